Context: an optimization exercise on an open-source flow, tuned for small area and few clock cycles per item. The choices shown serve that exercise and are no tape-out recipe.
Where RTL was checked, it was by simulation tests only, not by an equivalence proof against the original.
Runs are listed by start time; runs that overlapped did not see each other's results, and the first one shown may already differ from the original design.
Not every run is shown, and edits may drop behaviour that the tests do not exercise.
Function not checked in runs 15 and 16: the RTL went through the layout flow alone.
No activity file was given, so power comes from the tool's default toggle rates.

`design/flow/design.v`:
```
module sha3_padder #(
  parameter int D = 256,
  parameter logic [7:0] SUFFIX = 8'h06,
  localparam int R = 1600 - 2 * D
) (
  input  logic         clk,
  input  logic         reset,
  input  logic [7:0]   in_data,
  input  logic         in_valid,
  input  logic         in_last,
  input  logic         in_empty,
  output logic         in_ready,
  output logic [R-1:0] block,
  output logic         block_valid,
  output logic         block_last,
  input  logic         block_ready
);
  localparam int NB = R / 8;
  localparam int CW = $clog2(NB);
  localparam int PW = CW + 3;
  typedef enum logic {FILL, OUT} state_t;
  state_t         state, state_n;
  logic [CW-1:0]  cnt, cnt_n;
  logic [R-1:0]   buffer, buf_n;
  logic           pad_pending, pad_n;
  logic           last_r, last_n;
  logic [PW-1:0]  pos, pos1;
  logic           at_end;
  assign pos    = {cnt, 3'b000};
  assign pos1   = pos + PW'(8);
  assign at_end = (cnt == CW'(NB - 1));
  assign in_ready    = (state == FILL) && reset;
  assign block_valid = (state == OUT);
  assign block_last  = last_r;
  assign block       = buffer;
  always_ff @(posedge clk) begin
    if (!reset) begin
      state       <= FILL;
      cnt         <= '0;
      buffer      <= '0;
      pad_pending <= 1'b0;
      last_r      <= 1'b0;
    end else begin
      state       <= state_n;
      cnt         <= cnt_n;
      buffer      <= buf_n;
      pad_pending <= pad_n;
      last_r      <= last_n;
    end
  end
  always_comb begin
    state_n = state;
    cnt_n   = cnt;
    buf_n   = buffer;
    pad_n   = pad_pending;
    last_n  = last_r;
    unique case (state)
      FILL: begin
        if (in_valid) begin
          if (!in_last) begin
            buf_n[pos +: 8] = in_data;
            if (at_end) begin
              state_n = OUT;
              last_n  = 1'b0;
              cnt_n   = '0;
            end else begin
              cnt_n = cnt + CW'(1);
            end
          end else if (in_empty) begin
            buf_n[pos +: 8]   = SUFFIX;
            buf_n[R-1 -: 8]   = buf_n[R-1 -: 8] | 8'h80;
            state_n = OUT;
            last_n  = 1'b1;
          end else if (at_end) begin
            buf_n[pos +: 8] = in_data;
            state_n = OUT;
            last_n  = 1'b0;
            pad_n   = 1'b1;
          end else begin
            buf_n[pos +: 8]  = in_data;
            buf_n[pos1 +: 8] = SUFFIX;
            buf_n[R-1 -: 8]  = buf_n[R-1 -: 8] | 8'h80;
            state_n = OUT;
            last_n  = 1'b1;
          end
        end
      end
      OUT: begin
        if (block_ready) begin
          buf_n = '0;
          if (pad_pending) begin
            buf_n[7:0]      = SUFFIX;
            buf_n[R-1 -: 8] = 8'h80;
            last_n = 1'b1;
            pad_n  = 1'b0;
          end else begin
            cnt_n   = '0;
            state_n = FILL;
            last_n  = 1'b0;
          end
        end
      end
    endcase
  end
endmodule
```
`design/flow/run.sh`:
```
#!/bin/bash
# synth_recipe.tcl (not shown) runs the flow's synth.tcl, then flattens the netlist and writes it again
# the make line also repeats each setting of config.mk as NAME=value (left out here)
make -C /OpenROAD-flow-scripts/flow DESIGN_CONFIG=/design/flow/config.mk WORK_HOME=/design/flow/orfs CLKGATE_MAP_FILE= SYNTH_SCRIPT=/design/flow/synth_recipe.tcl finish
```
`design/flow/config.mk`:
```
export PLATFORM = sky130hd
export DESIGN_NAME = sha3_padder
export DESIGN_NICKNAME = sha3_padder
export VERILOG_FILES = /design/flow/design.v
export SDC_FILE = /design/flow/constraint.sdc
export NUM_CORES = 4
export LEC_CHECK = 0
export CAP_MARGIN = 20
export CORE_MARGIN = 2
export CORE_UTILIZATION = 40
export SLEW_MARGIN = 20
```
`design/flow/constraint.sdc`:
```
create_clock -name core_clock -period 6.0 [get_ports {clk}]
set_input_delay 1.2000 -clock core_clock [delete_from_list [all_inputs] [get_ports {clk}]]
set_output_delay 1.2000 -clock core_clock [all_outputs]
set_load 0.01 [all_outputs]
```
==> qor.log, run 1 <==
INFO  floorplanning  boundary_pins=1105
INFO  clocking       clockBufferDepth=3
INFO  synthesis      post_synth_instance_area=0.04842mm^2
INFO  sta            setup_total_negative_slack=0ns
INFO  global_routing initial_antenna_violation_count=8
INFO  power_and_ir_drop post-layout-total-power=17190uW
INFO  placement      pre_cts_ws=1.202ns
INFO  synthesis      post-synth-top-count-cell=sky130_fd_sc_hd__dfxtp_1
INFO  clocking       cts-htree-levels=4
INFO  synthesis      yosys_register_bits=1099
INFO  clocking       cts.clk_slew.worst_paths=0.06ns
INFO  synthesis      synth-async-reset-ratio=0
INFO  clocking       cts_made_buffers=131
INFO  global_routing grt_usage=0.3973
INFO  finish         area_growth=36.51%
INFO  critical_path  cp_endpoint=buffer[38]$_SDFFE_PN0P_
INFO  finish         final_layout_size_suffix_gt1_frac=0.1004
INFO  sta            finalMaxSlewViolations=0
INFO  drt            drt_pre_antenna_iters=9
INFO  sta            setup_viol=0
INFO  clocking       clock_tree.root_cell=sky130_fd_sc_hd__clkbuf_16
INFO  synthesis      avgSynthCellArea=8.608um^2
INFO  synthesis      synth_fp_nets=5644
INFO  min_path       worstHoldPathType=register to register
INFO  global_routing grt_start_max_net_pins=261
INFO  power_and_ir_drop vdd_ir_drop_max=0.2915mV
INFO  critical_path  worst_setup_path_start_kind=register
INFO  drt            drc=0
INFO  global_routing grt_first_pass_wirelength=360000um
INFO  finish         instances_no_fill=8302
INFO  outcome        run_status=finished clean
INFO  finish         finalNetCount=6614
INFO  critical_path  regToRegEndpoint=buffer[38]$_SDFFE_PN0P_
INFO  synthesis      synth_cells=5625
INFO  critical_path  path_cells=buf_4, ha_1, or4b_1, o31ai_4, xor2_2, nand2_1, nor4_4, buf_4, a311oi_1, o21a_1, a32o_1
INFO  critical_path  setup.worst_path.class=register to register
INFO  drt            detail-route-antenna-nets=0
INFO  critical_path  worst-r2r-cell-count=11
INFO  sta            fmax=197.6MHz
INFO  critical_path  data_arrival_time_of_the_critical_path=5.70ns
INFO  synthesis      yosys_warnings=1
INFO  critical_path  critPathSlowestCell=sky130_fd_sc_hd__nor4_4
INFO  clocking       cts-resized-gates=0
INFO  floorplanning  die_span_y=351.9um
INFO  floorplanning  row_count=127
INFO  sta            setup_repair_after_global_routing_missed_its_margin=no
INFO  drt            viasPerCell=6.122
INFO  synthesis      yosysTopAreaCellShare=0.4544
INFO  synthesis      yosys-top-cells-area=sky130_fd_sc_hd__dfxtp_1, sky130_fd_sc_hd__a21boi_0, sky130_fd_sc_hd__o21ai_0
INFO  drt            detailed_route_wl=259200um
INFO  synthesis      cell_type_with_the_largest_total_area_after_synthesis=sky130_fd_sc_hd__dfxtp_1
INFO  floorplanning  design.die.area=0.1238mm^2
INFO  sta            tightestPinTransition=1.235ns
INFO  sta            maxSlewHeadroom=0.1720
INFO  run            cap_viol_max_count=0
INFO  power_and_ir_drop power.density=260.0mW/mm^2
INFO  critical_path  regToRegStartpoint=cnt[0]$_SDFFE_PN0P_
INFO  sta            period_share=0.8433
INFO  floorplanning  initial_utilization=0.4036
INFO  global_routing globalRouteOverflowTotal=0
INFO  clocking       post_cts.repair.setup_buffers=0
INFO  global_routing number_of_global_route_vias_before_repair=46760
INFO  synthesis      yosys_most_used_dff=sky130_fd_sc_hd__dfxtp_1
INFO  critical_path  crit_path_end_kind=register
INFO  synthesis      synth_cell_type_count=90
INFO  floorplanning  core_area=0.1200mm^2
INFO  synthesis      synth_commonest_cells=sky130_fd_sc_hd__dfxtp_1, sky130_fd_sc_hd__nand2_1, sky130_fd_sc_hd__o21ai_0, sky130_fd_sc_hd__a21boi_0, sky130_fd_sc_hd__clkbuf_1
INFO  critical_path  rrSetupSlack=0.94ns
INFO  critical_path  timing.critical_path.required=6.64ns
INFO  drt            num_vias=50830
INFO  clocking       cts_tree=done
INFO  critical_path  launch_point_of_the_critical_path=cnt[0]$_SDFFE_PN0P_
INFO  clocking       cts.sinks=1099
INFO  sta            clock-skew-final=0.01868ns
INFO  power_and_ir_drop power_leakage=0.02182uW
INFO  finish         antenna-diode-count=0
INFO  sta            period_needed=5.060ns
INFO  drt            drt_iter0_drc=6318
INFO  critical_path  critical_path.most_common_cell=sky130_fd_sc_hd__buf_4
INFO  placement      dp.final_hpwl=188400um
INFO  placement      placement.io_buffers=1104
INFO  clocking       clkLatencyLatePin=0.76ns
INFO  placement      finalWeightedCongestion=1.006
INFO  clocking       post_cts_hold_buffer_count=0
INFO  drt            post_drt_wl_per_cell=31.23um
INFO  critical_path  maximum_fanout_encountered_on_the_critical_timing_path=17
INFO  floorplanning  fp.dieW=351.9um
INFO  synthesis      sequential_to_total_area_share_from_yosys_stat=0.4544
INFO  sta            finalHoldViolations=0
INFO  synthesis      number_of_enable_flip_flop_cells_after_synthesis=0
INFO  placement      post-place-cells=8073
INFO  critical_path  critical-path-max-stage-delay=0.83ns
INFO  sta            worst_slack=0.9404ns
-- placed cells by master (no fill, tap or decap), types with 46 or more instances in the layout --
| cell type | instances |
|---|---|
| sky130_fd_sc_hd__nand2_1 | 719 |
| sky130_fd_sc_hd__dfxtp_1 | 1098 |
| sky130_fd_sc_hd__a21boi_0 | 473 |
| sky130_fd_sc_hd__nor2b_1 | 256 |
| sky130_fd_sc_hd__nor2_1 | 321 |
| sky130_fd_sc_hd__nor4_1 | 46 |
| sky130_fd_sc_hd__o221ai_1 | 68 |
| sky130_fd_sc_hd__a31oi_1 | 57 |
| sky130_fd_sc_hd__a21oi_1 | 200 |
| sky130_fd_sc_hd__o221a_2 | 81 |
| sky130_fd_sc_hd__nand3_1 | 63 |
| sky130_fd_sc_hd__a2bb2o_1 | 48 |
| sky130_fd_sc_hd__a211oi_1 | 140 |
| sky130_fd_sc_hd__buf_4 | 224 |
| sky130_fd_sc_hd__clkdlybuf4s50_1 | 1100 |
| sky130_fd_sc_hd__clkbuf_16 | 138 |
| sky130_fd_sc_hd__o21ai_0 | 639 |
| sky130_fd_sc_hd__a22oi_1 | 273 |
-- flip-flops by register name, indices dropped and copies added, names as in the netlist --
register and count:
cnt 8, pad_pending 1, last_r 1, state 1, buffer 1088
-- worst max-delay path, delay by kind of cell, from the launching register on --
family          cells  cell delay [ns]
buf+inv             2             0.56
xor+xnor            1             0.77
flops               1             0.66
simple gates        3             1.94
fa+ha+maj           1             0.23
compound gates      4             0.77
-- metal layers --
| metal | routed length [um] | GRT usage | vias to the layer above |
|---|---|---|---|
| met5 | 54 | 0 | - |
| met4 | 19600 | 0.2627 | 8 |
| met3 | 28580 | 0.1339 | 688 |
| met2 | 113100 | 0.6047 | 2923 |
| met1 | 97940 | 0.4757 | 24730 |
| li1 | - | - | 22470 |
-- logic make-up after synthesis --
logic type	Yosys count	share of synthesized area
xor+xnor	11	0.002533
mux	37	0.007649
flops	1099	0.4544
compound gates	2294	0.3307
simple gates	1647	0.1593
buf+inv	532	0.04414
fa+ha+maj	5	0.001292
-- power breakdown --
part	total, uW	switching, uW	internal [uW]
registers	7410	56.8	7360
logic	1670	1220	452
clock network	8100	3310	4790
-- how the worst min path moves through the flow --
| stage | start | end | cells after the start |
|---|---|---|---|
| final | buffer[578]$_SDFFE_PN0P_ | buffer[578]$_SDFFE_PN0P_ | 2 |
| after CTS | buffer[8]$_SDFFE_PN0P_ | buffer[8]$_SDFFE_PN0P_ | 2 |
| after detailed placement | buffer[578]$_SDFFE_PN0P_ | buffer[578]$_SDFFE_PN0P_ | 2 |
| after global routing | buffer[287]$_SDFFE_PN0P_ | buffer[287]$_SDFFE_PN0P_ | 1 |
| after floorplan | pad_pending$_SDFFE_PN0P_ | pad_pending$_SDFFE_PN0P_ | 2 |
| after global placement | buffer[8]$_SDFFE_PN0P_ | buffer[8]$_SDFFE_PN0P_ | 2 |
-- through the flow --
| step | hold WS [ns] | area [um^2] | utilization |
|---|---|---|---|
| after floorplan | 0.4531 | 48420 | - |
| final | 0.4551 | 66100 | 0.5510 |
| after detailed placement | 0.4449 | 61740 | 0.5146 |
| after global placement | 0.4386 | 61700 | 0.5143 |
| after CTS | 0.4554 | 66050 | 0.5506 |
| after global routing | 0.4708 | 66100 | 0.5510 |
-- layout make-up --
| type | instances | area, um^2 |
|---|---|---|
| fillers | 10960 | 53870 |
| clock buffers | 192 | 3846 |
| well taps | 1612 | 2017 |
| clock inverters | 36 | 467.9 |
| multi-input cells | 3994 | 24590 |
| inverters | 21 | 78.83 |
| repair buffers | 1348 | 13090 |
| flip-flops and latches | 1099 | 22000 |
Testbench counts, summed over its fixed seeds: cycles 69,768, bytes 68,856.
==> inputs of run 2 (changes only) <==
==> design/flow/design.v (replaced) <==
module sha3_padder #(
  parameter int D = 256,
  parameter logic [7:0] SUFFIX = 8'h06,
  localparam int R = 1600 - 2 * D
) (
  input  logic         clk,
  input  logic         reset,
  input  logic [7:0]   in_data,
  input  logic         in_valid,
  input  logic         in_last,
  input  logic         in_empty,
  output logic         in_ready,
  output logic [R-1:0] block,
  output logic         block_valid,
  output logic         block_last,
  input  logic         block_ready
);
  localparam int NB = R / 8;
  localparam int CW = $clog2(NB);
  localparam int NH = (NB + 15) / 16;
  logic [CW-1:0] cnt, cnt_n;
  logic          full, full_n;
  logic          last_r, last_n;
  logic          sfx, sfx_n;
  logic [R-1:0]  buffer;
  logic          xfer, free, take, wr, wr_sfx, at_end;
  logic [7:0]    bus;
  logic [15:0]   dlo;
  logic [NH-1:0] dhi;
  logic [NB-1:0] wsel;
  assign xfer   = full & block_ready;
  assign free   = ~full | block_ready;
  assign take   = free & ~sfx & in_valid;
  assign at_end = (cnt == CW'(NB - 1));
  assign wr_sfx = (free & sfx) | (take & in_last & in_empty);
  assign wr     = wr_sfx | (take & ~(in_last & in_empty));
  assign bus    = wr_sfx ? SUFFIX : in_data;
  assign in_ready    = free & ~sfx & reset;
  assign block_valid = full;
  assign block_last  = last_r;
  always_comb begin
    for (int i = 0; i < 16; i++) dlo[i] = (cnt[3:0] == 4'(i));
    for (int j = 0; j < NH; j++) dhi[j] = wr & reset & (cnt[CW-1:4] == (CW-4)'(j));
    for (int k = 0; k < NB; k++) wsel[k] = dlo[k % 16] & dhi[k / 16];
  end
  always_comb begin
    cnt_n  = cnt;
    full_n = full & ~xfer;
    last_n = last_r;
    sfx_n  = sfx;
    if (free & sfx) begin
      sfx_n  = 1'b0;
      full_n = 1'b1;
      last_n = 1'b1;
      cnt_n  = '0;
    end else if (take) begin
      if (in_last & in_empty) begin
        full_n = 1'b1;
        last_n = 1'b1;
        cnt_n  = '0;
      end else begin
        if (in_last) sfx_n = 1'b1;
        if (at_end) begin
          full_n = 1'b1;
          last_n = 1'b0;
          cnt_n  = '0;
        end else begin
          cnt_n = cnt + CW'(1);
        end
      end
    end
  end
  always_ff @(posedge clk) begin
    if (!reset) begin
      cnt    <= '0;
      full   <= 1'b0;
      last_r <= 1'b0;
      sfx    <= 1'b0;
    end else begin
      cnt    <= cnt_n;
      full   <= full_n;
      last_r <= last_n;
      sfx    <= sfx_n;
    end
  end
  logic keep;
  assign keep = reset & ~xfer;
  always_ff @(posedge clk) begin
    for (int k = 0; k < NB; k++)
      buffer[8*k +: 8] <= ({8{wsel[k]}} & bus) | ({8{keep}} & buffer[8*k +: 8]);
  end
  assign block = {buffer[R-1] | last_r, buffer[R-2:0]};
endmodule
==> run 2 against run 1 <==
  * Sequential power shrank 1%
  * Critical endpoint is now in_ready
  * Clock-buffer cell count shrank 22
  * Clock skew grew 0.020 ns
  * Critical path type is now input port to primary output
==> qor.log, run 2 <==
INFO  clocking       post_cts_hold_buffer_count=0 [unchanged]
INFO  clocking       cts-htree-levels=3 [-1]
INFO  clocking       cts_tree=done
INFO  sta            finalHoldViolations=0 [unchanged]
INFO  sta            period_share=0.7022 [-0.1411]
INFO  global_routing number_of_global_route_vias_before_repair=25910 [-45%]
INFO  floorplanning  core_area=0.1051mm^2 [-12%]
INFO  global_routing grt_usage=0.2633 [-0.1339]
INFO  synthesis      cell_type_with_the_largest_total_area_after_synthesis=sky130_fd_sc_hd__dfxtp_1
INFO  synthesis      yosysTopAreaCellShare=0.5204 [+0.06598]
INFO  synthesis      synth_xor_area_frac=0.001450 [-0.001082]
INFO  placement      finalWeightedCongestion=0.8176 [-19%]
INFO  finish         fillCellCount=9541 [-13%]
INFO  clocking       clkLatencyLatePin=0.71ns [-0.05 ns]
INFO  synthesis      synthAdderAreaFrac=0.001184 [-0.0001083]
INFO  critical_path  setup.worst_path.class=input port to primary output
INFO  synthesis      synth_cell_type_count=37 [-59%]
INFO  clocking       post_cts.repair.setup_buffers=0 [unchanged]
INFO  critical_path  data_arrival_time_of_the_critical_path=3.01ns [-2.69 ns]
INFO  finish         post-route-cell-area=0.05034mm^2 [-24%]
INFO  synthesis      post_synth_instance_area=0.04228mm^2 [-13%]
INFO  placement      pre_cts_ws=1.658ns [+0.4564 ns]
INFO  critical_path  cp_endpoint=in_ready
INFO  drt            drt_pre_antenna_iters=5 [-4]
INFO  floorplanning  row_count=119 [-6.3%]
INFO  finish         final_layout_size_suffix_gt1_frac=0.09065 [-0.009803]
INFO  clocking       cts.sinks=1099 [unchanged]
INFO  clocking       cts_made_buffers=113 [-14%]
INFO  min_path       worstHoldPathType=register to register
INFO  finish         instances_no_fill=5188 [-38%]
INFO  clocking       cts.clk_slew.worst_paths=0.06ns [about the same]
INFO  synthesis      sequential_to_total_area_share_from_yosys_stat=0.5204 [+0.06598]
INFO  critical_path  launch_point_of_the_critical_path=block_ready
INFO  critical_path  critPathSlowestCell=sky130_fd_sc_hd__nor2b_1
INFO  global_routing initial_antenna_violation_count=3 [-5]
INFO  finish         finalNetCount=3721 [-44%]
INFO  sta            setup_total_negative_slack=0ns [unchanged]
INFO  global_routing grt_start_max_net_pins=164 [-37%]
INFO  synthesis      avgSynthCellArea=11.23um^2 [+30%]
INFO  critical_path  regToRegStartpoint=full$_SDFF_PN0_
INFO  drt            viasPerCell=5.313 [-13%]
INFO  floorplanning  fp.dieW=329.1um [-6.5%]
INFO  critical_path  critical_path.n_buffers_inverters=2 [unchanged]
INFO  synthesis      synth_simple_gate_area_share=0.03184 [-0.1275]
INFO  critical_path  timing.critical_path.required=4.80ns [-1.84 ns]
INFO  critical_path  critical-path-max-stage-delay=0.65ns [-0.18 ns]
INFO  run            cap_viol_max_count=0 [unchanged]
INFO  sta            period_needed=4.213ns [-0.8466 ns]
INFO  synthesis      yosys_most_used_dff=sky130_fd_sc_hd__dfxtp_1
INFO  synthesis      synth_cells=3766 [-33%]
INFO  sta            maxSlewHeadroom=0.2336 [+0.06163]
INFO  synthesis      yosys_warnings=1 [unchanged]
INFO  placement      dp.final_hpwl=103200um [-45%]
INFO  sta            fmax=237.4MHz [+20%]
INFO  critical_path  rrSetupSlack=2.84ns [+1.90 ns]
INFO  placement      placement.io_buffers=1104 [unchanged]
INFO  drt            detailed_route_wl=151200um [-42%]
INFO  critical_path  path_cells=clkdlybuf4s50_1, nor2b_1, nor3b_1, clkdlybuf4s50_1
INFO  global_routing globalRouteOverflowTotal=0 [unchanged]
INFO  finish         postLayoutCoreUtil=0.4789 [-0.07206]
INFO  synthesis      yosys_register_bits=1099 [unchanged]
INFO  placement      post-place-cells=4979 [-38%]
INFO  sta            worst_slack=1.787ns [+0.8466 ns]
INFO  finish         top_register=buffer
INFO  drt            post_drt_wl_per_cell=29.14um [-6.7%]
INFO  clocking       clock_tree.root_cell=sky130_fd_sc_hd__clkbuf_16
INFO  power_and_ir_drop power.density=296.0mW/mm^2 [+14%]
INFO  critical_path  worst_setup_path_start_kind=input port
INFO  critical_path  regToRegEndpoint=buffer[133]$_DFF_P_
INFO  synthesis      number_of_enable_flip_flop_cells_after_synthesis=0 [unchanged]
INFO  critical_path  maximum_fanout_encountered_on_the_critical_timing_path=12 [-5]
INFO  synthesis      yosys-top-cells-area=sky130_fd_sc_hd__dfxtp_1, sky130_fd_sc_hd__a22o_1, sky130_fd_sc_hd__buf_4
INFO  sta            tightestPinTransition=1.147ns [-0.08849 ns]
INFO  synthesis      synth-async-reset-ratio=0 [unchanged]
INFO  floorplanning  boundary_pins=1105 [unchanged]
INFO  global_routing grt_first_pass_wirelength=207500um [-42%]
INFO  outcome        run_status=finished clean
INFO  clocking       clockBufferDepth=3 [unchanged]
INFO  finish         final_common_cell=sky130_fd_sc_hd__clkdlybuf4s50_1
INFO  synthesis      post-synth-top-count-cell=sky130_fd_sc_hd__dfxtp_1
INFO  synthesis      synth_mux_area_frac=0 [-0.007649]
INFO  finish         highest_count_cells_in_the_layout_ignoring_fill_and_taps=sky130_fd_sc_hd__clkdlybuf4s50_1, sky130_fd_sc_hd__dfxtp_1, sky130_fd_sc_hd__a22o_1
INFO  clocking       cts-resized-gates=0 [unchanged]
INFO  finish         top_regs=buffer: 1088 flops, cnt: 8 flops
INFO  power_and_ir_drop vdd_ir_drop_max=0.2273mV [-22%]
INFO  sta            finalMaxSlewViolations=0 [unchanged]
INFO  drt            detail-route-antenna-nets=0 [unchanged]
INFO  critical_path  kind_of_cell_with_the_highest_combined_delay_on_the_critical_path=buffers and inverters
INFO  sta            setup_repair_after_global_routing_missed_its_margin=no
INFO  sta            setup_viol=0 [unchanged]
INFO  finish         area_growth=19.07%
INFO  floorplanning  die_span_y=329.1um [-6.5%]
INFO  floorplanning  design.die.area=0.1083mm^2 [-13%]
INFO  critical_path  critical_path_cell_count=4 [-7]
INFO  sta            clock-skew-final=0.03858ns [+0.01990 ns]
INFO  power_and_ir_drop power_leakage=0.01857uW [-15%]
INFO  synthesis      main_combinational_cell_family_by_area_after_synthesis=compound AO/OA/AOI/OAI gates
INFO  synthesis      synth_compound_gate_area_share=0.2273 [-0.1034]
INFO  critical_path  crit_path_end_kind=primary output
INFO  critical_path  worst-r2r-cell-count=5 [-6]
INFO  critical_path  critical_path.most_common_cell=sky130_fd_sc_hd__clkdlybuf4s50_1
INFO  placement      dpl_cell_area=0.04666mm^2 [-24%]
INFO  finish         largest_reg_flops=1088 [unchanged]
INFO  drt            num_vias=27570 [-46%]
INFO  synthesis      synth_commonest_cells=sky130_fd_sc_hd__dfxtp_1, sky130_fd_sc_hd__buf_4, sky130_fd_sc_hd__a22o_1, sky130_fd_sc_hd__clkbuf_1, sky130_fd_sc_hd__nor2_1
INFO  synthesis      synth_fp_nets=3784 [-33%]
INFO  drt            drc=0 [unchanged]
INFO  floorplanning  initial_utilization=0.4022 [-0.001381]
INFO  drt            drt_iter0_drc=2427 [-62%]
==> run 2: changes by cell type in the layout (fill, tap and decap cells not counted), sizes merged, moves of 146 or more <==
cell,delta
a22o,+1079
nand2,-713
o21ai,-641
a21boi,-480
a22oi,-273
nor2b,-246
nor2,-212
a21oi,-202
buf,-185
a211oi,-146
==> run 2: report_power, final <==
group          internal, uW  switching (uW)
combinational           108             482
clock                  3950            3040
sequential             7310            10.7
total                 11400            3530
==> run 2: worst register-to-register path: stages, from the launching register on <==
cell                      delay [ns]
sky130_fd_sc_hd__dfxtp_1        0.45
sky130_fd_sc_hd__nor2b_1        0.67
sky130_fd_sc_hd__nor2_2         0.39
sky130_fd_sc_hd__nor2b_4        0.88
sky130_fd_sc_hd__buf_4          0.50
sky130_fd_sc_hd__a22o_1         0.20
==> run 2: cell families (layout without fill, tap and decap cells) <==
group                    after synthesis  in the layout
AO/OA/AOI/OAI                       1100           1100
adder cells (fa/ha/maj)                4              4
XOR/XNOR                               7              7
flip-flops                          1099           1099
other                                  0              2
buffers and inverters               1347           1376
AND/OR/NAND/NOR                      209            209
==> run 2: worst min-delay path by stage <==
stage	from	end	slack, ns	cells past startpoint
after floorplan	buffer[1087]$_DFF_P_	buffer[1087]$_DFF_P_	0.44	1
after global placement	buffer[402]$_DFF_P_	buffer[402]$_DFF_P_	0.46	1
after detailed placement	buffer[798]$_DFF_P_	buffer[798]$_DFF_P_	0.46	1
after CTS	buffer[758]$_DFF_P_	buffer[758]$_DFF_P_	0.48	1
after global routing	buffer[891]$_DFF_P_	buffer[891]$_DFF_P_	0.49	1
final	buffer[115]$_DFF_P_	buffer[115]$_DFF_P_	0.48	1
==> run 2: through the flow <==
step           total power [uW]  hold slack [ns]
6_report                  14900           0.4757
3_3_place_gp               8073           0.4603
4_1_cts                   15000           0.4798
3_5_place_dp               8073           0.4628
5_1_grt                   15310           0.4852
2_1_floorplan              7807           0.4408
==> run 2: layout make-up <==
class | instances | area, um^2 | share of cell area
Clock buffer | 170 | 3316 | 0.06586
Sequential cell | 1099 | 22000 | 0.4370
Inverter | 2 | 7.507 | 0.0001491
Antenna cell | 2 | 5.005 | 0.00009942
Timing Repair Buffer | 1167 | 11760 | 0.2336
Multi-Input combinational cell | 1320 | 11150 | 0.2215
Tap cell | 1391 | 1740 | 0.03457
Clock inverter | 37 | 361.6 | 0.007183
==> run 2: metal layers <==
layer,share of wire,track usage
met3,0.080,0.06811
met1,0.40,0.3229
met2,0.49,0.4425
met5,0.00011,0
met4,0.037,0.1005
Testbench counts for the RTL of run 2, summed over its fixed seeds: cycles 69,248, bytes 68,856.
==> inputs of run 3 (changes only) <==
==> design/flow/flow/run.sh (new file) <==
#!/bin/bash
# Standard ORFS flow (standard.sh, unchanged synthesis), with the
# port buffers made from the smallest buffer cell.
set -o pipefail
cp standard.sh standard_sh.log
export BUFFER_PORTS_ARGS="-buffer_cell sky130_fd_sc_hd__buf_1"
bash standard.sh > flow_standard.log 2>&1
==> design/flow/standard.sh (new file) <==
#!/bin/bash
# synth_recipe.tcl (not shown) runs the flow's synth.tcl, then flattens the netlist and writes it again
# the make line also repeats each setting of config.mk as NAME=value (left out here)
make -C /OpenROAD-flow-scripts/flow DESIGN_CONFIG=/design/flow/config.mk WORK_HOME=/design/flow/orfs CLKGATE_MAP_FILE= SYNTH_SCRIPT=/design/flow/synth_recipe.tcl "${@:-finish}"
removed: design/flow/run.sh
==> run 3 against run 2 <==
  * Still clean on timing, DRC and antenna
  * Clock-buffer cell count decreased by 15
  * Area after synthesis is the same
  * Sequential cell count unchanged
  * Sequential share of layout area up 6.9 points
  * Register-to-register slack better by 0.08 ns
  * Global-route usage fell by 2.3 points
  * Synthesized cell count unchanged
  * Final cell count stayed put
  * Clock skew fell by 0.0068 ns
  * Critical path depth is the same
  * Maximum frequency rose by 23%
  * Combinational power shrank 4.4%
  * Largest cell class unchanged
==> qor.log, run 3 <==
INFO  synthesis      synth_cells=3766 [unchanged]
INFO  drt            viasPerCell=5.334 [+0.40%]
INFO  clocking       clkLatencyLatePin=0.69ns [-0.02 ns]
INFO  drt            num_vias=27680 [+0.40%]
INFO  clocking       cts-resized-gates=0 [unchanged]
INFO  floorplanning  core_area=0.1051mm^2 [unchanged]
INFO  finish         final_layout_size_suffix_gt1_frac=0.09388 [+0.003236]
INFO  drt            post_drt_wl_per_cell=26.87um [-7.8%]
INFO  critical_path  critPathSlowestCell=sky130_fd_sc_hd__nor2b_1
INFO  critical_path  setup.worst_path.class=input port to primary output
INFO  finish         area_growth=2.871%
INFO  power_and_ir_drop power.density=341.7mW/mm^2 [+15%]
INFO  global_routing initial_antenna_violation_count=3 [unchanged]
INFO  synthesis      post_synth_instance_area=0.04228mm^2 [unchanged]
INFO  synthesis      yosys_register_bits=1099 [unchanged]
INFO  critical_path  kind_of_cell_with_the_highest_combined_delay_on_the_critical_path=simple AND/OR/NAND/NOR gates
INFO  finish         post-route-cell-area=0.04349mm^2 [-14%]
INFO  global_routing grt_first_pass_wirelength=191900um [-7.5%]
INFO  placement      dp.final_hpwl=93790um [-9.2%]
INFO  drt            drc=0 [unchanged]
INFO  critical_path  data_arrival_time_of_the_critical_path=2.23ns [-0.78 ns]
INFO  sta            finalMaxSlewViolations=0 [unchanged]
INFO  synthesis      yosys-top-cells-area=sky130_fd_sc_hd__dfxtp_1, sky130_fd_sc_hd__a22o_1, sky130_fd_sc_hd__buf_4
INFO  critical_path  critical_path.n_buffers_inverters=2 [unchanged]
INFO  sta            period_share=0.5724 [-0.1298]
INFO  sta            period_needed=3.434ns [-0.7788 ns]
INFO  sta            maxSlewHeadroom=0.2804 [+0.04678]
INFO  synthesis      number_of_enable_flip_flop_cells_after_synthesis=0 [unchanged]
INFO  finish         final_common_cell=sky130_fd_sc_hd__buf_1
INFO  power_and_ir_drop post-layout-total-power=14860uW [-0.27%]
INFO  floorplanning  initial_utilization=0.4022 [unchanged]
INFO  power_and_ir_drop power_leakage=0.01619uW [-13%]
INFO  sta            setup_total_negative_slack=0ns [unchanged]
INFO  synthesis      cell_type_with_the_largest_total_area_after_synthesis=sky130_fd_sc_hd__dfxtp_1
INFO  finish         largest_reg_flops=1088 [unchanged]
INFO  critical_path  path_cells=buf_1, nor2b_1, nor3b_1, buf_1
INFO  finish         top_regs=buffer: 1088 flops, cnt: 8 flops
INFO  finish         top_register=buffer
INFO  synthesis      sequential_to_total_area_share_from_yosys_stat=0.5204 [unchanged]
INFO  sta            setup_viol=0 [unchanged]
INFO  outcome        run_status=finished clean
INFO  clocking       cts.sinks=1099 [unchanged]
INFO  global_routing globalRouteOverflowTotal=0 [unchanged]
INFO  sta            final.hold.worst_slack=0.4743ns [-0.001374 ns]
INFO  synthesis      avgSynthCellArea=11.23um^2 [unchanged]
INFO  synthesis      post-synth-top-count-cell=sky130_fd_sc_hd__dfxtp_1
INFO  synthesis      synth-async-reset-ratio=0 [unchanged]
INFO  sta            tightestPinTransition=1.078ns [-0.06855 ns]
INFO  floorplanning  boundary_pins=1105 [unchanged]
INFO  floorplanning  design.die.area=0.1083mm^2 [unchanged]
INFO  critical_path  worst_setup_path_start_kind=input port
INFO  clocking       cts.clk_slew.worst_paths=0.06ns [about the same]
INFO  sta            fmax=291.2MHz [+23%]
INFO  synthesis      yosys_warnings=1 [unchanged]
INFO  critical_path  timing.critical_path.required=4.80ns [about the same]
INFO  drt            detail-route-antenna-nets=0 [unchanged]
INFO  clocking       cts_tree=done
INFO  synthesis      yosys_most_used_dff=sky130_fd_sc_hd__dfxtp_1
INFO  global_routing number_of_global_route_vias_before_repair=25080 [-3.2%]
INFO  drt            drt_iter0_drc=2606 [+7.4%]
INFO  synthesis      synth_fp_nets=3784 [unchanged]
INFO  clocking       post_cts.repair.setup_buffers=0 [unchanged]
INFO  drt            detailed_route_wl=139400um [-7.8%]
INFO  clocking       clock_tree.root_cell=sky130_fd_sc_hd__clkbuf_16
INFO  critical_path  critical-path-max-stage-delay=0.59ns [-0.06 ns]
INFO  critical_path  critical_path.most_common_cell=sky130_fd_sc_hd__buf_1
INFO  placement      dpl_cell_area=0.03979mm^2 [-15%]
INFO  critical_path  crit_path_end_kind=primary output
INFO  sta            clock-skew-final=0.03175ns [-0.006832 ns]
INFO  power_and_ir_drop vdd_ir_drop_max=0.2368mV [+4.2%]
INFO  drt            drt_pre_antenna_iters=6 [+1]
INFO  synthesis      synth_cell_type_count=37 [unchanged]
INFO  sta            setup_repair_after_global_routing_missed_its_margin=no
INFO  clocking       post_cts_hold_buffer_count=0 [unchanged]
INFO  clocking       cts-htree-levels=3 [unchanged]
INFO  placement      finalWeightedCongestion=0.8256 [+0.98%]
INFO  synthesis      yosysTopAreaCellShare=0.5204 [unchanged]
INFO  placement      placement.io_buffers=1104 [unchanged]
INFO  clocking       clockBufferDepth=3 [unchanged]
INFO  global_routing grt_start_max_net_pins=171 [+4.3%]
INFO  run            cap_viol_max_count=0 [unchanged]
INFO  floorplanning  row_count=119 [unchanged]
INFO  synthesis      synth_commonest_cells=sky130_fd_sc_hd__dfxtp_1, sky130_fd_sc_hd__buf_4, sky130_fd_sc_hd__a22o_1, sky130_fd_sc_hd__clkbuf_1, sky130_fd_sc_hd__nor2_1
INFO  critical_path  maximum_fanout_encountered_on_the_critical_timing_path=12 [unchanged]
INFO  global_routing grt_usage=0.2404 [-0.02287]
INFO  floorplanning  fp.dieW=329.1um [unchanged]
INFO  sta            worst_slack=2.566ns [+0.7788 ns]
INFO  finish         highest_count_cells_in_the_layout_ignoring_fill_and_taps=sky130_fd_sc_hd__buf_1, sky130_fd_sc_hd__dfxtp_1, sky130_fd_sc_hd__a22o_1
INFO  min_path       worstHoldPathType=register to register
INFO  sta            finalHoldViolations=0 [unchanged]
INFO  clocking       cts_made_buffers=109 [-3.5%]
INFO  finish         finalNetCount=3720 [-0.027%]
INFO  placement      pre_cts_ws=2.142ns [+0.4842 ns]
INFO  floorplanning  die_span_y=329.1um [unchanged]
==> run 3: cell counts after synthesis <==
No cell type changed its count.
==> run 3: worst register-to-register path, cell delays in order (launching register included) <==
cell                      delay, ns
sky130_fd_sc_hd__dfxtp_1       0.59
sky130_fd_sc_hd__nor2b_1       0.56
sky130_fd_sc_hd__nand2_1       0.39
sky130_fd_sc_hd__buf_4         0.35
sky130_fd_sc_hd__nor2_2        0.87
sky130_fd_sc_hd__a22o_1        0.25
==> run 3: cell type report <==
cell class,count,area (um^2)
fill,10340,61630
sequential,1099,22000
multi-input combinational,1320,11150
timing repair buffer,1170,4902
clock buffer,155,3181
tap,1391,1740
clock inverter,46,500.5
antenna,5,12.51
inverter,2,7.507
==> run 3: worst paths after layout <==
kind / start / to / slack, ns / depth (start not counted)
min reg2reg: buffer[217]$_DFF_P_ / buffer[217]$_DFF_P_ / 0.47 / 1
min: buffer[217]$_DFF_P_ / buffer[217]$_DFF_P_ / 0.47 / 1
max: block_ready / in_ready / 2.57 / 4
max reg2reg: cnt[2]$_SDFFE_PP0N_ / buffer[544]$_DFF_P_ / 2.92 / 5
==> run 3: report_power, final <==
group          internal, uW  leakage (uW)  switching, uW
clock network          4040       0.00183           2940
registers              7310       0.00885           9.31
logic                  92.4       0.00551            472
==> run 3: metrics by stage <==
| step | cells | util |
|---|---|---|
| global placement | 4981 | 0.3785 |
| finish | 5188 | 0.4138 |
| floorplan | 3766 | - |
| global route | 5184 | 0.4137 |
| CTS | 5182 | 0.4136 |
| detailed placement | 4981 | 0.3785 |
==> run 3: metal layers <==
layer | up-vias | GRT usage | share of wire
li1 | 12270 | - | -
met1 | 13840 | 0.3050 | 0.41
met2 | 1328 | 0.3913 | 0.47
met3 | 238 | 0.05721 | 0.079
met4 | 0 | 0.1009 | 0.042
met5 | - | 0 | 0
==> run 3: kinds of logic (layout without fill, tap and decap cells) <==
family	count (synthesis)	in the layout	share of synthesized area
compound gates	1100	1100	0.2273
xor+xnor	7	7	0.001450
fa+ha+maj	4	4	0.001184
buf+inv	1347	1373	0.2178
flops	1099	1099	0.5204
other cells	0	5	0
simple gates	209	209	0.03184
==> inputs of run 4 (changes only) <==
--- a/design/flow/config.mk
+++ b/design/flow/config.mk
@@ -5,7 +5,8 @@
 export SDC_FILE = /design/flow/constraint.sdc
 export NUM_CORES = 4
 export LEC_CHECK = 0
+export ABC_AREA = 1
 export CAP_MARGIN = 20
 export CORE_MARGIN = 2
-export CORE_UTILIZATION = 40
+export CORE_UTILIZATION = 55
 export SLEW_MARGIN = 20
==> run 4 against run 3 <==
  * The run now fails in 3_2_place_iop
  * Synthesized cell count rose by 40%
  * Area after synthesis rose by 3.6%
==> qor.log, run 4 <==
INFO  outcome        run_status=aborted with a tool error
INFO  outcome        last-stage-reached=3_2_place_iop
INFO  outcome        toolErrorMsg=[ERROR PPL-0024] Number of IO pins (1105) exceeds maximum number of available positions (1032). Increase the die perimeter from 1144.58um to 1502.80um.
INFO  synthesis      post-synth-top-count-cell=sky130_fd_sc_hd__nand2_1
INFO  floorplanning  row_count=103 [-13%]
INFO  synthesis      synth_compound_gate_area_share=0.09445 [-0.1329]
INFO  synthesis      yosysTopAreaCellShare=0.5025 [-0.01787]
INFO  synthesis      cell_type_with_the_largest_total_area_after_synthesis=sky130_fd_sc_hd__dfxtp_1
INFO  synthesis      main_combinational_cell_family_by_area_after_synthesis=buffers and inverters
INFO  synthesis      synth_mux_area_frac=0 [unchanged]
INFO  synthesis      synth_xor_area_frac=0.0004001 [-0.001050]
INFO  synthesis      yosys_register_bits=1099 [unchanged]
INFO  floorplanning  initial_utilization=0.5551 [+0.1529]
INFO  synthesis      synth-async-reset-ratio=0 [unchanged]
INFO  synthesis      synth_cells=5291 [+40%]
INFO  synthesis      number_of_enable_flip_flop_cells_after_synthesis=0 [unchanged]
INFO  synthesis      yosys_most_used_dff=sky130_fd_sc_hd__dfxtp_1
INFO  synthesis      synth_commonest_cells=sky130_fd_sc_hd__nand2_1, sky130_fd_sc_hd__dfxtp_1, sky130_fd_sc_hd__buf_4, sky130_fd_sc_hd__o21ai_0, sky130_fd_sc_hd__o21ai_1
INFO  floorplanning  die_span_y=286.1um [-13%]
INFO  synthesis      yosys-top-cells-area=sky130_fd_sc_hd__dfxtp_1, sky130_fd_sc_hd__buf_4, sky130_fd_sc_hd__nand2_1
INFO  synthesis      synth_simple_gate_area_share=0.1773 [+0.1454]
INFO  synthesis      post_synth_instance_area=0.04378mm^2 [+3.6%]
INFO  synthesis      synthAdderAreaFrac=0.001143 [-0.00004066]
INFO  synthesis      avgSynthCellArea=8.275um^2 [-26%]
INFO  synthesis      synth_fp_nets=5309 [+40%]
INFO  synthesis      synth_cell_type_count=30 [-19%]
INFO  synthesis      yosys_warnings=1 [unchanged]
INFO  floorplanning  fp.dieW=286.1um [-13%]
INFO  synthesis      sequential_to_total_area_share_from_yosys_stat=0.5025 [-0.01787]
## run 4: cell count changes after synthesis, sizes merged, moves of 19 or more
cell / delta
nand2: +1659
o21ai: +818
inv: +129
a22o: -1088
clkbuf: +19
clkinv: +32
nor2: -117
nand3: +133
buf: -23
## run 4: cells by family after synthesis
logic type,Yosys count
adders and majority gates,4
buffers and inverters,1504
DFF,1099
xor gates and xnor gates,2
AOI/OAI and AO/OA,825
and+or+nand+nor,1857
==> inputs of run 5 (changes only) <==
--- a/design/flow/config.mk
+++ b/design/flow/config.mk
@@ -5,8 +5,10 @@
 export SDC_FILE = /design/flow/constraint.sdc
 export NUM_CORES = 4
 export LEC_CHECK = 0
-export ABC_AREA = 1
 export CAP_MARGIN = 20
 export CORE_MARGIN = 2
-export CORE_UTILIZATION = 55
+export CORE_UTILIZATION = 40
+export CTS_BUF_LIST = sky130_fd_sc_hd__clkbuf_16
+export CTS_CLUSTER_DIAMETER = 60
+export CTS_CLUSTER_SIZE = 30
 export SLEW_MARGIN = 20
==> run 5 against run 4 <==
  * The run now finishes clean
  * Synthesized cell count fell by 29%
  * Area after synthesis is 3.4% lower
==> qor.log, run 5 <==
INFO  outcome        run_status=finished clean
INFO  synthesis      synth_commonest_cells=sky130_fd_sc_hd__dfxtp_1, sky130_fd_sc_hd__buf_4, sky130_fd_sc_hd__a22o_1, sky130_fd_sc_hd__clkbuf_1, sky130_fd_sc_hd__nor2_1
INFO  synthesis      post_synth_instance_area=0.04228mm^2 [-3.4%]
INFO  critical_path  timing.critical_path.required=4.80ns
INFO  sta            setup_total_negative_slack=0ns
INFO  finish         post-route-cell-area=0.04286mm^2
INFO  run            cap_viol_max_count=0
INFO  sta            tightestPinTransition=1.082ns
INFO  finish         finalNetCount=3694
INFO  min_path       worstHoldPathType=register to register
INFO  synthesis      cell_type_with_the_largest_total_area_after_synthesis=sky130_fd_sc_hd__dfxtp_1
INFO  global_routing grt_start_max_net_pins=171
INFO  placement      dpl_cell_area=0.03979mm^2
INFO  drt            drt_pre_antenna_iters=7
INFO  drt            detailed_route_wl=138700um
INFO  clocking       clkLatencyLatePin=0.69ns
INFO  power_and_ir_drop power.density=327.2mW/mm^2
INFO  floorplanning  die_span_y=329.1um [+15%]
INFO  critical_path  crit_path_end_kind=primary output
INFO  sta            period_needed=3.427ns
INFO  global_routing grt_first_pass_wirelength=190500um
INFO  power_and_ir_drop power_leakage=0.01582uW
INFO  sta            finalHoldViolations=0
INFO  synthesis      yosys-top-cells-area=sky130_fd_sc_hd__dfxtp_1, sky130_fd_sc_hd__a22o_1, sky130_fd_sc_hd__buf_4
INFO  critical_path  maximum_fanout_encountered_on_the_critical_timing_path=12
INFO  finish         final_layout_size_suffix_gt1_frac=0.08600
INFO  sta            finalMaxSlewViolations=0
INFO  placement      placement.io_buffers=1104
INFO  finish         top_regs=buffer: 1088 flops, cnt: 8 flops
INFO  critical_path  rrSetupSlack=2.95ns
INFO  clocking       cts.sinks=1099
INFO  synthesis      yosys_warnings=1 [unchanged]
INFO  drt            post_drt_wl_per_cell=26.98um
INFO  finish         highest_count_cells_in_the_layout_ignoring_fill_and_taps=sky130_fd_sc_hd__buf_1, sky130_fd_sc_hd__dfxtp_1, sky130_fd_sc_hd__a22o_1
INFO  sta            period_share=0.5712
INFO  placement      finalWeightedCongestion=0.8256
INFO  global_routing number_of_global_route_vias_before_repair=24800
INFO  clocking       clock_tree.root_cell=sky130_fd_sc_hd__clkbuf_16
INFO  synthesis      post-synth-top-count-cell=sky130_fd_sc_hd__dfxtp_1
INFO  floorplanning  boundary_pins=1105
INFO  sta            maxSlewHeadroom=0.2762
INFO  sta            fmax=291.8MHz
INFO  drt            drc=0
INFO  floorplanning  initial_utilization=0.4022 [-0.1529]
INFO  synthesis      synth_fp_nets=3784 [-29%]
INFO  min_path       worst_hold_path.endpoint=buffer[879]$_DFF_P_
INFO  clocking       cts.clk_slew.worst_paths=0.07ns
INFO  sta            setup_repair_after_global_routing_missed_its_margin=no
INFO  clocking       cts-htree-levels=3
INFO  synthesis      sequential_to_total_area_share_from_yosys_stat=0.5204 [+0.01787]
INFO  critical_path  regToRegEndpoint=buffer[544]$_DFF_P_
INFO  floorplanning  design.die.area=0.1083mm^2
INFO  min_path       hold_path_depth=1
INFO  global_routing grt_usage=0.2389
INFO  drt            viasPerCell=5.335
INFO  critical_path  data_arrival_time_of_the_critical_path=2.23ns
INFO  synthesis      yosys_register_bits=1099 [unchanged]
INFO  clocking       cts-resized-gates=0
INFO  floorplanning  fp.dieW=329.1um [+15%]
INFO  finish         final_common_cell=sky130_fd_sc_hd__buf_1
INFO  drt            detail-route-antenna-nets=0
INFO  placement      dp.final_hpwl=93790um
INFO  synthesis      yosys_most_used_dff=sky130_fd_sc_hd__dfxtp_1
INFO  finish         postLayoutCoreUtil=0.4078
INFO  critical_path  worst_setup_path_start_kind=input port
INFO  critical_path  regToRegStartpoint=cnt[2]$_SDFFE_PP0N_
INFO  global_routing initial_antenna_violation_count=4
INFO  critical_path  worst-r2r-cell-count=5
INFO  sta            clock-skew-final=0.03979ns
INFO  synthesis      number_of_enable_flip_flop_cells_after_synthesis=0 [unchanged]
INFO  finish         top_register=buffer
INFO  global_routing globalRouteOverflowTotal=0
INFO  finish         area_growth=1.382%
INFO  clocking       cts_tree=done
INFO  finish         largest_reg_flops=1088
INFO  sta            setup_viol=0
INFO  clocking       cts_made_buffers=83
INFO  synthesis      yosysTopAreaCellShare=0.5204 [+0.01787]
INFO  min_path       launch_instance_of_the_worst_min_delay_path=buffer[879]$_DFF_P_
INFO  synthesis      synth_cells=3766 [-29%]
INFO  drt            drt_iter0_drc=2669
INFO  floorplanning  core_area=0.1051mm^2
INFO  synthesis      synth-async-reset-ratio=0 [unchanged]
INFO  critical_path  launch_point_of_the_critical_path=block_ready
INFO  critical_path  setup.worst_path.class=input port to primary output
INFO  power_and_ir_drop vdd_ir_drop_max=0.2708mV
INFO  floorplanning  row_count=119 [+16%]
INFO  power_and_ir_drop post-layout-total-power=14020uW
INFO  synthesis      avgSynthCellArea=11.23um^2 [+36%]
INFO  clocking       clockBufferDepth=3
INFO  clocking       post_cts.repair.setup_buffers=0
INFO  synthesis      synth_cell_type_count=37 [+23%]
INFO  drt            num_vias=27430
INFO  clocking       post_cts_hold_buffer_count=0
-- run 5: changes by cell type after synthesis, sizes merged, moves of 32 or more --
cell / delta
a22o: +1088
clkinv: -32
inv: -129
nand2: -1659
nand3: -133
nor2: +117
o21ai: -818
-- run 5: cell families after synthesis --
| kind of cell | Yosys count | synth area share |
|---|---|---|
| fa+ha+maj | 4 | 0.001184 |
| flops | 1099 | 0.5204 |
| simple gates | 209 | 0.03184 |
| compound gates | 1100 | 0.2273 |
| buf+inv | 1347 | 0.2178 |
| xor+xnor | 7 | 0.001450 |
-- run 5: per-stage QoR --
step	hold WS [ns]	cells	setup slack, ns
after floorplan	0.4408	3766	3.012
after global placement	0.4593	4981	2.108
after detailed placement	0.4616	4981	2.142
after CTS	0.4814	5134	2.590
after global routing	0.4840	5136	2.436
final	0.4777	5141	2.573
-- run 5: area by class of cell --
class | count | area [um^2]
fill | 10400 | 62250
sequential | 1099 | 22000
multi-input combinational | 1320 | 11150
timing repair buffer | 1170 | 4902
clock buffer | 84 | 2102
tap | 1391 | 1740
clock inverter | 69 | 947.2
antenna | 6 | 15.01
inverter | 2 | 7.507
-- run 5: how the worst max path moves through the flow --
stage,slack (ns),to,cells after the start
6_report,2.57,in_ready,4
5_1_grt,2.44,in_ready,4
4_1_cts,2.59,in_ready,4
3_5_place_dp,2.14,buffer[411]$_DFF_P_,5
3_3_place_gp,2.11,buffer[403]$_DFF_P_,5
2_1_floorplan,3.01,in_ready,3
-- run 5: routing by layer --
layer	global-route usage	vias up	share of wire
li1	-	12240	-
met1	0.3037	13710	0.41
met2	0.3886	1243	0.47
met3	0.05709	240	0.076
met4	0.09872	0	0.044
met5	0	-	0
-- run 5: worst max-delay path, stage by stage --
cell and delay, ns:
sky130_fd_sc_hd__buf_1 0.12, sky130_fd_sc_hd__nor2b_1 0.60, sky130_fd_sc_hd__nor3b_1 0.11, sky130_fd_sc_hd__buf_1 0.20
-- run 5: power by group --
group          total, uW  internal (uW)  switching (uW)
sequential          7310           7300            9.30
clock               6150           2990            3170
combinational        565           92.3             472
total              14000          10400            3650
==> inputs of run 6 (changes only) <==
--- a/design/flow/config.mk
+++ b/design/flow/config.mk
@@ -9,6 +9,6 @@
 export CORE_MARGIN = 2
 export CORE_UTILIZATION = 40
 export CTS_BUF_LIST = sky130_fd_sc_hd__clkbuf_16
-export CTS_CLUSTER_DIAMETER = 60
+export CTS_CLUSTER_DIAMETER = 90
 export CTS_CLUSTER_SIZE = 30
 export SLEW_MARGIN = 20
==> run 6 against run 5 <==
  * Sequential share of layout area rose by 2.0 points
  * Die area did not move
  * Maximum frequency fell by 0.19%
  * Area after synthesis did not move
  * Final cell count fell by 1.9%
  * Critical path depth did not move
  * Register-to-register slack got worse by 0.02 ns
  * Combinational power barely moved
  * Worst setup slack got worse by 0.0066 ns
  * Clock-buffer cell count fell by 35
  * Largest cell class unchanged
  * Largest power group unchanged
  * Highest routed layer unchanged
==> qor.log, run 6 <==
INFO  sta            period_share=0.5723 [+0.001100]
INFO  finish         top_register=buffer
INFO  synthesis      number_of_enable_flip_flop_cells_after_synthesis=0 [unchanged]
INFO  synthesis      yosys_register_bits=1099 [unchanged]
INFO  sta            worst_slack=2.566ns [-0.006600 ns]
INFO  global_routing initial_antenna_violation_count=0 [-4]
INFO  placement      finalWeightedCongestion=0.8256 [unchanged]
INFO  clocking       cts.sinks=1099 [unchanged]
INFO  synthesis      synth_fp_nets=3784 [unchanged]
INFO  critical_path  worst_setup_path_start_kind=input port
INFO  critical_path  critical-path-max-stage-delay=0.59ns [about the same]
INFO  critical_path  data_arrival_time_of_the_critical_path=2.23ns [about the same]
INFO  placement      pre_cts_ws=2.142ns [unchanged]
INFO  critical_path  critical_path.most_common_cell=sky130_fd_sc_hd__buf_1
INFO  outcome        run_status=finished clean
INFO  power_and_ir_drop power_leakage=0.01505uW [-4.9%]
INFO  synthesis      yosys-top-cells-area=sky130_fd_sc_hd__dfxtp_1, sky130_fd_sc_hd__a22o_1, sky130_fd_sc_hd__buf_4
INFO  clocking       cts-resized-gates=0 [unchanged]
INFO  global_routing grt_first_pass_wirelength=190300um [-0.10%]
INFO  sta            tightestPinTransition=1.077ns [-0.004270 ns]
INFO  drt            post_drt_wl_per_cell=27.33um [+1.3%]
INFO  critical_path  path_cells=buf_1, nor2b_1, nor3b_1, buf_1
INFO  power_and_ir_drop post-layout-total-power=11840uW [-16%]
INFO  run            cap_viol_max_count=0 [unchanged]
INFO  floorplanning  boundary_pins=1105 [unchanged]
INFO  synthesis      yosysTopAreaCellShare=0.5204 [unchanged]
INFO  critical_path  maximum_fanout_encountered_on_the_critical_timing_path=12 [unchanged]
INFO  synthesis      post-synth-top-count-cell=sky130_fd_sc_hd__dfxtp_1
INFO  synthesis      synth_commonest_cells=sky130_fd_sc_hd__dfxtp_1, sky130_fd_sc_hd__buf_4, sky130_fd_sc_hd__a22o_1, sky130_fd_sc_hd__clkbuf_1, sky130_fd_sc_hd__nor2_1
INFO  clocking       clkLatencyLatePin=0.66ns [-0.03 ns]
INFO  critical_path  critical_path.n_buffers_inverters=2 [unchanged]
INFO  drt            viasPerCell=5.403 [+1.3%]
INFO  drt            drt_pre_antenna_iters=5 [-2]
INFO  sta            final.hold.worst_slack=0.4855ns [+0.007810 ns]
INFO  sta            setup_total_negative_slack=0ns [unchanged]
INFO  global_routing grt_start_max_net_pins=171 [unchanged]
INFO  synthesis      synth-async-reset-ratio=0 [unchanged]
INFO  sta            finalHoldViolations=0 [unchanged]
INFO  min_path       worstHoldPathType=register to register
INFO  clocking       post_cts_hold_buffer_count=0 [unchanged]
INFO  clocking       clock_tree.root_cell=sky130_fd_sc_hd__clkbuf_16
INFO  floorplanning  design.die.area=0.1083mm^2 [unchanged]
INFO  floorplanning  row_count=119 [unchanged]
INFO  critical_path  crit_path_end_kind=primary output
INFO  floorplanning  die_span_y=329.1um [unchanged]
INFO  sta            setup_repair_after_global_routing_missed_its_margin=no
INFO  synthesis      sequential_to_total_area_share_from_yosys_stat=0.5204 [unchanged]
INFO  clocking       cts.clk_slew.worst_paths=0.08ns [about the same]
INFO  global_routing globalRouteOverflowTotal=0 [unchanged]
INFO  drt            num_vias=27260 [-0.63%]
INFO  drt            detail-route-antenna-nets=0 [unchanged]
INFO  clocking       clockBufferDepth=3 [unchanged]
INFO  sta            clock-skew-final=0.04434ns [+0.004548 ns]
INFO  critical_path  critPathSlowestCell=sky130_fd_sc_hd__nor2b_1
INFO  floorplanning  core_area=0.1051mm^2 [unchanged]
INFO  drt            drt_iter0_drc=2507 [-6.1%]
INFO  floorplanning  initial_utilization=0.4022 [unchanged]
INFO  floorplanning  fp.dieW=329.1um [unchanged]
INFO  clocking       cts_tree=done
INFO  synthesis      synth_cell_type_count=37 [unchanged]
INFO  finish         area_growth=-2.486%
INFO  clocking       post_cts.repair.setup_buffers=0 [unchanged]
INFO  synthesis      post_synth_instance_area=0.04228mm^2 [unchanged]
INFO  global_routing grt_usage=0.2371 [-0.001885]
INFO  finish         final_common_cell=sky130_fd_sc_hd__buf_1
INFO  global_routing number_of_global_route_vias_before_repair=24420 [-1.6%]
INFO  sta            setup_viol=0 [unchanged]
INFO  finish         final_layout_size_suffix_gt1_frac=0.06301 [-0.02299]
INFO  sta            finalMaxSlewViolations=0 [unchanged]
INFO  synthesis      synth_cells=3766 [unchanged]
INFO  finish         finalNetCount=3658 [-0.97%]
INFO  synthesis      avgSynthCellArea=11.23um^2 [unchanged]
INFO  sta            period_needed=3.434ns [+0.006600 ns]
INFO  clocking       cts_made_buffers=47 [-43%]
INFO  power_and_ir_drop power.density=287.3mW/mm^2 [-12%]
INFO  clocking       cts-htree-levels=2 [-1]
INFO  sta            maxSlewHeadroom=0.2809 [+0.004738]
INFO  finish         highest_count_cells_in_the_layout_ignoring_fill_and_taps=sky130_fd_sc_hd__buf_1, sky130_fd_sc_hd__dfxtp_1, sky130_fd_sc_hd__a22o_1
INFO  synthesis      cell_type_with_the_largest_total_area_after_synthesis=sky130_fd_sc_hd__dfxtp_1
INFO  finish         top_regs=buffer: 1088 flops, cnt: 8 flops
INFO  placement      dp.final_hpwl=93790um [unchanged]
INFO  synthesis      yosys_most_used_dff=sky130_fd_sc_hd__dfxtp_1
INFO  critical_path  kind_of_cell_with_the_highest_combined_delay_on_the_critical_path=simple AND/OR/NAND/NOR gates
INFO  drt            drc=0 [unchanged]
INFO  finish         largest_reg_flops=1088 [unchanged]
INFO  synthesis      yosys_warnings=1 [unchanged]
INFO  sta            fmax=291.2MHz [-0.19%]
INFO  power_and_ir_drop vdd_ir_drop_max=0.2600mV [-4.0%]
INFO  critical_path  setup.worst_path.class=input port to primary output
INFO  drt            detailed_route_wl=137900um [-0.58%]
INFO  critical_path  timing.critical_path.required=4.80ns [about the same]
INFO  placement      placement.io_buffers=1104 [unchanged]
run 6: cell counts after synthesis:
Identical to the previous run, type by type.
run 6: path summary, 6_finish.rpt:
| kind | startpoint | endpoint | slack, ns | depth (start not counted) |
|---|---|---|---|---|
| worst max-delay path | block_ready | in_ready | 2.57 | 4 |
| worst min-delay path | buffer[590]$_DFF_P_ | buffer[590]$_DFF_P_ | 0.49 | 1 |
| worst max register to register | cnt[2]$_SDFFE_PP0N_ | buffer[546]$_DFF_P_ | 2.93 | 5 |
| worst min register to register | buffer[590]$_DFF_P_ | buffer[590]$_DFF_P_ | 0.49 | 1 |
run 6: kinds of logic (layout without fill, tap and decap cells):
group	after synthesis	count (layout)	synth area share
buffers and inverters	1347	1231	0.2178
other	0	4	0
DFF	1099	1099	0.5204
and+or+nand+nor	209	209	0.03184
AOI/OAI and AO/OA	1100	1100	0.2273
adders and majority gates	4	4	0.001184
xor gates and xnor gates	7	7	0.001450
run 6: area by class of cell:
type	count	area, um^2
Fill cell	10530	63890
Sequential cell	1099	22000
Multi-Input combinational cell	1320	11150
Timing Repair Buffer	1170	4902
Tap cell	1391	1740
Clock buffer	49	1226
Clock inverter	10	192.7
Antenna cell	4	10.01
Inverter	2	7.507
run 6: power breakdown:
part	total (uW)	switching (uW)	leakage [uW]	internal [uW]
Sequential	7310	9.33	0.00885	7300
Clock	3970	2420	0.000693	1540
Combinational	566	474	0.00551	92.3
Total	11800	2900	0.0150	8940
run 6: metal layers:
layer | routed length, um | track usage | vias up
li1 | - | - | 12060
met1 | 56720 | 0.3073 | 13770
met2 | 66980 | 0.3977 | 1241
met3 | 9846 | 0.04649 | 190
met4 | 4333 | 0.07273 | 0
met5 | 0 | 0 | -
run 6: through the flow:
step | utilization | cells | instance area, um^2
floorplan | - | 3766 | 42280
global placement | 0.3785 | 4981 | 39790
detailed placement | 0.3785 | 4981 | 39790
CTS | 0.3920 | 5040 | 41210
global route | 0.3921 | 5041 | 41220
finish | 0.3922 | 5045 | 41230
==> inputs of run 7 (changes only) <==
==> design/flow/flow/run.sh (replaced) <==
#!/bin/bash
# Standard ORFS flow (standard.sh, unchanged synthesis), with the
# port buffers made from the smallest buffer cell and the synthesized logic
# cells set to their smallest drive before placement (repair_design then
# sizes up whatever needs it).
set -o pipefail
cp standard.sh standard_sh.log
export BUFFER_PORTS_ARGS="-buffer_cell sky130_fd_sc_hd__buf_1"
export POST_FLOORPLAN_TCL="$(pwd)/flow/downsize.tcl"
bash standard.sh > flow_standard.log 2>&1
==> design/flow/flow/downsize.tcl (new file) <==
# Downsize every logic cell to the smallest drive of its family (same function).
set db [ord::get_db]
set block [ord::get_db_block]
set n 0
foreach inst [$block getInsts] {
  set m [[$inst getMaster] getName]
  if {[regexp {^(sky130_fd_sc_hd__[a-z0-9]+)_([0-9]+)$} $m -> base drv]} {
    if {[regexp {^sky130_fd_sc_hd__(df|edf|sdf|dl|clk|buf|tap|fill|decap|conb|diode)} $m]} { continue }
    set best $m
    set barea [[$inst getMaster] getArea]
    foreach d {0 1 2} {
      set cand ${base}_$d
      set cm [$db findMaster $cand]
      if {$cm ne "NULL" && [$cm getArea] < $barea} { set best $cand; set barea [$cm getArea] }
    }
    if {$best ne $m} {
      replace_cell [get_cells [$inst getName]] $best
      incr n
    }
  }
}
puts "downsize: replaced $n cells"
--- a/design/flow/config.mk
+++ b/design/flow/config.mk
@@ -9,6 +9,7 @@
 export CORE_MARGIN = 2
 export CORE_UTILIZATION = 40
 export CTS_BUF_LIST = sky130_fd_sc_hd__clkbuf_16
-export CTS_CLUSTER_DIAMETER = 90
-export CTS_CLUSTER_SIZE = 30
+export CTS_CLUSTER_DIAMETER = 80
+export CTS_CLUSTER_SIZE = 32
+export PLACE_DENSITY = 0.85
 export SLEW_MARGIN = 20
==> run 7 against run 6 <==
  * Global-route usage fell by 2.6 points
  * Area after synthesis did not move
  * Still clean
  * Clock-buffer cell count fell by 4
  * Critical endpoint unchanged
  * Highest routed layer is now met5
==> qor.log, run 7 <==
INFO  clocking       clockBufferDepth=3 [unchanged]
INFO  power_and_ir_drop power_leakage=0.01489uW [-1.1%]
INFO  sta            clock-skew-final=0.04241ns [-0.001935 ns]
INFO  drt            viasPerCell=5.636 [+4.3%]
INFO  synthesis      synth_cells=3766 [unchanged]
INFO  critical_path  data_arrival_time_of_the_critical_path=2.27ns [+0.04 ns]
INFO  sta            fmax=288.1MHz [-1.1%]
INFO  sta            period_share=0.5785 [+0.006178]
INFO  critical_path  setup.worst_path.class=input port to primary output
INFO  synthesis      cell_type_with_the_largest_total_area_after_synthesis=sky130_fd_sc_hd__dfxtp_1
INFO  outcome        run_status=finished clean
INFO  clocking       clock_tree.root_cell=sky130_fd_sc_hd__clkbuf_16
INFO  min_path       launch_instance_of_the_worst_min_delay_path=buffer[1075]$_DFF_P_
INFO  finish         final_common_cell=sky130_fd_sc_hd__buf_1
INFO  critical_path  launch_point_of_the_critical_path=block_ready
INFO  synthesis      avgSynthCellArea=11.23um^2 [unchanged]
INFO  finish         area_growth=-4.164%
INFO  placement      post-place-cells=4981 [unchanged]
INFO  global_routing grt_first_pass_wirelength=174400um [-8.3%]
INFO  global_routing globalRouteOverflowTotal=0 [unchanged]
INFO  floorplanning  design.die.area=0.1083mm^2 [unchanged]
INFO  clocking       post_cts_hold_buffer_count=0 [unchanged]
INFO  finish         fillCellCount=9964 [-5.4%]
INFO  placement      finalWeightedCongestion=0.8537 [+3.4%]
INFO  critical_path  crit_path_end_kind=primary output
INFO  finish         instances_no_fill=5037 [-0.16%]
INFO  clocking       cts-htree-levels=2 [unchanged]
INFO  synthesis      yosys_register_bits=1099 [unchanged]
INFO  global_routing initial_antenna_violation_count=7 [+7]
INFO  drt            detailed_route_wl=124800um [-9.5%]
INFO  critical_path  worst-r2r-cell-count=6 [+1]
INFO  synthesis      synth_fp_nets=3784 [unchanged]
INFO  synthesis      yosys_warnings=1 [unchanged]
INFO  synthesis      yosys_most_used_dff=sky130_fd_sc_hd__dfxtp_1
INFO  floorplanning  row_count=119 [unchanged]
INFO  synthesis      yosys-top-cells-area=sky130_fd_sc_hd__dfxtp_1, sky130_fd_sc_hd__a22o_1, sky130_fd_sc_hd__buf_4
INFO  global_routing grt_start_max_net_pins=236 [+38%]
INFO  power_and_ir_drop power.switching_fraction=0.2351 [-0.01000]
INFO  power_and_ir_drop power.internal=8818uW [-1.4%]
INFO  critical_path  worst_setup_path_start_kind=input port
INFO  synthesis      synth_commonest_cells=sky130_fd_sc_hd__dfxtp_1, sky130_fd_sc_hd__buf_4, sky130_fd_sc_hd__a22o_1, sky130_fd_sc_hd__clkbuf_1, sky130_fd_sc_hd__nor2_1
INFO  critical_path  maximum_fanout_encountered_on_the_critical_timing_path=12 [unchanged]
INFO  min_path       hold_path_depth=1 [unchanged]
INFO  floorplanning  core_area=0.1051mm^2 [unchanged]
INFO  min_path       worst_hold_path.endpoint=buffer[1075]$_DFF_P_
INFO  sta            period_needed=3.471ns [+0.03707 ns]
INFO  run            cap_viol_max_count=0 [unchanged]
INFO  finish         finalNetCount=3652 [-0.16%]
INFO  drt            post_drt_wl_per_cell=24.77um [-9.4%]
INFO  sta            finalMaxSlewViolations=0 [unchanged]
INFO  drt            detail-route-antenna-nets=0 [unchanged]
INFO  clocking       cts_tree=done
INFO  finish         final_layout_size_suffix_gt1_frac=0.03623 [-0.02678]
INFO  clocking       cts.sinks=1099 [unchanged]
INFO  floorplanning  boundary_pins=1105 [unchanged]
INFO  critical_path  regToRegEndpoint=buffer[313]$_DFF_P_
INFO  finish         largest_reg_flops=1088 [unchanged]
INFO  global_routing grt_usage=0.2109 [-0.02612]
INFO  clocking       cts-resized-gates=0 [unchanged]
INFO  floorplanning  initial_utilization=0.4022 [unchanged]
INFO  drt            drt_iter0_drc=3310 [+32%]
INFO  clocking       clkLatencyLatePin=0.64ns [-0.02 ns]
INFO  finish         top_regs=buffer: 1088 flops, cnt: 8 flops
INFO  synthesis      sequential_to_total_area_share_from_yosys_stat=0.5204 [unchanged]
INFO  synthesis      post_synth_instance_area=0.04228mm^2 [unchanged]
INFO  sta            setup_repair_after_global_routing_missed_its_margin=no
INFO  power_and_ir_drop power.density=284.5mW/mm^2 [-0.96%]
INFO  sta            maxSlewHeadroom=0.1247 [-0.1562]
INFO  sta            setup_viol=0 [unchanged]
INFO  synthesis      synth-async-reset-ratio=0 [unchanged]
INFO  clocking       post_cts.repair.setup_buffers=0 [unchanged]
INFO  critical_path  critical_path.most_common_cell=sky130_fd_sc_hd__buf_1
INFO  clocking       cts.clk_slew.worst_paths=0.11ns [+0.03 ns]
INFO  finish         highest_count_cells_in_the_layout_ignoring_fill_and_taps=sky130_fd_sc_hd__buf_1, sky130_fd_sc_hd__dfxtp_1, sky130_fd_sc_hd__a22o_1
INFO  sta            tightestPinTransition=1.313ns [+0.2355 ns]
INFO  critical_path  critPathSlowestCell=sky130_fd_sc_hd__nor2b_1
INFO  critical_path  timing.critical_path.required=4.80ns [about the same]
INFO  clocking       cts_made_buffers=42 [-11%]
INFO  drt            drt_pre_antenna_iters=6 [+1]
INFO  finish         top_register=buffer
INFO  floorplanning  fp.dieW=329.1um [unchanged]
INFO  min_path       worstHoldPathType=register to register
INFO  critical_path  critical-path-max-stage-delay=0.61ns [+0.02 ns]
INFO  power_and_ir_drop power.switching=2711uW [-6.6%]
INFO  power_and_ir_drop vdd_ir_drop_max=0.3437mV [+32%]
INFO  sta            setup_total_negative_slack=0ns [unchanged]
INFO  global_routing number_of_global_route_vias_before_repair=25390 [+4.0%]
INFO  placement      placement.io_buffers=1104 [unchanged]
INFO  synthesis      number_of_enable_flip_flop_cells_after_synthesis=0 [unchanged]
INFO  critical_path  path_cells=buf_1, nor2b_1, nor3b_1, buf_1
INFO  critical_path  rrSetupSlack=3.05ns [+0.12 ns]
INFO  synthesis      yosysTopAreaCellShare=0.5204 [unchanged]
INFO  sta            finalHoldViolations=0 [unchanged]
INFO  synthesis      synth_cell_type_count=37 [unchanged]
INFO  floorplanning  die_span_y=329.1um [unchanged]
INFO  placement      dp.final_hpwl=85240um [-9.1%]
INFO  critical_path  regToRegStartpoint=cnt[2]$_SDFFE_PP0N_
INFO  drt            num_vias=28390 [+4.2%]
INFO  power_and_ir_drop combinationalPowerShare=0.048 [about the same]
INFO  drt            drc=0 [unchanged]
INFO  power_and_ir_drop power.sequential.fraction=0.634 [+0.017]
INFO  synthesis      post-synth-top-count-cell=sky130_fd_sc_hd__dfxtp_1
INFO  power_and_ir_drop clockPowerShare=0.318 [-0.017]
## run 7: cell counts after synthesis
No cell type changed its count.
## run 7: through the flow
step,hold slack (ns),power (uW),utilization,worst slack [ns],area (um^2)
after floorplan,0.4408,7807,-,3.012,42280
after global placement,0.4532,8006,0.3734,2.128,39250
after detailed placement,0.4573,8013,0.3734,2.097,39250
after CTS,0.4893,11540,0.3853,2.566,40510
after global routing,0.4989,11830,0.3854,2.436,40510
final,0.4866,11530,0.3855,2.529,40520
## run 7: worst max path at each step
stage	end	slack (ns)	cells after the start
3_3_place_gp	buffer[193]$_DFF_P_	2.13	4
2_1_floorplan	in_ready	3.01	3
3_5_place_dp	buffer[193]$_DFF_P_	2.10	4
4_1_cts	in_ready	2.57	4
6_report	in_ready	2.53	4
5_1_grt	in_ready	2.44	4
## run 7: worst max-delay path, delay by kind of cell
family / cells / cell delay (ns)
and+or+nand+nor: 2 / 0.75
buffers and inverters: 2 / 0.31
## run 7: final cells by class
| type | instances | area, um^2 | share of cell area |
|---|---|---|---|
| Antenna cell | 3 | 7.507 | 0.0001853 |
| Clock buffer | 45 | 1126 | 0.02779 |
| Clock inverter | 8 | 128.9 | 0.003181 |
| Inverter | 2 | 7.507 | 0.0001853 |
| Multi-Input combinational cell | 1320 | 10690 | 0.2638 |
| Sequential cell | 1099 | 22000 | 0.5430 |
| Tap cell | 1391 | 1740 | 0.04295 |
| Timing Repair Buffer | 1169 | 4820 | 0.1189 |
## run 7: power by group through the flow
stage | combinational [uW] | sequential [uW] | clock, uW
6_report | 548 | 7310 | 3670
3_3_place_gp | 526 | 7480 | 0
5_1_grt | 565 | 7320 | 3940
4_1_cts | 532 | 7310 | 3690
2_1_floorplan | 331 | 7480 | 0
3_5_place_dp | 532 | 7480 | 0
## run 7: logic make-up (layout without fill, tap and decap cells)
family,count (synthesis),after routing,synth area share
adders and majority gates,4,4,0.001184
DFF,1099,1099,0.5204
other,0,3,0
and+or+nand+nor,209,209,0.03184
AOI/OAI and AO/OA,1100,1100,0.2273
buffers and inverters,1347,1224,0.2178
xor gates and xnor gates,7,7,0.001450
## run 7: per-layer routing
layer  GRT usage  up-vias  part of all wire  wire length (um)
met2      0.3353     2049              0.46             57900
met1      0.2733    13980              0.38             47710
li1            -    12060                 -                 -
met3     0.04812      309              0.11             13590
met4     0.09407        2             0.045              5559
met5           0        -           0.00012                15
==> inputs of run 8 (changes only) <==
==> design/flow/flow/run.sh (replaced) <==
#!/bin/bash
# Standard ORFS flow (standard.sh, unchanged synthesis), with the
# port buffers made from the smallest buffer cell, IO pins allowed one track
# apart (so the die can be smaller), and the synthesized logic
# cells set to their smallest drive before placement (repair_design then
# sizes up whatever needs it).
set -o pipefail
cp standard.sh standard_sh.log
export BUFFER_PORTS_ARGS="-buffer_cell sky130_fd_sc_hd__buf_1"
export PLACE_PINS_ARGS="-min_distance 1 -min_distance_in_tracks"
export POST_FLOORPLAN_TCL="$(pwd)/flow/downsize.tcl"
bash standard.sh > flow_standard.log 2>&1
--- a/design/flow/config.mk
+++ b/design/flow/config.mk
@@ -7,7 +7,7 @@
 export LEC_CHECK = 0
 export CAP_MARGIN = 20
 export CORE_MARGIN = 2
-export CORE_UTILIZATION = 40
+export CORE_UTILIZATION = 55
 export CTS_BUF_LIST = sky130_fd_sc_hd__clkbuf_16
 export CTS_CLUSTER_DIAMETER = 80
 export CTS_CLUSTER_SIZE = 32
==> run 8 against run 7 <==
  * Largest power group unchanged
  * Final cell count fell by 7.3%
  * Clock skew rose by 0.0071 ns
  * Die area fell by 27%
  * Maximum frequency fell by 13%
  * Register-to-register slack got worse by 0.36 ns
  * Total power rose by 0.52%
  * Non-clock buffer count fell by 12
  * Highest routed layer unchanged
  * Combinational power fell by 3.8%
  * Sequential share of layout area rose by 0.66 points
  * Critical endpoint unchanged
  * Wire length rose by 2.9%
  * Via count rose by 0.83%
  * Sequential cell count did not move
==> qor.log, run 8 <==
INFO  drt            detailed_route_wl=128400um [+2.9%]
INFO  finish         largest_reg_flops=1088 [unchanged]
INFO  critical_path  regToRegEndpoint=buffer[414]$_DFF_P_
INFO  critical_path  critical-path-max-stage-delay=0.93ns [+0.32 ns]
INFO  clocking       cts_made_buffers=44 [+4.8%]
INFO  min_path       worstHoldPathType=register to register
INFO  synthesis      cell_type_with_the_largest_total_area_after_synthesis=sky130_fd_sc_hd__dfxtp_1
INFO  global_routing globalRouteOverflowTotal=0 [unchanged]
INFO  clocking       cts.sinks=1099 [unchanged]
INFO  critical_path  worst_setup_path_start_kind=input port
INFO  clocking       clkLatencyLatePin=0.63ns [about the same]
INFO  drt            detail-route-antenna-nets=0 [unchanged]
INFO  critical_path  worst-r2r-cell-count=6 [unchanged]
INFO  clocking       cts_tree=done
INFO  synthesis      synth_cell_type_count=37 [unchanged]
INFO  synthesis      post-synth-top-count-cell=sky130_fd_sc_hd__dfxtp_1
INFO  finish         finalNetCount=3642 [-0.27%]
INFO  floorplanning  die_span_y=281.3um [-15%]
INFO  sta            final.hold.worst_slack=0.4882ns [+0.001608 ns]
INFO  finish         fillCellCount=6496 [-35%]
INFO  synthesis      number_of_enable_flip_flop_cells_after_synthesis=0 [unchanged]
INFO  global_routing grt_start_max_net_pins=175 [-26%]
INFO  sta            maxSlewHeadroom=0.2382 [+0.1135]
INFO  synthesis      synth_cells=3766 [unchanged]
INFO  synthesis      yosys-top-cells-area=sky130_fd_sc_hd__dfxtp_1, sky130_fd_sc_hd__a22o_1, sky130_fd_sc_hd__buf_4
INFO  clocking       cts-htree-levels=2 [unchanged]
INFO  drt            drt_iter0_drc=3709 [+12%]
INFO  floorplanning  design.die.area=0.07910mm^2 [-27%]
INFO  placement      pre_cts_ws=1.902ns [-0.1956 ns]
INFO  synthesis      yosys_most_used_dff=sky130_fd_sc_hd__dfxtp_1
INFO  critical_path  crit_path_end_kind=primary output
INFO  drt            drt_pre_antenna_iters=13 [+7]
INFO  clocking       post_cts_hold_buffer_count=0 [unchanged]
INFO  synthesis      yosys_warnings=1 [unchanged]
INFO  sta            finalHoldViolations=0 [unchanged]
INFO  synthesis      yosys_register_bits=1099 [unchanged]
INFO  global_routing grt_usage=0.3044 [+0.09350]
INFO  clocking       clockBufferDepth=3 [unchanged]
INFO  synthesis      post_synth_instance_area=0.04228mm^2 [unchanged]
INFO  sta            setup_total_negative_slack=0ns [unchanged]
INFO  drt            drc=0 [unchanged]
INFO  placement      finalWeightedCongestion=0.9159 [+7.3%]
INFO  sta            period_needed=4.010ns [+0.5388 ns]
INFO  critical_path  critical_path.n_buffers_inverters=2 [unchanged]
INFO  critical_path  maximum_fanout_encountered_on_the_critical_timing_path=12 [unchanged]
INFO  floorplanning  boundary_pins=1105 [unchanged]
INFO  drt            num_vias=28630 [+0.83%]
INFO  global_routing initial_antenna_violation_count=5 [-2]
INFO  finish         highest_count_cells_in_the_layout_ignoring_fill_and_taps=sky130_fd_sc_hd__buf_1, sky130_fd_sc_hd__dfxtp_1, sky130_fd_sc_hd__a22o_1
INFO  power_and_ir_drop power_leakage=0.01486uW [-0.18%]
INFO  synthesis      synth-async-reset-ratio=0 [unchanged]
INFO  sta            clock-skew-final=0.04948ns [+0.007073 ns]
INFO  global_routing number_of_global_route_vias_before_repair=25510 [+0.44%]
INFO  finish         final_layout_size_suffix_gt1_frac=0.03355 [-0.002681]
INFO  critical_path  kind_of_cell_with_the_highest_combined_delay_on_the_critical_path=simple AND/OR/NAND/NOR gates
INFO  finish         final_common_cell=sky130_fd_sc_hd__buf_1
INFO  floorplanning  row_count=101 [-15%]
INFO  critical_path  critical_path.most_common_cell=sky130_fd_sc_hd__buf_1
INFO  sta            setup_repair_after_global_routing_missed_its_margin=no
INFO  floorplanning  initial_utilization=0.5558 [+0.1535]
INFO  sta            setup_viol=0 [unchanged]
INFO  clocking       cts-resized-gates=0 [unchanged]
INFO  floorplanning  core_area=0.07608mm^2 [-28%]
INFO  clocking       post_cts.repair.setup_buffers=0 [unchanged]
INFO  sta            worst_slack=1.990ns [-0.5388 ns]
INFO  placement      dpl_cell_area=0.03866mm^2 [-1.5%]
INFO  critical_path  setup.worst_path.class=input port to primary output
INFO  power_and_ir_drop power.density=289.5mW/mm^2 [+1.8%]
INFO  sta            period_share=0.6683 [+0.08979]
INFO  critical_path  path_cells=buf_1, nor2b_1, nor3b_1, buf_1
INFO  run            cap_viol_max_count=0 [unchanged]
INFO  critical_path  data_arrival_time_of_the_critical_path=2.81ns [+0.54 ns]
INFO  global_routing grt_first_pass_wirelength=181800um [+4.2%]
INFO  min_path       hold_path_depth=1 [unchanged]
INFO  critical_path  regToRegStartpoint=full$_SDFF_PN0_
INFO  sta            finalMaxSlewViolations=0 [unchanged]
INFO  floorplanning  fp.dieW=281.3um [-15%]
INFO  min_path       worst_hold_path.endpoint=buffer[140]$_DFF_P_
INFO  outcome        run_status=finished clean
INFO  critical_path  launch_point_of_the_critical_path=block_ready
INFO  min_path       launch_instance_of_the_worst_min_delay_path=buffer[140]$_DFF_P_
INFO  finish         area_growth=-5.321%
INFO  power_and_ir_drop vdd_ir_drop_max=0.1923mV [-44%]
INFO  finish         top_register=buffer
INFO  sta            tightestPinTransition=1.143ns [-0.1702 ns]
INFO  synthesis      sequential_to_total_area_share_from_yosys_stat=0.5204 [unchanged]
INFO  synthesis      synth_commonest_cells=sky130_fd_sc_hd__dfxtp_1, sky130_fd_sc_hd__buf_4, sky130_fd_sc_hd__a22o_1, sky130_fd_sc_hd__clkbuf_1, sky130_fd_sc_hd__nor2_1
INFO  synthesis      yosysTopAreaCellShare=0.5204 [unchanged]
INFO  finish         top_regs=buffer: 1088 flops, cnt: 8 flops
INFO  clocking       cts.clk_slew.worst_paths=0.09ns [-0.02 ns]
INFO  synthesis      synth_fp_nets=3784 [unchanged]
INFO  synthesis      avgSynthCellArea=11.23um^2 [unchanged]
INFO  placement      placement.io_buffers=1104 [unchanged]
INFO  sta            fmax=249.4MHz [-13%]
INFO  critical_path  rrSetupSlack=2.69ns [-0.36 ns]
INFO  placement      dp.final_hpwl=83800um [-1.7%]
INFO  critical_path  timing.critical_path.required=4.80ns [about the same]
INFO  drt            post_drt_wl_per_cell=27.50um [+11%]
INFO  critical_path  critPathSlowestCell=sky130_fd_sc_hd__nor3b_1
INFO  finish         post-route-cell-area=0.04003mm^2 [-1.2%]
INFO  clocking       clock_tree.root_cell=sky130_fd_sc_hd__clkbuf_16
INFO  drt            viasPerCell=6.130 [+8.8%]
[run 8: cell count changes in the layout (fill, tap and decap cells not counted), moves of 2 or more]
cell | before | now
sky130_fd_sc_hd__buf_12 | 15 | 13
sky130_fd_sc_hd__buf_4 | 50 | 37
sky130_fd_sc_hd__clkinvlp_4 | 1 | 3
sky130_fd_sc_hd__inv_16 | 0 | 3
sky130_fd_sc_hd__nor2_1 | 146 | 149
sky130_fd_sc_hd__nor2_2 | 4 | 1
[run 8: where the power goes]
group / total, uW / leakage [uW] / internal (uW) / switching [uW]
logic: 527 / 0.00538 / 74.5 / 452
clock network: 3750 / 0.000630 / 1430 / 2320
registers: 7320 / 0.00885 / 7300 / 10.8
total: 11600 / 0.0149 / 8800 / 2790
[run 8: layer usage]
metal	up-vias	global-route usage	share of wire
li1	12020	-	-
met1	14090	0.3941	0.39
met2	2108	0.4215	0.41
met3	404	0.1370	0.14
met4	8	0.1590	0.060
met5	-	0.01689	0.0011
[run 8: worst reg2reg max path: cells and delay by family (launching register included)]
kind,cells,cell delay (ns)
buffers and inverters,2,0.61
AOI/OAI and AO/OA,1,0.35
and+or+nand+nor,3,1.86
DFF,1,0.43
[run 8: area by class of cell]
type	count	area (um^2)	area share
multi-input combinational	1320	10680	0.2669
antenna	4	10.01	0.0002501
timing repair buffer	1157	4736	0.1183
clock buffer	45	1126	0.02813
clock inverter	13	177.7	0.004438
tap	1030	1289	0.03219
sequential	1099	22000	0.5496
inverter	2	7.507	0.0001875
[run 8: stage by stage]
stage                     cells    util  power, uW
final                      4670  0.5262      11590
after global routing       4670  0.5262      11870
after CTS                  4663  0.5253      11590
after detailed placement   4605  0.5082       7995
after global placement     4605  0.5082       7992
after floorplan            3766       -       7807
[run 8: worst max path at each step]
stage,depth (start not counted),endpoint,slack (ns)
after global routing,4,in_ready,2.09
after CTS,4,in_ready,2.25
after detailed placement,7,buffer[350]$_DFF_P_,1.90
final,4,in_ready,1.99
after global placement,7,buffer[406]$_DFF_P_,1.95
after floorplan,3,in_ready,3.01
[run 8: cells by family after synthesis]
| family | synth area share |
|---|---|
| AND/OR/NAND/NOR | 0.03184 |
| adder cells (fa/ha/maj) | 0.001184 |
| XOR/XNOR | 0.001450 |
| AO/OA/AOI/OAI | 0.2273 |
| buffers and inverters | 0.2178 |
| flip-flops | 0.5204 |
==> inputs of run 9 (changes only) <==
--- a/design/flow/config.mk
+++ b/design/flow/config.mk
@@ -5,11 +5,11 @@
 export SDC_FILE = /design/flow/constraint.sdc
 export NUM_CORES = 4
 export LEC_CHECK = 0
-export CAP_MARGIN = 20
+export CAP_MARGIN = 0
 export CORE_MARGIN = 2
 export CORE_UTILIZATION = 55
 export CTS_BUF_LIST = sky130_fd_sc_hd__clkbuf_16
 export CTS_CLUSTER_DIAMETER = 80
 export CTS_CLUSTER_SIZE = 32
 export PLACE_DENSITY = 0.85
-export SLEW_MARGIN = 20
+export SLEW_MARGIN = 0
==> run 9 against run 8 <==
  * The run now fails in 5_1_grt
  * Synthesized cell count did not move
  * Area after synthesis unchanged
==> qor.log, run 9 <==
INFO  clocking       cts_made_buffers=44 [unchanged]
INFO  clocking       post_cts.repair.setup_buffers=0 [unchanged]
INFO  synthesis      number_of_enable_flip_flop_cells_after_synthesis=0 [unchanged]
INFO  global_routing grt_start_max_net_pins=175
INFO  clocking       cts-resized-gates=0 [unchanged]
INFO  placement      dp.final_hpwl=83810um [about the same]
INFO  synthesis      cell_type_with_the_largest_total_area_after_synthesis=sky130_fd_sc_hd__dfxtp_1
INFO  clocking       post_cts_hold_buffer_count=0 [unchanged]
INFO  synthesis      yosys-top-cells-area=sky130_fd_sc_hd__dfxtp_1, sky130_fd_sc_hd__a22o_1, sky130_fd_sc_hd__buf_4
INFO  floorplanning  die_span_y=281.3um [unchanged]
INFO  global_routing grt_first_pass_wirelength=183200um
INFO  placement      dpl_cell_area=0.03866mm^2 [about the same]
INFO  clocking       clock_tree.root_cell=sky130_fd_sc_hd__clkbuf_16
INFO  placement      placement.io_buffers=1104 [unchanged]
INFO  clocking       cts.sinks=1099 [unchanged]
INFO  outcome        toolErrorMsg=[ERROR GRT-0116] Global routing finished with congestion. Check the congestion regions in the DRC Viewer.
INFO  floorplanning  initial_utilization=0.5558 [unchanged]
INFO  synthesis      synth_fp_nets=3784 [unchanged]
INFO  synthesis      synth-async-reset-ratio=0 [unchanged]
INFO  synthesis      avgSynthCellArea=11.23um^2 [unchanged]
INFO  placement      finalWeightedCongestion=0.9159 [unchanged]
INFO  synthesis      post-synth-top-count-cell=sky130_fd_sc_hd__dfxtp_1
INFO  outcome        last-stage-reached=5_1_grt
INFO  global_routing globalRouteOverflowTotal=2
INFO  synthesis      sequential_to_total_area_share_from_yosys_stat=0.5204 [unchanged]
INFO  synthesis      synth_cells=3766 [unchanged]
INFO  synthesis      synth_commonest_cells=sky130_fd_sc_hd__dfxtp_1, sky130_fd_sc_hd__buf_4, sky130_fd_sc_hd__a22o_1, sky130_fd_sc_hd__clkbuf_1, sky130_fd_sc_hd__nor2_1
INFO  global_routing grt_usage=0.3097
INFO  synthesis      post_synth_instance_area=0.04228mm^2 [unchanged]
INFO  floorplanning  row_count=101 [unchanged]
INFO  floorplanning  fp.dieW=281.3um [unchanged]
INFO  clocking       clockBufferDepth=3 [unchanged]
INFO  floorplanning  boundary_pins=1105 [unchanged]
INFO  synthesis      yosys_register_bits=1099 [unchanged]
INFO  synthesis      yosys_warnings=1 [unchanged]
INFO  global_routing number_of_global_route_vias_before_repair=27390
INFO  synthesis      yosysTopAreaCellShare=0.5204 [unchanged]
INFO  synthesis      synth_cell_type_count=37 [unchanged]
INFO  clocking       cts-htree-levels=2 [unchanged]
INFO  outcome        run_status=aborted with a tool error
INFO  synthesis      yosys_most_used_dff=sky130_fd_sc_hd__dfxtp_1
## run 9: cell counts after synthesis
Identical to the previous run, type by type.
## run 9: power groups by stage
stage	Combinational (uW)	Clock [uW]	Sequential, uW
after detailed placement	515	0	7480
after CTS	514	3750	7310
after floorplan	331	0	7480
after global placement	512	0	7480
## run 9: worst max path at each step
stage           startpoint                   to  cells past startpoint
2_1_floorplan  block_ready             in_ready                      3
4_1_cts        block_ready             in_ready                      4
3_5_place_dp         reset  buffer[608]$_DFF_P_                      5
3_3_place_gp   block_ready  buffer[406]$_DFF_P_                      7
## run 9: stage by stage
stage                     worst slack [ns]  power (uW)  std cells  utilization  hold slack (ns)
after global placement               1.947        7992       4605       0.5082           0.4536
after CTS                            2.259       11580       4662       0.5253           0.4910
after floorplan                      3.012        7807       3766            -           0.4408
after detailed placement             1.902        7995       4605       0.5082           0.4619
## run 9: cells by family after synthesis
group	after synthesis	synth area share
AND/OR/NAND/NOR	209	0.03184
flip-flops	1099	0.5204
AO/OA/AOI/OAI	1100	0.2273
adder cells (fa/ha/maj)	4	0.001184
buffers and inverters	1347	0.2178
XOR/XNOR	7	0.001450
## run 9: routing by layer
metal	global-route usage	GRT overflow
met1	0.3689	0
met2	0.4569	1
met3	0.1495	0
met4	0.1686	1
met5	0.01001	0
==> inputs of run 10 (changes only) <==
==> design/flow/config.mk (replaced) <==
export PLATFORM = sky130hd
export DESIGN_NAME = sha3_padder
export DESIGN_NICKNAME = sha3_padder
export VERILOG_FILES = /design/flow/design.v
export SDC_FILE = /design/flow/constraint.sdc
export NUM_CORES = 4
export LEC_CHECK = 0
export CAP_MARGIN = 20
export CORE_MARGIN = 2
export CORE_UTILIZATION = 55
export CTS_BUF_LIST = sky130_fd_sc_hd__clkbuf_8
export CTS_CLUSTER_DIAMETER = 60
export CTS_CLUSTER_SIZE = 16
export PLACE_DENSITY = 0.85
export SLEW_MARGIN = 20
==> run 10 against run 9 <==
  * Area after synthesis unchanged
  * The flow again stops in 5_1_grt
  * Synthesized cell count unchanged
==> qor.log, run 10 <==
INFO  clocking       cts-htree-levels=3 [+1]
INFO  floorplanning  initial_utilization=0.5558 [unchanged]
INFO  floorplanning  row_count=101 [unchanged]
INFO  synthesis      synth_cells=3766 [unchanged]
INFO  global_routing grt_first_pass_wirelength=185000um
INFO  synthesis      yosys-top-cells-area=sky130_fd_sc_hd__dfxtp_1, sky130_fd_sc_hd__a22o_1, sky130_fd_sc_hd__buf_4
INFO  global_routing globalRouteOverflowTotal=2
INFO  clocking       cts-resized-gates=0 [unchanged]
INFO  clocking       cts.sinks=1099 [unchanged]
INFO  clocking       clock_tree.root_cell=sky130_fd_sc_hd__clkbuf_8
INFO  global_routing number_of_global_route_vias_before_repair=27910
INFO  placement      finalWeightedCongestion=0.9159 [unchanged]
INFO  synthesis      synth_cell_type_count=37 [unchanged]
INFO  synthesis      cell_type_with_the_largest_total_area_after_synthesis=sky130_fd_sc_hd__dfxtp_1
INFO  synthesis      yosys_register_bits=1099 [unchanged]
INFO  synthesis      synth_commonest_cells=sky130_fd_sc_hd__dfxtp_1, sky130_fd_sc_hd__buf_4, sky130_fd_sc_hd__a22o_1, sky130_fd_sc_hd__clkbuf_1, sky130_fd_sc_hd__nor2_1
INFO  global_routing grt_usage=0.3135
INFO  synthesis      post-synth-top-count-cell=sky130_fd_sc_hd__dfxtp_1
INFO  synthesis      number_of_enable_flip_flop_cells_after_synthesis=0 [unchanged]
INFO  synthesis      synth-async-reset-ratio=0 [unchanged]
INFO  global_routing grt_start_max_net_pins=175
INFO  floorplanning  fp.dieW=281.3um [unchanged]
INFO  synthesis      yosys_warnings=1 [unchanged]
INFO  floorplanning  boundary_pins=1105 [unchanged]
INFO  clocking       cts_made_buffers=84 [+91%]
INFO  synthesis      yosys_most_used_dff=sky130_fd_sc_hd__dfxtp_1
INFO  outcome        last-stage-reached=5_1_grt
INFO  synthesis      post_synth_instance_area=0.04228mm^2 [unchanged]
INFO  placement      dp.final_hpwl=83800um [about the same]
INFO  outcome        toolErrorMsg=[ERROR GRT-0116] Global routing finished with congestion. Check the congestion regions in the DRC Viewer.
INFO  floorplanning  die_span_y=281.3um [unchanged]
INFO  clocking       clockBufferDepth=3 [unchanged]
INFO  synthesis      synth_fp_nets=3784 [unchanged]
INFO  synthesis      sequential_to_total_area_share_from_yosys_stat=0.5204 [unchanged]
INFO  synthesis      avgSynthCellArea=11.23um^2 [unchanged]
INFO  placement      placement.io_buffers=1104 [unchanged]
INFO  clocking       post_cts_hold_buffer_count=0 [unchanged]
INFO  outcome        run_status=aborted with a tool error
INFO  clocking       post_cts.repair.setup_buffers=0 [unchanged]
INFO  synthesis      yosysTopAreaCellShare=0.5204 [unchanged]
==> run 10: cell counts after synthesis <==
No cell type changed its count.
==> run 10: routing by layer <==
| layer | track usage | GRT overflow |
|---|---|---|
| met5 | 0.01438 | 0 |
| met4 | 0.1671 | 1 |
| met3 | 0.1607 | 0 |
| met2 | 0.4560 | 1 |
| met1 | 0.3738 | 0 |
==> run 10: how the worst min path moves through the flow <==
stage | slack, ns | cells after the start | start | to
2_1_floorplan | 0.44 | 1 | buffer[1087]$_DFF_P_ | buffer[1087]$_DFF_P_
4_1_cts | 0.49 | 1 | buffer[494]$_DFF_P_ | buffer[494]$_DFF_P_
3_3_place_gp | 0.45 | 1 | buffer[1087]$_DFF_P_ | buffer[1087]$_DFF_P_
3_5_place_dp | 0.46 | 1 | buffer[752]$_DFF_P_ | buffer[752]$_DFF_P_
==> run 10: through the flow <==
stage | cells | cell area [um^2] | setup slack (ns) | util
2_1_floorplan | 3766 | 42280 | 3.012 | -
3_3_place_gp | 4605 | 38660 | 1.947 | 0.5082
3_5_place_dp | 4605 | 38660 | 1.902 | 0.5082
4_1_cts | 4711 | 40070 | 2.260 | 0.5267
==> run 10: power groups by stage <==
| stage | registers [uW] | clock network, uW | logic, uW |
|---|---|---|---|
| after CTS | 7310 | 3820 | 516 |
| after detailed placement | 7480 | 0 | 515 |
| after global placement | 7480 | 0 | 512 |
| after floorplan | 7480 | 0 | 331 |
==> run 10: cell families after synthesis <==
kind of cell | count (synthesis) | share of synthesized area
flops | 1099 | 0.5204
buf+inv | 1347 | 0.2178
compound gates | 1100 | 0.2273
fa+ha+maj | 4 | 0.001184
simple gates | 209 | 0.03184
xor+xnor | 7 | 0.001450
==> inputs of run 11 (changes only) <==
==> design/flow/flow/run.sh (replaced) <==
#!/bin/bash
# Standard ORFS flow (standard.sh, unchanged synthesis), with the
# port buffers made from the smallest buffer cell and the synthesized logic
# cells set to their smallest drive before placement (repair_design then
# sizes up whatever needs it).
set -o pipefail
cp standard.sh standard_sh.log
export BUFFER_PORTS_ARGS="-buffer_cell sky130_fd_sc_hd__buf_1"
export POST_FLOORPLAN_TCL="$(pwd)/flow/downsize.tcl"
bash standard.sh > flow_standard.log 2>&1
==> design/flow/config.mk (replaced) <==
export PLATFORM = sky130hd
export DESIGN_NAME = sha3_padder
export DESIGN_NICKNAME = sha3_padder
export VERILOG_FILES = /design/flow/design.v
export SDC_FILE = /design/flow/constraint.sdc
export NUM_CORES = 4
export LEC_CHECK = 0
export CAP_MARGIN = 0
export CORE_MARGIN = 2
export CORE_UTILIZATION = 40
export CTS_BUF_LIST = sky130_fd_sc_hd__clkbuf_16
export CTS_CLUSTER_DIAMETER = 80
export CTS_CLUSTER_SIZE = 32
export PLACE_DENSITY = 0.85
export SLEW_MARGIN = 0
==> run 11 against run 10 <==
  * Area after synthesis stayed put
  * Synthesized cell count stayed put
  * The run now finishes clean
==> qor.log, run 11 <==
INFO  sta            period_needed=3.461ns
INFO  critical_path  critical_path.n_buffers_inverters=2
INFO  sta            clock-skew-final=0.04184ns
INFO  sta            finalHoldViolations=0
INFO  global_routing grt_start_max_net_pins=236
INFO  placement      dp.final_hpwl=85240um [+1.7%]
INFO  critical_path  worst_setup_path_start_kind=input port
INFO  critical_path  kind_of_cell_with_the_highest_combined_delay_on_the_critical_path=simple AND/OR/NAND/NOR gates
INFO  clocking       cts_made_buffers=42 [-50%]
INFO  global_routing initial_antenna_violation_count=7
INFO  critical_path  crit_path_end_kind=primary output
INFO  critical_path  path_cells=buf_1, nor2b_1, nor3b_1, buf_1
INFO  placement      placement.io_buffers=1104 [unchanged]
INFO  finish         final_common_cell=sky130_fd_sc_hd__buf_1
INFO  drt            detailed_route_wl=124800um
INFO  outcome        run_status=finished clean
INFO  floorplanning  row_count=119 [+18%]
INFO  drt            viasPerCell=5.614
INFO  floorplanning  core_area=0.1051mm^2
INFO  finish         top_register=buffer
INFO  finish         largest_reg_flops=1088
INFO  finish         top_regs=buffer: 1088 flops, cnt: 8 flops
INFO  synthesis      yosys-top-cells-area=sky130_fd_sc_hd__dfxtp_1, sky130_fd_sc_hd__a22o_1, sky130_fd_sc_hd__buf_4
INFO  clocking       clockBufferDepth=3 [unchanged]
INFO  finish         finalNetCount=3652
INFO  min_path       worstHoldPathType=register to register
INFO  floorplanning  fp.dieW=329.1um [+17%]
INFO  drt            drc=0
INFO  clocking       post_cts_hold_buffer_count=0 [unchanged]
INFO  clocking       cts_tree=done
INFO  synthesis      sequential_to_total_area_share_from_yosys_stat=0.5204 [unchanged]
INFO  critical_path  data_arrival_time_of_the_critical_path=2.26ns
INFO  sta            setup_viol=0
INFO  synthesis      synth_cell_type_count=37 [unchanged]
INFO  synthesis      number_of_enable_flip_flop_cells_after_synthesis=0 [unchanged]
INFO  sta            fmax=288.9MHz
INFO  synthesis      synth_commonest_cells=sky130_fd_sc_hd__dfxtp_1, sky130_fd_sc_hd__buf_4, sky130_fd_sc_hd__a22o_1, sky130_fd_sc_hd__clkbuf_1, sky130_fd_sc_hd__nor2_1
INFO  global_routing grt_met3_usage=0.04812
INFO  drt            drt_iter0_drc=3150
INFO  global_routing globalRouteMet1Util=0.2733
INFO  placement      finalWeightedCongestion=0.8537 [-6.8%]
INFO  sta            period_share=0.5769
INFO  finish         area_growth=-4.181%
INFO  floorplanning  boundary_pins=1105 [unchanged]
INFO  sta            maxSlewHeadroom=0.2031
INFO  drt            post_drt_wl_per_cell=24.78um
INFO  power_and_ir_drop power_leakage=0.01489uW
INFO  finish         highest_count_cells_in_the_layout_ignoring_fill_and_taps=sky130_fd_sc_hd__buf_1, sky130_fd_sc_hd__dfxtp_1, sky130_fd_sc_hd__a22o_1
INFO  drt            num_vias=28270
INFO  synthesis      yosysTopAreaCellShare=0.5204 [unchanged]
INFO  global_routing global_route.usage.met2=0.3353
INFO  critical_path  maximum_fanout_encountered_on_the_critical_timing_path=12
INFO  critical_path  timing.critical_path.required=4.80ns
INFO  sta            setup_repair_after_global_routing_missed_its_margin=no
INFO  clocking       clock_tree.root_cell=sky130_fd_sc_hd__clkbuf_16
INFO  finish         post-route-cell-area=0.04051mm^2
INFO  drt            detail-route-antenna-nets=0
INFO  synthesis      post_synth_instance_area=0.04228mm^2 [unchanged]
INFO  floorplanning  design.die.area=0.1083mm^2
INFO  synthesis      synth_cells=3766 [unchanged]
INFO  floorplanning  initial_utilization=0.4022 [-0.1535]
INFO  finish         final_layout_size_suffix_gt1_frac=0.03568
INFO  clocking       cts-htree-levels=2 [-1]
INFO  critical_path  critical_path.most_common_cell=sky130_fd_sc_hd__buf_1
INFO  synthesis      yosys_register_bits=1099 [unchanged]
INFO  global_routing grt_first_pass_wirelength=174400um
INFO  run            cap_viol_max_count=0
INFO  synthesis      synth_fp_nets=3784 [unchanged]
INFO  global_routing globalRouteOverflowTotal=0
INFO  finish         postLayoutCoreUtil=0.3854
INFO  drt            drt_pre_antenna_iters=8
INFO  sta            setup_total_negative_slack=0ns
INFO  floorplanning  die_span_y=329.1um [+17%]
INFO  placement      dpl_cell_area=0.03925mm^2 [+1.5%]
INFO  clocking       cts.sinks=1099 [unchanged]
INFO  sta            finalMaxSlewViolations=0
INFO  critical_path  setup.worst_path.class=input port to primary output
INFO  clocking       cts.clk_slew.worst_paths=0.11ns
INFO  clocking       clkLatencyLatePin=0.64ns
INFO  global_routing most_crowded_layer_gr=met2
INFO  global_routing grt_usage=0.2109
INFO  critical_path  critical-path-max-stage-delay=0.61ns
INFO  synthesis      cell_type_with_the_largest_total_area_after_synthesis=sky130_fd_sc_hd__dfxtp_1
INFO  power_and_ir_drop power.density=284.6mW/mm^2
INFO  clocking       cts-resized-gates=0 [unchanged]
INFO  synthesis      post-synth-top-count-cell=sky130_fd_sc_hd__dfxtp_1
INFO  sta            tightestPinTransition=1.191ns
INFO  critical_path  critPathSlowestCell=sky130_fd_sc_hd__nor2b_1
INFO  global_routing number_of_global_route_vias_before_repair=25390
INFO  synthesis      yosys_warnings=1 [unchanged]
INFO  power_and_ir_drop vdd_ir_drop_max=0.3418mV
INFO  synthesis      avgSynthCellArea=11.23um^2 [unchanged]
INFO  synthesis      synth-async-reset-ratio=0 [unchanged]
INFO  clocking       post_cts.repair.setup_buffers=0 [unchanged]
INFO  synthesis      yosys_most_used_dff=sky130_fd_sc_hd__dfxtp_1
==> run 11: cell counts after synthesis <==
No cell type changed its count.
==> run 11: final cells by class <==
class	count	area, um^2
inverters	2	7.507
diodes	2	5.005
multi-input cells	1320	10680
well taps	1391	1740
clock inverters	8	128.9
fillers	9966	64610
flip-flops and latches	1099	22000
repair buffers	1169	4820
clock buffers	45	1126
==> run 11: kinds of logic (layout without fill, tap and decap cells) <==
logic type | count (synthesis) | after routing | synth area share
AOI/OAI and AO/OA | 1100 | 1100 | 0.2273
xor gates and xnor gates | 7 | 7 | 0.001450
adders and majority gates | 4 | 4 | 0.001184
buffers and inverters | 1347 | 1224 | 0.2178
DFF | 1099 | 1099 | 0.5204
other | 0 | 2 | 0
and+or+nand+nor | 209 | 209 | 0.03184
==> run 11: stage by stage <==
step                cells  setup WS (ns)  hold slack (ns)  power, uW
finish               5036          2.539           0.4864      11530
global route         5034          2.436           0.4989      11820
CTS                  5034          2.566           0.4893      11540
detailed placement   4981          2.097           0.4573       8013
global placement     4981          2.128           0.4532       8006
floorplan            3766          3.012           0.4408       7807
==> run 11: power by group <==
| group | internal (uW) | switching (uW) |
|---|---|---|
| logic | 81.9 | 462 |
| clock network | 1430 | 2240 |
| registers | 7300 | 10.6 |
| total | 8820 | 2710 |
==> run 11: worst paths after layout <==
kind                                        endpoint  slack (ns)            startpoint  cells after the start
worst min register to register  buffer[1075]$_DFF_P_        0.49  buffer[1075]$_DFF_P_                      1
worst min-delay path            buffer[1075]$_DFF_P_        0.49  buffer[1075]$_DFF_P_                      1
worst max-delay path                        in_ready        2.54           block_ready                      4
worst max register to register   buffer[193]$_DFF_P_        3.03       full$_SDFF_PN0_                      5
==> run 11: metal layers <==
| layer | share of wire | routed length, um |
|---|---|---|
| met1 | 0.39 | 48330 |
| met2 | 0.46 | 57910 |
| met3 | 0.10 | 12960 |
| met4 | 0.045 | 5589 |
| met5 | 0.00012 | 15 |
==> inputs of run 12 (changes only) <==
==> design/flow/config.mk (replaced) <==
export PLATFORM = sky130hd
export DESIGN_NAME = sha3_padder
export DESIGN_NICKNAME = sha3_padder
export VERILOG_FILES = /design/flow/design.v
export SDC_FILE = /design/flow/constraint.sdc
export NUM_CORES = 4
export LEC_CHECK = 0
export CAP_MARGIN = 20
export CORE_MARGIN = 2
export CORE_UTILIZATION = 40
export CTS_BUF_LIST = sky130_fd_sc_hd__clkbuf_8
export CTS_CLUSTER_DIAMETER = 60
export CTS_CLUSTER_SIZE = 16
export PLACE_DENSITY = 0.85
export SLEW_MARGIN = 20
==> run 12 against run 11 <==
  * Still clean on timing, DRC and antenna
  * Die area stayed put
  * Clock power is 2% higher
  * Clock skew is 0.036 ns higher
  * Sequential power hardly changed
  * Wire length hardly changed
  * Cell area is 0.31% higher
  * Critical path type unchanged
  * Critical endpoint unchanged
  * Largest cell class unchanged
  * Largest power group unchanged
==> qor.log, run 12 <==
INFO  outcome        run_status=finished clean
INFO  sta            fmax=289.1MHz [about the same]
INFO  drt            detail-route-antenna-nets=0 [unchanged]
INFO  sta            setup_viol=0 [unchanged]
INFO  clocking       post_cts_hold_buffer_count=0 [unchanged]
INFO  critical_path  regToRegEndpoint=buffer[193]$_DFF_P_
INFO  clocking       cts-htree-levels=3 [+1]
INFO  critical_path  critical-path-max-stage-delay=0.61ns [about the same]
INFO  clocking       clockBufferDepth=3 [unchanged]
INFO  run            cap_viol_max_count=0 [unchanged]
INFO  drt            drt_pre_antenna_iters=8 [unchanged]
INFO  critical_path  data_arrival_time_of_the_critical_path=2.26ns [about the same]
INFO  critical_path  setup.worst_path.class=input port to primary output
INFO  sta            period_needed=3.459ns [-0.001790 ns]
INFO  finish         fillCellCount=9973 [+0.070%]
INFO  global_routing grt_met3_usage=0.05528 [+0.007166]
INFO  power_and_ir_drop vdd_ir_drop_max=0.2735mV [-20%]
INFO  synthesis      yosys-top-cells-area=sky130_fd_sc_hd__dfxtp_1, sky130_fd_sc_hd__a22o_1, sky130_fd_sc_hd__buf_4
INFO  synthesis      number_of_enable_flip_flop_cells_after_synthesis=0 [unchanged]
INFO  critical_path  critical_path.most_common_cell=sky130_fd_sc_hd__buf_1
INFO  global_routing initial_antenna_violation_count=9 [+2]
INFO  global_routing number_of_global_route_vias_before_repair=25830 [+1.7%]
INFO  synthesis      yosys_warnings=1 [unchanged]
INFO  critical_path  path_cells=buf_1, nor2b_1, nor3b_1, buf_1
INFO  finish         top_regs=buffer: 1088 flops, cnt: 8 flops
INFO  synthesis      yosys_most_used_dff=sky130_fd_sc_hd__dfxtp_1
INFO  placement      finalWeightedCongestion=0.8537 [unchanged]
INFO  synthesis      synth_cell_type_count=37 [unchanged]
INFO  clocking       cts-resized-gates=0 [unchanged]
INFO  finish         final_layout_size_suffix_gt1_frac=0.04874 [+0.01306]
INFO  min_path       worstHoldPathType=register to register
INFO  synthesis      synth_commonest_cells=sky130_fd_sc_hd__dfxtp_1, sky130_fd_sc_hd__buf_4, sky130_fd_sc_hd__a22o_1, sky130_fd_sc_hd__clkbuf_1, sky130_fd_sc_hd__nor2_1
INFO  critical_path  regToRegStartpoint=full$_SDFF_PN0_
INFO  sta            clock-skew-final=0.07833ns [+0.03649 ns]
INFO  global_routing global_route.usage.met2=0.3323 [-0.003060]
INFO  drt            viasPerCell=5.567 [-0.83%]
INFO  sta            finalHoldViolations=0 [unchanged]
INFO  global_routing most_crowded_layer_gr=met2
INFO  power_and_ir_drop power.switching=2858uW [+5.4%]
INFO  power_and_ir_drop power.sequential.fraction=0.629 [-0.006]
INFO  drt            drc=0 [unchanged]
INFO  finish         multi_input_area=0.01069mm^2 [about the same]
INFO  critical_path  maximum_fanout_encountered_on_the_critical_timing_path=12 [unchanged]
INFO  finish         largest_reg_flops=1088 [unchanged]
INFO  min_path       hold_path_depth=1 [unchanged]
INFO  floorplanning  fp.dieW=329.1um [unchanged]
INFO  floorplanning  initial_utilization=0.4022 [unchanged]
INFO  global_routing grt_first_pass_wirelength=175300um [+0.48%]
INFO  global_routing grt_start_max_net_pins=236 [unchanged]
INFO  sta            period_share=0.5766 [about the same]
INFO  clocking       cts_made_buffers=83 [+98%]
INFO  floorplanning  boundary_pins=1105 [unchanged]
INFO  power_and_ir_drop clockPowerShare=0.324 [+0.006]
INFO  sta            maxSlewHeadroom=0.2267 [+0.02362]
INFO  finish         post-route-cell-area=0.04064mm^2 [+0.31%]
INFO  sta            finalMaxSlewViolations=0 [unchanged]
INFO  finish         top_register=buffer
INFO  power_and_ir_drop combinationalPowerShare=0.047 [about the same]
INFO  finish         area_growth=-3.883%
INFO  synthesis      synth_cells=3766 [unchanged]
INFO  synthesis      yosys_register_bits=1099 [unchanged]
INFO  finish         layout.area.seq=0.02200mm^2 [unchanged]
INFO  min_path       worst_hold_path.endpoint=buffer[1075]$_DFF_P_
INFO  drt            drt_iter0_drc=3086 [-2.0%]
INFO  min_path       launch_instance_of_the_worst_min_delay_path=buffer[1075]$_DFF_P_
INFO  floorplanning  die_span_y=329.1um [unchanged]
INFO  sta            setup_repair_after_global_routing_missed_its_margin=no
INFO  global_routing globalRouteMet1Util=0.2742 [+0.0008699]
INFO  synthesis      post_synth_instance_area=0.04228mm^2 [unchanged]
INFO  floorplanning  core_area=0.1051mm^2 [unchanged]
INFO  finish         highest_count_cells_in_the_layout_ignoring_fill_and_taps=sky130_fd_sc_hd__buf_1, sky130_fd_sc_hd__dfxtp_1, sky130_fd_sc_hd__a22o_1
INFO  drt            post_drt_wl_per_cell=24.53um [-1.0%]
INFO  synthesis      cell_type_with_the_largest_total_area_after_synthesis=sky130_fd_sc_hd__dfxtp_1
INFO  power_and_ir_drop power_leakage=0.01499uW [+0.67%]
INFO  clocking       clkLatencyLatePin=0.77ns [+0.13 ns]
INFO  critical_path  crit_path_end_kind=primary output
INFO  synthesis      synth_fp_nets=3784 [unchanged]
INFO  synthesis      sequential_to_total_area_share_from_yosys_stat=0.5204 [unchanged]
INFO  finish         finalNetCount=3693 [+1.1%]
INFO  clocking       clock_tree.root_cell=sky130_fd_sc_hd__clkbuf_8
INFO  power_and_ir_drop power.internal=8758uW [-0.68%]
INFO  synthesis      synth-async-reset-ratio=0 [unchanged]
INFO  clocking       cts.clk_slew.worst_paths=0.10ns [about the same]
INFO  power_and_ir_drop power.switching_fraction=0.2460 [+0.01091]
INFO  synthesis      yosysTopAreaCellShare=0.5204 [unchanged]
INFO  floorplanning  row_count=119 [unchanged]
INFO  clocking       cts_tree=done
INFO  global_routing grt_usage=0.2128 [+0.001823]
INFO  placement      dpl_cell_area=0.03925mm^2 [unchanged]
INFO  clocking       cts.sinks=1099 [unchanged]
INFO  placement      dp.final_hpwl=85240um [unchanged]
INFO  critical_path  rrSetupSlack=3.05ns [+0.02 ns]
INFO  floorplanning  design.die.area=0.1083mm^2 [unchanged]
INFO  critical_path  worst_setup_path_start_kind=input port
INFO  sta            tightestPinTransition=1.156ns [-0.03530 ns]
INFO  power_and_ir_drop power.density=285.8mW/mm^2 [+0.45%]
INFO  critical_path  critPathSlowestCell=sky130_fd_sc_hd__nor2b_1
INFO  critical_path  worst-r2r-cell-count=5 [unchanged]
INFO  sta            setup_total_negative_slack=0ns [unchanged]
INFO  critical_path  timing.critical_path.required=4.80ns [about the same]
INFO  synthesis      avgSynthCellArea=11.23um^2 [unchanged]
INFO  critical_path  critical_path.n_buffers_inverters=2 [unchanged]
INFO  finish         final_common_cell=sky130_fd_sc_hd__buf_1
INFO  drt            num_vias=28330 [+0.19%]
INFO  synthesis      post-synth-top-count-cell=sky130_fd_sc_hd__dfxtp_1
INFO  drt            detailed_route_wl=124800um [about the same]
INFO  global_routing globalRouteOverflowTotal=0 [unchanged]
INFO  critical_path  kind_of_cell_with_the_highest_combined_delay_on_the_critical_path=simple AND/OR/NAND/NOR gates
INFO  placement      placement.io_buffers=1104 [unchanged]
INFO  clocking       post_cts.repair.setup_buffers=0 [unchanged]
## run 12: cell counts after synthesis
No cell type changed its count.
## run 12: worst max path at each step
stage	startpoint	end	slack [ns]	cells after the start
after global routing	block_ready	in_ready	2.44	4
after detailed placement	in_data[1]	buffer[193]$_DFF_P_	2.10	4
after global placement	in_data[1]	buffer[193]$_DFF_P_	2.13	4
after CTS	block_ready	in_ready	2.57	4
final	block_ready	in_ready	2.54	4
after floorplan	block_ready	in_ready	3.01	3
## run 12: logic make-up after synthesis
family                     Yosys count  share of synthesized area
buffers and inverters             1347                     0.2178
and+or+nand+nor                    209                    0.03184
adders and majority gates            4                   0.001184
AOI/OAI and AO/OA                 1100                     0.2273
xor gates and xnor gates             7                   0.001450
DFF                               1099                     0.5204
## run 12: layout make-up
cell class              instances  area share
flip-flops and latches       1099      0.5414
clock buffers                  85     0.02879
multi-input cells            1320      0.2630
repair buffers               1169      0.1186
well taps                    1391     0.04283
diodes                          4   0.0002463
inverters                       2   0.0001847
clock inverters                18    0.004957
## run 12: power groups by stage
stage	clock (uW)	combinational, uW	sequential, uW
2_1_floorplan	0	331	7480
3_3_place_gp	0	526	7480
3_5_place_dp	0	532	7480
4_1_cts	3780	532	7310
5_1_grt	4070	566	7310
6_report	3760	545	7310
## run 12: stage by stage
step / hold WS (ns) / util / setup WS (ns) / cells / total power, uW
finish: 0.4826 / 0.3866 / 2.541 / 5088 / 11620
global route: 0.4942 / 0.3866 / 2.436 / 5088 / 11950
CTS: 0.4832 / 0.3864 / 2.566 / 5084 / 11630
detailed placement: 0.4573 / 0.3734 / 2.097 / 4981 / 8013
global placement: 0.4532 / 0.3734 / 2.128 / 4981 / 8006
floorplan: 0.4408 / - / 3.012 / 3766 / 7807
## run 12: routing by layer
metal / vias to the layer above / wire length (um) / share of wire
li1: 12130 / - / -
met1: 13920 / 48250 / 0.39
met2: 1945 / 57140 / 0.46
met3: 327 / 13460 / 0.11
met4: 2 / 5918 / 0.047
met5: - / 15 / 0.00012
==> inputs of run 13 (changes only) <==
--- a/design/flow/config.mk
+++ b/design/flow/config.mk
@@ -8,8 +8,9 @@
 export CAP_MARGIN = 20
 export CORE_MARGIN = 2
 export CORE_UTILIZATION = 40
-export CTS_BUF_LIST = sky130_fd_sc_hd__clkbuf_8
-export CTS_CLUSTER_DIAMETER = 60
-export CTS_CLUSTER_SIZE = 16
+export CTS_BUF_LIST = sky130_fd_sc_hd__clkbuf_16
+export CTS_CLUSTER_DIAMETER = 80
+export CTS_CLUSTER_SIZE = 32
+export GPL_TIMING_DRIVEN = 0
 export PLACE_DENSITY = 0.85
 export SLEW_MARGIN = 20
==> run 13 against run 12 <==
  * Largest power group unchanged
  * Core utilization grew 8.2 points
  * Maximum frequency shrank 6.0%
  * Critical path depth is 2 higher
  * Worst setup slack lost 0.22 ns
  * First-iteration DRC count decreased by 2.0%
  * Combinational power increased by 26%
  * Final cell count is 24% higher
  * Via count up 20%
  * Highest routed layer unchanged
==> qor.log, run 13 <==
INFO  sta            setup_repair_after_global_routing_missed_its_margin=no
INFO  drt            detail-route-antenna-nets=0 [unchanged]
INFO  synthesis      yosys-top-cells-area=sky130_fd_sc_hd__dfxtp_1, sky130_fd_sc_hd__a22o_1, sky130_fd_sc_hd__buf_4
INFO  synthesis      yosys_register_bits=1099 [unchanged]
INFO  min_path       worst_hold_path.endpoint=buffer[724]$_DFF_P_
INFO  finish         area_growth=16.54%
INFO  clocking       clkLatencyLatePin=0.67ns [-0.10 ns]
INFO  critical_path  regToRegStartpoint=full$_SDFF_PN0_
INFO  drt            wl_met3=16990um [+26%]
INFO  power_and_ir_drop power.switching=3042uW [+6.5%]
INFO  floorplanning  core_area=0.1051mm^2 [unchanged]
INFO  clocking       cts_tree=done
INFO  clocking       clockBufferDepth=3 [unchanged]
INFO  finish         top_register=buffer
INFO  power_and_ir_drop power.sequential.fraction=0.610 [-0.019]
INFO  critical_path  timing.critical_path.required=6.57ns [+1.77 ns]
INFO  synthesis      synth_commonest_cells=sky130_fd_sc_hd__dfxtp_1, sky130_fd_sc_hd__buf_4, sky130_fd_sc_hd__a22o_1, sky130_fd_sc_hd__clkbuf_1, sky130_fd_sc_hd__nor2_1
INFO  floorplanning  boundary_pins=1105 [unchanged]
INFO  finish         post-route-cell-area=0.04927mm^2 [+21%]
INFO  power_and_ir_drop combinationalPowerShare=0.057 [+0.010]
INFO  power_and_ir_drop power.internal=8940uW [+2.1%]
INFO  power_and_ir_drop power.density=243.2mW/mm^2 [-15%]
INFO  drt            detailed_route_wl=160000um [+28%]
INFO  synthesis      yosys_warnings=1 [unchanged]
INFO  global_routing grt_start_max_net_pins=33 [-86%]
INFO  drt            drt_pre_antenna_iters=5 [-3]
INFO  finish         largest_reg_flops=1088 [unchanged]
INFO  synthesis      synth_fp_nets=3784 [unchanged]
INFO  floorplanning  design.die.area=0.1083mm^2 [unchanged]
INFO  sta            tightestPinTransition=1.374ns [+0.2184 ns]
INFO  placement      placement.io_buffers=1104 [unchanged]
INFO  sta            period_needed=3.679ns [+0.2198 ns]
INFO  synthesis      synth_cells=3766 [unchanged]
INFO  clocking       cts.sinks=1099 [unchanged]
INFO  placement      dp.final_hpwl=118700um [+39%]
INFO  clocking       post_cts_hold_buffer_count=0 [unchanged]
INFO  power_and_ir_drop power.switching_fraction=0.2539 [+0.007901]
INFO  synthesis      synth-async-reset-ratio=0 [unchanged]
INFO  global_routing number_of_global_route_vias_before_repair=31770 [+23%]
INFO  critical_path  critical-path-max-stage-delay=1.07ns [+0.46 ns]
INFO  synthesis      avgSynthCellArea=11.23um^2 [unchanged]
INFO  power_and_ir_drop clockPowerShare=0.332 [+0.008]
INFO  outcome        run_status=finished clean
INFO  sta            maxSlewHeadroom=0.08391 [-0.1428]
INFO  finish         finalNetCount=4938 [+34%]
INFO  min_path       hold_path_depth=1 [unchanged]
INFO  clocking       cts_made_buffers=45 [-46%]
INFO  global_routing grt_first_pass_wirelength=219500um [+25%]
INFO  sta            fmax=271.8MHz [-6.0%]
INFO  critical_path  setup.worst_path.class=input port to register
INFO  clocking       clock_tree.root_cell=sky130_fd_sc_hd__clkbuf_16
INFO  synthesis      synth_cell_type_count=37 [unchanged]
INFO  sta            clock-skew-final=0.05129ns [-0.02704 ns]
INFO  critical_path  maximum_fanout_encountered_on_the_critical_timing_path=11 [-1]
INFO  critical_path  worst-r2r-cell-count=5 [unchanged]
INFO  sta            finalHoldViolations=0 [unchanged]
INFO  synthesis      yosysTopAreaCellShare=0.5204 [unchanged]
INFO  sta            setup_total_negative_slack=0ns [unchanged]
INFO  floorplanning  die_span_y=329.1um [unchanged]
INFO  critical_path  critical_path.most_common_cell=sky130_fd_sc_hd__clkbuf_1
INFO  sta            period_share=0.6132 [+0.03663]
INFO  drt            maxUsedRoutingLayer=met5
INFO  drt            viasPerCell=5.387 [-3.2%]
INFO  global_routing globalRouteOverflowTotal=0 [unchanged]
INFO  finish         final_layout_size_suffix_gt1_frac=0.2491 [+0.2003]
INFO  clocking       cts-htree-levels=2 [-1]
INFO  clocking       cts.clk_slew.worst_paths=0.09ns [about the same]
INFO  floorplanning  initial_utilization=0.4022 [unchanged]
INFO  critical_path  path_cells=buf_1, a21boi_0, buf_2, clkbuf_1, clkbuf_1, a22o_1
INFO  finish         top_regs=buffer: 1088 flops, cnt: 8 flops
INFO  min_path       worstHoldPathType=register to register
INFO  power_and_ir_drop vdd_ir_drop_max=0.1978mV [-28%]
INFO  sta            setup_viol=0 [unchanged]
INFO  placement      finalWeightedCongestion=0.9214 [+7.9%]
INFO  synthesis      number_of_enable_flip_flop_cells_after_synthesis=0 [unchanged]
INFO  sta            final.hold.worst_slack=0.4894ns [+0.006788 ns]
INFO  run            cap_viol_max_count=0 [unchanged]
INFO  synthesis      cell_type_with_the_largest_total_area_after_synthesis=sky130_fd_sc_hd__dfxtp_1
INFO  sta            finalMaxSlewViolations=0 [unchanged]
INFO  global_routing initial_antenna_violation_count=10 [+1]
INFO  placement      dpl_cell_area=0.04782mm^2 [+22%]
INFO  global_routing grt_usage=0.2742 [+0.06148]
INFO  finish         final_common_cell=sky130_fd_sc_hd__buf_1
INFO  drt            routed-wl-met2=72160um [+26%]
INFO  floorplanning  fp.dieW=329.1um [unchanged]
INFO  power_and_ir_drop post-layout-total-power=11980uW [+3.2%]
INFO  power_and_ir_drop power_leakage=0.02098uW [+40%]
INFO  critical_path  crit_path_end_kind=register
INFO  critical_path  critPathSlowestCell=sky130_fd_sc_hd__clkbuf_1
INFO  synthesis      yosys_most_used_dff=sky130_fd_sc_hd__dfxtp_1
INFO  drt            post_drt_wl_per_cell=25.26um [+3.0%]
INFO  critical_path  data_arrival_time_of_the_critical_path=4.25ns [+1.99 ns]
INFO  finish         highest_count_cells_in_the_layout_ignoring_fill_and_taps=sky130_fd_sc_hd__buf_1, sky130_fd_sc_hd__dfxtp_1, sky130_fd_sc_hd__buf_4
INFO  finish         postLayoutCoreUtil=0.4687 [+0.08215]
INFO  floorplanning  row_count=119 [unchanged]
INFO  critical_path  rrSetupSlack=2.81ns [-0.24 ns]
INFO  clocking       post_cts.repair.setup_buffers=0 [unchanged]
INFO  clocking       cts-resized-gates=0 [unchanged]
INFO  min_path       launch_instance_of_the_worst_min_delay_path=buffer[724]$_DFF_P_
INFO  synthesis      post_synth_instance_area=0.04228mm^2 [unchanged]
INFO  drt            drt-met1-wl=59800um [+24%]
INFO  synthesis      sequential_to_total_area_share_from_yosys_stat=0.5204 [unchanged]
INFO  critical_path  regToRegEndpoint=buffer[320]$_DFF_P_
INFO  drt            drc=0 [unchanged]
INFO  critical_path  worst_setup_path_start_kind=input port
INFO  synthesis      post-synth-top-count-cell=sky130_fd_sc_hd__dfxtp_1
INFO  drt            num_vias=34110 [+20%]
INFO  drt            drt_iter0_drc=3025 [-2.0%]
[run 13: cell types whose count changed in the layout (fill, tap and decap cells not counted), sizes merged]
cell	change
clkinv	+4
inv	-7
diode	+3
buf	+1093
clkinvlp	-1
clkbuf	+152
[run 13: worst max path at each step]
stage                      from             endpoint  slack, ns
finish                    reset  buffer[320]$_DFF_P_       2.32
global route              reset  buffer[315]$_DFF_P_       2.43
CTS                       reset  buffer[734]$_DFF_P_       2.57
detailed placement        reset  buffer[733]$_DFF_P_       1.88
global placement       in_valid  buffer[354]$_DFF_P_       1.21
floorplan           block_ready             in_ready       3.01
[run 13: cells by family (layout without fill, tap and decap cells)]
logic type | count (synthesis) | after routing | share of synthesized area
fa+ha+maj | 4 | 4 | 0.001184
buf+inv | 1347 | 2515 | 0.2178
compound gates | 1100 | 1100 | 0.2273
flops | 1099 | 1099 | 0.5204
simple gates | 209 | 209 | 0.03184
xor+xnor | 7 | 7 | 0.001450
other cells | 0 | 7 | 0
[run 13: worst max-delay path, delay by kind of cell]
kind,cells,cell delay [ns]
compound gates,2,0.50
buf+inv,4,2.54
[run 13: stage by stage]
| stage | std cells | worst slack (ns) |
|---|---|---|
| after CTS | 6325 | 2.573 |
| after global routing | 6329 | 2.426 |
| final | 6332 | 2.321 |
| after floorplan | 3766 | 3.012 |
| after global placement | 6261 | 1.205 |
| after detailed placement | 6264 | 1.876 |
[run 13: layout make-up]
type                    instances  area, um^2
plain buffers                1345        9213
repair buffers               1107        4189
clock buffers                  47        1176
fillers                      9471       55840
multi-input cells            1320       10680
well taps                    1391        1740
flip-flops and latches       1099       22000
clock inverters                14       252.7
diodes                          7       17.52
inverters                       2       7.507
[run 13: metal layers]
metal / vias to the layer above / GRT usage
li1: 14650 / -
met1: 16850 / 0.3324
met2: 2137 / 0.4329
met3: 468 / 0.07804
met4: 2 / 0.1635
met5: - / 0
[run 13: power by group through the flow]
stage                     combinational [uW]  sequential (uW)  clock (uW)
final                                    688             7320        3980
after global routing                     705             7320        4200
after CTS                                672             7310        3950
after detailed placement                 670             7480           0
after global placement                   651             7480           0
after floorplan                          331             7480           0
==> inputs of run 14 (changes only) <==
--- a/design/flow/config.mk
+++ b/design/flow/config.mk
@@ -8,9 +8,8 @@
 export CAP_MARGIN = 20
 export CORE_MARGIN = 2
 export CORE_UTILIZATION = 40
-export CTS_BUF_LIST = sky130_fd_sc_hd__clkbuf_16
-export CTS_CLUSTER_DIAMETER = 80
-export CTS_CLUSTER_SIZE = 32
-export GPL_TIMING_DRIVEN = 0
+export CTS_BUF_LIST = sky130_fd_sc_hd__clkbuf_8
+export CTS_CLUSTER_DIAMETER = 65
+export CTS_CLUSTER_SIZE = 19
 export PLACE_DENSITY = 0.85
 export SLEW_MARGIN = 20
==> run 14 against run 13 <==
  * Area after synthesis stayed put
  * Maximum frequency up 6.3%
  * Final cell count shrank 20%
  * Combinational power decreased by 21%
  * Largest cell class unchanged
  * Global-route usage fell by 6.2 points
  * Clock skew increased by 0.022 ns
  * Die area stayed put
  * Hold slack lost 0.0064 ns
==> qor.log, run 14 <==
INFO  outcome        run_status=finished clean
INFO  finish         final_layout_size_suffix_gt1_frac=0.04722 [-0.2019]
INFO  run            cap_viol_max_count=0 [unchanged]
INFO  global_routing grt_start_max_net_pins=236 [+620%]
INFO  drt            viasPerCell=5.585 [+3.7%]
INFO  power_and_ir_drop vdd_ir_drop_max=0.2416mV [+22%]
INFO  sta            clock-skew-final=0.07302ns [+0.02173 ns]
INFO  global_routing globalRouteOverflowTotal=0 [unchanged]
INFO  finish         area_growth=-4.045%
INFO  synthesis      post-synth-top-count-cell=sky130_fd_sc_hd__dfxtp_1
INFO  sta            tightestPinTransition=1.220ns [-0.1540 ns]
INFO  clocking       cts-htree-levels=3 [+1]
INFO  placement      placement.io_buffers=1104 [unchanged]
INFO  sta            worst_slack=2.540ns [+0.2191 ns]
INFO  placement      dpl_cell_area=0.03925mm^2 [-18%]
INFO  critical_path  data_arrival_time_of_the_critical_path=2.26ns [-1.99 ns]
INFO  synthesis      synth_fp_nets=3784 [unchanged]
INFO  clocking       clkLatencyLatePin=0.75ns [+0.08 ns]
INFO  synthesis      yosysTopAreaCellShare=0.5204 [unchanged]
INFO  drt            detail-route-antenna-nets=0 [unchanged]
INFO  clocking       cts.sinks=1099 [unchanged]
INFO  synthesis      synth_commonest_cells=sky130_fd_sc_hd__dfxtp_1, sky130_fd_sc_hd__buf_4, sky130_fd_sc_hd__a22o_1, sky130_fd_sc_hd__clkbuf_1, sky130_fd_sc_hd__nor2_1
INFO  floorplanning  core_area=0.1051mm^2 [unchanged]
INFO  synthesis      yosys-top-cells-area=sky130_fd_sc_hd__dfxtp_1, sky130_fd_sc_hd__a22o_1, sky130_fd_sc_hd__buf_4
INFO  finish         post-route-cell-area=0.04057mm^2 [-18%]
INFO  synthesis      number_of_enable_flip_flop_cells_after_synthesis=0 [unchanged]
INFO  placement      post-place-cells=4981 [-20%]
INFO  drt            drc=0 [unchanged]
INFO  floorplanning  boundary_pins=1105 [unchanged]
INFO  drt            num_vias=28390 [-17%]
INFO  placement      finalWeightedCongestion=0.8537 [-7.3%]
INFO  sta            fmax=289.0MHz [+6.3%]
INFO  critical_path  timing.critical_path.required=4.80ns [-1.77 ns]
INFO  global_routing grt_usage=0.2123 [-0.06191]
INFO  sta            setup_total_negative_slack=0ns [unchanged]
INFO  clocking       post_cts.repair.setup_buffers=0 [unchanged]
INFO  critical_path  setup.worst_path.class=input port to primary output
INFO  sta            setup_repair_after_global_routing_missed_its_margin=no
INFO  global_routing initial_antenna_violation_count=9 [-1]
INFO  min_path       worstHoldPathType=register to register
INFO  finish         instances_no_fill=5082 [-20%]
INFO  finish         fillCellCount=9962 [+5.2%]
INFO  power_and_ir_drop power_leakage=0.01495uW [-29%]
INFO  synthesis      yosys_register_bits=1099 [unchanged]
INFO  clocking       cts-resized-gates=0 [unchanged]
INFO  sta            setup_viol=0 [unchanged]
INFO  finish         top_regs=buffer: 1088 flops, cnt: 8 flops
INFO  global_routing number_of_global_route_vias_before_repair=25780 [-19%]
INFO  finish         final_common_cell=sky130_fd_sc_hd__buf_1
INFO  clocking       clockBufferDepth=3 [unchanged]
INFO  synthesis      yosys_most_used_dff=sky130_fd_sc_hd__dfxtp_1
INFO  synthesis      cell_type_with_the_largest_total_area_after_synthesis=sky130_fd_sc_hd__dfxtp_1
INFO  synthesis      synth_cell_type_count=37 [unchanged]
INFO  sta            finalMaxSlewViolations=0 [unchanged]
INFO  synthesis      synth-async-reset-ratio=0 [unchanged]
INFO  critical_path  rrSetupSlack=2.97ns [+0.16 ns]
INFO  critical_path  maximum_fanout_encountered_on_the_critical_timing_path=12 [+1]
INFO  finish         top_register=buffer
INFO  min_path       hold_path_depth=1 [unchanged]
INFO  drt            drt_iter0_drc=3142 [+3.9%]
INFO  sta            final.hold.worst_slack=0.4830ns [-0.006383 ns]
INFO  synthesis      avgSynthCellArea=11.23um^2 [unchanged]
INFO  floorplanning  initial_utilization=0.4022 [unchanged]
INFO  synthesis      post_synth_instance_area=0.04228mm^2 [unchanged]
INFO  floorplanning  die_span_y=329.1um [unchanged]
INFO  clocking       cts.clk_slew.worst_paths=0.08ns [about the same]
INFO  placement      dp.final_hpwl=85240um [-28%]
INFO  synthesis      synth_cells=3766 [unchanged]
INFO  critical_path  worst_setup_path_start_kind=input port
INFO  drt            post_drt_wl_per_cell=24.57um [-2.8%]
INFO  floorplanning  design.die.area=0.1083mm^2 [unchanged]
INFO  power_and_ir_drop power.density=284.0mW/mm^2 [+17%]
INFO  clocking       cts_made_buffers=73 [+62%]
INFO  placement      pre_cts_ws=2.097ns [+0.2210 ns]
INFO  floorplanning  row_count=119 [unchanged]
INFO  global_routing grt_first_pass_wirelength=175300um [-20%]
INFO  synthesis      yosys_warnings=1 [unchanged]
INFO  finish         largest_reg_flops=1088 [unchanged]
INFO  clocking       cts_tree=done
INFO  sta            period_share=0.5767 [-0.03652]
INFO  sta            maxSlewHeadroom=0.1866 [+0.1027]
INFO  critical_path  worst-r2r-cell-count=6 [+1]
INFO  sta            period_needed=3.460ns [-0.2191 ns]
INFO  critical_path  crit_path_end_kind=primary output
INFO  finish         finalNetCount=3683 [-25%]
INFO  synthesis      sequential_to_total_area_share_from_yosys_stat=0.5204 [unchanged]
INFO  clocking       clock_tree.root_cell=sky130_fd_sc_hd__clkbuf_8
INFO  floorplanning  fp.dieW=329.1um [unchanged]
INFO  clocking       post_cts_hold_buffer_count=0 [unchanged]
INFO  drt            drt_pre_antenna_iters=6 [+1]
INFO  finish         highest_count_cells_in_the_layout_ignoring_fill_and_taps=sky130_fd_sc_hd__buf_1, sky130_fd_sc_hd__dfxtp_1, sky130_fd_sc_hd__a22o_1
INFO  sta            finalHoldViolations=0 [unchanged]
INFO  drt            detailed_route_wl=124900um [-22%]
==> run 14: worst max-delay path, cell delays in order <==
cell,delay [ns]
sky130_fd_sc_hd__buf_1,0.13
sky130_fd_sc_hd__nor2b_1,0.61
sky130_fd_sc_hd__nor3b_1,0.13
sky130_fd_sc_hd__buf_1,0.18
==> run 14: stage by stage <==
| step | power [uW] | utilization |
|---|---|---|
| after global routing | 11850 | 0.3858 |
| final | 11520 | 0.3859 |
| after global placement | 8006 | 0.3734 |
| after CTS | 11540 | 0.3857 |
| after floorplan | 7807 | - |
| after detailed placement | 8013 | 0.3734 |
==> run 14: metal layers <==
metal / vias to the layer above / part of all wire / global-route usage
met5: - / 0 / 0
met4: 0 / 0.049 / 0.09990
met3: 355 / 0.11 / 0.05679
met2: 1916 / 0.46 / 0.3327
met1: 14010 / 0.38 / 0.2718
li1: 12110 / - / -
==> run 14: worst paths after layout <==
check	startpoint	to
hold reg to reg	buffer[1087]$_DFF_P_	buffer[1087]$_DFF_P_
setup / recovery	block_ready	in_ready
setup reg to reg	cnt[2]$_SDFFE_PP0N_	buffer[313]$_DFF_P_
hold / removal	buffer[1087]$_DFF_P_	buffer[1087]$_DFF_P_
==> run 14: layout make-up <==
type	instances	area, um^2	share of cell area
Multi-Input combinational cell	1320	10690	0.2634
Tap cell	1391	1740	0.04290
Clock buffer	77	1060	0.02612
Inverter	2	7.507	0.0001850
Sequential cell	1099	22000	0.5423
Timing Repair Buffer	1169	4820	0.1188
Antenna cell	6	15.01	0.0003701
Clock inverter	18	237.7	0.005860
==> run 14: logic make-up (layout without fill, tap and decap cells) <==
group	count (synthesis)	count (layout)	synth area share
buf+inv	1347	1266	0.2178
xor+xnor	7	7	0.001450
compound gates	1100	1100	0.2273
fa+ha+maj	4	4	0.001184
other cells	0	6	0
simple gates	209	209	0.03184
flops	1099	1099	0.5204
==> run 14: power breakdown <==
| group | total, uW | leakage (uW) | switching [uW] | internal (uW) |
|---|---|---|---|---|
| clock network | 3660 | 0.000668 | 2350 | 1310 |
| registers | 7310 | 0.00885 | 10.5 | 7300 |
| logic | 546 | 0.00543 | 464 | 82.1 |
| total | 11500 | 0.0149 | 2830 | 8700 |
==> inputs of run 15 (changes only) <==
--- a/design/flow/design.v
+++ b/design/flow/design.v
@@ -17,7 +17,8 @@
 );
   localparam int NB = R / 8;
   localparam int CW = $clog2(NB);
-  localparam int NH = (NB + 15) / 16;
+  localparam int NG = NB / 2;           
+  localparam int NH = (NG + 15) / 16;
   logic [CW-1:0] cnt, cnt_n;
   logic          full, full_n;
   logic          last_r, last_n;
@@ -25,9 +26,10 @@
   logic [R-1:0]  buffer;
   logic          xfer, free, take, wr, wr_sfx, at_end;
   logic [7:0]    bus;
+  logic [7:0]    lane [2];
   logic [15:0]   dlo;
   logic [NH-1:0] dhi;
-  logic [NB-1:0] wsel;
+  logic [NG-1:0] wsel;
   assign xfer   = full & block_ready;
   assign free   = ~full | block_ready;
   assign take   = free & ~sfx & in_valid;
@@ -39,10 +41,12 @@
   assign block_valid = full;
   assign block_last  = last_r;
   always_comb begin
-    for (int i = 0; i < 16; i++) dlo[i] = (cnt[3:0] == 4'(i));
-    for (int j = 0; j < NH; j++) dhi[j] = wr & reset & (cnt[CW-1:4] == (CW-4)'(j));
-    for (int k = 0; k < NB; k++) wsel[k] = dlo[k % 16] & dhi[k / 16];
+    for (int i = 0; i < 16; i++) dlo[i] = (cnt[4:1] == 4'(i));
+    for (int j = 0; j < NH; j++) dhi[j] = wr & reset & (cnt[CW-1:5] == (CW-5)'(j));
+    for (int g = 0; g < NG; g++) wsel[g] = dlo[g % 16] & dhi[g / 16];
   end
+  assign lane[0] = cnt[0] ? 8'h00 : bus;
+  assign lane[1] = cnt[0] ? bus : 8'h00;
   always_comb begin
     cnt_n  = cnt;
     full_n = full & ~xfer;
@@ -87,7 +91,7 @@
   assign keep = reset & ~xfer;
   always_ff @(posedge clk) begin
     for (int k = 0; k < NB; k++)
-      buffer[8*k +: 8] <= ({8{wsel[k]}} & bus) | ({8{keep}} & buffer[8*k +: 8]);
+      buffer[8*k +: 8] <= ({8{wsel[k / 2]}} & lane[k % 2]) | ({8{keep}} & buffer[8*k +: 8]);
   end
   assign block = {buffer[R-1] | last_r, buffer[R-2:0]};
 endmodule
--- a/design/flow/config.mk
+++ b/design/flow/config.mk
@@ -8,8 +8,8 @@
 export CAP_MARGIN = 20
 export CORE_MARGIN = 2
 export CORE_UTILIZATION = 40
-export CTS_BUF_LIST = sky130_fd_sc_hd__clkbuf_8
-export CTS_CLUSTER_DIAMETER = 65
-export CTS_CLUSTER_SIZE = 19
+export CTS_BUF_LIST = sky130_fd_sc_hd__clkbuf_16
+export CTS_CLUSTER_DIAMETER = 80
+export CTS_CLUSTER_SIZE = 32
 export PLACE_DENSITY = 0.85
 export SLEW_MARGIN = 20
==> run 15 against run 14 <==
  * Sequential share of layout area fell by 0.084 points
  * Non-clock buffer count fell by 20
  * Critical path type unchanged
  * Die area rose by 0.19%
  * Via count rose by 8.9%
==> qor.log, run 15 <==
INFO  synthesis      sequential_to_total_area_share_from_yosys_stat=0.5194 [-0.0009991]
INFO  clocking       cts.sinks=1099 [unchanged]
INFO  power_and_ir_drop power.switching_fraction=0.2444 [-0.0008287]
INFO  power_and_ir_drop power.switching=2892uW [+2.3%]
INFO  critical_path  crit_path_end_kind=primary output
INFO  synthesis      post_synth_instance_area=0.04236mm^2 [+0.19%]
INFO  clocking       cts.clk_slew.worst_paths=0.11ns [+0.03 ns]
INFO  sta            fmax=280.8MHz [-2.8%]
INFO  synthesis      post-synth-top-count-cell=sky130_fd_sc_hd__dfxtp_1
INFO  sta            finalHoldViolations=0 [unchanged]
INFO  drt            drc=0 [unchanged]
INFO  min_path       worstHoldPathType=register to register
INFO  clocking       post_cts.repair.setup_buffers=0 [unchanged]
INFO  sta            period_needed=3.561ns [+0.1006 ns]
INFO  sta            maxSlewHeadroom=0.1477 [-0.03885]
INFO  clocking       cts-resized-gates=0 [unchanged]
INFO  synthesis      yosys_warnings=2 [+1]
INFO  synthesis      synth-async-reset-ratio=0 [unchanged]
INFO  floorplanning  core_area=0.1051mm^2 [unchanged]
INFO  sta            finalMaxSlewViolations=0 [unchanged]
INFO  placement      finalWeightedCongestion=0.8648 [+1.3%]
INFO  critical_path  setup.worst_path.class=input port to primary output
INFO  global_routing grt_first_pass_wirelength=181800um [+3.7%]
INFO  drt            post_drt_wl_per_cell=22.22um [-9.6%]
INFO  global_routing initial_antenna_violation_count=11 [+2]
INFO  critical_path  timing.critical_path.required=4.80ns [about the same]
INFO  floorplanning  design.die.area=0.1085mm^2 [+0.19%]
INFO  synthesis      yosysTopAreaCellShare=0.5194 [-0.0009991]
INFO  drt            drt_pre_antenna_iters=6 [unchanged]
INFO  synthesis      yosys_register_bits=1099 [unchanged]
INFO  synthesis      number_of_enable_flip_flop_cells_after_synthesis=0 [unchanged]
INFO  power_and_ir_drop power.sequential.fraction=0.618 [-0.017]
INFO  drt            detailed_route_wl=132200um [+5.9%]
INFO  drt            drt_iter0_drc=3384 [+7.7%]
INFO  power_and_ir_drop clockPowerShare=0.333 [+0.015]
INFO  global_routing globalRouteOverflowTotal=0 [unchanged]
INFO  drt            detail-route-antenna-nets=0 [unchanged]
INFO  clocking       clockBufferDepth=3 [unchanged]
INFO  floorplanning  fp.dieW=329.4um [about the same]
INFO  finish         highest_count_cells_in_the_layout_ignoring_fill_and_taps=sky130_fd_sc_hd__buf_1, sky130_fd_sc_hd__dfxtp_1, sky130_fd_sc_hd__nand2_1
INFO  global_routing grt_usage=0.2234 [+0.01103]
INFO  power_and_ir_drop combinationalPowerShare=0.049 [+0.002]
INFO  floorplanning  row_count=119 [unchanged]
INFO  floorplanning  die_span_y=329.4um [about the same]
INFO  power_and_ir_drop vdd_ir_drop_max=0.2937mV [+22%]
INFO  finish         top_register=buffer
INFO  clocking       clock_tree.root_cell=sky130_fd_sc_hd__clkbuf_16
INFO  synthesis      synth_cells=4727 [+26%]
INFO  finish         final_layout_size_suffix_gt1_frac=0.03166 [-0.01556]
INFO  finish         area_growth=-4.082% [about the same]
INFO  clocking       clkLatencyLatePin=0.66ns [-0.09 ns]
INFO  finish         final_common_cell=sky130_fd_sc_hd__buf_1
INFO  power_and_ir_drop power.density=291.2mW/mm^2 [+2.5%]
INFO  sta            period_share=0.5935 [+0.01677]
INFO  global_routing number_of_global_route_vias_before_repair=27570 [+6.9%]
INFO  clocking       cts-htree-levels=2 [-1]
INFO  clocking       cts_tree=done
INFO  power_and_ir_drop power.internal=8939uW [+2.8%]
INFO  drt            viasPerCell=5.196 [-7.0%]
INFO  global_routing grt_start_max_net_pins=242 [+2.5%]
INFO  sta            tightestPinTransition=1.278ns [+0.05828 ns]
INFO  synthesis      yosys-top-cells-area=sky130_fd_sc_hd__dfxtp_1, sky130_fd_sc_hd__buf_4, sky130_fd_sc_hd__o21ai_0
INFO  sta            setup_viol=0 [unchanged]
INFO  synthesis      yosys_most_used_dff=sky130_fd_sc_hd__dfxtp_1
INFO  placement      dp.final_hpwl=90500um [+6.2%]
INFO  outcome        run_status=finished clean
INFO  finish         largest_reg_flops=1088 [unchanged]
INFO  drt            num_vias=30910 [+8.9%]
INFO  synthesis      synth_fp_nets=4742 [+25%]
INFO  placement      dpl_cell_area=0.03914mm^2 [-0.28%]
INFO  sta            setup_total_negative_slack=0ns [unchanged]
INFO  finish         fillCellCount=10220 [+2.6%]
INFO  sta            setup_repair_after_global_routing_missed_its_margin=no
INFO  synthesis      cell_type_with_the_largest_total_area_after_synthesis=sky130_fd_sc_hd__dfxtp_1
INFO  floorplanning  boundary_pins=1105 [unchanged]
INFO  floorplanning  initial_utilization=0.4030 [+0.0007737]
INFO  sta            clock-skew-final=0.03371ns [-0.03931 ns]
INFO  critical_path  data_arrival_time_of_the_critical_path=2.36ns [+0.10 ns]
INFO  critical_path  worst_setup_path_start_kind=input port
INFO  run            cap_viol_max_count=0 [unchanged]
INFO  finish         finalNetCount=4550 [+24%]
INFO  critical_path  maximum_fanout_encountered_on_the_critical_timing_path=10 [-2]
INFO  synthesis      synth_cell_type_count=49 [+32%]
INFO  clocking       post_cts_hold_buffer_count=0 [unchanged]
INFO  finish         top_regs=buffer: 1088 flops, cnt: 8 flops
INFO  synthesis      avgSynthCellArea=8.961um^2 [-20%]
INFO  placement      placement.io_buffers=1104 [unchanged]
INFO  power_and_ir_drop power_leakage=0.01367uW [-8.6%]
INFO  synthesis      synth_commonest_cells=sky130_fd_sc_hd__dfxtp_1, sky130_fd_sc_hd__buf_4, sky130_fd_sc_hd__nand2_1, sky130_fd_sc_hd__o21ai_0, sky130_fd_sc_hd__clkbuf_1
INFO  finish         post-route-cell-area=0.04063mm^2 [+0.15%]
INFO  clocking       cts_made_buffers=45 [-38%]
INFO  sta            final.hold.worst_slack=0.4557ns [-0.02736 ns]
-- run 15: changes by cell type after synthesis, moves of 8 or more --
| cell | previous run | this run |
|---|---|---|
| sky130_fd_sc_hd__nand2_1 | 7 | 1004 |
| sky130_fd_sc_hd__buf_6 | 0 | 20 |
| sky130_fd_sc_hd__nor2_2 | 41 | 13 |
| sky130_fd_sc_hd__nand3_1 | 6 | 20 |
| sky130_fd_sc_hd__nor2_4 | 40 | 0 |
| sky130_fd_sc_hd__clkbuf_1 | 190 | 229 |
| sky130_fd_sc_hd__nor2b_1 | 14 | 6 |
| sky130_fd_sc_hd__a22o_1 | 1088 | 144 |
| sky130_fd_sc_hd__nor2_1 | 69 | 15 |
| sky130_fd_sc_hd__nand2_4 | 0 | 20 |
| sky130_fd_sc_hd__o21ai_0 | 2 | 787 |
| sky130_fd_sc_hd__o21ai_1 | 0 | 162 |
| sky130_fd_sc_hd__buf_1 | 20 | 2 |
-- run 15: cell families (layout without fill, tap and decap cells) --
group,count (synthesis),count (layout),synth area share
AOI/OAI and AO/OA,1115,1115,0.1456
xor gates and xnor gates,3,3,0.0006204
adders and majority gates,1,1,0.0002953
buffers and inverters,1391,1213,0.2248
DFF,1099,1099,0.5194
other,0,9,0
and+or+nand+nor,1118,1118,0.1093
-- run 15: worst paths after layout --
kind                          to                 from  cells after the start  slack [ns]
max reg2reg  buffer[329]$_DFF_P_      full$_SDFF_PN0_                      5        3.04
min          buffer[404]$_DFF_P_  buffer[404]$_DFF_P_                      2        0.46
min reg2reg  buffer[404]$_DFF_P_  buffer[404]$_DFF_P_                      2        0.46
max                     in_ready          block_ready                      4        2.44
-- run 15: layout make-up --
| class | count | area (um^2) | share of cell area |
|---|---|---|---|
| Sequential cell | 1099 | 22000 | 0.5415 |
| Multi-Input combinational cell | 2237 | 10830 | 0.2665 |
| Timing Repair Buffer | 1149 | 4582 | 0.1128 |
| Tap cell | 1391 | 1740 | 0.04283 |
| Clock buffer | 47 | 1176 | 0.02895 |
| Clock inverter | 14 | 270.3 | 0.006651 |
| Antenna cell | 9 | 22.52 | 0.0005543 |
| Inverter | 3 | 11.26 | 0.0002771 |
-- run 15: critical path: stages --
cell and delay (ns):
sky130_fd_sc_hd__buf_1 0.12, sky130_fd_sc_hd__nor2b_1 0.71, sky130_fd_sc_hd__nor3_1 0.09, sky130_fd_sc_hd__buf_1 0.23
-- run 15: power groups by stage --
stage	clock, uW	combinational, uW	sequential, uW
5_1_grt	4200	602	7320
2_1_floorplan	0	317	7470
3_3_place_gp	0	560	7480
4_1_cts	3950	569	7310
6_report	3930	583	7310
3_5_place_dp	0	568	7480
-- run 15: routing by layer --
layer / vias up / global-route usage / routed length, um
met5: - / 0 / 34
met4: 6 / 0.1371 / 7709
met3: 379 / 0.05095 / 13000
met2: 1937 / 0.3694 / 62980
met1: 14730 / 0.2631 / 48450
li1: 13860 / - / -
-- run 15: metrics by stage --
| stage | utilization | setup WS (ns) | total power (uW) | instances |
|---|---|---|---|---|
| floorplan | - | 3.156 | 7792 | 4727 |
| global placement | 0.3724 | 2.019 | 8037 | 5878 |
| detailed placement | 0.3724 | 1.941 | 8046 | 5878 |
| CTS | 0.3861 | 2.472 | 11830 | 5939 |
| global route | 0.3865 | 2.337 | 12120 | 5946 |
| finish | 0.3865 | 2.439 | 11830 | 5949 |
==> inputs of run 16 (changes only) <==
--- a/design/flow/design.v
+++ b/design/flow/design.v
@@ -17,36 +17,45 @@
 );
   localparam int NB = R / 8;
   localparam int CW = $clog2(NB);
-  localparam int NG = NB / 2;           
-  localparam int NH = (NG + 15) / 16;
+  localparam int NG = NB / 4;           
+  localparam int NH = (NG + 7) / 8;
   logic [CW-1:0] cnt, cnt_n;
   logic          full, full_n;
   logic          last_r, last_n;
   logic          sfx, sfx_n;
   logic [R-1:0]  buffer;
-  logic          xfer, free, take, wr, wr_sfx, at_end;
+  logic          xfer, free, take, wr, wr_sfx, at_end, sfx_next;
   logic [7:0]    bus;
-  logic [7:0]    lane [2];
-  logic [15:0]   dlo;
+  logic [7:0]    lane [4];
+  logic [7:0]    dlo;
   logic [NH-1:0] dhi;
   logic [NG-1:0] wsel;
   assign xfer   = full & block_ready;
   assign free   = ~full | block_ready;
   assign take   = free & ~sfx & in_valid;
   assign at_end = (cnt == CW'(NB - 1));
-  assign wr_sfx = (free & sfx) | (take & in_last & in_empty);
-  assign wr     = wr_sfx | (take & ~(in_last & in_empty));
-  assign bus    = wr_sfx ? SUFFIX : in_data;
+  assign wr_sfx   = (free & sfx) | (take & in_last & in_empty);
+  assign wr       = wr_sfx | (take & ~(in_last & in_empty));
+  assign bus      = wr_sfx ? SUFFIX : in_data;
+  assign sfx_next = take & in_last & ~in_empty & (cnt[1:0] != 2'd3);
   assign in_ready    = free & ~sfx & reset;
   assign block_valid = full;
   assign block_last  = last_r;
   always_comb begin
-    for (int i = 0; i < 16; i++) dlo[i] = (cnt[4:1] == 4'(i));
+    for (int i = 0; i < 8; i++) dlo[i] = (cnt[4:2] == 3'(i));
     for (int j = 0; j < NH; j++) dhi[j] = wr & reset & (cnt[CW-1:5] == (CW-5)'(j));
-    for (int g = 0; g < NG; g++) wsel[g] = dlo[g % 16] & dhi[g / 16];
+    for (int g = 0; g < NG; g++) wsel[g] = dlo[g % 8] & dhi[g / 8];
   end
-  assign lane[0] = cnt[0] ? 8'h00 : bus;
-  assign lane[1] = cnt[0] ? bus : 8'h00;
+  always_comb begin
+    for (int l = 0; l < 4; l++) begin
+      if (cnt[1:0] == 2'(l))
+        lane[l] = bus;
+      else if (sfx_next && cnt[1:0] == 2'(l - 1))
+        lane[l] = SUFFIX;
+      else
+        lane[l] = 8'h00;
+    end
+  end
   always_comb begin
     cnt_n  = cnt;
     full_n = full & ~xfer;
@@ -59,6 +68,10 @@
       cnt_n  = '0;
     end else if (take) begin
       if (in_last & in_empty) begin
+        full_n = 1'b1;
+        last_n = 1'b1;
+        cnt_n  = '0;
+      end else if (sfx_next) begin
         full_n = 1'b1;
         last_n = 1'b1;
         cnt_n  = '0;
@@ -91,7 +104,7 @@
   assign keep = reset & ~xfer;
   always_ff @(posedge clk) begin
     for (int k = 0; k < NB; k++)
-      buffer[8*k +: 8] <= ({8{wsel[k / 2]}} & lane[k % 2]) | ({8{keep}} & buffer[8*k +: 8]);
+      buffer[8*k +: 8] <= ({8{wsel[k / 4]}} & lane[k % 4]) | ({8{keep}} & buffer[8*k +: 8]);
   end
   assign block = {buffer[R-1] | last_r, buffer[R-2:0]};
 endmodule
==> run 16 against run 15 <==
  * Still clean on timing, DRC and antenna
  * Register-to-register slack lost 0.59 ns
  * Wire length grew 4.5%
  * Final cell count shrank 11%
  * Maximum frequency shrank 3.7%
  * Synthesized cell count shrank 13%
  * Cell area grew 0.43%
  * Die area grew 0.14%
==> qor.log, run 16 <==
INFO  clocking       cts_made_buffers=46 [+2.2%]
INFO  clocking       cts_tree=done
INFO  synthesis      avgSynthCellArea=10.28um^2 [+15%]
INFO  power_and_ir_drop power.density=289.9mW/mm^2 [-0.44%]
INFO  finish         top_regs=buffer: 1088 flops, cnt: 8 flops
INFO  clocking       post_cts.repair.setup_buffers=0 [unchanged]
INFO  critical_path  regToRegStartpoint=cnt[0]$_SDFFE_PP0P_
INFO  sta            tightestPinTransition=1.237ns [-0.04097 ns]
INFO  drt            num_vias=29600 [-4.2%]
INFO  drt            drt_iter0_drc=3807 [+13%]
INFO  synthesis      yosys_most_used_dff=sky130_fd_sc_hd__dfxtp_1
INFO  clocking       cts-resized-gates=0 [unchanged]
INFO  synthesis      post_synth_instance_area=0.04242mm^2 [+0.14%]
INFO  finish         final_layout_size_suffix_gt1_frac=0.04570 [+0.01404]
INFO  placement      dp.final_hpwl=91750um [+1.4%]
INFO  sta            fmax=270.3MHz [-3.7%]
INFO  global_routing grt_start_max_net_pins=227 [-6.2%]
INFO  critical_path  path_cells=buf_1, nor2b_1, or2_1, and3_2, a22o_1
INFO  finish         final_common_cell=sky130_fd_sc_hd__buf_1
INFO  floorplanning  row_count=119 [unchanged]
INFO  power_and_ir_drop power.internal=8924uW [-0.17%]
INFO  critical_path  data_arrival_time_of_the_critical_path=4.28ns [+1.92 ns]
INFO  sta            finalMaxSlewViolations=0 [unchanged]
INFO  synthesis      post-synth-top-count-cell=sky130_fd_sc_hd__dfxtp_1
INFO  run            cap_viol_max_count=0 [unchanged]
INFO  clocking       cts.clk_slew.worst_paths=0.10ns [about the same]
INFO  synthesis      synth-async-reset-ratio=0 [unchanged]
INFO  synthesis      number_of_enable_flip_flop_cells_after_synthesis=0 [unchanged]
INFO  drt            viasPerCell=5.576 [+7.3%]
INFO  critical_path  timing.critical_path.required=6.58ns [+1.78 ns]
INFO  power_and_ir_drop power.switching_fraction=0.2456 [+0.001163]
INFO  critical_path  critPathSlowestCell=sky130_fd_sc_hd__and3_2
INFO  sta            setup_repair_after_global_routing_missed_its_margin=no
INFO  clocking       clock_tree.root_cell=sky130_fd_sc_hd__clkbuf_16
INFO  sta            worst_slack=2.301ns [-0.1385 ns]
INFO  synthesis      cell_type_with_the_largest_total_area_after_synthesis=sky130_fd_sc_hd__dfxtp_1
INFO  synthesis      yosysTopAreaCellShare=0.5187 [-0.0007200]
INFO  outcome        run_status=finished clean
INFO  floorplanning  fp.dieW=329.7um [about the same]
INFO  critical_path  rrSetupSlack=2.45ns [-0.59 ns]
INFO  global_routing initial_antenna_violation_count=3 [-8]
INFO  critical_path  critical_path.n_buffers_inverters=1 [-1]
INFO  power_and_ir_drop clockPowerShare=0.338 [+0.005]
INFO  synthesis      main_combinational_cell_family_by_area_after_synthesis=buffers and inverters
INFO  global_routing number_of_global_route_vias_before_repair=27100 [-1.7%]
INFO  finish         fillCellCount=10010 [-2.1%]
INFO  power_and_ir_drop vdd_ir_drop_max=0.2740mV [-6.7%]
INFO  placement      placement.io_buffers=1104 [unchanged]
INFO  finish         post-route-cell-area=0.04081mm^2 [+0.43%]
INFO  clocking       cts.sinks=1099 [unchanged]
INFO  critical_path  worst-r2r-cell-count=6 [+1]
INFO  drt            detailed_route_wl=138100um [+4.5%]
INFO  finish         multi_input_area=0.01088mm^2 [+0.51%]
INFO  critical_path  setup.worst_path.class=input port to register
INFO  placement      dpl_cell_area=0.03927mm^2 [+0.32%]
INFO  clocking       post_cts_hold_buffer_count=0 [unchanged]
INFO  drt            post_drt_wl_per_cell=26.01um [+17%]
INFO  critical_path  kind_of_cell_with_the_highest_combined_delay_on_the_critical_path=simple AND/OR/NAND/NOR gates
INFO  power_and_ir_drop combinationalPowerShare=0.044 [-0.005]
INFO  min_path       worst_hold_path.endpoint=buffer[569]$_DFF_P_
INFO  placement      finalWeightedCongestion=0.8639 [-0.10%]
INFO  finish         finalNetCount=3920 [-14%]
INFO  critical_path  crit_path_end_kind=register
INFO  synthesis      yosys_register_bits=1099 [unchanged]
INFO  power_and_ir_drop power_leakage=0.01457uW [+6.6%]
INFO  synthesis      sequential_to_total_area_share_from_yosys_stat=0.5187 [-0.0007200]
INFO  synthesis      synthAdderAreaFrac=0.001180 [+0.0008845]
INFO  finish         area_growth=-3.805%
INFO  drt            drt_pre_antenna_iters=6 [unchanged]
INFO  finish         highest_count_cells_in_the_layout_ignoring_fill_and_taps=sky130_fd_sc_hd__buf_1, sky130_fd_sc_hd__dfxtp_1, sky130_fd_sc_hd__a22o_1
INFO  clocking       cts-htree-levels=2 [unchanged]
INFO  min_path       worstHoldPathType=register to register
INFO  synthesis      synth_cell_type_count=46 [-6.1%]
INFO  drt            drc=0 [unchanged]
INFO  global_routing grt_first_pass_wirelength=189300um [+4.2%]
INFO  synthesis      synth_cells=4126 [-13%]
INFO  sta            clock-skew-final=0.04209ns [+0.008376 ns]
INFO  critical_path  worst_setup_path_start_kind=input port
INFO  power_and_ir_drop power.switching=2905uW [+0.46%]
INFO  sta            setup_viol=0 [unchanged]
INFO  synthesis      synth_compound_gate_area_share=0.2024 [+0.05675]
INFO  sta            maxSlewHeadroom=0.1750 [+0.02732]
INFO  floorplanning  initial_utilization=0.4030 [about the same]
INFO  finish         top_register=buffer
INFO  critical_path  critical-path-max-stage-delay=1.13ns [+0.42 ns]
INFO  floorplanning  design.die.area=0.1087mm^2 [+0.14%]
INFO  synthesis      yosys_warnings=2 [unchanged]
INFO  sta            setup_total_negative_slack=0ns [unchanged]
INFO  clocking       clockBufferDepth=3 [unchanged]
INFO  sta            period_share=0.6165 [+0.02309]
INFO  floorplanning  die_span_y=329.7um [about the same]
INFO  synthesis      synth_simple_gate_area_share=0.04767 [-0.06165]
INFO  synthesis      synth_mux_area_frac=0 [unchanged]
INFO  synthesis      synth_xor_area_frac=0.001239 [+0.0006186]
INFO  synthesis      synth_commonest_cells=sky130_fd_sc_hd__dfxtp_1, sky130_fd_sc_hd__buf_4, sky130_fd_sc_hd__a22o_1, sky130_fd_sc_hd__nand2_1, sky130_fd_sc_hd__o21ai_0
INFO  placement      pre_cts_ws=1.725ns [-0.2154 ns]
INFO  global_routing grt_usage=0.2353 [+0.01190]
INFO  global_routing globalRouteOverflowTotal=0 [unchanged]
INFO  min_path       hold_path_depth=2 [unchanged]
INFO  floorplanning  boundary_pins=1105 [unchanged]
INFO  synthesis      yosys-top-cells-area=sky130_fd_sc_hd__dfxtp_1, sky130_fd_sc_hd__buf_4, sky130_fd_sc_hd__a22o_1
INFO  power_and_ir_drop post-layout-total-power=11830uW [about the same]
INFO  clocking       clkLatencyLatePin=0.65ns [about the same]
INFO  synthesis      synth_fp_nets=4144 [-13%]
INFO  finish         largest_reg_flops=1088 [unchanged]
INFO  min_path       launch_instance_of_the_worst_min_delay_path=buffer[569]$_DFF_P_
INFO  drt            detail-route-antenna-nets=0 [unchanged]
INFO  power_and_ir_drop power.sequential.fraction=0.618 [about the same]
INFO  critical_path  regToRegEndpoint=buffer[842]$_DFF_P_
INFO  floorplanning  core_area=0.1053mm^2 [+0.14%]
INFO  finish         layout.area.seq=0.02200mm^2 [unchanged]
INFO  critical_path  maximum_fanout_encountered_on_the_critical_timing_path=35 [+25]
INFO  sta            period_needed=3.699ns [+0.1385 ns]
INFO  sta            finalHoldViolations=0 [unchanged]
## run 16: cell count changes after synthesis, sizes merged, moves of 4 or more
cell / delta
nand2: -687
o21ai: -628
a22o: +578
buf: +123
clkbuf: -79
a32o: +48
and3: +28
nand4: +7
nand3: +5
and4: +4
nor2b: -4
nor4: -4
xor2: +4
## run 16: cells by family (layout without fill, tap and decap cells)
group	after synthesis	count (layout)
AO/OA/AOI/OAI	1116	1116
XOR/XNOR	6	6
adder cells (fa/ha/maj)	4	4
buffers and inverters	1436	1227
flip-flops	1099	1099
other	0	1
AND/OR/NAND/NOR	465	465
## run 16: worst max-delay path by stage
| stage | from | endpoint | slack (ns) | cells after the start |
|---|---|---|---|---|
| 6_report | block_ready | buffer[1022]$_DFF_P_ | 2.30 | 5 |
| 5_1_grt | block_ready | buffer[989]$_DFF_P_ | 2.23 | 6 |
| 4_1_cts | block_ready | buffer[989]$_DFF_P_ | 2.42 | 6 |
| 3_5_place_dp | block_ready | buffer[861]$_DFF_P_ | 1.73 | 6 |
| 3_3_place_gp | block_ready | buffer[193]$_DFF_P_ | 1.79 | 5 |
| 2_1_floorplan | reset | in_ready | 3.01 | 2 |
## run 16: layout make-up
type / count / share of cell area
diodes: 1 / 0.00006133
clock buffers: 49 / 0.03005
clock inverters: 14 / 0.006102
flip-flops and latches: 1099 / 0.5392
repair buffers: 1160 / 0.1149
well taps: 1391 / 0.04265
multi-input cells: 1591 / 0.2667
inverters: 4 / 0.0003680
## run 16: tightest hold or removal path: stages (launching register included)
cell                      delay [ns]
sky130_fd_sc_hd__dfxtp_1        0.34
sky130_fd_sc_hd__nand2_1        0.04
sky130_fd_sc_hd__o21ai_0        0.05
## run 16: routing by layer
layer,up-vias,wire length (um),part of all wire,track usage
li1,12660,-,-,-
met1,14480,49590,0.36,0.2769
met2,2067,65510,0.47,0.3881
met5,-,27,0.00020,0
met4,4,7441,0.054,0.1256
met3,386,15520,0.11,0.06720
## run 16: metrics by stage
step                std cells    util  hold WS, ns
floorplan                4126       -       0.4263
global placement         5240  0.3726       0.4332
detailed placement       5242  0.3730       0.4399
CTS                      5305  0.3871       0.4654
global route             5308  0.3876       0.4866
finish                   5309  0.3876       0.4609
## run 16: power by group through the flow
stage               Sequential, uW  Combinational, uW  Clock, uW
floorplan                     7470                293          0
global placement              7470                501          0
detailed placement            7480                510          0
CTS                           7310                511       4000
global route                  7310                539       4240
finish                        7310                523       4000
==> inputs of run 17 (changes only) <==
==> design/flow/design.v: back to that of run 2 <==
==> design/flow/flow/run.sh (replaced) <==
#!/bin/bash
# Standard ORFS flow (standard.sh, unchanged synthesis), with the
# port buffers made from the smallest buffer cell and the synthesized logic
# cells set to their smallest drive before placement (repair_design then
# sizes up whatever needs it). The fanout buffer trees built during global
# placement are rebuilt with gain-based buffering before the resize step.
set -o pipefail
cp standard.sh standard_sh.log
export BUFFER_PORTS_ARGS="-buffer_cell sky130_fd_sc_hd__buf_1"
export POST_FLOORPLAN_TCL="$(pwd)/flow/downsize.tcl"
export PRE_RESIZE_TCL="$(pwd)/flow/rebuffer.tcl"
bash standard.sh > flow_standard.log 2>&1
==> design/flow/flow/rebuffer.tcl (new file) <==
# Rebuild the fanout buffer trees made during timing-driven global placement
# with gain-based buffering. Only buffers that repair_design inserted
# (instances named place*) are removed; port buffers are kept.
set bufs [get_cells -quiet place*]
puts "rebuffer: removing [llength $bufs] placement buffers"
if {[llength $bufs] > 0} { remove_buffers $bufs }
estimate_parasitics -placement
repair_design -verbose -buffer_gain 4.0
==> run 17 against run 16 <==
  * Synthesized cell count down 8.7%
  * The run now fails in 3_4_place_resized
  * Area after synthesis down 0.33%
==> qor.log, run 17 <==
INFO  floorplanning  boundary_pins=1105 [unchanged]
INFO  synthesis      yosys_register_bits=1099 [unchanged]
INFO  outcome        run_status=aborted with a tool error
INFO  synthesis      yosys-top-cells-area=sky130_fd_sc_hd__dfxtp_1, sky130_fd_sc_hd__a22o_1, sky130_fd_sc_hd__buf_4
INFO  synthesis      synth_cell_type_count=37 [-20%]
INFO  synthesis      post-synth-top-count-cell=sky130_fd_sc_hd__dfxtp_1
INFO  synthesis      synth_cells=3766 [-8.7%]
INFO  synthesis      yosys_warnings=1 [-1]
INFO  synthesis      synth-async-reset-ratio=0 [unchanged]
INFO  synthesis      synth_commonest_cells=sky130_fd_sc_hd__dfxtp_1, sky130_fd_sc_hd__buf_4, sky130_fd_sc_hd__a22o_1, sky130_fd_sc_hd__clkbuf_1, sky130_fd_sc_hd__nor2_1
INFO  floorplanning  row_count=119 [unchanged]
INFO  synthesis      synth_fp_nets=3784 [-8.7%]
INFO  floorplanning  fp.dieW=329.1um [-0.16%]
INFO  floorplanning  initial_utilization=0.4022 [-0.0007623]
INFO  synthesis      number_of_enable_flip_flop_cells_after_synthesis=0 [unchanged]
INFO  floorplanning  die_span_y=329.1um [-0.16%]
INFO  synthesis      yosysTopAreaCellShare=0.5204 [+0.001719]
INFO  synthesis      cell_type_with_the_largest_total_area_after_synthesis=sky130_fd_sc_hd__dfxtp_1
INFO  synthesis      sequential_to_total_area_share_from_yosys_stat=0.5204 [+0.001719]
INFO  outcome        toolErrorMsg=[ERROR EST-0104] inconsistent parasitics state
INFO  synthesis      avgSynthCellArea=11.23um^2 [+9.2%]
INFO  synthesis      post_synth_instance_area=0.04228mm^2 [-0.33%]
INFO  placement      finalWeightedCongestion=0.8537 [-1.2%]
INFO  synthesis      yosys_most_used_dff=sky130_fd_sc_hd__dfxtp_1
INFO  outcome        last-stage-reached=3_4_place_resized
INFO  placement      placement.io_buffers=1104 [unchanged]
==> run 17: cell types whose count changed after synthesis, moves of 40 or more <==
cell | previous run | this run
sky130_fd_sc_hd__a22o_1 | 722 | 1088
sky130_fd_sc_hd__nand2_1 | 337 | 7
sky130_fd_sc_hd__o21ai_0 | 324 | 2
sky130_fd_sc_hd__buf_2 | 170 | 43
sky130_fd_sc_hd__a32o_1 | 48 | 0
sky130_fd_sc_hd__nor2_1 | 26 | 69
sky130_fd_sc_hd__nor2_4 | 0 | 40
==> run 17: cells by family after synthesis <==
group | count (synthesis) | synth area share
flip-flops | 1099 | 0.5204
adder cells (fa/ha/maj) | 4 | 0.001184
XOR/XNOR | 7 | 0.001450
AO/OA/AOI/OAI | 1100 | 0.2273
AND/OR/NAND/NOR | 209 | 0.03184
buffers and inverters | 1347 | 0.2178
==> run 17: metrics by stage <==
stage	cells	instance area [um^2]
after floorplan	3766	42280
after global placement	4981	39250
==> run 17: worst max-delay path by stage <==
stage	depth (start not counted)	startpoint	slack, ns	end
floorplan	3	block_ready	3.01	in_ready
global placement	4	in_data[1]	2.13	buffer[193]$_DFF_P_
==> run 17: power groups by stage <==
stage	combinational (uW)	clock, uW	sequential (uW)
floorplan	331	0	7480
global placement	526	0	7480
Testbench counts for the RTL of run 17, summed over its fixed seeds: cycles 69,248, bytes 68,856.
==> inputs of run 18 (changes only) <==
==> design/flow/flow/run.sh (replaced) <==
#!/bin/bash
# Standard ORFS flow (standard.sh, unchanged synthesis), with the
# port buffers made from the smallest buffer cell and the synthesized logic
# cells set to their smallest drive before placement (repair_design then
# sizes up whatever needs it).
set -o pipefail
cp standard.sh standard_sh.log
export BUFFER_PORTS_ARGS="-buffer_cell sky130_fd_sc_hd__buf_1"
export POST_FLOORPLAN_TCL="$(pwd)/flow/downsize.tcl"
bash standard.sh > flow_standard.log 2>&1
--- a/design/flow/config.mk
+++ b/design/flow/config.mk
@@ -8,7 +8,7 @@
 export CAP_MARGIN = 20
 export CORE_MARGIN = 2
 export CORE_UTILIZATION = 40
-export CTS_BUF_LIST = sky130_fd_sc_hd__clkbuf_16
+export CTS_BUF_LIST = sky130_fd_sc_hd__clkbuf_8 sky130_fd_sc_hd__clkbuf_16
 export CTS_CLUSTER_DIAMETER = 80
 export CTS_CLUSTER_SIZE = 32
 export PLACE_DENSITY = 0.85
removed: design/flow/flow/rebuffer.tcl
==> run 18 against run 17 <==
  * Synthesized cell count stayed put
  * Area after synthesis is the same
  * The run now finishes clean
==> qor.log, run 18 <==
INFO  global_routing number_of_global_route_vias_before_repair=25390
INFO  critical_path  regToRegStartpoint=cnt[2]$_SDFFE_PP0N_
INFO  finish         final_layout_size_suffix_gt1_frac=0.03623
INFO  placement      dp.final_hpwl=85240um
INFO  critical_path  launch_point_of_the_critical_path=block_ready
INFO  synthesis      yosys_most_used_dff=sky130_fd_sc_hd__dfxtp_1
INFO  power_and_ir_drop post-layout-total-power=11530uW
INFO  min_path       worstHoldPathType=register to register
INFO  sta            finalHoldViolations=0
INFO  sta            setup_viol=0
INFO  synthesis      synth-async-reset-ratio=0 [unchanged]
INFO  run            cap_viol_max_count=0
INFO  power_and_ir_drop power.density=284.5mW/mm^2
INFO  floorplanning  boundary_pins=1105 [unchanged]
INFO  floorplanning  core_area=0.1051mm^2
INFO  drt            post_drt_wl_per_cell=24.77um
INFO  critical_path  setup.worst_path.class=input port to primary output
INFO  sta            period_needed=3.471ns
INFO  critical_path  regToRegEndpoint=buffer[313]$_DFF_P_
INFO  critical_path  cp_endpoint=in_ready
INFO  drt            viasPerCell=5.636
INFO  critical_path  rrSetupSlack=3.05ns
INFO  global_routing grt_start_max_net_pins=236
INFO  clocking       cts.sinks=1099
INFO  sta            period_share=0.5785
INFO  synthesis      number_of_enable_flip_flop_cells_after_synthesis=0 [unchanged]
INFO  floorplanning  design.die.area=0.1083mm^2
INFO  finish         instances_no_fill=5037
INFO  synthesis      synth_cell_type_count=37 [unchanged]
INFO  clocking       clockBufferDepth=3
INFO  critical_path  crit_path_end_kind=primary output
INFO  min_path       hold_path_depth=1
INFO  sta            maxSlewHeadroom=0.1247
INFO  placement      placement.io_buffers=1104 [unchanged]
INFO  finish         fillCellCount=9964
INFO  drt            detail-route-antenna-nets=0
INFO  synthesis      yosys_register_bits=1099 [unchanged]
INFO  finish         top_register=buffer
INFO  synthesis      yosysTopAreaCellShare=0.5204 [unchanged]
INFO  placement      dpl_cell_area=0.03925mm^2
INFO  synthesis      sequential_to_total_area_share_from_yosys_stat=0.5204 [unchanged]
INFO  clocking       cts_made_buffers=42
INFO  finish         top_regs=buffer: 1088 flops, cnt: 8 flops
INFO  synthesis      yosys_warnings=1 [unchanged]
INFO  drt            drc=0
INFO  drt            detailed_route_wl=124800um
INFO  global_routing initial_antenna_violation_count=7
INFO  critical_path  maximum_fanout_encountered_on_the_critical_timing_path=12
INFO  finish         final_common_cell=sky130_fd_sc_hd__buf_1
INFO  clocking       clock_tree.root_cell=sky130_fd_sc_hd__clkbuf_16
INFO  drt            drt_pre_antenna_iters=6
INFO  clocking       clkLatencyLatePin=0.64ns
INFO  finish         largest_reg_flops=1088
INFO  clocking       post_cts.repair.setup_buffers=0
INFO  synthesis      post_synth_instance_area=0.04228mm^2 [unchanged]
INFO  finish         highest_count_cells_in_the_layout_ignoring_fill_and_taps=sky130_fd_sc_hd__buf_1, sky130_fd_sc_hd__dfxtp_1, sky130_fd_sc_hd__a22o_1
INFO  outcome        run_status=finished clean
INFO  synthesis      post-synth-top-count-cell=sky130_fd_sc_hd__dfxtp_1
INFO  clocking       cts-resized-gates=0
INFO  global_routing globalRouteOverflowTotal=0
INFO  clocking       cts.clk_slew.worst_paths=0.11ns
INFO  critical_path  worst-r2r-cell-count=6
INFO  synthesis      yosys-top-cells-area=sky130_fd_sc_hd__dfxtp_1, sky130_fd_sc_hd__a22o_1, sky130_fd_sc_hd__buf_4
INFO  sta            clock-skew-final=0.04241ns
INFO  placement      post-place-cells=4981
INFO  drt            num_vias=28390
INFO  synthesis      synth_cells=3766 [unchanged]
INFO  synthesis      avgSynthCellArea=11.23um^2 [unchanged]
INFO  synthesis      synth_fp_nets=3784 [unchanged]
INFO  floorplanning  initial_utilization=0.4022 [unchanged]
INFO  critical_path  data_arrival_time_of_the_critical_path=2.27ns
INFO  critical_path  worst_setup_path_start_kind=input port
INFO  floorplanning  row_count=119 [unchanged]
INFO  finish         area_growth=-4.164%
INFO  placement      finalWeightedCongestion=0.8537 [unchanged]
INFO  clocking       cts_tree=done
INFO  clocking       cts-htree-levels=2
INFO  synthesis      cell_type_with_the_largest_total_area_after_synthesis=sky130_fd_sc_hd__dfxtp_1
INFO  drt            drt_iter0_drc=3310
INFO  synthesis      synth_commonest_cells=sky130_fd_sc_hd__dfxtp_1, sky130_fd_sc_hd__buf_4, sky130_fd_sc_hd__a22o_1, sky130_fd_sc_hd__clkbuf_1, sky130_fd_sc_hd__nor2_1
INFO  power_and_ir_drop vdd_ir_drop_max=0.3437mV
INFO  sta            finalMaxSlewViolations=0
INFO  finish         post-route-cell-area=0.04052mm^2
INFO  sta            tightestPinTransition=1.313ns
INFO  sta            setup_total_negative_slack=0ns
INFO  global_routing grt_usage=0.2109
INFO  sta            fmax=288.1MHz
INFO  floorplanning  die_span_y=329.1um [unchanged]
INFO  floorplanning  fp.dieW=329.1um [unchanged]
INFO  sta            final.hold.worst_slack=0.4866ns
INFO  power_and_ir_drop power_leakage=0.01489uW
INFO  sta            setup_repair_after_global_routing_missed_its_margin=no
INFO  critical_path  timing.critical_path.required=4.80ns
INFO  clocking       post_cts_hold_buffer_count=0
INFO  global_routing grt_first_pass_wirelength=174400um
INFO  finish         finalNetCount=3652
-- run 18: cells by family (layout without fill, tap and decap cells) --
family | count (synthesis) | in the layout | synth area share
buffers and inverters | 1347 | 1224 | 0.2178
other | 0 | 3 | 0
adders and majority gates | 4 | 4 | 0.001184
xor gates and xnor gates | 7 | 7 | 0.001450
DFF | 1099 | 1099 | 0.5204
AOI/OAI and AO/OA | 1100 | 1100 | 0.2273
and+or+nand+nor | 209 | 209 | 0.03184
-- run 18: routing by layer --
metal	vias up	GRT usage	part of all wire
li1	12060	-	-
met1	13980	0.2733	0.38
met2	2049	0.3353	0.46
met3	309	0.04812	0.11
met4	2	0.09407	0.045
met5	-	0	0.00012
-- run 18: how the worst min path moves through the flow --
stage	from	end	slack (ns)
floorplan	buffer[1087]$_DFF_P_	buffer[1087]$_DFF_P_	0.44
global placement	buffer[1087]$_DFF_P_	buffer[1087]$_DFF_P_	0.45
detailed placement	buffer[1087]$_DFF_P_	buffer[1087]$_DFF_P_	0.46
CTS	buffer[1087]$_DFF_P_	buffer[1087]$_DFF_P_	0.49
global route	buffer[106]$_DFF_P_	buffer[106]$_DFF_P_	0.50
finish	buffer[1075]$_DFF_P_	buffer[1075]$_DFF_P_	0.49
-- run 18: final cells by class --
type / instances / area (um^2) / area share
Clock buffer: 45 / 1126 / 0.02779
Multi-Input combinational cell: 1320 / 10690 / 0.2638
Sequential cell: 1099 / 22000 / 0.5430
Antenna cell: 3 / 7.507 / 0.0001853
Inverter: 2 / 7.507 / 0.0001853
Timing Repair Buffer: 1169 / 4820 / 0.1189
Tap cell: 1391 / 1740 / 0.04295
Clock inverter: 8 / 128.9 / 0.003181
-- run 18: where the power goes --
group	total [uW]	switching (uW)	internal, uW
Sequential	7310	10.6	7300
Clock	3670	2230	1430
Combinational	548	466	82.1
-- run 18: stage by stage --
| stage | util | worst slack (ns) |
|---|---|---|
| global placement | 0.3734 | 2.128 |
| floorplan | - | 3.012 |
| CTS | 0.3853 | 2.566 |
| global route | 0.3854 | 2.436 |
| detailed placement | 0.3734 | 2.097 |
| finish | 0.3855 | 2.529 |
-- run 18: worst max-delay path, stage by stage --
cell and delay (ns):
sky130_fd_sc_hd__buf_1 0.13, sky130_fd_sc_hd__nor2b_1 0.61, sky130_fd_sc_hd__nor3b_1 0.14, sky130_fd_sc_hd__buf_1 0.18
==> inputs of run 19 (changes only) <==
==> design/flow/flow/run.sh (replaced) <==
#!/bin/bash
# Standard ORFS flow (standard.sh, unchanged synthesis), with the
# port buffers made from the smallest buffer cell and the synthesized logic
# cells set to their smallest drive before placement (repair_design then
# sizes up whatever needs it). The fanout buffer trees built during global
# placement are rebuilt with gain-based buffering after the resize step.
set -o pipefail
cp standard.sh standard_sh.log
export BUFFER_PORTS_ARGS="-buffer_cell sky130_fd_sc_hd__buf_1"
export POST_FLOORPLAN_TCL="$(pwd)/flow/downsize.tcl"
export POST_RESIZE_TCL="$(pwd)/flow/rebuffer.tcl"
bash standard.sh > flow_standard.log 2>&1
==> design/flow/flow/rebuffer.tcl (new file) <==
# Rebuild the fanout buffer trees made during timing-driven global placement
# with gain-based buffering. Only buffers that repair_design inserted
# (instances named place*) are removed; port buffers are kept.
set bufs [get_cells -quiet place*]
puts "rebuffer: removing [llength $bufs] placement buffers"
if {[llength $bufs] > 0} { remove_buffers $bufs }
estimate_parasitics -placement
repair_design -verbose -buffer_gain 4.0
--- a/design/flow/config.mk
+++ b/design/flow/config.mk
@@ -8,7 +8,7 @@
 export CAP_MARGIN = 20
 export CORE_MARGIN = 2
 export CORE_UTILIZATION = 40
-export CTS_BUF_LIST = sky130_fd_sc_hd__clkbuf_8 sky130_fd_sc_hd__clkbuf_16
+export CTS_BUF_LIST = sky130_fd_sc_hd__clkbuf_16
 export CTS_CLUSTER_DIAMETER = 80
 export CTS_CLUSTER_SIZE = 32
 export PLACE_DENSITY = 0.85
==> run 19 against run 18 <==
  * The run now fails in 3_4_place_resized
  * Area after synthesis stayed put
  * Synthesized cell count stayed put
==> qor.log, run 19 <==
INFO  outcome        run_status=aborted with a tool error
INFO  outcome        last-stage-reached=3_4_place_resized
INFO  outcome        toolErrorMsg=[ERROR EST-0104] inconsistent parasitics state
INFO  synthesis      yosysTopAreaCellShare=0.5204 [unchanged]
INFO  floorplanning  row_count=119 [unchanged]
INFO  floorplanning  boundary_pins=1105 [unchanged]
INFO  placement      finalWeightedCongestion=0.8537 [unchanged]
INFO  floorplanning  initial_utilization=0.4022 [unchanged]
INFO  synthesis      yosys_warnings=1 [unchanged]
INFO  synthesis      synth_cells=3766 [unchanged]
INFO  synthesis      yosys-top-cells-area=sky130_fd_sc_hd__dfxtp_1, sky130_fd_sc_hd__a22o_1, sky130_fd_sc_hd__buf_4
INFO  synthesis      synth_cell_type_count=37 [unchanged]
INFO  synthesis      avgSynthCellArea=11.23um^2 [unchanged]
INFO  synthesis      yosys_most_used_dff=sky130_fd_sc_hd__dfxtp_1
INFO  floorplanning  fp.dieW=329.1um [unchanged]
INFO  synthesis      synth_fp_nets=3784 [unchanged]
INFO  synthesis      synth_commonest_cells=sky130_fd_sc_hd__dfxtp_1, sky130_fd_sc_hd__buf_4, sky130_fd_sc_hd__a22o_1, sky130_fd_sc_hd__clkbuf_1, sky130_fd_sc_hd__nor2_1
INFO  synthesis      post_synth_instance_area=0.04228mm^2 [unchanged]
INFO  synthesis      synth-async-reset-ratio=0 [unchanged]
INFO  synthesis      number_of_enable_flip_flop_cells_after_synthesis=0 [unchanged]
INFO  placement      placement.io_buffers=1104 [unchanged]
INFO  synthesis      yosys_register_bits=1099 [unchanged]
INFO  synthesis      cell_type_with_the_largest_total_area_after_synthesis=sky130_fd_sc_hd__dfxtp_1
INFO  synthesis      sequential_to_total_area_share_from_yosys_stat=0.5204 [unchanged]
INFO  floorplanning  die_span_y=329.1um [unchanged]
INFO  synthesis      post-synth-top-count-cell=sky130_fd_sc_hd__dfxtp_1
-- run 19: cell counts after synthesis --
Identical to the previous run, type by type.
-- run 19: logic make-up after synthesis --
group | count (synthesis) | share of synthesized area
AO/OA/AOI/OAI | 1100 | 0.2273
XOR/XNOR | 7 | 0.001450
adder cells (fa/ha/maj) | 4 | 0.001184
buffers and inverters | 1347 | 0.2178
flip-flops | 1099 | 0.5204
AND/OR/NAND/NOR | 209 | 0.03184
-- run 19: stage by stage --
step / setup slack, ns / hold WS (ns) / power, uW / std cells / instance area [um^2]
3_3_place_gp: 2.128 / 0.4532 / 8006 / 4981 / 39250
2_1_floorplan: 3.012 / 0.4408 / 7807 / 3766 / 42280
-- run 19: power groups by stage --
stage	clock network [uW]	registers, uW	logic, uW
3_3_place_gp	0	7480	526
2_1_floorplan	0	7480	331
-- run 19: worst max-delay path by stage --
stage,end,slack [ns],cells past startpoint
3_3_place_gp,buffer[193]$_DFF_P_,2.13,4
2_1_floorplan,in_ready,3.01,3

-- what the ideal ports hide --
In the flow no input, the clock included, has a driving cell. The finished layouts below were timed again as built, in two steps. Step 1: set_driving_cell puts a clkbuf_16 on clk and a buf_2 on each other input, an assumption about the parent block. Step 2, shift: input delay + t, output delay - t, t = (earliest + latest rising clock arrival at the registers) / 2. This alone moves slack from input paths to output paths. Slacks: ideal ports / drivers / drivers and shift; pairs: ideal ports / drivers.
| run | t (ns) | setup WS [ns] | hold slack, ns | worst data-port slew with drivers (ns) |
|---|---|---|---|---|
| run 1 | 0.841 | 0.940 / 0.940 / 0.940 | 0.455 / 0.455 / 0.455 | 0.10 |
| run 2 | 0.759 | 1.787 / 1.722 / 1.521 | 0.476 / 0.476 / 0.476 | 0.11 |
| run 3 | 0.746 | 2.566 / 2.506 / 2.127 | 0.474 / 0.474 / 0.474 | 0.11 |
| run 5 | 0.735 | 2.573 / 2.515 / 2.159 | 0.478 / 0.478 / 0.478 | 0.12 |
| run 6 | 0.711 | 2.566 / 2.510 / 2.146 | 0.486 / 0.486 / 0.486 | 0.10 |
| run 7 | 0.696 | 2.529 / 2.486 / 2.053 | 0.487 / 0.487 / 0.487 | 0.08 |
| run 8 | 0.669 | 1.990 / 1.883 / 1.675 | 0.488 / 0.488 / 0.488 | 0.18 |
| run 11 | 0.696 | 2.539 / 2.495 / 2.039 | 0.486 / 0.486 / 0.486 | 0.08 |
| run 12 | 0.805 | 2.541 / 2.499 / 2.061 | 0.483 / 0.483 / 0.483 | 0.09 |
| run 13 | 0.720 | 2.321 / 2.312 / 1.592 | 0.489 / 0.489 / 0.489 | 0.09 |
| run 14 | 0.787 | 2.540 / 2.497 / 2.020 | 0.483 / 0.483 / 0.483 | 0.08 |
| run 15 | 0.706 | 2.439 / 2.273 / 1.895 | 0.456 / 0.456 / 0.456 | 0.27 |
| run 16 | 0.700 | 2.301 / 2.329 / 1.629 | 0.461 / 0.461 / 0.461 | 0.09 |
| run 18 | 0.696 | 2.529 / 2.486 / 2.053 | 0.487 / 0.487 / 0.487 | 0.08 |
After both steps every run listed still meets setup and hold. For run 13, which loses most, drivers alone change the setup slack by -0.009 ns; drivers and shift together by -0.729 ns.
